Source: an optimization exercise on an open RTL-to-GDS flow (aim: small area, a short achievable clock period and few clock cycles per item). Production flows keep margins and buffers that such runs may drop.
Function was checked by simulation only, so behaviour that the tests miss may differ from the original.
The runs stand in the order in which they began. Some may have run side by side, so a run need not build on the results above it, and the first need not be the original design.
Some runs may be left out. An edit can pass the tests and still lose a function that they never use.
Power figures rest on the tool's default switching activity, not on a simulated workload.

[design/flow/constraint.sdc]
create_clock -name core_clock -period 11.0 [get_ports {clock}]
set_input_delay 2.2000 -clock core_clock [delete_from_list [all_inputs] [get_ports {clock}]]
set_output_delay 2.2000 -clock core_clock [all_outputs]
set_load 0.01 [all_outputs]
[design/flow/run.sh]
#!/bin/bash
# synth_recipe.tcl (not shown) runs the flow's synth.tcl, then flattens the netlist and writes it again
# the make line also repeats each setting of config.mk as NAME=value (left out here)
make -C /OpenROAD-flow-scripts/flow DESIGN_CONFIG=/design/flow/config.mk WORK_HOME=/design/flow/orfs CLKGATE_MAP_FILE= SYNTH_SCRIPT=/design/flow/synth_recipe.tcl finish
[design/flow/design.v]
`default_nettype none
package ttc_pkg;
   localparam int POS_W     = 32;   
   localparam int UV_W      = 24;   
   localparam int DPOS_W    = POS_W + 1;
   localparam int DUV_W     = UV_W + 1;
   localparam int PROD_W    = DPOS_W + DUV_W;
   localparam int DET_W     = 2 * DUV_W + 1;
   localparam int NUM_W     = PROD_W + 1;
   localparam int FRAC_W    = 16;
   localparam int QUO_W     = POS_W + 1;
   localparam int AXES      = 3;
   localparam int NUM_PRODS = 8;
   localparam int MCNT_W    = 4;
   localparam int STEP_W    = 6;
   localparam int JOB_W     = 2 * AXES * DPOS_W + 4 * DUV_W;   
   localparam logic [QUO_W-1:0] POS_LIMIT = 33'h0_7FFF_FFFF;
   localparam logic [QUO_W-1:0] NEG_LIMIT = 33'h0_8000_0000;
   localparam logic [POS_W-1:0] SAT_MAX   = 32'h7FFF_FFFF;
   localparam logic [POS_W-1:0] SAT_MIN   = 32'h8000_0000;
   typedef logic signed [DPOS_W-1:0] dpos_type;
   typedef logic signed [DUV_W-1:0]  duv_type;
   typedef struct packed {
      dpos_type [AXES-1:0] dp1;
      dpos_type [AXES-1:0] dp2;
      duv_type             du1;
      duv_type             dv1;
      duv_type             du2;
      duv_type             dv2;
   } job_type;
   typedef struct packed {
      logic [POS_W-1:0] value;
      logic             clip;
      logic             done;
   } lane_status_type;
endpackage
`default_nettype wire
`default_nettype none
module ttc_front (
   input  wire logic                              clock,
   input  wire logic                              reset,
   input  wire logic                              req_valid,
   output logic                                   req_stall,
   input  wire logic signed [ttc_pkg::POS_W-1:0]  req_pos_x,
   input  wire logic signed [ttc_pkg::POS_W-1:0]  req_pos_y,
   input  wire logic signed [ttc_pkg::POS_W-1:0]  req_pos_z,
   input  wire logic signed [ttc_pkg::UV_W-1:0]   req_tex_u,
   input  wire logic signed [ttc_pkg::UV_W-1:0]   req_tex_v,
   output logic                                   push_valid,
   input  wire logic                              push_ready,
   output ttc_pkg::job_type                       push_data
);
   localparam logic [1:0] CORNER_FIRST = 2'd0;
   localparam logic [1:0] CORNER_LAST  = 2'd2;
   logic [1:0] count_ff, count_in;
   logic signed [ttc_pkg::POS_W-1:0] pos_ff [0:1][0:ttc_pkg::AXES-1];
   logic signed [ttc_pkg::UV_W-1:0]  u_ff [0:1];
   logic signed [ttc_pkg::UV_W-1:0]  v_ff [0:1];
   logic signed [ttc_pkg::POS_W-1:0] in_pos [0:ttc_pkg::AXES-1];
   logic accept;
   logic last;
   assign in_pos[0] = req_pos_x;
   assign in_pos[1] = req_pos_y;
   assign in_pos[2] = req_pos_z;
   assign last       = (count_ff == CORNER_LAST);
   assign req_stall  = last && !push_ready;
   assign accept     = req_valid && !req_stall;
   assign push_valid = req_valid && last;
   always_comb begin
      count_in = count_ff;
      if (accept) begin
         count_in = last ? CORNER_FIRST : count_ff + 2'd1;
      end
   end
   always_comb begin
      for (int a = 0; a < ttc_pkg::AXES; a++) begin
         push_data.dp1[a] = ttc_pkg::DPOS_W'(pos_ff[1][a]) - ttc_pkg::DPOS_W'(pos_ff[0][a]);
         push_data.dp2[a] = ttc_pkg::DPOS_W'(in_pos[a]) - ttc_pkg::DPOS_W'(pos_ff[0][a]);
      end
      push_data.du1 = ttc_pkg::DUV_W'(u_ff[1]) - ttc_pkg::DUV_W'(u_ff[0]);
      push_data.dv1 = ttc_pkg::DUV_W'(v_ff[1]) - ttc_pkg::DUV_W'(v_ff[0]);
      push_data.du2 = ttc_pkg::DUV_W'(req_tex_u) - ttc_pkg::DUV_W'(u_ff[0]);
      push_data.dv2 = ttc_pkg::DUV_W'(req_tex_v) - ttc_pkg::DUV_W'(v_ff[0]);
   end
   always_ff @(posedge clock) begin
      if (reset) begin
         count_ff <= CORNER_FIRST;
      end else begin
         count_ff <= count_in;
      end
   end
   always_ff @(posedge clock) begin
      if (accept && !last) begin
         for (int a = 0; a < ttc_pkg::AXES; a++) begin
            pos_ff[count_ff[0]][a] <= in_pos[a];
         end
         u_ff[count_ff[0]] <= req_tex_u;
         v_ff[count_ff[0]] <= req_tex_v;
      end
   end
endmodule
`default_nettype wire
`default_nettype none
module ttc_queue #(
   parameter int DEPTH = 2
) (
   input  wire logic              clock,
   input  wire logic              reset,
   input  wire logic              push_valid,
   output logic                   push_ready,
   input  wire ttc_pkg::job_type  push_data,
   output logic                   pop_valid,
   input  wire logic              pop_ready,
   output ttc_pkg::job_type       pop_data
);
   localparam int PTR_W = $clog2(DEPTH);
   localparam int CNT_W = $clog2(DEPTH + 1);
   logic [ttc_pkg::JOB_W-1:0] entry_ff [0:DEPTH-1];
   logic [PTR_W-1:0] wr_ptr_ff, wr_ptr_in;
   logic [PTR_W-1:0] rd_ptr_ff, rd_ptr_in;
   logic [CNT_W-1:0] cnt_ff, cnt_in;
   logic do_push, do_pop;
   assign push_ready = (cnt_ff != CNT_W'(DEPTH));
   assign pop_valid  = (cnt_ff != '0);
   assign pop_data   = entry_ff[rd_ptr_ff];
   assign do_push    = push_valid && push_ready;
   assign do_pop     = pop_valid && pop_ready;
   always_comb begin
      wr_ptr_in = wr_ptr_ff;
      rd_ptr_in = rd_ptr_ff;
      if (do_push) begin
         wr_ptr_in = (wr_ptr_ff == PTR_W'(DEPTH - 1)) ? '0 : wr_ptr_ff + 1'b1;
      end
      if (do_pop) begin
         rd_ptr_in = (rd_ptr_ff == PTR_W'(DEPTH - 1)) ? '0 : rd_ptr_ff + 1'b1;
      end
      cnt_in = cnt_ff + CNT_W'(do_push) - CNT_W'(do_pop);
   end
   always_ff @(posedge clock) begin
      if (reset) begin
         wr_ptr_ff <= '0;
         rd_ptr_ff <= '0;
         cnt_ff    <= '0;
      end else begin
         wr_ptr_ff <= wr_ptr_in;
         rd_ptr_ff <= rd_ptr_in;
         cnt_ff    <= cnt_in;
      end
   end
   always_ff @(posedge clock) begin
      if (do_push) begin
         entry_ff[wr_ptr_ff] <= push_data;
      end
   end
endmodule
`default_nettype wire
`default_nettype none
module ttc_div_lane (
   input  wire logic                           clock,
   input  wire logic                           reset,
   input  wire logic                           start,
   input  wire logic [ttc_pkg::NUM_W-1:0]      num_mag,
   input  wire logic [ttc_pkg::DET_W-1:0]      den_mag,
   input  wire logic                           neg,
   output ttc_pkg::lane_status_type            status
);
   localparam int CMP_W  = ttc_pkg::DET_W + ttc_pkg::FRAC_W + 1;
   localparam int TRY_W  = ttc_pkg::DET_W + 1;
   logic [ttc_pkg::DET_W-1:0]  rem_ff, rem_in;
   logic [ttc_pkg::DET_W-1:0]  den_ff, den_in;
   logic [ttc_pkg::QUO_W-1:0]  bits_ff, bits_in;
   logic [ttc_pkg::QUO_W-1:0]  quo_ff, quo_in;
   logic [ttc_pkg::STEP_W-1:0] step_ff, step_in;
   logic busy_ff, busy_in;
   logic done_ff, done_in;
   logic neg_ff, neg_in;
   logic ovf_ff, ovf_in;
   logic [TRY_W-1:0] trial;
   logic fits;
   logic clip;
   assign trial = {rem_ff, bits_ff[ttc_pkg::QUO_W-1]};
   assign fits  = (trial >= {1'b0, den_ff});
   always_comb begin
      rem_in  = rem_ff;
      den_in  = den_ff;
      bits_in = bits_ff;
      quo_in  = quo_ff;
      step_in = step_ff;
      busy_in = busy_ff;
      done_in = done_ff;
      neg_in  = neg_ff;
      ovf_in  = ovf_ff;
      if (start) begin
         ovf_in  = CMP_W'(num_mag) >= {den_mag, {(ttc_pkg::FRAC_W + 1){1'b0}}};
         rem_in  = ttc_pkg::DET_W'(num_mag >> (ttc_pkg::FRAC_W + 1));
         bits_in = {num_mag[ttc_pkg::FRAC_W:0], {ttc_pkg::FRAC_W{1'b0}}};
         den_in  = den_mag;
         neg_in  = neg;
         quo_in  = '0;
         step_in = ttc_pkg::STEP_W'(ttc_pkg::QUO_W);
         busy_in = 1'b1;
         done_in = 1'b0;
      end else if (busy_ff) begin
         rem_in  = fits ? ttc_pkg::DET_W'(trial - {1'b0, den_ff}) : ttc_pkg::DET_W'(trial);
         quo_in  = {quo_ff[ttc_pkg::QUO_W-2:0], fits};
         bits_in = bits_ff << 1;
         step_in = step_ff - 1'b1;
         if (step_ff == ttc_pkg::STEP_W'(1)) begin
            busy_in = 1'b0;
            done_in = 1'b1;
         end
      end
   end
   always_ff @(posedge clock) begin
      if (reset) begin
         busy_ff <= 1'b0;
         done_ff <= 1'b0;
      end else begin
         busy_ff <= busy_in;
         done_ff <= done_in;
      end
   end
   always_ff @(posedge clock) begin
      rem_ff  <= rem_in;
      den_ff  <= den_in;
      bits_ff <= bits_in;
      quo_ff  <= quo_in;
      step_ff <= step_in;
      neg_ff  <= neg_in;
      ovf_ff  <= ovf_in;
   end
   assign clip = ovf_ff || (neg_ff ? (quo_ff > ttc_pkg::NEG_LIMIT)
                                   : (quo_ff > ttc_pkg::POS_LIMIT));
   always_comb begin
      status.done = done_ff;
      status.clip = clip;
      if (clip) begin
         status.value = neg_ff ? ttc_pkg::SAT_MIN : ttc_pkg::SAT_MAX;
      end else if (neg_ff) begin
         status.value = -quo_ff[ttc_pkg::POS_W-1:0];
      end else begin
         status.value = quo_ff[ttc_pkg::POS_W-1:0];
      end
   end
endmodule
`default_nettype wire
`default_nettype none
module ttc_back (
   input  wire logic                            clock,
   input  wire logic                            reset,
   input  wire logic                            pop_valid,
   output logic                                 pop_ready,
   input  wire ttc_pkg::job_type                pop_data,
   output logic                                 rsp_valid,
   input  wire logic                            rsp_stall,
   output logic signed [ttc_pkg::POS_W-1:0]     rsp_tangent_x,
   output logic signed [ttc_pkg::POS_W-1:0]     rsp_tangent_y,
   output logic signed [ttc_pkg::POS_W-1:0]     rsp_tangent_z,
   output logic                                 rsp_degenerate,
   output logic                                 rsp_clipped
);
   typedef enum logic [5:0] {
      ST_IDLE   = 6'b000001,
      ST_MUL    = 6'b000010,
      ST_PREP   = 6'b000100,
      ST_LAUNCH = 6'b001000,
      ST_DIV    = 6'b010000,
      ST_WRITE  = 6'b100000
   } back_state_type;
   localparam int AX = ttc_pkg::AXES;
   back_state_type state_ff, state_in;
   ttc_pkg::job_type job_ff, job_in;
   logic [ttc_pkg::MCNT_W-1:0]         mcnt_ff, mcnt_in;
   logic signed [ttc_pkg::PROD_W-1:0]  prod_ff, prod_in;
   logic signed [ttc_pkg::DET_W-1:0]   det_ff, det_in;
   logic signed [ttc_pkg::NUM_W-1:0]   num_ff [0:AX-1];
   logic signed [ttc_pkg::NUM_W-1:0]   num_in [0:AX-1];
   logic [ttc_pkg::DET_W-1:0]          den_mag_ff, den_mag_in;
   logic [ttc_pkg::NUM_W-1:0]          num_mag_ff [0:AX-1];
   logic [ttc_pkg::NUM_W-1:0]          num_mag_in [0:AX-1];
   logic                               neg_ff [0:AX-1];
   logic                               neg_in [0:AX-1];
   logic degen_ff, degen_in;
   logic rsp_valid_ff, rsp_valid_in;
   logic [ttc_pkg::POS_W-1:0]          tan_ff [0:AX-1];
   logic [ttc_pkg::POS_W-1:0]          tan_in [0:AX-1];
   logic rsp_degen_ff, rsp_degen_in;
   logic rsp_clip_ff, rsp_clip_in;
   ttc_pkg::dpos_type mul_a;
   ttc_pkg::duv_type  mul_b;
   logic [AX-1:0]                      lane_done;
   logic [AX-1:0]                      lane_clip;
   logic [ttc_pkg::POS_W-1:0]          lane_value [0:AX-1];
   logic lane_start;
   logic all_done;
   logic any_clip;
   logic out_free;
   assign pop_ready  = (state_ff == ST_IDLE);
   assign lane_start = (state_ff == ST_LAUNCH);
   assign out_free   = !rsp_valid_ff || !rsp_stall;
   always_comb begin
      all_done = 1'b1;
      any_clip = 1'b0;
      for (int a = 0; a < AX; a++) begin
         all_done = all_done && lane_done[a];
         any_clip = any_clip || lane_clip[a];
      end
   end
   always_comb begin
      mul_a = ttc_pkg::DPOS_W'(job_ff.du1);
      mul_b = job_ff.dv2;
      if (mcnt_ff == ttc_pkg::MCNT_W'(1)) begin
         mul_a = ttc_pkg::DPOS_W'(job_ff.dv1);
         mul_b = job_ff.du2;
      end
      for (int a = 0; a < AX; a++) begin
         if (mcnt_ff == ttc_pkg::MCNT_W'(2 * a + 2)) begin
            mul_a = job_ff.dp1[a];
            mul_b = job_ff.dv2;
         end else if (mcnt_ff == ttc_pkg::MCNT_W'(2 * a + 3)) begin
            mul_a = job_ff.dp2[a];
            mul_b = job_ff.dv1;
         end
      end
      prod_in = mul_a * mul_b;
   end
   always_comb begin
      state_in     = state_ff;
      job_in       = job_ff;
      mcnt_in      = mcnt_ff;
      det_in       = det_ff;
      den_mag_in   = den_mag_ff;
      degen_in     = degen_ff;
      rsp_valid_in = rsp_valid_ff && rsp_stall;
      rsp_degen_in = rsp_degen_ff;
      rsp_clip_in  = rsp_clip_ff;
      for (int a = 0; a < AX; a++) begin
         num_in[a]     = num_ff[a];
         num_mag_in[a] = num_mag_ff[a];
         neg_in[a]     = neg_ff[a];
         tan_in[a]     = tan_ff[a];
      end
      unique case (state_ff)
         ST_IDLE: begin
            if (pop_valid) begin
               job_in   = pop_data;
               mcnt_in  = '0;
               state_in = ST_MUL;
            end
         end
         ST_MUL: begin
            mcnt_in = mcnt_ff + 1'b1;
            if (mcnt_ff == ttc_pkg::MCNT_W'(1)) begin
               det_in = ttc_pkg::DET_W'(prod_ff);
            end else if (mcnt_ff == ttc_pkg::MCNT_W'(2)) begin
               det_in = det_ff - ttc_pkg::DET_W'(prod_ff);
            end
            for (int a = 0; a < AX; a++) begin
               if (mcnt_ff == ttc_pkg::MCNT_W'(2 * a + 3)) begin
                  num_in[a] = ttc_pkg::NUM_W'(prod_ff);
               end else if (mcnt_ff == ttc_pkg::MCNT_W'(2 * a + 4)) begin
                  num_in[a] = num_ff[a] - ttc_pkg::NUM_W'(prod_ff);
               end
            end
            if (mcnt_ff == ttc_pkg::MCNT_W'(ttc_pkg::NUM_PRODS)) begin
               state_in = ST_PREP;
            end
         end
         ST_PREP: begin
            den_mag_in = det_ff[ttc_pkg::DET_W-1] ? ttc_pkg::DET_W'(-det_ff)
                                                  : ttc_pkg::DET_W'(det_ff);
            degen_in   = (det_ff == '0);
            for (int a = 0; a < AX; a++) begin
               num_mag_in[a] = num_ff[a][ttc_pkg::NUM_W-1] ? ttc_pkg::NUM_W'(-num_ff[a])
                                                           : ttc_pkg::NUM_W'(num_ff[a]);
               neg_in[a]     = num_ff[a][ttc_pkg::NUM_W-1] ^ det_ff[ttc_pkg::DET_W-1];
            end
            state_in = (det_ff == '0) ? ST_WRITE : ST_LAUNCH;
         end
         ST_LAUNCH: begin
            state_in = ST_DIV;
         end
         ST_DIV: begin
            if (all_done) begin
               state_in = ST_WRITE;
            end
         end
         ST_WRITE: begin
            if (out_free) begin
               rsp_valid_in = 1'b1;
               rsp_degen_in = degen_ff;
               rsp_clip_in  = !degen_ff && any_clip;
               for (int a = 0; a < AX; a++) begin
                  tan_in[a] = degen_ff ? '0 : lane_value[a];
               end
               state_in = ST_IDLE;
            end
         end
         default: begin
            state_in = ST_IDLE;
         end
      endcase
   end
   always_ff @(posedge clock) begin
      if (reset) begin
         state_ff     <= ST_IDLE;
         rsp_valid_ff <= 1'b0;
      end else begin
         state_ff     <= state_in;
         rsp_valid_ff <= rsp_valid_in;
      end
   end
   always_ff @(posedge clock) begin
      job_ff       <= job_in;
      mcnt_ff      <= mcnt_in;
      prod_ff      <= prod_in;
      det_ff       <= det_in;
      den_mag_ff   <= den_mag_in;
      degen_ff     <= degen_in;
      rsp_degen_ff <= rsp_degen_in;
      rsp_clip_ff  <= rsp_clip_in;
      for (int a = 0; a < AX; a++) begin
         num_ff[a]     <= num_in[a];
         num_mag_ff[a] <= num_mag_in[a];
         neg_ff[a]     <= neg_in[a];
         tan_ff[a]     <= tan_in[a];
      end
   end
   for (genvar g = 0; g < AX; g++) begin : g_lane
      ttc_pkg::lane_status_type st;
      ttc_div_lane u_lane (
         .clock   (clock),
         .reset   (reset),
         .start   (lane_start),
         .num_mag (num_mag_ff[g]),
         .den_mag (den_mag_ff),
         .neg     (neg_ff[g]),
         .status  (st)
      );
      assign lane_done[g]  = st.done;
      assign lane_clip[g]  = st.clip;
      assign lane_value[g] = st.value;
   end
   assign rsp_valid      = rsp_valid_ff;
   assign rsp_tangent_x  = tan_ff[0];
   assign rsp_tangent_y  = tan_ff[1];
   assign rsp_tangent_z  = tan_ff[2];
   assign rsp_degenerate = rsp_degen_ff;
   assign rsp_clipped    = rsp_clip_ff;
endmodule
`default_nettype wire
`default_nettype none
module triangle_tangent_calc_unit #(
   parameter int QUEUE_DEPTH = 2
) (
   input  wire logic                              clock,
   input  wire logic                              reset,
   input  wire logic                              req_valid,
   output logic                                   req_stall,
   input  wire logic signed [ttc_pkg::POS_W-1:0]  req_pos_x,
   input  wire logic signed [ttc_pkg::POS_W-1:0]  req_pos_y,
   input  wire logic signed [ttc_pkg::POS_W-1:0]  req_pos_z,
   input  wire logic signed [ttc_pkg::UV_W-1:0]   req_tex_u,
   input  wire logic signed [ttc_pkg::UV_W-1:0]   req_tex_v,
   output logic                                   rsp_valid,
   input  wire logic                              rsp_stall,
   output logic signed [ttc_pkg::POS_W-1:0]       rsp_tangent_x,
   output logic signed [ttc_pkg::POS_W-1:0]       rsp_tangent_y,
   output logic signed [ttc_pkg::POS_W-1:0]       rsp_tangent_z,
   output logic                                   rsp_degenerate,
   output logic                                   rsp_clipped
);
   logic q_push_valid, q_push_ready;
   logic q_pop_valid, q_pop_ready;
   ttc_pkg::job_type q_push_data, q_pop_data;
   ttc_front u_front (
      .clock      (clock),
      .reset      (reset),
      .req_valid  (req_valid),
      .req_stall  (req_stall),
      .req_pos_x  (req_pos_x),
      .req_pos_y  (req_pos_y),
      .req_pos_z  (req_pos_z),
      .req_tex_u  (req_tex_u),
      .req_tex_v  (req_tex_v),
      .push_valid (q_push_valid),
      .push_ready (q_push_ready),
      .push_data  (q_push_data)
   );
   ttc_queue #(
      .DEPTH (QUEUE_DEPTH)
   ) u_queue (
      .clock      (clock),
      .reset      (reset),
      .push_valid (q_push_valid),
      .push_ready (q_push_ready),
      .push_data  (q_push_data),
      .pop_valid  (q_pop_valid),
      .pop_ready  (q_pop_ready),
      .pop_data   (q_pop_data)
   );
   ttc_back u_back (
      .clock          (clock),
      .reset          (reset),
      .pop_valid      (q_pop_valid),
      .pop_ready      (q_pop_ready),
      .pop_data       (q_pop_data),
      .rsp_valid      (rsp_valid),
      .rsp_stall      (rsp_stall),
      .rsp_tangent_x  (rsp_tangent_x),
      .rsp_tangent_y  (rsp_tangent_y),
      .rsp_tangent_z  (rsp_tangent_z),
      .rsp_degenerate (rsp_degenerate),
      .rsp_clipped    (rsp_clipped)
   );
endmodule
`default_nettype wire
[design/flow/config.mk]
export PLATFORM = sky130hd
export DESIGN_NAME = triangle_tangent_calc_unit
export DESIGN_NICKNAME = triangle_tangent_calc_unit
export VERILOG_FILES = /design/flow/design.v
export SDC_FILE = /design/flow/constraint.sdc
export NUM_CORES = 4
export LEC_CHECK = 0
export CAP_MARGIN = 20
export CORE_MARGIN = 2
export CORE_UTILIZATION = 30
export PLACE_DENSITY = 0.45
export SLEW_MARGIN = 20
==> impl_metrics.py, run 1 <==
metrics = {
    "timing": {
        "grt_setup_unrepaired": "no",
        "setup-violations-final": 0,
        "finalMaxSlewViolations": 0,
        "slew-limit-headroom": 0.220,
        "final_hold_viol_count": 0,
        "max_freq_mhz": 94.8,
        "timing_worst_slew_pin_value_ns": 1.17,
        "period_minus_slack_ns": 10.54,
        "finClkSkew_ns": 0.0869,
        "period_share": 0.959,
    },
    "run_status": {
        "status": "complete, no violations",
    },
    "finish": {
        "final_util": 0.343,
        "design_area_um2": 172000,
        "fin_cells": 21740,
        "fill_cells": 50452,
        "drive_above_1_share": 0.0764,
        "nets": 16807,
        "syn2layout_area_growth_pct": 13.7,
    },
    "min_path": {
        "hp-class": "flop to flop",
    },
    "drt": {
        "vias": 107176,
        "viasPerCell": 4.93,
        "antenna_left": 0,
        "drc_errors": 0,
        "wl_um": 475000,
        "routedWlPerCell_um": 21.9,
        "drt_first_iter_violations": 7172,
        "drtPass1Iterations": 5,
    },
    "setup_path": {
        "critPathKind": "flop to flop",
        "cp_data_required_time_ns": 11.75,
        "crit_fanout": 24,
        "cpPeakStageDelay_ns": 0.63,
        "cp-end-kind": "flop",
        "cpMostUsedCell": "fa_1",
        "cp_slowest_cell": "or4b_2",
        "crit_arrival_ns": 11.29,
        "start_kind": "flop",
    },
    "grt": {
        "grt_max_degree": 134,
        "grt_first_pass_wirelength_um": 707000,
        "grt_pass1_vias": 108949,
        "track_usage": 0.182,
        "grt_overflow": 0,
        "antenna_found_initial": 13,
    },
    "floorplanning": {
        "start_util": 0.301,
        "die-width_um": 714,
        "rows": 260,
        "core_area_um2": 501000,
        "io_pins": 248,
        "die-height_um": 714,
        "dieArea_um2": 509000,
    },
    "clock_tree": {
        "htreeDepth": 5,
        "clock-sinks": 2199,
        "cts-root-buf": "clkbuf_16",
        "path_clk_slew_ns": 0.06,
        "cts_buffers": 279,
        "cts_tree": "built",
        "clkLatencyLatePin_ns": 0.97,
        "cts_hold_buf": 0,
        "cts.path.max_buffers": 4,
    },
    "synthesis": {
        "yosysMostFrequentCell": "edfxtp_1",
        "synth_area_per_cell_um2": 10.4,
        "ys_seq_area_frac": 0.422,
        "synth_nets": 16554,
        "synthFlopType": "edfxtp_1",
        "ys_types": 93,
        "synth_top_area_frac": 0.393,
        "ys_ff_latch": 2199,
        "synth_top_cell_by_area": "edfxtp_1",
        "syn_inst": 14577,
        "synth_area_leaders": "edfxtp_1 (39%), fa_1 (11%), ha_1 (8.0%), nand2_1 (4.1%), xnor2_1 (3.6%)",
        "synth-edff-count": 1978,
        "yosysWarnings": 23,
        "syn_area_um2": 151000,
        "synthTopCellsByCount": "edfxtp_1 (1978), nand2_1 (1641), inv_1 (1401), nor2_1 (1320), ha_1 (970)",
        "async_flop_share": 0,
    },
    "placement": {
        "place.gp.congestion": 0.905,
        "io_buffer_count": 247,
        "dp_cells": 21228,
        "postPlaceCellArea_um2": 162000,
        "dp_hpwl_um": 370000,
    },
    "run": {
        "max_cap_violations": 0,
    },
}
routing by layer:
| metal | vias to the layer above | global-route usage | part of all wire | routed length, µm |
|---|---|---|---|---|
| li1 | 51601 | - | - | - |
| met1 | 52865 | 0.245 | 0.46 | 218000 |
| met2 | 2107 | 0.310 | 0.47 | 225000 |
| met3 | 603 | 0.0183 | 0.036 | 17000 |
| met4 | 0 | 0.0547 | 0.034 | 16000 |
| met5 | - | 0 | 0 | 0 |
layout make-up:
class                   count  area (µm²)  share of cell area
multi-input cells       10440       80400               0.468
flip-flops and latches   2199       63800               0.372
well taps                6681        8360              0.0487
clock buffers             353        7620              0.0444
inverters                1405        5300              0.0309
repair buffers            505        4580              0.0267
clock inverters           144        1630             0.00949
diodes                     13        32.5            0.000189
placed cells by master (no fill, tap or decap), types with 44 or more instances in the layout:
cell type | synthesis | routed
edfxtp_1 | 1978 | 1978
a211oi_1 | 87 | 86
a31oi_1 | 118 | 116
and3_1 | 65 | 65
nor2_1 | 1320 | 1318
clkbuf_16 | 0 | 290
buf_4 | 3 | 242
or4_1 | 48 | 48
o21bai_1 | 82 | 82
inv_1 | 1401 | 1399
nor3_1 | 186 | 184
ha_1 | 970 | 970
nand2_1 | 1641 | 1632
o41ai_1 | 44 | 44
mux2i_1 | 193 | 189
nand2b_1 | 162 | 160
dfxtp_1 | 221 | 217
nand4_1 | 120 | 120
o21ai_0 | 816 | 809
nor4_1 | 59 | 58
a21oi_1 | 926 | 916
a21boi_0 | 56 | 56
or3_1 | 110 | 109
clkbuf_1 | 488 | 50
o31ai_1 | 124 | 121
mux2_2 | 331 | 327
nand3_1 | 140 | 140
o21a_1 | 112 | 111
o211ai_1 | 44 | 44
clkdlybuf4s50_1 | 0 | 246
nor2b_1 | 131 | 130
a21o_1 | 378 | 378
xor2_1 | 222 | 222
fa_1 | 859 | 859
xnor2_1 | 616 | 616
registers in the layout, indices dropped and copies added (netlist names), 4 cells and up:
signal / count
u_queue.entry_ff: 596
u_back.job_ff: 298
u_front.pos_ff: 192
u_back.num_ff: 177
u_back.num_mag_ff: 177
u_back.g_lane.u_lane.rem_ff: 153
u_back.g_lane.u_lane.quo_ff: 99
u_back.tan_ff: 96
u_back.prod_ff: 58
u_back.den_mag_ff: 51
u_back.det_ff: 51
u_back.g_lane.u_lane.bits_ff: 51
u_back.g_lane.u_lane.den_ff: 51
u_front.u_ff: 48
u_front.v_ff: 48
u_back.g_lane.u_lane.step_ff: 18
u_back.state_ff: 6
u_back.mcnt_ff: 4
kinds of logic (layout without fill, tap and decap cells):
kind of cell / count (synthesis) / in the layout / share of synthesized area
muxes: 524 / 524 / 0.0375
buffers and inverters: 1938 / 2407 / 0.0484
and+or+nand+nor: 4184 / 4184 / 0.124
AOI/OAI and AO/OA: 3065 / 3065 / 0.125
other: 0 / 13 / 0
DFF: 2199 / 2199 / 0.422
xor gates and xnor gates: 838 / 838 / 0.0486
adders and majority gates: 1829 / 1829 / 0.194
metrics by stage:
stage / setup TNS, ns / worst slack, ns / hold slack (ns)
after global placement: -0.0175 / -0.0175 / 0.441
after global routing: 0 / 0.0435 / 0.471
final: 0 / 0.456 / 0.450
after floorplan: 0 / 0.0300 / 0.400
after detailed placement: -0.0762 / -0.0762 / 0.446
after CTS: 0 / 0.0470 / 0.451
worst max-delay path, delay by kind of cell (launching register included):
kind	cells	cell delay [ns]
flip-flops	1	0.46
buffers and inverters	6	0.79
AND/OR/NAND/NOR	5	1.44
AO/OA/AOI/OAI	14	2.84
XOR/XNOR	1	0.09
adder cells (fa/ha/maj)	9	4.37
multiplexers	1	0.33
what timing repair did:
| item | 4_1_cts | 5_1_grt |
|---|---|---|
| setup buffers | 0 | 1 |
| endpoints found under the setup margin | 1 | 6 |
| hold endpoints to repair | 0 | 0 |
| gates resized for setup | 5 | 21 |
| pin swaps | 0 | 1 |
path summary, 6_finish.rpt:
kind                                              to             startpoint  cells after the start  slack (ns)
setup / recovery                  u_back.prod_ff[57]      u_back.mcnt_ff[0]                     36        0.46
hold / removal    u_back.g_lane[0].u_lane.den_ff[10]  u_back.den_mag_ff[10]                      0        0.45
setup reg to reg                  u_back.prod_ff[57]      u_back.mcnt_ff[0]                     36        0.46
hold reg to reg   u_back.g_lane[0].u_lane.den_ff[10]  u_back.den_mag_ff[10]                      0        0.45
Testbench counts, summed over its fixed seeds: cycles 23,781, items 512.
Power of run 1 is not shown: default switching activity piles up to over one toggle a cycle in this logic, so the estimate is an artifact.
==> run 2, diff against run 1 <==
==> design/flow/design.v (replaced) <==
`default_nettype none
package ttc_pkg;
   localparam int POS_W   = 32;             
   localparam int UV_W    = 24;             
   localparam int DPOS_W  = POS_W + 1;      
   localparam int DUV_W   = UV_W + 1;       
   localparam int NUM_W   = DPOS_W + DUV_W + 1;   
   localparam int FRAC_W  = 16;
   localparam int AXES    = 3;
   localparam int DMAG_W  = 2 * (DUV_W - 1) + 1;  
   localparam int Z_W     = DMAG_W + FRAC_W;      
   localparam int W_W     = DMAG_W + 3;           
   localparam int QUO_W   = POS_W;                
   localparam int NCH     = 2;
   localparam int CW      = (DUV_W + NCH - 1) / NCH;
   localparam int LCW     = DUV_W - (NCH - 1) * CW;    
   localparam int ACC_W   = DPOS_W + CW + 2;
   localparam int LO_W    = (NCH - 1) * CW;
   localparam int K       = 4;
   localparam int NRUN    = QUO_W / K;
endpackage
`default_nettype wire
`default_nettype none
module ttc_front (
   input  wire logic                              clock,
   input  wire logic                              reset,
   input  wire logic                              req_valid,
   output logic                                   req_stall,
   input  wire logic signed [ttc_pkg::POS_W-1:0]  req_pos_x,
   input  wire logic signed [ttc_pkg::POS_W-1:0]  req_pos_y,
   input  wire logic signed [ttc_pkg::POS_W-1:0]  req_pos_z,
   input  wire logic signed [ttc_pkg::UV_W-1:0]   req_tex_u,
   input  wire logic signed [ttc_pkg::UV_W-1:0]   req_tex_v,
   output logic                                   job_busy,
   input  wire logic                              job_release,
   output logic [ttc_pkg::AXES-1:0][ttc_pkg::DPOS_W-1:0] dp1,
   output logic [ttc_pkg::AXES-1:0][ttc_pkg::DPOS_W-1:0] dp2,
   output logic signed [ttc_pkg::DUV_W-1:0]       du1,
   output logic signed [ttc_pkg::DUV_W-1:0]       dv1,
   output logic signed [ttc_pkg::DUV_W-1:0]       du2,
   output logic signed [ttc_pkg::DUV_W-1:0]       dv2
);
   logic [1:0] count_ff;
   logic busy_ff;
   logic signed [ttc_pkg::POS_W-1:0] p0_ff [0:ttc_pkg::AXES-1];
   logic signed [ttc_pkg::UV_W-1:0]  u0_ff, v0_ff;
   logic signed [ttc_pkg::POS_W-1:0] in_pos [0:ttc_pkg::AXES-1];
   logic signed [ttc_pkg::DPOS_W-1:0] dp_in [0:ttc_pkg::AXES-1];
   logic signed [ttc_pkg::DUV_W-1:0]  du_in, dv_in;
   logic accept;
   assign in_pos[0] = req_pos_x;
   assign in_pos[1] = req_pos_y;
   assign in_pos[2] = req_pos_z;
   assign req_stall = (count_ff != 2'd0) && busy_ff && !job_release;
   assign accept    = req_valid && !req_stall;
   assign job_busy  = busy_ff;
   always_comb begin
      for (int a = 0; a < ttc_pkg::AXES; a++) begin
         dp_in[a] = ttc_pkg::DPOS_W'(in_pos[a]) - ttc_pkg::DPOS_W'(p0_ff[a]);
      end
      du_in = ttc_pkg::DUV_W'(req_tex_u) - ttc_pkg::DUV_W'(u0_ff);
      dv_in = ttc_pkg::DUV_W'(req_tex_v) - ttc_pkg::DUV_W'(v0_ff);
   end
   always_ff @(posedge clock) begin
      if (reset) begin
         count_ff <= 2'd0;
         busy_ff  <= 1'b0;
      end else begin
         if (accept) begin
            count_ff <= (count_ff == 2'd2) ? 2'd0 : count_ff + 2'd1;
         end
         if (accept && count_ff == 2'd2) begin
            busy_ff <= 1'b1;
         end else if (job_release) begin
            busy_ff <= 1'b0;
         end
      end
   end
   always_ff @(posedge clock) begin
      if (accept && count_ff == 2'd0) begin
         for (int a = 0; a < ttc_pkg::AXES; a++) p0_ff[a] <= in_pos[a];
         u0_ff <= req_tex_u;
         v0_ff <= req_tex_v;
      end
      if (accept && count_ff == 2'd1) begin
         for (int a = 0; a < ttc_pkg::AXES; a++) dp1[a] <= dp_in[a];
         du1 <= du_in;
         dv1 <= dv_in;
      end
      if (accept && count_ff == 2'd2) begin
         for (int a = 0; a < ttc_pkg::AXES; a++) dp2[a] <= dp_in[a];
         du2 <= du_in;
         dv2 <= dv_in;
      end
   end
endmodule
`default_nettype wire
`default_nettype none
module ttc_mul (
   input  wire logic                              clock,
   input  wire logic                              reset,
   input  wire logic                              job_busy,
   output logic                                   job_release,
   input  wire logic [ttc_pkg::AXES-1:0][ttc_pkg::DPOS_W-1:0] dp1,
   input  wire logic [ttc_pkg::AXES-1:0][ttc_pkg::DPOS_W-1:0] dp2,
   input  wire logic signed [ttc_pkg::DUV_W-1:0]  du1,
   input  wire logic signed [ttc_pkg::DUV_W-1:0]  dv1,
   input  wire logic signed [ttc_pkg::DUV_W-1:0]  du2,
   input  wire logic signed [ttc_pkg::DUV_W-1:0]  dv2,
   input  wire logic [ttc_pkg::AXES-1:0]          lane_free,
   output logic [ttc_pkg::AXES-1:0]               lane_load,
   output logic [ttc_pkg::Z_W-1:0]                lane_z,       
   output logic                                   lane_neg,
   output logic                                   lane_ovf,
   output logic                                   lane_degen,
   output logic [ttc_pkg::DMAG_W-1:0]             lane_den      
);
   localparam int CH_W = (ttc_pkg::NCH > 1) ? $clog2(ttc_pkg::NCH) : 1;
   localparam int S_W  = 6;
   localparam int SH_W = ttc_pkg::NUM_W + ttc_pkg::DMAG_W;
   logic [1:0]      k_ff;
   logic [CH_W-1:0] j_ff;
   logic            post_ff;
   logic [1:0]      post_k_ff;
   logic signed [ttc_pkg::ACC_W-1:0] acc_ff, acc_in;
   logic [ttc_pkg::LO_W-1:0] lo_ff;
   logic [ttc_pkg::DMAG_W-1:0] dmag_ff;
   logic [ttc_pkg::DMAG_W-1:0] dnorm_ff;
   logic [S_W-1:0]             s_ff;
   logic                       dneg_ff;
   logic                       degen_ff;
   logic signed [ttc_pkg::DPOS_W-1:0] x1, x2;
   logic signed [ttc_pkg::CW:0]       c1, c2;      
   logic signed [ttc_pkg::ACC_W-1:0]  part;
   logic signed [ttc_pkg::DPOS_W+ttc_pkg::CW:0] pr1, pr2;
   logic last_chunk, adv, post_ok;
   always_comb begin
      x1 = ttc_pkg::DPOS_W'(du1);
      x2 = ttc_pkg::DPOS_W'(du2);
      for (int a = 0; a < ttc_pkg::AXES; a++) begin
         if (k_ff == 2'(a + 1)) begin
            x1 = signed'(dp1[a]);
            x2 = signed'(dp2[a]);
         end
      end
      c1 = '0;
      c2 = '0;
      for (int j = 0; j < ttc_pkg::NCH; j++) begin
         if (j_ff == CH_W'(j)) begin
            if (j == ttc_pkg::NCH - 1) begin
               c1 = (ttc_pkg::CW+1)'(signed'(dv2[ttc_pkg::DUV_W-1 -: ttc_pkg::LCW]));
               c2 = (ttc_pkg::CW+1)'(signed'(dv1[ttc_pkg::DUV_W-1 -: ttc_pkg::LCW]));
            end else begin
               c1 = {1'b0, dv2[j*ttc_pkg::CW +: ttc_pkg::CW]};
               c2 = {1'b0, dv1[j*ttc_pkg::CW +: ttc_pkg::CW]};
            end
         end
      end
      pr1  = x1 * c1;
      pr2  = x2 * c2;
      part = ttc_pkg::ACC_W'(pr1) - ttc_pkg::ACC_W'(pr2);
      if (j_ff == '0) acc_in = part;
      else            acc_in = (acc_ff >>> ttc_pkg::CW) + part;
   end
   assign last_chunk  = (j_ff == CH_W'(ttc_pkg::NCH - 1));
   assign post_ok     = post_ff && ((post_k_ff == 2'd0) || lane_free[post_k_ff - 2'd1]);
   assign adv         = job_busy && (!post_ff || post_ok);
   assign job_release = adv && last_chunk && (k_ff == 2'd3);
   always_ff @(posedge clock) begin
      if (reset) begin
         k_ff    <= '0;
         j_ff    <= '0;
         post_ff <= 1'b0;
      end else begin
         if (adv) begin
            j_ff <= last_chunk ? '0 : j_ff + 1'b1;
            if (last_chunk) k_ff <= k_ff + 2'd1;
         end
         if (adv && last_chunk) begin
            post_ff <= 1'b1;
         end else if (post_ok) begin
            post_ff <= 1'b0;
         end
      end
   end
   always_ff @(posedge clock) begin
      if (adv) begin
         acc_ff <= acc_in;
         if (adv && last_chunk) post_k_ff <= k_ff;
      end
   end
   always_ff @(posedge clock) begin
      if (adv && j_ff != '0) begin
         lo_ff <= ttc_pkg::LO_W'({acc_ff[ttc_pkg::CW-1:0], lo_ff} >> ttc_pkg::CW);
      end
   end
   logic signed [ttc_pkg::NUM_W-1:0] f;
   logic [ttc_pkg::NUM_W-1:0]        fmag;
   logic                             fneg;
   logic [S_W-1:0]                   lz, sh;
   logic [SH_W-1:0]                  shifted;
   assign f    = ttc_pkg::NUM_W'({acc_ff, lo_ff});
   assign fneg = f[ttc_pkg::NUM_W-1];
   assign fmag = fneg ? ttc_pkg::NUM_W'(-f) : ttc_pkg::NUM_W'(f);
   always_comb begin
      lz = S_W'(ttc_pkg::DMAG_W - 1);
      for (int i = 0; i < ttc_pkg::DMAG_W; i++) begin
         if (fmag[i]) lz = S_W'(ttc_pkg::DMAG_W - 1 - i);
      end
   end
   assign sh      = (post_k_ff == 2'd0) ? lz : s_ff;
   assign shifted = SH_W'(fmag) << sh;
   always_ff @(posedge clock) begin
      if (post_ok && post_k_ff == 2'd0) begin
         dmag_ff  <= fmag[ttc_pkg::DMAG_W-1:0];
         dnorm_ff <= shifted[ttc_pkg::DMAG_W-1:0];
         s_ff     <= lz;
         dneg_ff  <= fneg;
         degen_ff <= (f == '0);
      end
   end
   always_comb begin
      lane_load = '0;
      for (int a = 0; a < ttc_pkg::AXES; a++) begin
         lane_load[a] = post_ok && (post_k_ff == 2'(a + 1));
      end
   end
   assign lane_z     = shifted[ttc_pkg::Z_W-1:0];
   assign lane_neg   = fneg ^ dneg_ff;
   assign lane_ovf   = (fmag[ttc_pkg::NUM_W-1:ttc_pkg::FRAC_W] >= ttc_pkg::NUM_W'(dmag_ff));
   assign lane_degen = degen_ff;
   assign lane_den   = dnorm_ff;
endmodule
`default_nettype wire
`default_nettype none
module ttc_div_lane (
   input  wire logic                           clock,
   input  wire logic                           reset,
   input  wire logic                           load,
   input  wire logic [ttc_pkg::Z_W-1:0]        z,
   input  wire logic [ttc_pkg::DMAG_W-1:0]     den,
   input  wire logic                           neg,
   input  wire logic                           ovf,
   input  wire logic                           degen,
   output logic                                free,      
   output logic                                done,      
   input  wire logic                           take,      
   output logic [ttc_pkg::POS_W-1:0]           value,
   output logic                                clip,
   output logic                                degenerate
);
   localparam int W   = ttc_pkg::W_W;
   localparam int QW  = ttc_pkg::QUO_W;
   localparam int CN_W = $clog2(ttc_pkg::NRUN + 1);
   logic run_ff, done_ff;
   logic [CN_W-1:0] cnt_ff;
   logic [W-1:0]  s_ff, c_ff;
   logic [QW-1:0] pq_ff, nq_ff;
   logic [ttc_pkg::DMAG_W-1:0] den_ff;
   logic neg_ff, ovf_ff, degen_ff;
   logic [W-1:0]  s_st [0:ttc_pkg::K];
   logic [W-1:0]  c_st [0:ttc_pkg::K];
   logic [QW-1:0] p_st [0:ttc_pkg::K];
   logic [QW-1:0] n_st [0:ttc_pkg::K];
   always_comb begin
      logic [W-1:0] a, b, e, m, dz;
      logic [3:0]   est;
      logic         qp, qn;
      dz = W'(den_ff);
      s_st[0] = s_ff;
      c_st[0] = c_ff;
      p_st[0] = pq_ff;
      n_st[0] = nq_ff;
      for (int i = 0; i < ttc_pkg::K; i++) begin
         a   = {s_st[i][W-2:0], p_st[i][QW-1]};
         b   = {c_st[i][W-2:0], 1'b0};
         est = a[W-1:W-4] + b[W-1:W-4];
         qp  = !est[3];                  
         qn  = est[3] && (est != 4'hF);  
         e   = qp ? ~dz : (qn ? dz : '0);
         s_st[i+1] = a ^ b ^ e;
         m         = (a & b) | (a & e) | (b & e);
         c_st[i+1] = {m[W-2:0], qp};
         p_st[i+1] = {p_st[i][QW-2:0], qp};
         n_st[i+1] = {n_st[i][QW-2:0], qn};
      end
   end
   always_ff @(posedge clock) begin
      if (reset) begin
         run_ff  <= 1'b0;
         done_ff <= 1'b0;
      end else begin
         if (load) begin
            run_ff  <= 1'b1;
            done_ff <= 1'b0;
         end else begin
            if (run_ff && cnt_ff == '0) begin
               run_ff  <= 1'b0;
               done_ff <= 1'b1;
            end
            if (done_ff && take) done_ff <= 1'b0;
         end
      end
   end
   always_ff @(posedge clock) begin
      if (load) begin
         s_ff     <= W'(z[ttc_pkg::Z_W-1:ttc_pkg::FRAC_W]);
         c_ff     <= '0;
         pq_ff    <= {z[ttc_pkg::FRAC_W-1:0], {(QW - ttc_pkg::FRAC_W){1'b0}}};
         nq_ff    <= '0;
         den_ff   <= den;
         neg_ff   <= neg;
         ovf_ff   <= ovf;
         degen_ff <= degen;
         cnt_ff   <= CN_W'(ttc_pkg::NRUN - 1);
      end else if (run_ff) begin
         s_ff   <= s_st[ttc_pkg::K];
         c_ff   <= c_st[ttc_pkg::K];
         pq_ff  <= p_st[ttc_pkg::K];
         nq_ff  <= n_st[ttc_pkg::K];
         cnt_ff <= cnt_ff - 1'b1;
      end
   end
   logic [W-1:0]  wsum;
   logic [QW-1:0] q;
   logic          sat;
   assign wsum = s_ff + c_ff;
   assign q    = pq_ff - nq_ff - QW'(wsum[W-1]);
   assign sat  = ovf_ff || (neg_ff ? (q[QW-1] && (q[QW-2:0] != '0)) : q[QW-1]);
   always_comb begin
      if (degen_ff) begin
         value = '0;
      end else if (sat) begin
         value = neg_ff ? 32'h8000_0000 : 32'h7FFF_FFFF;
      end else if (neg_ff) begin
         value = -q;
      end else begin
         value = q;
      end
   end
   assign clip = !degen_ff && sat;
   assign done = done_ff;
   assign degenerate = degen_ff;
   assign free = (!run_ff && !done_ff) || (done_ff && take);
endmodule
`default_nettype wire
`default_nettype none
module ttc_back (
   input  wire logic                            clock,
   input  wire logic                            reset,
   input  wire logic [ttc_pkg::AXES-1:0]        lane_load,
   input  wire logic [ttc_pkg::Z_W-1:0]         lane_z,
   input  wire logic                            lane_neg,
   input  wire logic                            lane_ovf,
   input  wire logic                            lane_degen,
   input  wire logic [ttc_pkg::DMAG_W-1:0]      lane_den,
   output logic [ttc_pkg::AXES-1:0]             lane_free,
   output logic                                 rsp_valid,
   input  wire logic                            rsp_stall,
   output logic signed [ttc_pkg::POS_W-1:0]     rsp_tangent_x,
   output logic signed [ttc_pkg::POS_W-1:0]     rsp_tangent_y,
   output logic signed [ttc_pkg::POS_W-1:0]     rsp_tangent_z,
   output logic                                 rsp_degenerate,
   output logic                                 rsp_clipped
);
   localparam int AX = ttc_pkg::AXES;
   logic [AX-1:0] full_ff;
   logic [AX-1:0] clip_ff;
   logic [ttc_pkg::POS_W-1:0] tan_ff [0:AX-1];
   logic degen_ff;
   logic [AX-1:0] done, take, clip;
   logic [ttc_pkg::POS_W-1:0] value [0:AX-1];
   logic [AX-1:0] dg;
   logic taken;
   for (genvar g = 0; g < AX; g++) begin : g_lane
      ttc_div_lane u_lane (
         .clock (clock),
         .reset (reset),
         .load  (lane_load[g]),
         .z     (lane_z),
         .den   (lane_den),
         .neg   (lane_neg),
         .ovf   (lane_ovf),
         .degen (lane_degen),
         .free  (lane_free[g]),
         .done  (done[g]),
         .take  (take[g]),
         .value (value[g]),
         .clip  (clip[g]),
         .degenerate (dg[g])
      );
      assign take[g] = done[g] && !full_ff[g];
   end
   assign rsp_valid = &full_ff;
   assign taken     = rsp_valid && !rsp_stall;
   always_ff @(posedge clock) begin
      if (reset) begin
         full_ff <= '0;
      end else begin
         for (int a = 0; a < AX; a++) begin
            if (take[a]) full_ff[a] <= 1'b1;
            else if (taken) full_ff[a] <= 1'b0;
         end
      end
   end
   always_ff @(posedge clock) begin
      for (int a = 0; a < AX; a++) begin
         if (take[a]) begin
            tan_ff[a]  <= value[a];
            clip_ff[a] <= clip[a];
         end
      end
      if (take[0]) degen_ff <= dg[0];
   end
   assign rsp_tangent_x  = tan_ff[0];
   assign rsp_tangent_y  = tan_ff[1];
   assign rsp_tangent_z  = tan_ff[2];
   assign rsp_degenerate = degen_ff;
   assign rsp_clipped    = |clip_ff;
endmodule
`default_nettype wire
`default_nettype none
module triangle_tangent_calc_unit (
   input  wire logic                              clock,
   input  wire logic                              reset,
   input  wire logic                              req_valid,
   output logic                                   req_stall,
   input  wire logic signed [ttc_pkg::POS_W-1:0]  req_pos_x,
   input  wire logic signed [ttc_pkg::POS_W-1:0]  req_pos_y,
   input  wire logic signed [ttc_pkg::POS_W-1:0]  req_pos_z,
   input  wire logic signed [ttc_pkg::UV_W-1:0]   req_tex_u,
   input  wire logic signed [ttc_pkg::UV_W-1:0]   req_tex_v,
   output logic                                   rsp_valid,
   input  wire logic                              rsp_stall,
   output logic signed [ttc_pkg::POS_W-1:0]       rsp_tangent_x,
   output logic signed [ttc_pkg::POS_W-1:0]       rsp_tangent_y,
   output logic signed [ttc_pkg::POS_W-1:0]       rsp_tangent_z,
   output logic                                   rsp_degenerate,
   output logic                                   rsp_clipped
);
   logic job_busy, job_release;
   logic [ttc_pkg::AXES-1:0][ttc_pkg::DPOS_W-1:0] dp1;
   logic [ttc_pkg::AXES-1:0][ttc_pkg::DPOS_W-1:0] dp2;
   logic signed [ttc_pkg::DUV_W-1:0]  du1, dv1, du2, dv2;
   logic [ttc_pkg::AXES-1:0]          lane_free, lane_load;
   logic [ttc_pkg::Z_W-1:0]           lane_z;
   logic                              lane_neg, lane_ovf, lane_degen;
   logic [ttc_pkg::DMAG_W-1:0]        lane_den;
   ttc_front u_front (
      .clock       (clock),
      .reset       (reset),
      .req_valid   (req_valid),
      .req_stall   (req_stall),
      .req_pos_x   (req_pos_x),
      .req_pos_y   (req_pos_y),
      .req_pos_z   (req_pos_z),
      .req_tex_u   (req_tex_u),
      .req_tex_v   (req_tex_v),
      .job_busy    (job_busy),
      .job_release (job_release),
      .dp1         (dp1),
      .dp2         (dp2),
      .du1         (du1),
      .dv1         (dv1),
      .du2         (du2),
      .dv2         (dv2)
   );
   ttc_mul u_mul (
      .clock       (clock),
      .reset       (reset),
      .job_busy    (job_busy),
      .job_release (job_release),
      .dp1         (dp1),
      .dp2         (dp2),
      .du1         (du1),
      .dv1         (dv1),
      .du2         (du2),
      .dv2         (dv2),
      .lane_free   (lane_free),
      .lane_load   (lane_load),
      .lane_z      (lane_z),
      .lane_neg    (lane_neg),
      .lane_ovf    (lane_ovf),
      .lane_degen  (lane_degen),
      .lane_den    (lane_den)
   );
   ttc_back u_back (
      .clock          (clock),
      .reset          (reset),
      .lane_load      (lane_load),
      .lane_z         (lane_z),
      .lane_neg       (lane_neg),
      .lane_ovf       (lane_ovf),
      .lane_degen     (lane_degen),
      .lane_den       (lane_den),
      .lane_free      (lane_free),
      .rsp_valid      (rsp_valid),
      .rsp_stall      (rsp_stall),
      .rsp_tangent_x  (rsp_tangent_x),
      .rsp_tangent_y  (rsp_tangent_y),
      .rsp_tangent_z  (rsp_tangent_z),
      .rsp_degenerate (rsp_degenerate),
      .rsp_clipped    (rsp_clipped)
   );
endmodule
`default_nettype wire
==> run 2 against run 1 <==
Still clean on timing, DRC and antenna. Wire length fell by 11%. Synthesized cell count fell by 4.9%. Clock skew rose by 0.025 ns. Sequential share of layout area fell by 12 points. Die area fell by 12%. Non-clock buffer count rose by 253. Maximum frequency barely moved. First-iteration DRC count fell by 17%. Critical path depth rose by 9.
==> impl_metrics.py, run 2 <==
metrics = {
    "run_status": {
        "status": "complete, no violations",
    },
    "floorplanning": {
        "die-height_um": 669,
        "dieArea_um2": 448000,
        "io_pins": 248,
        "die-width_um": 669,
        "start_util": 0.301,
        "core_area_um2": 441000,
        "rows": 244,
    },
    "timing": {
        "finClkSkew_ns": 0.112,
        "setup-violations-final": 0,
        "timing_worst_slew_pin_value_ns": 1.26,
        "period_share": 0.958,
        "final_hold_viol_count": 0,
        "grt_setup_unrepaired": "yes",
        "period_minus_slack_ns": 10.54,
        "max_freq_mhz": 94.9,
        "finalMaxSlewViolations": 0,
        "slew-limit-headroom": 0.155,
        "whs_ns": 0.484,
    },
    "drt": {
        "wl_um": 421000,
        "drc_errors": 0,
        "antenna_left": 0,
        "drt_first_iter_violations": 5922,
        "vias": 97432,
        "drtPass1Iterations": 7,
        "viasPerCell": 4.83,
        "routedWlPerCell_um": 20.9,
    },
    "synthesis": {
        "synth_top_cell_by_area": "edfxtp_1",
        "ys_seq_area_frac": 0.290,
        "synth-edff-count": 1062,
        "synth_fa_ha_area_frac": 0.310,
        "ys_ff_latch": 1396,
        "async_flop_share": 0,
        "synth_compound_area_frac": 0.119,
        "yosysWarnings": 14,
        "synth_area_leaders": "edfxtp_1 (24%), fa_1 (23%), ha_1 (7.5%), inv_1 (6.0%), dfxtp_1 (5.0%)",
        "yosysMostFrequentCell": "inv_1",
        "syn_inst": 13867,
        "synth_area_per_cell_um2": 9.58,
        "synth_mux_area_frac": 0.0450,
        "synth_comb_area_leader": "adder cells",
        "syn_area_um2": 133000,
        "synth_xor_area_frac": 0.0287,
        "synth_top_area_frac": 0.240,
        "ys_types": 120,
        "synth-simple-area-share": 0.126,
        "synthFlopType": "edfxtp_1",
        "synthTopCellsByCount": "inv_1 (2107), fa_1 (1558), nor2_1 (1507), nand2_1 (1191), edfxtp_1 (1062)",
        "synth_nets": 16368,
    },
    "setup_path": {
        "critPathKind": "flop to flop",
        "crit_fanout": 7,
        "cp-end-kind": "flop",
        "cpMostUsedCell": "fa_1",
        "crit_arrival_ns": 11.19,
        "startpoint": "u_mul.k_ff[1]",
        "cp_slowest_cell": "fa_1",
        "cp_data_required_time_ns": 11.65,
        "cpPeakStageDelay_ns": 0.54,
        "r2r_start": "u_mul.k_ff[1]",
        "start_kind": "flop",
    },
    "min_path": {
        "hp-class": "flop to flop",
        "min_from": "u_back.g_lane[0].u_lane.c_ff[50]",
    },
    "clock_tree": {
        "cts_tree": "built",
        "htreeDepth": 4,
        "cts_buffers": 181,
        "cts-root-buf": "clkbuf_16",
        "cts_hold_buf": 0,
        "cts.path.max_buffers": 4,
        "clkLatencyLatePin_ns": 0.92,
        "path_clk_slew_ns": 0.06,
        "clock-sinks": 1396,
    },
    "placement": {
        "io_buffer_count": 247,
        "place.gp.congestion": 0.901,
        "dp_hpwl_um": 330000,
    },
    "finish": {
        "multiInputGateArea_um2": 84600,
        "nets": 16588,
        "fill_cells": 45172,
        "layout_commonest_cell": "inv_1",
        "syn2layout_area_growth_pct": 14.4,
        "mostFrequentLayoutCells": "inv_1 (2104), fa_1 (1548), nor2_1 (1500), nand2_1 (1181), edfxtp_1 (1062)",
        "drive_above_1_share": 0.0909,
        "seq_area_um2": 38600,
    },
    "grt": {
        "antenna_found_initial": 16,
        "grt_pass1_vias": 100348,
        "grt_overflow": 0,
        "track_usage": 0.186,
        "grt_max_degree": 157,
        "grt_first_pass_wirelength_um": 645000,
    },
    "run": {
        "max_cap_violations": 0,
    },
}
-- run 2: kinds of logic after synthesis --
family	count (synthesis)
AND/OR/NAND/NOR	3768
buffers and inverters	2838
AO/OA/AOI/OAI	2507
adder cells (fa/ha/maj)	2353
flip-flops	1396
multiplexers	573
XOR/XNOR	432
-- run 2: worst max-delay path: cells and delay by family (launching register included) --
kind,cells,cell delay [ns]
adders and majority gates,11,4.59
AOI/OAI and AO/OA,17,3.35
buffers and inverters,11,1.26
DFF,1,0.33
and+or+nand+nor,3,0.27
muxes,1,0.25
xor gates and xnor gates,2,0.20
-- run 2: layer usage --
metal | vias to the layer above | track usage | part of all wire
li1 | 46600 | - | -
met1 | 48346 | 0.245 | 0.44
met2 | 2002 | 0.322 | 0.49
met3 | 484 | 0.0207 | 0.041
met4 | 0 | 0.0502 | 0.029
met5 | - | 0 | 0
-- run 2: timing repair --
action / CTS / global route
pin swaps: 1 / 55
setup endpoints to repair: 12 / 95
gates cloned: 3 / 5
setup buffers: 0 / 21
gates resized for setup: 17 / 117
-- run 2: area by class of cell --
cell class                      instances  area share
Antenna cell                           27    0.000445
Clock buffer                          226      0.0320
Clock inverter                        108     0.00910
Inverter                             2117      0.0525
Multi-Input combinational cell       9633       0.557
Sequential cell                      1396       0.254
Tap cell                             5904      0.0486
Timing Repair Buffer                  758      0.0459
-- run 2: worst paths after layout --
| check | depth (start not counted) | endpoint | slack, ns |
|---|---|---|---|
| max reg2reg | 45 | u_mul.acc_ff[44] | 0.46 |
| min | 2 | u_back.g_lane[0].u_lane.c_ff[50] | 0.48 |
| min reg2reg | 2 | u_back.g_lane[0].u_lane.c_ff[50] | 0.48 |
| max | 45 | u_mul.acc_ff[44] | 0.46 |
-- run 2: stage by stage --
step / setup WS, ns / cells / instance area (µm²) / utilization / TNS (ns)
global placement: -0.293 / 19779 / 145000 / 0.328 / -1.69
floorplan: 0.00670 / 13867 / 133000 / - / 0
detailed placement: -0.330 / 19779 / 145000 / 0.328 / -2.45
global route: -0.0442 / 20144 / 152000 / 0.344 / -0.112
CTS: 0.00967 / 20116 / 151000 / 0.342 / 0
finish: 0.463 / 20169 / 152000 / 0.344 / 0
Testbench counts for the RTL of run 2, summed over its fixed seeds: cycles 4,712, items 512.
Power of run 2 is left out for the same reason.
==> run 3, diff against run 2 <==
--- a/design/flow/design.v
+++ b/design/flow/design.v
@@ -34,4 +34,8 @@
    output logic                                   job_busy,
    input  wire logic                              job_release,
+   input  wire logic                              release_next,   
+   output logic                                   job_start,      
+   output logic signed [ttc_pkg::DUV_W-1:0]       du_new,         
+   output logic signed [ttc_pkg::DUV_W-1:0]       dv_new,
    output logic [ttc_pkg::AXES-1:0][ttc_pkg::DPOS_W-1:0] dp1,
    output logic [ttc_pkg::AXES-1:0][ttc_pkg::DPOS_W-1:0] dp2,
@@ -41,6 +45,7 @@
    output logic signed [ttc_pkg::DUV_W-1:0]       dv2
 );
-   logic [1:0] count_ff;
-   logic busy_ff;
+   logic [1:0] count_ff, count_in;
+   logic busy_ff, busy_in;
+   logic stall_ff;
    logic signed [ttc_pkg::POS_W-1:0] p0_ff [0:ttc_pkg::AXES-1];
    logic signed [ttc_pkg::UV_W-1:0]  u0_ff, v0_ff;
@@ -52,7 +57,17 @@
    assign in_pos[1] = req_pos_y;
    assign in_pos[2] = req_pos_z;
-   assign req_stall = (count_ff != 2'd0) && busy_ff && !job_release;
-   assign accept    = req_valid && !req_stall;
+   assign req_stall = stall_ff;
+   assign accept    = req_valid && !stall_ff;
    assign job_busy  = busy_ff;
+   assign job_start = accept && (count_ff == 2'd2);
+   assign du_new    = du_in;
+   assign dv_new    = dv_in;
+   always_comb begin
+      count_in = count_ff;
+      if (accept) count_in = (count_ff == 2'd2) ? 2'd0 : count_ff + 2'd1;
+      busy_in = busy_ff;
+      if (job_start) busy_in = 1'b1;
+      else if (job_release) busy_in = 1'b0;
+   end
    always_comb begin
       for (int a = 0; a < ttc_pkg::AXES; a++) begin
@@ -66,13 +81,9 @@
          count_ff <= 2'd0;
          busy_ff  <= 1'b0;
+         stall_ff <= 1'b0;
       end else begin
-         if (accept) begin
-            count_ff <= (count_ff == 2'd2) ? 2'd0 : count_ff + 2'd1;
-         end
-         if (accept && count_ff == 2'd2) begin
-            busy_ff <= 1'b1;
-         end else if (job_release) begin
-            busy_ff <= 1'b0;
-         end
+         count_ff <= count_in;
+         busy_ff  <= busy_in;
+         stall_ff <= (count_in != 2'd0) && busy_in && !release_next;
       end
    end
@@ -102,4 +113,8 @@
    input  wire logic                              job_busy,
    output logic                                   job_release,
+   output logic                                   release_next,
+   input  wire logic                              job_start,
+   input  wire logic signed [ttc_pkg::DUV_W-1:0]  du_new,
+   input  wire logic signed [ttc_pkg::DUV_W-1:0]  dv_new,
    input  wire logic [ttc_pkg::AXES-1:0][ttc_pkg::DPOS_W-1:0] dp1,
    input  wire logic [ttc_pkg::AXES-1:0][ttc_pkg::DPOS_W-1:0] dp2,
@@ -130,36 +145,65 @@
    logic                       dneg_ff;
    logic                       degen_ff;
-   logic signed [ttc_pkg::DPOS_W-1:0] x1, x2;
-   logic signed [ttc_pkg::CW:0]       c1, c2;      
-   logic signed [ttc_pkg::ACC_W-1:0]  part;
+   logic signed [ttc_pkg::DPOS_W-1:0] x1_ff, x2_ff, x1_in, x2_in;
+   logic signed [ttc_pkg::CW:0]       c1_ff, c2_ff, c1_in, c2_in;    
+   logic signed [ttc_pkg::ACC_W-1:0]  base, acc_sh;
    logic signed [ttc_pkg::DPOS_W+ttc_pkg::CW:0] pr1, pr2;
    logic last_chunk, adv, post_ok;
+   logic [1:0]      k_in;
+   logic [CH_W-1:0] j_in;
+   logic            post_in;
+   function automatic logic signed [ttc_pkg::CW:0] chunk(input logic [ttc_pkg::DUV_W-1:0] y,
+                                                         input logic [CH_W-1:0] j);
+      chunk = '0;
+      for (int i = 0; i < ttc_pkg::NCH; i++) begin
+         if (j == CH_W'(i)) begin
+            if (i == ttc_pkg::NCH - 1)
+               chunk = (ttc_pkg::CW+1)'(signed'(y[ttc_pkg::DUV_W-1 -: ttc_pkg::LCW]));
+            else
+               chunk = {1'b0, y[i*ttc_pkg::CW +: ttc_pkg::CW]};
+         end
+      end
+   endfunction
    always_comb begin
-      x1 = ttc_pkg::DPOS_W'(du1);
-      x2 = ttc_pkg::DPOS_W'(du2);
+      k_in = k_ff;
+      j_in = j_ff;
+      if (adv) begin
+         j_in = last_chunk ? '0 : j_ff + 1'b1;
+         if (last_chunk) k_in = k_ff + 2'd1;
+      end
+      post_in = post_ff;
+      if (adv && last_chunk) post_in = 1'b1;
+      else if (post_ok)      post_in = 1'b0;
+      x1_in = ttc_pkg::DPOS_W'(du1);
+      x2_in = ttc_pkg::DPOS_W'(du2);
       for (int a = 0; a < ttc_pkg::AXES; a++) begin
-         if (k_ff == 2'(a + 1)) begin
-            x1 = signed'(dp1[a]);
-            x2 = signed'(dp2[a]);
+         if (k_in == 2'(a + 1)) begin
+            x1_in = signed'(dp1[a]);
+            x2_in = signed'(dp2[a]);
          end
       end
-      c1 = '0;
-      c2 = '0;
-      for (int j = 0; j < ttc_pkg::NCH; j++) begin
-         if (j_ff == CH_W'(j)) begin
-            if (j == ttc_pkg::NCH - 1) begin
-               c1 = (ttc_pkg::CW+1)'(signed'(dv2[ttc_pkg::DUV_W-1 -: ttc_pkg::LCW]));
-               c2 = (ttc_pkg::CW+1)'(signed'(dv1[ttc_pkg::DUV_W-1 -: ttc_pkg::LCW]));
-            end else begin
-               c1 = {1'b0, dv2[j*ttc_pkg::CW +: ttc_pkg::CW]};
-               c2 = {1'b0, dv1[j*ttc_pkg::CW +: ttc_pkg::CW]};
-            end
-         end
+      c1_in = chunk(dv2, j_in);
+      c2_in = chunk(dv1, j_in);
+      if (job_start) begin
+         x1_in = ttc_pkg::DPOS_W'(du1);
+         x2_in = ttc_pkg::DPOS_W'(du_new);
+         c1_in = chunk(dv_new, '0);
+         c2_in = chunk(dv1, '0);
       end
-      pr1  = x1 * c1;
-      pr2  = x2 * c2;
-      part = ttc_pkg::ACC_W'(pr1) - ttc_pkg::ACC_W'(pr2);
-      if (j_ff == '0) acc_in = part;
-      else            acc_in = (acc_ff >>> ttc_pkg::CW) + part;
+   end
+   always_ff @(posedge clock) begin
+      if (adv || job_start) begin
+         x1_ff <= x1_in;
+         x2_ff <= x2_in;
+         c1_ff <= c1_in;
+         c2_ff <= c2_in;
+      end
+   end
+   always_comb begin
+      pr1    = x1_ff * c1_ff;
+      pr2    = x2_ff * c2_ff;
+      acc_sh = acc_ff >>> ttc_pkg::CW;
+      base   = (j_ff == '0) ? '0 : acc_sh;
+      acc_in = base + ttc_pkg::ACC_W'(pr1) - ttc_pkg::ACC_W'(pr2);
    end
    assign last_chunk  = (j_ff == CH_W'(ttc_pkg::NCH - 1));
@@ -167,4 +211,5 @@
    assign adv         = job_busy && (!post_ff || post_ok);
    assign job_release = adv && last_chunk && (k_ff == 2'd3);
+   assign release_next = (k_in == 2'd3) && (j_in == CH_W'(ttc_pkg::NCH - 1)) && !post_in;
    always_ff @(posedge clock) begin
       if (reset) begin
@@ -173,13 +218,7 @@
          post_ff <= 1'b0;
       end else begin
-         if (adv) begin
-            j_ff <= last_chunk ? '0 : j_ff + 1'b1;
-            if (last_chunk) k_ff <= k_ff + 2'd1;
-         end
-         if (adv && last_chunk) begin
-            post_ff <= 1'b1;
-         end else if (post_ok) begin
-            post_ff <= 1'b0;
-         end
+         k_ff    <= k_in;
+         j_ff    <= j_in;
+         post_ff <= post_in;
       end
    end
@@ -263,25 +302,37 @@
    logic [QW-1:0] p_st [0:ttc_pkg::K];
    logic [QW-1:0] n_st [0:ttc_pkg::K];
+   logic [3:0]    e_st [0:ttc_pkg::K];
+   logic [3:0]    est_ff;
    always_comb begin
       logic [W-1:0] a, b, e, m, dz;
-      logic [3:0]   est;
+      logic [W-1:0] ec [0:2];
+      logic [3:0]   cand [0:2];
       logic         qp, qn;
       dz = W'(den_ff);
+      ec[0] = ~dz;       
+      ec[1] = '0;        
+      ec[2] = dz;        
       s_st[0] = s_ff;
       c_st[0] = c_ff;
       p_st[0] = pq_ff;
       n_st[0] = nq_ff;
+      e_st[0] = est_ff;
       for (int i = 0; i < ttc_pkg::K; i++) begin
-         a   = {s_st[i][W-2:0], p_st[i][QW-1]};
-         b   = {c_st[i][W-2:0], 1'b0};
-         est = a[W-1:W-4] + b[W-1:W-4];
-         qp  = !est[3];                  
-         qn  = est[3] && (est != 4'hF);  
-         e   = qp ? ~dz : (qn ? dz : '0);
+         a  = {s_st[i][W-2:0], p_st[i][QW-1]};
+         b  = {c_st[i][W-2:0], 1'b0};
+         qp = !e_st[i][3];                      
+         qn = e_st[i][3] && (e_st[i] != 4'hF);  
+         e  = qp ? ec[0] : (qn ? ec[2] : ec[1]);
+         m  = (a & b) | (a & e) | (b & e);
          s_st[i+1] = a ^ b ^ e;
-         m         = (a & b) | (a & e) | (b & e);
          c_st[i+1] = {m[W-2:0], qp};
          p_st[i+1] = {p_st[i][QW-2:0], qp};
          n_st[i+1] = {n_st[i][QW-2:0], qn};
+         for (int d = 0; d < 3; d++) begin
+            cand[d] = (a[W-2:W-5] ^ b[W-2:W-5] ^ ec[d][W-2:W-5])
+                    + ((a[W-3:W-6] & b[W-3:W-6]) | (a[W-3:W-6] & ec[d][W-3:W-6])
+                       | (b[W-3:W-6] & ec[d][W-3:W-6]));
+         end
+         e_st[i+1] = qp ? cand[0] : (qn ? cand[2] : cand[1]);
       end
    end
@@ -314,5 +365,7 @@
          degen_ff <= degen;
          cnt_ff   <= CN_W'(ttc_pkg::NRUN - 1);
+         est_ff   <= {2'b00, z[ttc_pkg::Z_W-1 -: 2]};
       end else if (run_ff) begin
+         est_ff <= e_st[ttc_pkg::K];
          s_ff   <= s_st[ttc_pkg::K];
          c_ff   <= c_st[ttc_pkg::K];
@@ -323,9 +376,15 @@
    end
    logic [W-1:0]  wsum;
-   logic [QW-1:0] q;
+   logic          wneg;
+   logic [QW-1:0] opa, opb, t;
+   logic [1:0]    cin;
    logic          sat;
    assign wsum = s_ff + c_ff;
-   assign q    = pq_ff - nq_ff - QW'(wsum[W-1]);
-   assign sat  = ovf_ff || (neg_ff ? (q[QW-1] && (q[QW-2:0] != '0)) : q[QW-1]);
+   assign wneg = wsum[W-1];
+   assign opa  = neg_ff ? nq_ff : pq_ff;
+   assign opb  = neg_ff ? ~pq_ff : ~nq_ff;
+   assign cin  = neg_ff ? (wneg ? 2'd2 : 2'd1) : (wneg ? 2'd0 : 2'd1);
+   assign t    = opa + opb + QW'(cin);
+   assign sat  = ovf_ff || (neg_ff ? (!t[QW-1] && (t != '0)) : t[QW-1]);
    always_comb begin
       if (degen_ff) begin
@@ -333,8 +392,6 @@
       end else if (sat) begin
          value = neg_ff ? 32'h8000_0000 : 32'h7FFF_FFFF;
-      end else if (neg_ff) begin
-         value = -q;
       end else begin
-         value = q;
+         value = t;
       end
    end
@@ -439,5 +496,6 @@
    output logic                                   rsp_clipped
 );
-   logic job_busy, job_release;
+   logic job_busy, job_release, release_next, job_start;
+   logic signed [ttc_pkg::DUV_W-1:0]  du_new, dv_new;
    logic [ttc_pkg::AXES-1:0][ttc_pkg::DPOS_W-1:0] dp1;
    logic [ttc_pkg::AXES-1:0][ttc_pkg::DPOS_W-1:0] dp2;
@@ -459,4 +517,8 @@
       .job_busy    (job_busy),
       .job_release (job_release),
+      .release_next(release_next),
+      .job_start   (job_start),
+      .du_new      (du_new),
+      .dv_new      (dv_new),
       .dp1         (dp1),
       .dp2         (dp2),
@@ -471,4 +533,8 @@
       .job_busy    (job_busy),
       .job_release (job_release),
+      .release_next(release_next),
+      .job_start   (job_start),
+      .du_new      (du_new),
+      .dv_new      (dv_new),
       .dp1         (dp1),
       .dp2         (dp2),
--- a/design/flow/config.mk
+++ b/design/flow/config.mk
@@ -6,7 +6,9 @@
 export NUM_CORES = 4
 export LEC_CHECK = 0
+export ABC_CLOCK_PERIOD_IN_PS = 6500
 export CAP_MARGIN = 20
 export CORE_MARGIN = 2
-export CORE_UTILIZATION = 30
-export PLACE_DENSITY = 0.45
+export CORE_UTILIZATION = 40
+export PLACE_DENSITY = 0.55
+export SETUP_SLACK_MARGIN = 3.5
 export SLEW_MARGIN = 20
==> run 3 against run 2 <==
Die area shrank 21%. Worst hold slack lost 0.0011 ns. Clock-buffer cell count rose by 19. Wire length is 1.1% higher. Flip-flop and latch count increased by 107. Non-clock buffer count increased by 34. Sequential share of layout area grew 0.81 points. Critical path type unchanged. Largest cell class unchanged.
==> impl_metrics.py, run 3 <==
metrics = {
    "drt": {
        "wl_um": 426000,
        "viasPerCell": 5.39,
        "routedWlPerCell_um": 22.6,
        "antenna_left": 0,
        "wl_met3_um": 26100,
        "vias": 101692,
        "drt_first_iter_violations": 8468,
        "dr.max_layer_used": "met5",
        "drtPass1Iterations": 7,
        "m1WireLength_um": 180000,
        "wl_met2_um": 198000,
        "drc_errors": 0,
    },
    "timing": {
        "slew-limit-headroom": 0.0778,
        "finalMaxSlewViolations": 0,
        "final_hold_viol_count": 0,
        "whs_ns": 0.483,
        "period_minus_slack_ns": 8.37,
        "max_freq_mhz": 119,
        "finClkSkew_ns": 0.0706,
        "period_share": 0.761,
        "fin_tns_setup_ns": 0,
        "setup-violations-final": 0,
        "grt_setup_unrepaired": "yes",
        "timing_worst_slew_pin_value_ns": 1.37,
    },
    "floorplanning": {
        "dieArea_um2": 353000,
        "rows": 216,
        "die-height_um": 594,
        "start_util": 0.402,
        "core_area_um2": 346000,
        "io_pins": 248,
        "die-width_um": 594,
    },
    "synthesis": {
        "synth_top_area_frac": 0.251,
        "synth-edff-count": 1162,
        "ys_types": 113,
        "synthTopCellsByCount": "inv_1 (1965), fa_1 (1676), edfxtp_1 (1162), nor2_1 (1115), nand2_1 (1091)",
        "synth_area_leaders": "edfxtp_1 (25%), fa_1 (24%), ha_1 (7.8%), inv_1 (5.3%), dfxtp_1 (4.9%)",
        "yosysWarnings": 17,
        "syn_inst": 13879,
        "syn_area_um2": 139000,
        "synthFlopType": "edfxtp_1",
        "ys_seq_area_frac": 0.300,
        "synth_nets": 16569,
        "ys_ff_latch": 1503,
        "async_flop_share": 0,
        "yosysMostFrequentCell": "inv_1",
        "synth_area_per_cell_um2": 10.0,
        "synth_top_cell_by_area": "edfxtp_1",
    },
    "setup_path": {
        "cp_slowest_cell": "fa_1",
        "crit_arrival_ns": 9.00,
        "critPathKind": "flop to flop",
        "critPathTopFamily": "adder cells",
        "start_kind": "flop",
        "cpMostUsedCell": "fa_1",
        "crit_fanout": 6,
        "path_buf_inv": 6,
        "cp-end-kind": "flop",
        "cpPeakStageDelay_ns": 0.55,
        "cp_data_required_time_ns": 11.63,
    },
    "finish": {
        "mostFrequentLayoutCells": "inv_1 (1942), fa_1 (1650), edfxtp_1 (1162), nor2_1 (1096), nand2_1 (1078)",
        "nets": 16781,
        "largest_reg_flops": 156,
        "syn2layout_area_growth_pct": 14.4,
        "layout_commonest_cell": "inv_1",
        "drive_above_1_share": 0.113,
        "regMostFlops": "u_back.g_lane.u_lane.s_ff",
    },
    "clock_tree": {
        "clkLatencyLatePin_ns": 0.91,
        "cts.path.max_buffers": 4,
        "cts_tree": "built",
        "cts_buffers": 186,
        "clock-sinks": 1503,
        "htreeDepth": 4,
        "cts_hold_buf": 0,
        "path_clk_slew_ns": 0.06,
        "cts-root-buf": "clkbuf_16",
    },
    "run_status": {
        "status": "complete, no violations",
    },
    "placement": {
        "place.gp.congestion": 0.972,
        "io_buffer_count": 247,
        "dp_hpwl_um": 306000,
    },
    "min_path": {
        "hp-class": "flop to flop",
    },
    "grt": {
        "grt_overflow": 0,
        "grt_max_degree": 150,
        "antenna_found_initial": 32,
        "grt_pass1_vias": 103658,
        "grt_first_pass_wirelength_um": 645000,
        "track_usage": 0.237,
    },
    "run": {
        "max_cap_violations": 0,
    },
}
## run 3: cell count changes in the layout (fill, tap and decap cells not counted), moves of 69 or more
cell / delta
nor2_1: -404
and2_1: +367
a21oi_1: -189
inv_1: -162
nand3_1: +156
nor2b_1: -116
nand2_1: -103
fa_1: +102
edfxtp_1: +100
ha_1: +71
a21oi_2: +69
## run 3: cells by family (layout without fill, tap and decap cells)
group	after synthesis	after routing	share of synthesized area
AO/OA/AOI/OAI	2324	2327	0.103
XOR/XNOR	395	395	0.0249
adder cells (fa/ha/maj)	2542	2542	0.319
buffers and inverters	2756	3104	0.0753
flip-flops	1503	1503	0.300
multiplexers	687	687	0.0564
other	0	35	0
AND/OR/NAND/NOR	3672	3687	0.122
## run 3: repair_timing
action                                  4_1_cts  5_1_grt
endpoints found under the setup margin      471      408
resized for setup                           295      372
gates cloned                                 24       19
endpoints found under the hold margin         0        0
setup buffers                               232      135
pin swaps                                   149      185
## run 3: worst min-delay path: cells and delay by family (launching register included)
family          cells  cell delay [ns]
compound gates      1             0.04
simple gates        1             0.08
flops               1             0.31
## run 3: through the flow
step	cell area [µm²]	std cells	utilization	setup WS, ns
CTS	156000	18668	0.451	2.56
finish	159000	18858	0.460	2.63
global route	159000	18836	0.460	2.33
detailed placement	146000	18070	0.422	1.50
floorplan	139000	13879	-	3.15
global placement	146000	18070	0.422	1.66
## run 3: path summary, 6_finish.rpt
kind	from	to	slack (ns)	depth (start not counted)
setup / recovery	u_mul.x2_ff[9]	u_mul.acc_ff[46]	2.63	31
hold / removal	u_back.g_lane[2].u_lane.c_ff[49]	u_back.g_lane[2].u_lane.c_ff[49]	0.48	2
setup reg to reg	u_mul.x2_ff[9]	u_mul.acc_ff[46]	2.63	31
hold reg to reg	u_back.g_lane[2].u_lane.c_ff[49]	u_back.g_lane[2].u_lane.c_ff[49]	0.48	2
## run 3: per-layer routing
layer  up-vias  global-route usage
met5         -                   0
met4        16               0.104
met3       753              0.0376
met2      3040               0.386
met1     51069               0.313
li1      46814                   -
## run 3: area by class of cell
cell class,count,area (µm²)
Sequential cell,1503,41700
Multi-Input combinational cell,9638,90000
Inverter,1970,7450
Timing Repair Buffer,792,7990
Antenna cell,35,87.6
Clock inverter,97,1060
Fill cell,32535,187000
Tap cell,4578,5730
Clock buffer,245,5140
Testbench counts for the RTL of run 3, summed over its fixed seeds: cycles 4,712, items 512.
Power of run 3 is left out for the same reason.
==> run 4, diff against run 3 <==
--- a/design/flow/config.mk
+++ b/design/flow/config.mk
@@ -6,9 +6,9 @@
 export NUM_CORES = 4
 export LEC_CHECK = 0
-export ABC_CLOCK_PERIOD_IN_PS = 6500
+export ABC_CLOCK_PERIOD_IN_PS = 5500
 export CAP_MARGIN = 20
 export CORE_MARGIN = 2
 export CORE_UTILIZATION = 40
 export PLACE_DENSITY = 0.55
-export SETUP_SLACK_MARGIN = 3.5
+export SETUP_SLACK_MARGIN = 5
 export SLEW_MARGIN = 20
==> run 4 against run 3 <==
Global-route usage grew 1.1 points. Core utilization grew 2.9 points. Non-clock buffer count grew 395. Flip-flop and latch count is the same. Cell count grew 2.2%. Clock-buffer cell count grew 8. Setup slack lost 0.0042 ns. Clock skew grew 0.040 ns. Critical path depth shrank 1. Wire length grew 5.2%.
==> impl_metrics.py, run 4 <==
metrics = {
    "run_status": {
        "status": "complete, no violations",
    },
    "setup_path": {
        "crit_fanout": 4,
        "critPathKind": "flop to flop",
        "cp_slowest_cell": "fa_1",
        "cpMostUsedCell": "fa_1",
        "r2r_start": "u_mul.c2_ff[10]",
        "r2r_slack_ns": 2.62,
        "cp_data_required_time_ns": 11.61,
        "cp-end-kind": "flop",
        "start_kind": "flop",
        "crit_arrival_ns": 8.99,
        "cpPeakStageDelay_ns": 0.51,
        "startpoint": "u_mul.c2_ff[10]",
    },
    "grt": {
        "grt_overflow": 0,
        "track_usage": 0.248,
        "grt_max_degree": 132,
        "antenna_found_initial": 31,
        "grt_pass1_vias": 106351,
        "grt_first_pass_wirelength_um": 673000,
    },
    "finish": {
        "largest_reg_flops": 156,
        "layout_commonest_cell": "inv_1",
        "final_util": 0.489,
        "regMostFlops": "u_back.g_lane.u_lane.s_ff",
        "drive_above_1_share": 0.192,
        "syn2layout_area_growth_pct": 21.7,
        "mostFrequentLayoutCells": "inv_1 (1901), fa_1 (1462), edfxtp_1 (1162), nand2_1 (1023), nor2_1 (958)",
        "nets": 17184,
    },
    "drt": {
        "wl_um": 448000,
        "routedWlPerCell_um": 23.3,
        "drc_errors": 0,
        "drt_first_iter_violations": 8476,
        "viasPerCell": 5.45,
        "antenna_left": 0,
        "drtPass1Iterations": 6,
        "vias": 104941,
    },
    "synthesis": {
        "synth_area_per_cell_um2": 10.0,
        "synth_top_area_frac": 0.251,
        "synth_area_leaders": "edfxtp_1 (25%), fa_1 (24%), ha_1 (7.8%), inv_1 (5.3%), dfxtp_1 (4.9%)",
        "synthFlopType": "edfxtp_1",
        "ys_ff_latch": 1503,
        "yosysMostFrequentCell": "inv_1",
        "yosysWarnings": 17,
        "syn_inst": 13879,
        "synth-edff-count": 1162,
        "ys_seq_area_frac": 0.300,
        "ys_types": 113,
        "synthTopCellsByCount": "inv_1 (1965), fa_1 (1676), edfxtp_1 (1162), nor2_1 (1115), nand2_1 (1091)",
        "syn_area_um2": 139000,
        "synth_nets": 16569,
        "synth_top_cell_by_area": "edfxtp_1",
        "async_flop_share": 0,
    },
    "clock_tree": {
        "cts_buffers": 186,
        "cts_hold_buf": 0,
        "cts.path.max_buffers": 4,
        "cts_tree": "built",
        "htreeDepth": 4,
        "path_clk_slew_ns": 0.06,
        "clkLatencyLatePin_ns": 0.93,
        "clock-sinks": 1503,
        "cts-root-buf": "clkbuf_16",
    },
    "timing": {
        "finClkSkew_ns": 0.110,
        "fin_tns_setup_ns": 0,
        "timing_worst_slew_pin_value_ns": 1.32,
        "finalMaxSlewViolations": 0,
        "max_freq_mhz": 119,
        "period_share": 0.761,
        "grt_setup_unrepaired": "yes",
        "final_hold_viol_count": 0,
        "slew-limit-headroom": 0.116,
        "period_minus_slack_ns": 8.38,
        "setup-violations-final": 0,
    },
    "placement": {
        "dp_hpwl_um": 306000,
        "place.gp.congestion": 0.975,
        "io_buffer_count": 247,
    },
    "floorplanning": {
        "core_area_um2": 346000,
        "rows": 216,
        "start_util": 0.402,
        "die-height_um": 594,
        "die-width_um": 594,
        "dieArea_um2": 353000,
        "io_pins": 248,
    },
    "min_path": {
        "hp-class": "flop to flop",
        "min_from": "u_front.du1[21]",
    },
    "run": {
        "max_cap_violations": 0,
    },
}
run 4: cell counts after synthesis:
Identical to the previous run, type by type.
run 4: final cells by class:
type	instances	area [µm²]
timing repair buffer	1187	13200
fill	31478	177000
antenna	47	118
inverter	1970	7480
clock inverter	88	986
multi-input combinational	9646	94900
clock buffer	253	5250
sequential	1503	41800
tap	4578	5730
run 4: cells by family (layout without fill, tap and decap cells):
| kind of cell | Yosys count | count (layout) | synth area share |
|---|---|---|---|
| AO/OA/AOI/OAI | 2324 | 2327 | 0.103 |
| XOR/XNOR | 395 | 395 | 0.0249 |
| adder cells (fa/ha/maj) | 2542 | 2542 | 0.319 |
| buffers and inverters | 2756 | 3498 | 0.0753 |
| flip-flops | 1503 | 1503 | 0.300 |
| multiplexers | 687 | 688 | 0.0564 |
| other | 0 | 47 | 0 |
| AND/OR/NAND/NOR | 3672 | 3694 | 0.122 |
run 4: metal layers:
layer	vias up	track usage	wire (µm)
li1	47641	-	-
met1	52697	0.329	185000
met2	3668	0.401	208000
met3	919	0.0370	30300
met4	16	0.114	25200
met5	-	0	106
run 4: timing repair:
item	4_1_cts	5_1_grt
gates cloned	77	17
gates resized for setup	1444	550
hold endpoints to repair	0	0
setup buffers	506	198
setup endpoints to repair	612	591
pin swaps	594	341
run 4: final timing paths:
check                     end  depth (start not counted)
max          u_mul.acc_ff[46]                         30
min reg2reg   u_mul.x1_ff[21]                          2
max reg2reg  u_mul.acc_ff[46]                         30
min           u_mul.x1_ff[21]                          2
run 4: per-stage QoR:
step           instance area [µm²]  hold WS (ns)  setup slack [ns]  cells
2_1_floorplan               141000         0.424              3.23  13879
3_3_place_gp                147000         0.474              1.55  18082
3_5_place_dp                147000         0.478              1.50  18083
4_1_cts                     165000         0.488              2.69  19007
5_1_grt                     169000         0.523              2.36  19250
6_report                    169000         0.495              2.62  19272
run 4: critical path: cells and delay by family (launching register included):
family	cells	cell delay, ns
XOR/XNOR	1	0.09
AO/OA/AOI/OAI	9	1.93
AND/OR/NAND/NOR	6	0.97
flip-flops	1	0.47
adder cells (fa/ha/maj)	9	4.13
buffers and inverters	5	0.51
Power of run 4 is left out for the same reason.
==> run 5, diff against run 4 <==
--- a/design/flow/design.v
+++ b/design/flow/design.v
@@ -15,5 +15,5 @@
    localparam int CW      = (DUV_W + NCH - 1) / NCH;
    localparam int LCW     = DUV_W - (NCH - 1) * CW;    
-   localparam int ACC_W   = DPOS_W + CW + 2;
+   localparam int ACC_W   = DPOS_W + CW + 2;    
    localparam int LO_W    = (NCH - 1) * CW;
    localparam int K       = 4;
@@ -133,128 +133,152 @@
    localparam int CH_W = (ttc_pkg::NCH > 1) ? $clog2(ttc_pkg::NCH) : 1;
    localparam int S_W  = 6;
-   localparam int SH_W = ttc_pkg::NUM_W + ttc_pkg::DMAG_W;
-   logic [1:0]      k_ff;
-   logic [CH_W-1:0] j_ff;
-   logic            post_ff;
-   logic [1:0]      post_k_ff;
-   logic signed [ttc_pkg::ACC_W-1:0] acc_ff, acc_in;
-   logic [ttc_pkg::LO_W-1:0] lo_ff;
-   logic [ttc_pkg::DMAG_W-1:0] dmag_ff;
-   logic [ttc_pkg::DMAG_W-1:0] dnorm_ff;
-   logic [S_W-1:0]             s_ff;
-   logic                       dneg_ff;
-   logic                       degen_ff;
+   localparam int NW   = ttc_pkg::NUM_W;
+   localparam int ND   = (ttc_pkg::CW + 2) / 2;      
+   localparam int SH_W = ttc_pkg::Z_W;
+   logic [1:0]      k_ff, k_in;
+   logic [CH_W-1:0] j_ff, j_in;
+   logic            p1_ff, p1_in;         
+   logic [1:0]      p1_k_ff;
+   logic            p2_ff, p2_in;         
+   logic [1:0]      p2_k_ff;
+   logic last_chunk, adv, p1_go, p2_go;
    logic signed [ttc_pkg::DPOS_W-1:0] x1_ff, x2_ff, x1_in, x2_in;
-   logic signed [ttc_pkg::CW:0]       c1_ff, c2_ff, c1_in, c2_in;    
-   logic signed [ttc_pkg::ACC_W-1:0]  base, acc_sh;
-   logic signed [ttc_pkg::DPOS_W+ttc_pkg::CW:0] pr1, pr2;
-   logic last_chunk, adv, post_ok;
-   logic [1:0]      k_in;
-   logic [CH_W-1:0] j_in;
-   logic            post_in;
-   function automatic logic signed [ttc_pkg::CW:0] chunk(input logic [ttc_pkg::DUV_W-1:0] y,
-                                                         input logic [CH_W-1:0] j);
+   logic [3*ND-1:0] b1_ff, b2_ff, b1_in, b2_in;    
+   logic [NW-1:0]   s_ff, c_ff, s_in, c_in;
+   function automatic logic [3*ND-1:0] booth(input logic [ttc_pkg::CW:0] c, input logic neg_y);
+      logic [ttc_pkg::CW+1:0] e;
+      logic b2, b1, b0;
+      e = {c, 1'b0};
+      for (int m = 0; m < ND; m++) begin
+         b2 = e[2*m+2]; b1 = e[2*m+1]; b0 = e[2*m];
+         booth[3*m]   = b1 ^ b0;
+         booth[3*m+1] = (b2 & !b1 & !b0) | (!b2 & b1 & b0);
+         booth[3*m+2] = neg_y ? (!b2 & (b1 | b0)) : (b2 & !(b1 & b0));
+      end
+   endfunction
+   function automatic logic [ttc_pkg::CW:0] chunk(input logic [ttc_pkg::DUV_W-1:0] y,
+                                                  input logic [CH_W-1:0] j);
       chunk = '0;
       for (int i = 0; i < ttc_pkg::NCH; i++) begin
          if (j == CH_W'(i)) begin
-            if (i == ttc_pkg::NCH - 1)
+            if (i == 0)
                chunk = (ttc_pkg::CW+1)'(signed'(y[ttc_pkg::DUV_W-1 -: ttc_pkg::LCW]));
             else
-               chunk = {1'b0, y[i*ttc_pkg::CW +: ttc_pkg::CW]};
+               chunk = {1'b0, y[(ttc_pkg::NCH-1-i)*ttc_pkg::CW +: ttc_pkg::CW]};
          end
       end
    endfunction
+   assign last_chunk   = (j_ff == CH_W'(ttc_pkg::NCH - 1));
+   assign p2_go        = p2_ff && ((p2_k_ff == 2'd0) || lane_free[p2_k_ff - 2'd1]);
+   assign p1_go        = p1_ff && (!p2_ff || p2_go);
+   assign adv          = job_busy && (!p1_ff || p1_go);
+   assign job_release  = adv && last_chunk && (k_ff == 2'd3);
+   assign release_next = (k_in == 2'd3) && (j_in == CH_W'(ttc_pkg::NCH - 1)) && !p1_in;
+   logic [1:0]      k_adv;
+   logic [CH_W-1:0] j_adv;
    always_comb begin
-      k_in = k_ff;
-      j_in = j_ff;
-      if (adv) begin
-         j_in = last_chunk ? '0 : j_ff + 1'b1;
-         if (last_chunk) k_in = k_ff + 2'd1;
-      end
-      post_in = post_ff;
-      if (adv && last_chunk) post_in = 1'b1;
-      else if (post_ok)      post_in = 1'b0;
+      j_adv = last_chunk ? '0 : j_ff + 1'b1;
+      k_adv = last_chunk ? k_ff + 2'd1 : k_ff;
+      k_in = adv ? k_adv : k_ff;
+      j_in = adv ? j_adv : j_ff;
+      p1_in = p1_ff;
+      if (adv && last_chunk) p1_in = 1'b1;
+      else if (p1_go)        p1_in = 1'b0;
+      p2_in = p2_ff;
+      if (p1_go)      p2_in = 1'b1;
+      else if (p2_go) p2_in = 1'b0;
       x1_in = ttc_pkg::DPOS_W'(du1);
       x2_in = ttc_pkg::DPOS_W'(du2);
       for (int a = 0; a < ttc_pkg::AXES; a++) begin
-         if (k_in == 2'(a + 1)) begin
+         if (k_adv == 2'(a + 1)) begin
             x1_in = signed'(dp1[a]);
             x2_in = signed'(dp2[a]);
          end
       end
-      c1_in = chunk(dv2, j_in);
-      c2_in = chunk(dv1, j_in);
+      b1_in = booth(chunk(dv2, j_adv), 1'b0);
+      b2_in = booth(chunk(dv1, j_adv), 1'b1);
       if (job_start) begin
          x1_in = ttc_pkg::DPOS_W'(du1);
          x2_in = ttc_pkg::DPOS_W'(du_new);
-         c1_in = chunk(dv_new, '0);
-         c2_in = chunk(dv1, '0);
-      end
-   end
-   always_ff @(posedge clock) begin
-      if (adv || job_start) begin
-         x1_ff <= x1_in;
-         x2_ff <= x2_in;
-         c1_ff <= c1_in;
-         c2_ff <= c2_in;
+         b1_in = booth(chunk(dv_new, '0), 1'b0);
+         b2_in = booth(chunk(dv1, '0), 1'b1);
       end
    end
-   always_comb begin
-      pr1    = x1_ff * c1_ff;
-      pr2    = x2_ff * c2_ff;
-      acc_sh = acc_ff >>> ttc_pkg::CW;
-      base   = (j_ff == '0) ? '0 : acc_sh;
-      acc_in = base + ttc_pkg::ACC_W'(pr1) - ttc_pkg::ACC_W'(pr2);
-   end
-   assign last_chunk  = (j_ff == CH_W'(ttc_pkg::NCH - 1));
-   assign post_ok     = post_ff && ((post_k_ff == 2'd0) || lane_free[post_k_ff - 2'd1]);
-   assign adv         = job_busy && (!post_ff || post_ok);
-   assign job_release = adv && last_chunk && (k_ff == 2'd3);
-   assign release_next = (k_in == 2'd3) && (j_in == CH_W'(ttc_pkg::NCH - 1)) && !post_in;
    always_ff @(posedge clock) begin
       if (reset) begin
-         k_ff    <= '0;
-         j_ff    <= '0;
-         post_ff <= 1'b0;
+         k_ff  <= '0;
+         j_ff  <= '0;
+         p1_ff <= 1'b0;
+         p2_ff <= 1'b0;
       end else begin
-         k_ff    <= k_in;
-         j_ff    <= j_in;
-         post_ff <= post_in;
+         k_ff  <= k_in;
+         j_ff  <= j_in;
+         p1_ff <= p1_in;
+         p2_ff <= p2_in;
       end
    end
    always_ff @(posedge clock) begin
-      if (adv) begin
-         acc_ff <= acc_in;
-         if (adv && last_chunk) post_k_ff <= k_ff;
+      if (adv || job_start) begin
+         x1_ff <= x1_in;
+         x2_ff <= x2_in;
+         b1_ff <= b1_in;
+         b2_ff <= b2_in;
       end
-   end
-   always_ff @(posedge clock) begin
-      if (adv && j_ff != '0) begin
-         lo_ff <= ttc_pkg::LO_W'({acc_ff[ttc_pkg::CW-1:0], lo_ff} >> ttc_pkg::CW);
+      if (adv) begin
+         s_ff <= s_in;
+         c_ff <= c_in;
+         if (last_chunk) p1_k_ff <= k_ff;
+      end
+   end
+   ttc_dot_cs #(
+      .XW (ttc_pkg::DPOS_W),
+      .ND (ND),
+      .AW (NW),
+      .SH (ttc_pkg::CW)
+   ) u_dot (
+      .first (j_ff == '0),
+      .x1    (x1_ff),
+      .x2    (x2_ff),
+      .b1    (b1_ff),
+      .b2    (b2_ff),
+      .s     (s_ff),
+      .c     (c_ff),
+      .s_out (s_in),
+      .c_out (c_in)
+   );
+   logic [NW-1:0] f_pos, f_negv;
+   logic [NW-1:0] fmag_ff;
+   logic          fneg_ff;
+   assign f_pos  = s_ff + c_ff;
+   assign f_negv = ~s_ff + ~c_ff + NW'(2);
+   always_ff @(posedge clock) begin
+      if (p1_go) begin
+         fmag_ff <= f_pos[NW-1] ? f_negv : f_pos;
+         fneg_ff <= f_pos[NW-1];
+         p2_k_ff <= p1_k_ff;
       end
    end
-   logic signed [ttc_pkg::NUM_W-1:0] f;
-   logic [ttc_pkg::NUM_W-1:0]        fmag;
-   logic                             fneg;
-   logic [S_W-1:0]                   lz, sh;
-   logic [SH_W-1:0]                  shifted;
-   assign f    = ttc_pkg::NUM_W'({acc_ff, lo_ff});
-   assign fneg = f[ttc_pkg::NUM_W-1];
-   assign fmag = fneg ? ttc_pkg::NUM_W'(-f) : ttc_pkg::NUM_W'(f);
+   logic [ttc_pkg::DMAG_W-1:0] dmag_ff;
+   logic [ttc_pkg::DMAG_W-1:0] dnorm_ff;
+   logic [S_W-1:0]             s_sh_ff;
+   logic                       dneg_ff;
+   logic                       degen_ff;
+   logic [S_W-1:0]             lz, sh;
+   logic [SH_W-1:0]            shifted;
    always_comb begin
       lz = S_W'(ttc_pkg::DMAG_W - 1);
       for (int i = 0; i < ttc_pkg::DMAG_W; i++) begin
-         if (fmag[i]) lz = S_W'(ttc_pkg::DMAG_W - 1 - i);
+         if (fmag_ff[i]) lz = S_W'(ttc_pkg::DMAG_W - 1 - i);
       end
    end
-   assign sh      = (post_k_ff == 2'd0) ? lz : s_ff;
-   assign shifted = SH_W'(fmag) << sh;
+   assign sh      = (p2_k_ff == 2'd0) ? lz : s_sh_ff;
+   assign shifted = SH_W'(fmag_ff) << sh;
    always_ff @(posedge clock) begin
-      if (post_ok && post_k_ff == 2'd0) begin
-         dmag_ff  <= fmag[ttc_pkg::DMAG_W-1:0];
+      if (p2_go && p2_k_ff == 2'd0) begin
+         dmag_ff  <= fmag_ff[ttc_pkg::DMAG_W-1:0];
          dnorm_ff <= shifted[ttc_pkg::DMAG_W-1:0];
-         s_ff     <= lz;
-         dneg_ff  <= fneg;
-         degen_ff <= (f == '0);
+         s_sh_ff  <= lz;
+         dneg_ff  <= fneg_ff;
+         degen_ff <= (fmag_ff == '0);
       end
    end
@@ -262,13 +286,105 @@
       lane_load = '0;
       for (int a = 0; a < ttc_pkg::AXES; a++) begin
-         lane_load[a] = post_ok && (post_k_ff == 2'(a + 1));
+         lane_load[a] = p2_go && (p2_k_ff == 2'(a + 1));
       end
    end
-   assign lane_z     = shifted[ttc_pkg::Z_W-1:0];
-   assign lane_neg   = fneg ^ dneg_ff;
-   assign lane_ovf   = (fmag[ttc_pkg::NUM_W-1:ttc_pkg::FRAC_W] >= ttc_pkg::NUM_W'(dmag_ff));
+   assign lane_z     = shifted;
+   assign lane_neg   = fneg_ff ^ dneg_ff;
+   assign lane_ovf   = (fmag_ff[NW-1:ttc_pkg::FRAC_W] >= NW'(dmag_ff));
    assign lane_degen = degen_ff;
    assign lane_den   = dnorm_ff;
 endmodule
+module ttc_dot_cs #(
+   parameter int XW = 33,
+   parameter int ND = 7,
+   parameter int AW = 59,
+   parameter int SH = 13
+) (
+   input  wire logic                 first,
+   input  wire logic signed [XW-1:0] x1,
+   input  wire logic signed [XW-1:0] x2,
+   input  wire logic [3*ND-1:0]      b1,
+   input  wire logic [3*ND-1:0]      b2,
+   input  wire logic [AW-1:0]        s,
+   input  wire logic [AW-1:0]        c,
+   output logic [AW-1:0]             s_out,
+   output logic [AW-1:0]             c_out
+);
+   localparam int RW = XW + 2;                 
+   localparam int NR = 2 * ND + 5;             
+   function automatic int count_at(input int n, input int lvl);
+      count_at = n;
+      for (int i = 0; i < 16; i++) begin
+         if (i < lvl && count_at > 2) count_at = (count_at / 3) * 2 + (count_at % 3);
+      end
+   endfunction
+   function automatic int levels(input int n);
+      int cnt;
+      cnt = n;
+      levels = 0;
+      for (int i = 0; i < 16; i++) begin
+         if (cnt > 2) begin
+            cnt = (cnt / 3) * 2 + (cnt % 3);
+            levels = levels + 1;
+         end
+      end
+   endfunction
+   function automatic logic [AW-1:0] sign_const();
+      logic [AW-1:0] k;
+      k = '0;
+      for (int m = 0; m < ND; m++) begin
+         k = k - (AW'(1) << (RW - 1 + 2 * m));
+         k = k - (AW'(1) << (RW - 1 + 2 * m));
+      end
+      sign_const = k;
+   endfunction
+   localparam int NL = levels(NR);
+   logic [AW-1:0] rows [0:NR-1];
+   always_comb begin
+      logic [RW-1:0] mag, r;
+      logic [AW-1:0] n1, n2;
+      n1 = '0;
+      n2 = '0;
+      for (int m = 0; m < ND; m++) begin
+         mag = b1[3*m] ? RW'(x1) : (b1[3*m+1] ? (RW'(x1) << 1) : '0);
+         r   = b1[3*m+2] ? ~mag : mag;
+         rows[2*m] = AW'({!r[RW-1], r[RW-2:0]}) << (2 * m);
+         n1[2*m] = b1[3*m+2];
+         mag = b2[3*m] ? RW'(x2) : (b2[3*m+1] ? (RW'(x2) << 1) : '0);
+         r   = b2[3*m+2] ? ~mag : mag;
+         rows[2*m+1] = AW'({!r[RW-1], r[RW-2:0]}) << (2 * m);
+         n2[2*m] = b2[3*m+2];
+      end
+      rows[2*ND]   = n1;
+      rows[2*ND+1] = n2;
+      rows[2*ND+2] = sign_const();
+      rows[2*ND+3] = first ? '0 : (s << SH);
+      rows[2*ND+4] = first ? '0 : (c << SH);
+   end
+   for (genvar l = 0; l <= NL; l++) begin : g_lv
+      localparam int N = count_at(NR, l);
+      logic [AW-1:0] v [0:N-1];
+      if (l == 0) begin : g_in
+         for (genvar i = 0; i < N; i++) begin : g_i
+            assign v[i] = rows[i];
+         end
+      end else begin : g_red
+         localparam int P = count_at(NR, l - 1);
+         for (genvar i = 0; i < P / 3; i++) begin : g_csa
+            logic [AW-1:0] a, b, cc;
+            assign a  = g_lv[l-1].v[3*i];
+            assign b  = g_lv[l-1].v[3*i+1];
+            assign cc = g_lv[l-1].v[3*i+2];
+            assign v[2*i]   = a ^ b ^ cc;
+            assign v[2*i+1] = ((a & b) | (a & cc) | (b & cc)) << 1;
+         end
+         for (genvar i = 0; i < P % 3; i++) begin : g_pass
+            assign v[2*(P/3)+i] = g_lv[l-1].v[3*(P/3)+i];
+         end
+      end
+   end
+   assign s_out = g_lv[NL].v[0];
+   assign c_out = g_lv[NL].v[1];
+endmodule
 `default_nettype wire
 `default_nettype none
@@ -285,7 +401,11 @@
    output logic                                done,      
    input  wire logic                           take,      
-   output logic [ttc_pkg::POS_W-1:0]           value,
-   output logic                                clip,
-   output logic                                degenerate
+   output logic [ttc_pkg::W_W-1:0]             res_s,
+   output logic [ttc_pkg::W_W-1:0]             res_c,
+   output logic [ttc_pkg::QUO_W-1:0]           res_p,
+   output logic [ttc_pkg::QUO_W-1:0]           res_n,
+   output logic                                res_neg,
+   output logic                                res_ovf,
+   output logic                                res_degen
 );
    localparam int W   = ttc_pkg::W_W;
@@ -375,28 +495,12 @@
       end
    end
-   logic [W-1:0]  wsum;
-   logic          wneg;
-   logic [QW-1:0] opa, opb, t;
-   logic [1:0]    cin;
-   logic          sat;
-   assign wsum = s_ff + c_ff;
-   assign wneg = wsum[W-1];
-   assign opa  = neg_ff ? nq_ff : pq_ff;
-   assign opb  = neg_ff ? ~pq_ff : ~nq_ff;
-   assign cin  = neg_ff ? (wneg ? 2'd2 : 2'd1) : (wneg ? 2'd0 : 2'd1);
-   assign t    = opa + opb + QW'(cin);
-   assign sat  = ovf_ff || (neg_ff ? (!t[QW-1] && (t != '0)) : t[QW-1]);
-   always_comb begin
-      if (degen_ff) begin
-         value = '0;
-      end else if (sat) begin
-         value = neg_ff ? 32'h8000_0000 : 32'h7FFF_FFFF;
-      end else begin
-         value = t;
-      end
-   end
-   assign clip = !degen_ff && sat;
+   assign res_s     = s_ff;
+   assign res_c     = c_ff;
+   assign res_p     = pq_ff;
+   assign res_n     = nq_ff;
+   assign res_neg   = neg_ff;
+   assign res_ovf   = ovf_ff;
+   assign res_degen = degen_ff;
    assign done = done_ff;
-   assign degenerate = degen_ff;
    assign free = (!run_ff && !done_ff) || (done_ff && take);
 endmodule
@@ -422,30 +526,92 @@
 );
    localparam int AX = ttc_pkg::AXES;
+   localparam int W  = ttc_pkg::W_W;
+   localparam int QW = ttc_pkg::QUO_W;
    logic [AX-1:0] full_ff;
    logic [AX-1:0] clip_ff;
    logic [ttc_pkg::POS_W-1:0] tan_ff [0:AX-1];
    logic degen_ff;
-   logic [AX-1:0] done, take, clip;
-   logic [ttc_pkg::POS_W-1:0] value [0:AX-1];
-   logic [AX-1:0] dg;
+   logic [AX-1:0] done, ready, take;
+   logic [W-1:0]  r_s [0:AX-1];
+   logic [W-1:0]  r_c [0:AX-1];
+   logic [QW-1:0] r_p [0:AX-1];
+   logic [QW-1:0] r_n [0:AX-1];
+   logic [AX-1:0] r_neg, r_ovf, r_degen;
    logic taken;
+   logic f2_ff;
+   logic [AX-1:0] f2_ax_ff;
    for (genvar g = 0; g < AX; g++) begin : g_lane
       ttc_div_lane u_lane (
-         .clock (clock),
-         .reset (reset),
-         .load  (lane_load[g]),
-         .z     (lane_z),
-         .den   (lane_den),
-         .neg   (lane_neg),
-         .ovf   (lane_ovf),
-         .degen (lane_degen),
-         .free  (lane_free[g]),
-         .done  (done[g]),
-         .take  (take[g]),
-         .value (value[g]),
-         .clip  (clip[g]),
-         .degenerate (dg[g])
+         .clock     (clock),
+         .reset     (reset),
+         .load      (lane_load[g]),
+         .z         (lane_z),
+         .den       (lane_den),
+         .neg       (lane_neg),
+         .ovf       (lane_ovf),
+         .degen     (lane_degen),
+         .free      (lane_free[g]),
+         .done      (done[g]),
+         .take      (take[g]),
+         .res_s     (r_s[g]),
+         .res_c     (r_c[g]),
+         .res_p     (r_p[g]),
+         .res_n     (r_n[g]),
+         .res_neg   (r_neg[g]),
+         .res_ovf   (r_ovf[g]),
+         .res_degen (r_degen[g])
       );
-      assign take[g] = done[g] && !full_ff[g];
+      assign ready[g] = done[g] && !full_ff[g] && !(f2_ff && f2_ax_ff[g]);
+   end
+   assign take[0] = ready[0];
+   assign take[1] = ready[1] && !ready[0];
+   assign take[2] = ready[2] && !ready[1] && !ready[0];
+   logic [W-1:0]  f_s, f_c, wsum;
+   logic [QW-1:0] f_p, f_n, opa, opb, t0, t1, t2, t, value;
+   logic          f_neg, f_ovf, f_degen, wneg, sat, clip;
+   logic [QW-1:0] t_ff;
+   logic          neg_ff, ovf_ff, dg_ff;
+   always_comb begin
+      f_s = r_s[0]; f_c = r_c[0]; f_p = r_p[0]; f_n = r_n[0];
+      f_neg = r_neg[0]; f_ovf = r_ovf[0]; f_degen = r_degen[0];
+      for (int a = 1; a < AX; a++) begin
+         if (take[a]) begin
+            f_s = r_s[a]; f_c = r_c[a]; f_p = r_p[a]; f_n = r_n[a];
+            f_neg = r_neg[a]; f_ovf = r_ovf[a]; f_degen = r_degen[a];
+         end
+      end
+   end
+   assign wsum = f_s + f_c;
+   assign wneg = wsum[W-1];
+   assign opa  = f_neg ? f_n : f_p;
+   assign opb  = f_neg ? ~f_p : ~f_n;
+   assign t0   = opa + opb;
+   assign t1   = opa + opb + QW'(1);
+   assign t2   = opa + opb + QW'(2);
+   assign t    = !wneg ? t1 : (f_neg ? t2 : t0);
+   always_ff @(posedge clock) begin
+      if (reset) begin
+         f2_ff <= 1'b0;
+      end else begin
+         f2_ff <= |take;
+      end
+   end
+   always_ff @(posedge clock) begin
+      t_ff     <= t;
+      neg_ff   <= f_neg;
+      ovf_ff   <= f_ovf;
+      dg_ff    <= f_degen;
+      f2_ax_ff <= take;
+   end
+   assign sat  = ovf_ff || (neg_ff ? (!t_ff[QW-1] && (t_ff != '0)) : t_ff[QW-1]);
+   assign clip = !dg_ff && sat;
+   always_comb begin
+      if (dg_ff) begin
+         value = '0;
+      end else if (sat) begin
+         value = neg_ff ? 32'h8000_0000 : 32'h7FFF_FFFF;
+      end else begin
+         value = t_ff;
+      end
    end
    assign rsp_valid = &full_ff;
@@ -456,5 +622,5 @@
       end else begin
          for (int a = 0; a < AX; a++) begin
-            if (take[a]) full_ff[a] <= 1'b1;
+            if (f2_ff && f2_ax_ff[a]) full_ff[a] <= 1'b1;
             else if (taken) full_ff[a] <= 1'b0;
          end
@@ -463,10 +629,10 @@
    always_ff @(posedge clock) begin
       for (int a = 0; a < AX; a++) begin
-         if (take[a]) begin
-            tan_ff[a]  <= value[a];
-            clip_ff[a] <= clip[a];
+         if (f2_ff && f2_ax_ff[a]) begin
+            tan_ff[a]  <= value;
+            clip_ff[a] <= clip;
          end
       end
-      if (take[0]) degen_ff <= dg[0];
+      if (f2_ff && f2_ax_ff[0]) degen_ff <= dg_ff;
    end
    assign rsp_tangent_x  = tan_ff[0];
--- a/design/flow/config.mk
+++ b/design/flow/config.mk
@@ -6,9 +6,8 @@
 export NUM_CORES = 4
 export LEC_CHECK = 0
-export ABC_CLOCK_PERIOD_IN_PS = 5500
 export CAP_MARGIN = 20
 export CORE_MARGIN = 2
-export CORE_UTILIZATION = 40
-export PLACE_DENSITY = 0.55
-export SETUP_SLACK_MARGIN = 5
+export CORE_UTILIZATION = 35
+export PLACE_DENSITY = 0.5
+export SETUP_SLACK_MARGIN = 2.5
 export SLEW_MARGIN = 20
==> run 5 against run 4 <==
Still clean. Worst hold slack got worse by 0.077 ns. Clock skew fell by 0.055 ns. Area after synthesis fell by 1.9%. Wire length rose by 0.26%. Core utilization fell by 9.9 points. Cell count fell by 1.2%. Setup slack improved by 0.20 ns. First-iteration DRC count fell by 6.0%. Flip-flop and latch count rose by 171. Cell area fell by 10%.
==> impl_metrics.py, run 5 <==
metrics = {
    "drt": {
        "antenna_left": 0,
        "routedWlPerCell_um": 23.6,
        "drc_errors": 0,
        "drt_first_iter_violations": 7968,
        "drtPass1Iterations": 7,
        "viasPerCell": 5.21,
        "vias": 99288,
        "wl_um": 449000,
    },
    "floorplanning": {
        "start_util": 0.351,
        "die-height_um": 629,
        "dieArea_um2": 395000,
        "io_pins": 248,
        "rows": 229,
        "core_area_um2": 389000,
        "die-width_um": 629,
    },
    "setup_path": {
        "r2r_start": "u_back.g_lane[2].u_lane.est_ff[3]",
        "startpoint": "u_back.g_lane[2].u_lane.est_ff[3]",
        "cp_data_required_time_ns": 11.64,
        "critPathKind": "flop to flop",
        "cp-end-kind": "flop",
        "crit_arrival_ns": 8.82,
        "r2r_cells": 25,
        "crit_fanout": 54,
        "start_kind": "flop",
    },
    "placement": {
        "place.gp.congestion": 0.901,
        "io_buffer_count": 247,
        "dp_hpwl_um": 339000,
    },
    "synthesis": {
        "async_flop_share": 0,
        "synth_compound_area_frac": 0.123,
        "ys_seq_area_frac": 0.340,
        "synth_area_per_cell_um2": 9.94,
        "synth_top_cell_by_area": "edfxtp_1",
        "synth_mux_area_frac": 0.0693,
        "syn_area_um2": 137000,
        "synth_fa_ha_area_frac": 0.245,
        "synth_top_area_frac": 0.284,
        "synth_nets": 15847,
        "synthFlopType": "edfxtp_1",
        "synth_comb_area_leader": "adder cells",
        "synthTopCellsByCount": "inv_1 (1819), nand2_1 (1522), edfxtp_1 (1293), fa_1 (1164), o21ai_0 (934)",
        "synth_xor_area_frac": 0.0560,
        "yosysWarnings": 29,
        "yosysMostFrequentCell": "inv_1",
        "ys_ff_latch": 1674,
        "synth-edff-count": 1293,
        "synth-simple-area-share": 0.0964,
        "ys_types": 103,
        "syn_inst": 13730,
        "synth_area_leaders": "edfxtp_1 (28%), fa_1 (17%), ha_1 (7.4%), dfxtp_1 (5.6%), inv_1 (5.0%)",
    },
    "clock_tree": {
        "clkLatencyLatePin_ns": 0.91,
        "cts_tree": "built",
        "path_clk_slew_ns": 0.06,
        "cts-root-buf": "clkbuf_16",
        "cts.path.max_buffers": 4,
        "clock-sinks": 1674,
        "cts_buffers": 202,
        "htreeDepth": 4,
    },
    "timing": {
        "grt_setup_unrepaired": "yes",
        "timing_worst_slew_pin_value_ns": 1.17,
        "period_minus_slack_ns": 8.18,
        "period_share": 0.744,
        "fin_tns_setup_ns": 0,
        "max_freq_mhz": 122,
        "setup-violations-final": 0,
        "slew-limit-headroom": 0.216,
        "whs_ns": 0.418,
        "final_hold_viol_count": 0,
        "finClkSkew_ns": 0.0550,
        "finalMaxSlewViolations": 0,
    },
    "grt": {
        "grt_overflow": 0,
        "grt_pass1_vias": 100684,
        "grt_first_pass_wirelength_um": 667000,
        "track_usage": 0.223,
        "antenna_found_initial": 28,
        "grt_max_degree": 180,
    },
    "finish": {
        "layout_commonest_cell": "inv_1",
        "syn2layout_area_growth_pct": 11.1,
        "nets": 15790,
        "drive_above_1_share": 0.0616,
        "largest_reg_flops": 156,
        "regMostFlops": "u_back.g_lane.u_lane.s_ff",
        "fill_cells": 38630,
        "mostFrequentLayoutCells": "inv_1 (1812), nand2_1 (1511), edfxtp_1 (1293), fa_1 (1163), o21ai_0 (929)",
    },
    "run": {
        "max_cap_violations": 0,
    },
    "min_path": {
        "min_from": "u_mul.p1_k_ff[1]",
        "hold-path-cell-count": 0,
        "hp-class": "flop to flop",
    },
    "run_status": {
        "status": "complete, no violations",
    },
}
==> run 5: changes by cell type in the layout (fill, tap and decap cells not counted), moves of 147 or more <==
cell / delta
a22oi_1: +342
o21ai_0: +469
fa_1: -299
nor2_1: -150
xor2_1: +175
a21oi_1: +147
mux2i_1: +216
nand3_1: -200
nand2_1: +488
buf_4: -432
fa_2: -213
xnor2_1: +319
and2_1: -342
==> run 5: metal layers <==
metal / GRT usage / vias up / share of wire
li1: - / 46354 / -
met4: 0.0748 / 14 / 0.036
met5: 0 / - / 0.00020
met2: 0.383 / 2958 / 0.49
met1: 0.288 / 49239 / 0.42
met3: 0.0280 / 723 / 0.054
==> run 5: final timing paths <==
path | to | slack (ns)
setup / recovery | u_back.g_lane[2].u_lane.est_ff[1] | 2.82
hold reg to reg | u_mul.p2_k_ff[1] | 0.42
hold / removal | u_mul.p2_k_ff[1] | 0.42
setup reg to reg | u_back.g_lane[2].u_lane.est_ff[1] | 2.82
==> run 5: logic make-up after synthesis <==
group / Yosys count
fa+ha+maj: 1970
buf+inv: 2523
flops: 1674
other cells: 1
xor+xnor: 859
compound gates: 2777
mux: 858
simple gates: 3068
==> run 5: what timing repair did <==
item / in CTS / in global routing
setup buffers: 7 / 1
cloned: 1 / 2
resized for setup: 22 / 38
endpoints found under the setup margin: 301 / 191
hold buffers: 0 / 0
pin swaps: 1 / 4
==> run 5: worst max-delay path, stage by stage (launching register included) <==
cell and delay, ns:
dfxtp_2 0.77, and2_4 0.50, buf_4 0.54, a21oi_1 0.17
fa_1 0.57, fa_1 0.65, inv_1 0.10, ha_1 0.28
a21o_1 0.17, a21oi_1 0.14, mux2i_1 0.11, xnor2_1 0.16
mux2i_1 0.32, xnor2_4 0.16, buf_6 0.52, o21ai_0 0.23
fa_1 0.48, inv_1 0.17, fa_1 0.50, inv_1 0.09
ha_1 0.15, inv_1 0.06, fa_1 0.53, nor2_1 0.05
o311ai_1 0.31, o21ai_1 0.10
==> run 5: through the flow <==
| step | worst slack [ns] | utilization | cell area (µm²) | cells |
|---|---|---|---|---|
| after global routing | 2.46 | 0.390 | 152000 | 19049 |
| after global placement | 1.45 | 0.372 | 145000 | 18655 |
| after floorplan | 2.68 | - | 137000 | 13730 |
| after detailed placement | 1.41 | 0.372 | 145000 | 18655 |
| final | 2.82 | 0.390 | 152000 | 19050 |
| after CTS | 2.57 | 0.390 | 151000 | 19033 |
==> run 5: layout make-up <==
cell class | count | area [µm²] | area share
timing repair buffer | 432 | 4080 | 0.0269
sequential | 1674 | 46500 | 0.306
tap | 5197 | 6500 | 0.0429
multi-input combinational | 9535 | 81000 | 0.534
antenna | 14 | 35.0 | 0.000231
inverter | 1828 | 6900 | 0.0455
clock buffer | 248 | 5400 | 0.0356
clock inverter | 122 | 1260 | 0.00831
Testbench counts for the RTL of run 5, summed over its fixed seeds: cycles 4,728, items 512.
Power of run 5 is left out for the same reason.
==> run 6, diff against run 5 <==
--- a/design/flow/design.v
+++ b/design/flow/design.v
@@ -17,6 +17,8 @@
    localparam int ACC_W   = DPOS_W + CW + 2;    
    localparam int LO_W    = (NCH - 1) * CW;
-   localparam int K       = 4;
+   localparam int K       = 2;
    localparam int NRUN    = QUO_W / K;
+   localparam int NSET    = 2;
+   localparam int NLANE   = NSET * AXES;
 endpackage
 `default_nettype wire
@@ -123,6 +125,6 @@
    input  wire logic signed [ttc_pkg::DUV_W-1:0]  du2,
    input  wire logic signed [ttc_pkg::DUV_W-1:0]  dv2,
-   input  wire logic [ttc_pkg::AXES-1:0]          lane_free,
-   output logic [ttc_pkg::AXES-1:0]               lane_load,
+   input  wire logic [ttc_pkg::NLANE-1:0]         lane_free,
+   output logic [ttc_pkg::NLANE-1:0]              lane_load,
    output logic [ttc_pkg::Z_W-1:0]                lane_z,       
    output logic                                   lane_neg,
@@ -170,5 +172,16 @@
    endfunction
    assign last_chunk   = (j_ff == CH_W'(ttc_pkg::NCH - 1));
-   assign p2_go        = p2_ff && ((p2_k_ff == 2'd0) || lane_free[p2_k_ff - 2'd1]);
+   localparam int SET_W = (ttc_pkg::NSET > 1) ? $clog2(ttc_pkg::NSET) : 1;
+   logic [SET_W-1:0] set_ff;
+   logic [ttc_pkg::AXES-1:0] set_free;
+   always_comb begin
+      for (int a = 0; a < ttc_pkg::AXES; a++) begin
+         set_free[a] = 1'b0;
+         for (int t = 0; t < ttc_pkg::NSET; t++) begin
+            if (set_ff == SET_W'(t)) set_free[a] = lane_free[t * ttc_pkg::AXES + a];
+         end
+      end
+   end
+   assign p2_go        = p2_ff && ((p2_k_ff == 2'd0) || set_free[p2_k_ff - 2'd1]);
    assign p1_go        = p1_ff && (!p2_ff || p2_go);
    assign adv          = job_busy && (!p1_ff || p1_go);
@@ -207,9 +220,13 @@
    always_ff @(posedge clock) begin
       if (reset) begin
-         k_ff  <= '0;
-         j_ff  <= '0;
-         p1_ff <= 1'b0;
-         p2_ff <= 1'b0;
+         k_ff   <= '0;
+         j_ff   <= '0;
+         p1_ff  <= 1'b0;
+         p2_ff  <= 1'b0;
+         set_ff <= '0;
       end else begin
+         if (p2_go && p2_k_ff == 2'd3) begin
+            set_ff <= (set_ff == SET_W'(ttc_pkg::NSET - 1)) ? '0 : set_ff + 1'b1;
+         end
          k_ff  <= k_in;
          j_ff  <= j_in;
@@ -285,6 +302,8 @@
    always_comb begin
       lane_load = '0;
-      for (int a = 0; a < ttc_pkg::AXES; a++) begin
-         lane_load[a] = p2_go && (p2_k_ff == 2'(a + 1));
+      for (int t = 0; t < ttc_pkg::NSET; t++) begin
+         for (int a = 0; a < ttc_pkg::AXES; a++) begin
+            lane_load[t * ttc_pkg::AXES + a] = p2_go && (p2_k_ff == 2'(a + 1)) && (set_ff == SET_W'(t));
+         end
       end
    end
@@ -510,5 +529,5 @@
    input  wire logic                            clock,
    input  wire logic                            reset,
-   input  wire logic [ttc_pkg::AXES-1:0]        lane_load,
+   input  wire logic [ttc_pkg::NLANE-1:0]       lane_load,
    input  wire logic [ttc_pkg::Z_W-1:0]         lane_z,
    input  wire logic                            lane_neg,
@@ -516,5 +535,5 @@
    input  wire logic                            lane_degen,
    input  wire logic [ttc_pkg::DMAG_W-1:0]      lane_den,
-   output logic [ttc_pkg::AXES-1:0]             lane_free,
+   output logic [ttc_pkg::NLANE-1:0]            lane_free,
    output logic                                 rsp_valid,
    input  wire logic                            rsp_stall,
@@ -532,14 +551,19 @@
    logic [ttc_pkg::POS_W-1:0] tan_ff [0:AX-1];
    logic degen_ff;
-   logic [AX-1:0] done, ready, take;
-   logic [W-1:0]  r_s [0:AX-1];
-   logic [W-1:0]  r_c [0:AX-1];
-   logic [QW-1:0] r_p [0:AX-1];
-   logic [QW-1:0] r_n [0:AX-1];
-   logic [AX-1:0] r_neg, r_ovf, r_degen;
+   localparam int NL    = ttc_pkg::NLANE;
+   localparam int NS    = ttc_pkg::NSET;
+   localparam int SET_W = (NS > 1) ? $clog2(NS) : 1;
+   logic [NL-1:0] done, take;
+   logic [AX-1:0] ready, take_ax;
+   logic [W-1:0]  r_s [0:NL-1];
+   logic [W-1:0]  r_c [0:NL-1];
+   logic [QW-1:0] r_p [0:NL-1];
+   logic [QW-1:0] r_n [0:NL-1];
+   logic [NL-1:0] r_neg, r_ovf, r_degen;
    logic taken;
    logic f2_ff;
    logic [AX-1:0] f2_ax_ff;
-   for (genvar g = 0; g < AX; g++) begin : g_lane
+   logic [SET_W-1:0] ns_ff [0:AX-1];     
+   for (genvar g = 0; g < NL; g++) begin : g_lane
       ttc_div_lane u_lane (
          .clock     (clock),
@@ -562,22 +586,44 @@
          .res_degen (r_degen[g])
       );
-      assign ready[g] = done[g] && !full_ff[g] && !(f2_ff && f2_ax_ff[g]);
+      assign take[g] = take_ax[g % AX] && (ns_ff[g % AX] == SET_W'(g / AX));
+   end
+   always_comb begin
+      for (int a = 0; a < AX; a++) begin
+         ready[a] = 1'b0;
+         for (int t = 0; t < NS; t++) begin
+            if (ns_ff[a] == SET_W'(t)) ready[a] = done[t * AX + a];
+         end
+         ready[a] = ready[a] && !full_ff[a] && !(f2_ff && f2_ax_ff[a]);
+      end
+   end
+   assign take_ax[0] = ready[0];
+   assign take_ax[1] = ready[1] && !ready[0];
+   assign take_ax[2] = ready[2] && !ready[1] && !ready[0];
+   always_ff @(posedge clock) begin
+      for (int a = 0; a < AX; a++) begin
+         if (reset) begin
+            ns_ff[a] <= '0;
+         end else if (take_ax[a]) begin
+            ns_ff[a] <= (ns_ff[a] == SET_W'(NS - 1)) ? '0 : ns_ff[a] + 1'b1;
+         end
+      end
    end
-   assign take[0] = ready[0];
-   assign take[1] = ready[1] && !ready[0];
-   assign take[2] = ready[2] && !ready[1] && !ready[0];
    logic [W-1:0]  f_s, f_c, wsum;
-   logic [QW-1:0] f_p, f_n, opa, opb, t0, t1, t2, t, value;
+   logic [QW-1:0] f_p, f_n, opa, opb, t, value;
    logic          f_neg, f_ovf, f_degen, wneg, sat, clip;
-   logic [QW-1:0] t_ff;
+   logic [QW-1:0] opa_ff, opb_ff;
+   logic [1:0]    cin_ff;
    logic          neg_ff, ovf_ff, dg_ff;
    always_comb begin
-      f_s = r_s[0]; f_c = r_c[0]; f_p = r_p[0]; f_n = r_n[0];
-      f_neg = r_neg[0]; f_ovf = r_ovf[0]; f_degen = r_degen[0];
-      for (int a = 1; a < AX; a++) begin
-         if (take[a]) begin
-            f_s = r_s[a]; f_c = r_c[a]; f_p = r_p[a]; f_n = r_n[a];
-            f_neg = r_neg[a]; f_ovf = r_ovf[a]; f_degen = r_degen[a];
-         end
+      f_s = '0; f_c = '0; f_p = '0; f_n = '0;
+      f_neg = 1'b0; f_ovf = 1'b0; f_degen = 1'b0;
+      for (int l = 0; l < NL; l++) begin
+         f_s     = f_s     | (r_s[l] & {W{take[l]}});
+         f_c     = f_c     | (r_c[l] & {W{take[l]}});
+         f_p     = f_p     | (r_p[l] & {QW{take[l]}});
+         f_n     = f_n     | (r_n[l] & {QW{take[l]}});
+         f_neg   = f_neg   | (r_neg[l] & take[l]);
+         f_ovf   = f_ovf   | (r_ovf[l] & take[l]);
+         f_degen = f_degen | (r_degen[l] & take[l]);
       end
    end
@@ -586,8 +632,4 @@
    assign opa  = f_neg ? f_n : f_p;
    assign opb  = f_neg ? ~f_p : ~f_n;
-   assign t0   = opa + opb;
-   assign t1   = opa + opb + QW'(1);
-   assign t2   = opa + opb + QW'(2);
-   assign t    = !wneg ? t1 : (f_neg ? t2 : t0);
    always_ff @(posedge clock) begin
       if (reset) begin
@@ -598,11 +640,14 @@
    end
    always_ff @(posedge clock) begin
-      t_ff     <= t;
+      opa_ff   <= opa;
+      opb_ff   <= opb;
+      cin_ff   <= f_neg ? (wneg ? 2'd2 : 2'd1) : (wneg ? 2'd0 : 2'd1);
       neg_ff   <= f_neg;
       ovf_ff   <= f_ovf;
       dg_ff    <= f_degen;
-      f2_ax_ff <= take;
+      f2_ax_ff <= take_ax;
    end
-   assign sat  = ovf_ff || (neg_ff ? (!t_ff[QW-1] && (t_ff != '0)) : t_ff[QW-1]);
+   assign t    = opa_ff + opb_ff + QW'(cin_ff);
+   assign sat  = ovf_ff || (neg_ff ? (!t[QW-1] && (t != '0)) : t[QW-1]);
    assign clip = !dg_ff && sat;
    always_comb begin
@@ -612,5 +657,5 @@
          value = neg_ff ? 32'h8000_0000 : 32'h7FFF_FFFF;
       end else begin
-         value = t_ff;
+         value = t;
       end
    end
@@ -667,5 +712,5 @@
    logic [ttc_pkg::AXES-1:0][ttc_pkg::DPOS_W-1:0] dp2;
    logic signed [ttc_pkg::DUV_W-1:0]  du1, dv1, du2, dv2;
-   logic [ttc_pkg::AXES-1:0]          lane_free, lane_load;
+   logic [ttc_pkg::NLANE-1:0]         lane_free, lane_load;
    logic [ttc_pkg::Z_W-1:0]           lane_z;
    logic                              lane_neg, lane_ovf, lane_degen;
--- a/design/flow/config.mk
+++ b/design/flow/config.mk
@@ -10,4 +10,4 @@
 export CORE_UTILIZATION = 35
 export PLACE_DENSITY = 0.5
-export SETUP_SLACK_MARGIN = 2.5
+export SETUP_SLACK_MARGIN = 5
 export SLEW_MARGIN = 20
==> run 6 against run 5 <==
Still clean on timing, DRC and antenna. Sequential share of layout area up 5.0 points. Synthesized cell count increased by 13%. Clock-buffer cell count up 151. Die area increased by 19%. Critical path type unchanged. Cell count is 14% higher. Core utilization is 0.19 points higher. Maximum frequency increased by 40%. Cell area up 20%. Via count up 21%. Global-route usage grew 1.3 points. Setup slack better by 2.3 ns. First-iteration DRC count up 56%.
==> impl_metrics.py, run 6 <==
metrics = {
    "run_status": {
        "status": "complete, no violations",
    },
    "floorplanning": {
        "start_util": 0.351,
        "rows": 250,
        "die-width_um": 685,
        "die-height_um": 685,
        "core_area_um2": 463000,
        "io_pins": 248,
        "dieArea_um2": 470000,
    },
    "min_path": {
        "hold-path-cell-count": 2,
        "hp-class": "flop to flop",
    },
    "finish": {
        "regMostFlops": "u_back.g_lane.u_lane.s_ff",
        "syn2layout_area_growth_pct": 11.7,
        "seq_area_um2": 64700,
        "fill_cells": 45222,
        "layout_commonest_cell": "edfxtp_1",
        "nets": 17442,
        "design_area_um2": 182000,
        "drive_above_1_share": 0.0673,
        "multiInputGateArea_um2": 89600,
        "largest_reg_flops": 312,
        "mostFrequentLayoutCells": "edfxtp_1 (1650), nand2_1 (1550), inv_1 (1350), o21ai_0 (1237), fa_1 (1175)",
        "fin_cells": 21709,
    },
    "power_and_ir_drop": {
        "clkPwrFrac": 0.241,
        "irDropWorstVdd_mv": 0.384,
        "power_density_nw_per_um2": 231,
        "p_leak_nw": 71.4,
        "p_sw_mw": 16.8,
        "comb_power_share": 0.459,
        "switching_share": 0.400,
        "seqPwrFrac": 0.300,
        "p_int_mw": 25.2,
    },
    "synthesis": {
        "synth_area_per_cell_um2": 10.5,
        "ys_ff_latch": 2405,
        "yosysMostFrequentCell": "edfxtp_1",
        "ys_seq_area_frac": 0.398,
        "synth-edff-count": 1650,
        "synth_top_cell_by_area": "edfxtp_1",
        "synth_nets": 17617,
        "synth_area_leaders": "edfxtp_1 (31%), fa_1 (14%), dfxtp_1 (9.3%), ha_1 (6.4%), mux2i_1 (4.5%)",
        "syn_inst": 15459,
        "yosysWarnings": 31,
        "syn_area_um2": 162000,
        "synthTopCellsByCount": "edfxtp_1 (1650), nand2_1 (1557), inv_1 (1351), o21ai_0 (1241), fa_1 (1175)",
        "async_flop_share": 0,
        "synthFlopType": "edfxtp_1",
        "synth_top_area_frac": 0.305,
        "ys_types": 103,
    },
    "setup_path": {
        "cp_data_required_time_ns": 11.65,
        "crit_arrival_ns": 6.49,
        "start_kind": "flop",
        "crit_fanout": 28,
        "critPathKind": "flop to flop",
        "r2r_cells": 11,
        "cp-end-kind": "flop",
    },
    "clock_tree": {
        "cts_hold_buf": 0,
        "path_clk_slew_ns": 0.05,
        "cts.path.max_buffers": 4,
        "cts_tree": "built",
        "clkLatencyLatePin_ns": 0.98,
        "clock-sinks": 2405,
        "cts_buffers": 292,
        "cts-root-buf": "clkbuf_16",
        "htreeDepth": 5,
    },
    "placement": {
        "postPlaceCellArea_um2": 171000,
        "dp_cells": 21154,
        "place_ws_ns": 3.93,
        "io_buffer_count": 247,
        "dp_hpwl_um": 417000,
        "place.gp.congestion": 0.891,
    },
    "timing": {
        "fin_tns_setup_ns": 0,
        "whs_ns": 0.483,
        "period_minus_slack_ns": 5.84,
        "grt_setup_unrepaired": "no",
        "finClkSkew_ns": 0.0644,
        "finalMaxSlewViolations": 0,
        "timing_worst_slew_pin_value_ns": 1.23,
        "period_share": 0.531,
        "setup-violations-final": 0,
        "slew-limit-headroom": 0.175,
        "final_hold_viol_count": 0,
        "max_freq_mhz": 171,
        "finalWorstSetupSlack_ns": 5.16,
    },
    "grt": {
        "grt_max_degree": 134,
        "grt_pass1_vias": 119052,
        "grt_overflow": 0,
        "antenna_found_initial": 29,
        "grt_first_pass_wirelength_um": 830000,
        "track_usage": 0.236,
    },
    "drt": {
        "antenna_left": 0,
        "vias": 119672,
        "drc_errors": 0,
        "drtPass1Iterations": 12,
        "viasPerCell": 5.51,
        "routedWlPerCell_um": 26.1,
        "wl_um": 568000,
        "drt_first_iter_violations": 12414,
    },
    "run": {
        "max_cap_violations": 0,
    },
}
==> run 6: changes by cell type in the layout (fill, tap and decap cells not counted), moves of 204 or more <==
| cell | previous run | this run |
|---|---|---|
| a21oi_1 | 699 | 495 |
| a222oi_1 | 1 | 279 |
| dfxtp_1 | 374 | 742 |
| edfxtp_1 | 1293 | 1650 |
| inv_1 | 1812 | 1350 |
| nand3_1 | 153 | 483 |
| o21ai_0 | 929 | 1237 |
==> run 6: power by group through the flow <==
stage / clock (mW) / sequential [mW] / combinational, mW
2_1_floorplan: 0 / 12.2 / 13.1
3_3_place_gp: 0 / 12.8 / 19.0
3_5_place_dp: 0 / 12.8 / 19.2
4_1_cts: 10.3 / 12.6 / 19.4
5_1_grt: 10.7 / 12.7 / 21.9
6_report: 10.1 / 12.6 / 19.2
==> run 6: routing by layer <==
metal | part of all wire | track usage
met1 | 0.42 | 0.306
met2 | 0.48 | 0.398
met3 | 0.063 | 0.0343
met4 | 0.043 | 0.0905
met5 | 0.00010 | 0
==> run 6: logic make-up (layout without fill, tap and decap cells) <==
| family | Yosys count | count (layout) | synth area share |
|---|---|---|---|
| flops | 2405 | 2405 | 0.398 |
| xor+xnor | 845 | 845 | 0.0456 |
| simple gates | 3634 | 3636 | 0.0965 |
| other cells | 1 | 12 | 0.0000231 |
| compound gates | 3336 | 3336 | 0.134 |
| fa+ha+maj | 2011 | 2011 | 0.209 |
| buf+inv | 2308 | 2371 | 0.0547 |
| mux | 919 | 919 | 0.0617 |
==> run 6: worst max-delay path, stage by stage, from the launching register on <==
cell      delay [ns]
edfxtp_1        0.82
nor2b_4         1.04
a22oi_1         0.19
xnor2_1         0.21
fa_1            0.58
inv_1           0.06
fa_1            0.49
fa_1            0.61
fa_1            0.49
fa_1            0.51
inv_1           0.05
fa_1            0.47
==> run 6: stage by stage <==
step	power, mW	util
after floorplan	25.2	-
after global placement	31.8	0.370
after detailed placement	32.0	0.370
after CTS	42.3	0.392
after global routing	45.2	0.392
final	42.0	0.392
==> run 6: final cells by class <==
| class | instances | area share |
|---|---|---|
| Clock buffer | 399 | 0.0452 |
| Clock inverter | 135 | 0.00903 |
| Sequential cell | 2405 | 0.357 |
| Timing Repair Buffer | 479 | 0.0242 |
| Multi-Input combinational cell | 10748 | 0.494 |
| Tap cell | 6174 | 0.0426 |
| Antenna cell | 11 | 0.000152 |
| Inverter | 1358 | 0.0284 |
==> run 6: worst paths after layout <==
| check | slack (ns) | to | startpoint |
|---|---|---|---|
| worst min-delay path | 0.48 | u_back.g_lane[0].u_lane.cnt_ff[2] | u_back.g_lane[0].u_lane.cnt_ff[2] |
| worst max register to register | 5.16 | u_mul.s_ff[26] | u_mul.b1_ff[4] |
| worst min register to register | 0.48 | u_back.g_lane[0].u_lane.cnt_ff[2] | u_back.g_lane[0].u_lane.cnt_ff[2] |
| worst max-delay path | 5.16 | u_mul.s_ff[26] | u_mul.b1_ff[4] |
==> run 6: repair_timing <==
item	CTS	global route
setup buffers	3	3
pin swaps	3	2
gates resized for setup	15	30
cloned	2	1
setup endpoints to repair	365	383
Testbench counts for the RTL of run 6, summed over its fixed seeds: cycles 4,792, items 512.
==> run 7, diff against run 6 <==
--- a/design/flow/config.mk
+++ b/design/flow/config.mk
@@ -7,7 +7,9 @@
 export LEC_CHECK = 0
 export CAP_MARGIN = 20
+export CELL_PAD_IN_SITES_DETAIL_PLACEMENT = 0
+export CELL_PAD_IN_SITES_GLOBAL_PLACEMENT = 0
 export CORE_MARGIN = 2
-export CORE_UTILIZATION = 35
-export PLACE_DENSITY = 0.5
+export CORE_UTILIZATION = 45
+export PLACE_DENSITY = 0.6
 export SETUP_SLACK_MARGIN = 5
 export SLEW_MARGIN = 20
==> run 7 against run 6 <==
Largest cell class unchanged. Sequential share of layout area rose by 0.52 points. Critical path depth rose by 8. Critical endpoint is now u_back.cin_ff[1]. Non-clock buffer count fell by 22. Setup slack improved by 0.073 ns.
==> impl_metrics.py, run 7 <==
metrics = {
    "setup_path": {
        "cp.depth": 19,
        "start_kind": "flop",
        "critPathTopFamily": "compound AO/OA/AOI/OAI gates",
        "cp_data_required_time_ns": 11.81,
        "critPathKind": "flop to flop",
        "crit_fanout": 115,
        "crit_arrival_ns": 6.58,
        "r2r_slack_ns": 5.23,
        "path_buf_inv": 2,
        "cpPeakStageDelay_ns": 0.59,
        "cp_cell_sequence": "mux2_2 -> a211oi_4 -> buf_12 -> buf_6 -> a222oi_1 -> nand2_1 -> ha_1 -> a21o_1 -> a21o_1 -> a21o_1 -> a21oi_1 -> nor2b_1 -> o21ai_0 -> nand2b_1 -> a21oi_1 -> o21ai_0 -> a21oi_2 -> xnor2_1 -> nor2_1",
        "cp_slowest_cell": "a211oi_4",
        "r2r_cells": 19,
        "cp-end-kind": "flop",
        "cpMostUsedCell": "a21o_1",
    },
    "finish": {
        "syn2layout_area_growth_pct": 10.1,
        "regMostFlops": "u_back.g_lane.u_lane.s_ff",
        "design_area_um2": 179000,
        "layout_commonest_cell": "edfxtp_1",
        "largest_reg_flops": 312,
        "seq_area_um2": 64700,
        "nets": 17411,
        "multiInputGateArea_um2": 89600,
        "mostFrequentLayoutCells": "edfxtp_1 (1650), nand2_1 (1550), inv_1 (1349), o21ai_0 (1237), fa_1 (1175)",
        "fin_cells": 20263,
        "final_util": 0.498,
        "fill_cells": 32377,
        "drive_above_1_share": 0.0643,
    },
    "drt": {
        "drtPass1Iterations": 12,
        "drc_errors": 0,
        "routedWlPerCell_um": 25.8,
        "drt_first_iter_violations": 14341,
        "wl_um": 524000,
        "antenna_left": 0,
        "viasPerCell": 5.91,
        "vias": 119831,
    },
    "power_and_ir_drop": {
        "comb_power_share": 0.460,
        "p_int_mw": 24.7,
        "report.power.total_mw": 41.0,
        "p_leak_nw": 71.1,
        "p_sw_mw": 16.2,
        "seqPwrFrac": 0.306,
        "switching_share": 0.396,
        "power_density_nw_per_um2": 229,
        "irDropWorstVdd_mv": 0.290,
        "clkPwrFrac": 0.234,
    },
    "synthesis": {
        "synth_area_leaders": "edfxtp_1 (31%), fa_1 (14%), dfxtp_1 (9.3%), ha_1 (6.4%), mux2i_1 (4.5%)",
        "synth_area_per_cell_um2": 10.5,
        "syn_area_um2": 162000,
        "synthTopCellsByCount": "edfxtp_1 (1650), nand2_1 (1557), inv_1 (1351), o21ai_0 (1241), fa_1 (1175)",
        "ys_seq_area_frac": 0.398,
        "ys_types": 103,
        "synthFlopType": "edfxtp_1",
        "yosysWarnings": 31,
        "synth_top_area_frac": 0.305,
        "synth_nets": 17617,
        "yosysMostFrequentCell": "edfxtp_1",
        "syn_inst": 15459,
        "synth-edff-count": 1650,
        "synth_top_cell_by_area": "edfxtp_1",
        "async_flop_share": 0,
        "ys_ff_latch": 2405,
    },
    "clock_tree": {
        "path_clk_slew_ns": 0.06,
        "cts_buffers": 283,
        "cts-root-buf": "clkbuf_16",
        "cts_tree": "built",
        "cts.path.max_buffers": 4,
        "clock-sinks": 2405,
        "htreeDepth": 5,
        "clkLatencyLatePin_ns": 0.93,
    },
    "timing": {
        "period_minus_slack_ns": 5.77,
        "setup-violations-final": 0,
        "max_freq_mhz": 173,
        "timing_worst_slew_pin_value_ns": 1.24,
        "final_hold_viol_count": 0,
        "finalWorstSetupSlack_ns": 5.23,
        "whs_ns": 0.425,
        "fin_tns_setup_ns": 0,
        "period_share": 0.524,
        "finalMaxSlewViolations": 0,
        "slew-limit-headroom": 0.174,
        "finClkSkew_ns": 0.0711,
        "grt_setup_unrepaired": "yes",
    },
    "grt": {
        "track_usage": 0.281,
        "grt_max_degree": 122,
        "grt_overflow": 0,
        "grt_pass1_vias": 118458,
        "antenna_found_initial": 22,
        "grt_first_pass_wirelength_um": 776000,
    },
    "min_path": {
        "hp-class": "flop to flop",
        "hold-path-cell-count": 0,
    },
    "floorplanning": {
        "die-width_um": 605,
        "rows": 220,
        "die-height_um": 605,
        "io_pins": 248,
        "dieArea_um2": 366000,
        "core_area_um2": 359000,
        "start_util": 0.452,
    },
    "placement": {
        "place.gp.congestion": 0.944,
        "io_buffer_count": 247,
        "dp_cells": 19732,
        "place_ws_ns": 4.42,
        "dp_hpwl_um": 379000,
        "postPlaceCellArea_um2": 169000,
    },
    "run": {
        "max_cap_violations": 0,
    },
    "run_status": {
        "status": "complete, no violations",
    },
}
[run 7: cell counts after synthesis]
Identical to the previous run, type by type.
[run 7: final cells by class]
type,count,share of cell area
Clock inverter,133,0.00796
Antenna cell,4,0.0000559
Clock buffer,385,0.0443
Sequential cell,2405,0.362
Multi-Input combinational cell,10748,0.501
Tap cell,4773,0.0334
Inverter,1358,0.0288
Timing Repair Buffer,457,0.0232
[run 7: worst paths after layout]
kind / from / end
worst max-delay path: u_back.ns_ff[0] / u_back.cin_ff[1]
worst min-delay path: u_mul.p1_k_ff[0] / u_mul.p2_k_ff[0]
worst max register to register: u_back.ns_ff[0] / u_back.cin_ff[1]
worst min register to register: u_mul.p1_k_ff[0] / u_mul.p2_k_ff[0]
[run 7: per-layer routing]
layer  global-route usage  vias up  wire length, µm
li1                     -    54067                -
met5                    0        -               43
met1                0.362    59205           207000
met3               0.0415     1194            40500
met2                0.469     5359           249000
met4                0.127        6            26800
[run 7: worst reg2reg max path, cell delays in order (launching register included)]
cell and delay (ns):
dfxtp_1 0.44, mux2_2 0.42, a211oi_4 0.59, buf_12 0.55
buf_6 0.63, a222oi_1 0.22, nand2_1 0.12, ha_1 0.24
a21o_1 0.19, a21o_1 0.17, a21o_1 0.20, a21oi_1 0.17
nor2b_1 0.06, o21ai_0 0.15, nand2b_1 0.07, a21oi_1 0.54
o21ai_0 0.24, a21oi_2 0.41, xnor2_1 0.20, nor2_1 0.06
[run 7: cell families after synthesis]
family,Yosys count,synth area share
AOI/OAI and AO/OA,3336,0.134
xor gates and xnor gates,845,0.0456
adders and majority gates,2011,0.209
buffers and inverters,2308,0.0547
DFF,2405,0.398
muxes,919,0.0617
other,1,0.0000231
and+or+nand+nor,3634,0.0965
[run 7: repair_timing]
item,CTS,global route
endpoints found under the setup margin,30,179
gates cloned,1,1
hold buffers,0,0
pin swaps,1,1
gates resized for setup,2,14
setup buffers,2,2
[run 7: power groups by stage]
stage               Combinational, mW  Sequential, mW  Clock [mW]
detailed placement               18.6            12.7           0
floorplan                        13.1            12.2           0
CTS                              18.8            12.5        9.76
finish                           18.8            12.5        9.60
global placement                 18.2            12.7           0
global route                     21.4            12.6        10.1
==> run 8, diff against run 7 <==
--- a/design/flow/design.v
+++ b/design/flow/design.v
@@ -37,4 +37,5 @@
    input  wire logic                              job_release,
    input  wire logic                              release_next,   
+   input  wire logic                              d1_next,        
    output logic                                   job_start,      
    output logic signed [ttc_pkg::DUV_W-1:0]       du_new,         
@@ -87,5 +88,6 @@
          count_ff <= count_in;
          busy_ff  <= busy_in;
-         stall_ff <= (count_in != 2'd0) && busy_in && !release_next;
+         stall_ff <= busy_in && (((count_in == 2'd1) && d1_next)
+                                 || ((count_in == 2'd2) && !release_next));
       end
    end
@@ -116,4 +118,5 @@
    output logic                                   job_release,
    output logic                                   release_next,
+   output logic                                   d1_next,
    input  wire logic                              job_start,
    input  wire logic signed [ttc_pkg::DUV_W-1:0]  du_new,
@@ -188,6 +191,16 @@
    assign job_release  = adv && last_chunk && (k_ff == 2'd3);
    assign release_next = (k_in == 2'd3) && (j_in == CH_W'(ttc_pkg::NCH - 1)) && !p1_in;
+   assign d1_next      = ((j_in == CH_W'(ttc_pkg::NCH - 1)) ? k_in + 2'd1 : k_in) <= 2'd1;
    logic [1:0]      k_adv;
    logic [CH_W-1:0] j_adv;
+   logic [ttc_pkg::DPOS_W-1:0]        dp1b_ff, dp1c_ff;
+   logic [ttc_pkg::DUV_W-1:0]         dv1_ff;
+   always_ff @(posedge clock) begin
+      if (job_start) begin
+         dp1b_ff <= dp1[1];
+         dp1c_ff <= dp1[2];
+         dv1_ff  <= dv1;
+      end
+   end
    always_comb begin
       j_adv = last_chunk ? '0 : j_ff + 1'b1;
@@ -203,12 +216,18 @@
       x1_in = ttc_pkg::DPOS_W'(du1);
       x2_in = ttc_pkg::DPOS_W'(du2);
-      for (int a = 0; a < ttc_pkg::AXES; a++) begin
-         if (k_adv == 2'(a + 1)) begin
-            x1_in = signed'(dp1[a]);
-            x2_in = signed'(dp2[a]);
-         end
+      if (k_adv == 2'd1) begin
+         x1_in = signed'(dp1[0]);
+         x2_in = signed'(dp2[0]);
+      end
+      if (k_adv == 2'd2) begin
+         x1_in = signed'(dp1b_ff);
+         x2_in = signed'(dp2[1]);
+      end
+      if (k_adv == 2'd3) begin
+         x1_in = signed'(dp1c_ff);
+         x2_in = signed'(dp2[2]);
       end
       b1_in = booth(chunk(dv2, j_adv), 1'b0);
-      b2_in = booth(chunk(dv1, j_adv), 1'b1);
+      b2_in = booth(chunk(dv1_ff, j_adv), 1'b1);
       if (job_start) begin
          x1_in = ttc_pkg::DPOS_W'(du1);
@@ -707,5 +726,5 @@
    output logic                                   rsp_clipped
 );
-   logic job_busy, job_release, release_next, job_start;
+   logic job_busy, job_release, release_next, d1_next, job_start;
    logic signed [ttc_pkg::DUV_W-1:0]  du_new, dv_new;
    logic [ttc_pkg::AXES-1:0][ttc_pkg::DPOS_W-1:0] dp1;
@@ -729,4 +748,5 @@
       .job_release (job_release),
       .release_next(release_next),
+      .d1_next     (d1_next),
       .job_start   (job_start),
       .du_new      (du_new),
@@ -745,4 +765,5 @@
       .job_release (job_release),
       .release_next(release_next),
+      .d1_next     (d1_next),
       .job_start   (job_start),
       .du_new      (du_new),
==> run 8 against run 7 <==
Still clean. Worst hold slack got worse by 0.034 ns. Maximum frequency decreased by 2.8%. Non-clock buffer count decreased by 5. Sequential power increased by 5%. Register-to-register slack got worse by 0.16 ns. Synthesized cell count increased by 1.7%. Largest power group unchanged.
==> impl_metrics.py, run 8 <==
metrics = {
    "power_and_ir_drop": {
        "p_int_mw": 25.8,
        "clkPwrFrac": 0.235,
        "switching_share": 0.397,
        "seqPwrFrac": 0.308,
        "power_density_nw_per_um2": 235,
        "p_leak_nw": 71.9,
        "comb_power_share": 0.458,
        "irDropWorstVdd_mv": 0.298,
        "p_sw_mw": 16.9,
    },
    "finish": {
        "nets": 17692,
        "regMostFlops": "u_back.g_lane.u_lane.s_ff",
        "syn2layout_area_growth_pct": 10.5,
        "drive_above_1_share": 0.0568,
        "layout_commonest_cell": "edfxtp_1",
        "largest_reg_flops": 312,
        "design_area_um2": 182000,
        "mostFrequentLayoutCells": "edfxtp_1 (1741), nand2_1 (1656), inv_1 (1306), o21ai_0 (1273), fa_1 (1175)",
    },
    "placement": {
        "postPlaceCellArea_um2": 171000,
        "place.gp.congestion": 0.932,
        "place_ws_ns": 4.21,
        "dp_hpwl_um": 370000,
        "io_buffer_count": 247,
    },
    "synthesis": {
        "synth_top_cell_by_area": "edfxtp_1",
        "ys_seq_area_frac": 0.410,
        "synth_xor_area_frac": 0.0452,
        "syn_inst": 15718,
        "ys_types": 94,
        "synthFlopType": "edfxtp_1",
        "synth-edff-count": 1741,
        "synth_comb_area_leader": "adder cells",
        "synth_mux_area_frac": 0.0552,
        "ys_ff_latch": 2496,
        "synth_area_leaders": "edfxtp_1 (32%), fa_1 (14%), dfxtp_1 (9.2%), ha_1 (6.4%), mux2i_1 (4.8%)",
        "synth_nets": 17878,
        "yosysWarnings": 31,
        "synth_top_area_frac": 0.318,
        "synth-simple-area-share": 0.107,
        "yosysMostFrequentCell": "edfxtp_1",
        "async_flop_share": 0,
        "synth_compound_area_frac": 0.123,
        "synth_area_per_cell_um2": 10.5,
        "syn_area_um2": 164000,
        "synth_fa_ha_area_frac": 0.207,
        "synthTopCellsByCount": "edfxtp_1 (1741), nand2_1 (1656), inv_1 (1307), o21ai_0 (1275), fa_1 (1175)",
    },
    "drt": {
        "antenna_left": 0,
        "routedWlPerCell_um": 24.9,
        "drt_first_iter_violations": 13396,
        "viasPerCell": 5.85,
        "drc_errors": 0,
        "wl_um": 513000,
        "vias": 120446,
        "drtPass1Iterations": 10,
    },
    "timing": {
        "period_minus_slack_ns": 5.93,
        "finalMaxSlewViolations": 0,
        "setup-violations-final": 0,
        "max_freq_mhz": 169,
        "finalWorstSetupSlack_ns": 5.07,
        "timing_worst_slew_pin_value_ns": 1.16,
        "grt_setup_unrepaired": "yes",
        "period_share": 0.539,
        "whs_ns": 0.391,
        "fin_tns_setup_ns": 0,
        "finClkSkew_ns": 0.109,
        "final_hold_viol_count": 0,
        "slew-limit-headroom": 0.228,
    },
    "floorplanning": {
        "io_pins": 248,
        "dieArea_um2": 370000,
        "core_area_um2": 363000,
        "die-height_um": 608,
        "die-width_um": 608,
        "rows": 221,
        "start_util": 0.453,
    },
    "setup_path": {
        "cpMostUsedCell": "buf_6",
        "r2r-end": "u_back.g_lane[5].u_lane.s_ff[39]",
        "startpoint": "u_back.f2_ax_ff[0]",
        "cp-endpoint": "u_back.g_lane[5].u_lane.s_ff[39]",
        "start_kind": "flop",
        "r2r_cells": 13,
        "crit_arrival_ns": 6.62,
        "critPathKind": "flop to flop",
        "cp_cell_sequence": "a21oi_4 -> and3_4 -> buf_6 -> nor4_4 -> buf_12 -> nor3b_1 -> o31ai_1 -> a221o_1 -> and2_1 -> nand3_4 -> clkinv_16 -> buf_6 -> mux2_2",
        "cp_data_required_time_ns": 11.69,
        "cpPeakStageDelay_ns": 0.66,
        "cp_slowest_cell": "nand3_4",
        "crit_fanout": 113,
        "r2r_start": "u_back.f2_ax_ff[0]",
        "cp-end-kind": "flop",
        "r2r_slack_ns": 5.07,
    },
    "clock_tree": {
        "path_clk_slew_ns": 0.06,
        "cts-root-buf": "clkbuf_16",
        "clkLatencyLatePin_ns": 0.94,
        "cts_hold_buf": 0,
        "cts_buffers": 290,
        "htreeDepth": 5,
        "cts_tree": "built",
        "cts.path.max_buffers": 4,
        "clock-sinks": 2496,
    },
    "grt": {
        "grt_max_degree": 156,
        "grt_overflow": 0,
        "track_usage": 0.271,
        "antenna_found_initial": 25,
        "grt_pass1_vias": 118581,
        "grt_first_pass_wirelength_um": 767000,
    },
    "run": {
        "max_cap_violations": 0,
    },
    "min_path": {
        "hp-class": "flop to flop",
    },
    "run_status": {
        "status": "complete, no violations",
    },
}
run 8: worst min path at each step:
stage | end | slack (ns) | depth (start not counted) | from
final | u_mul.dv1_ff[11] | 0.39 | 0 | u_front.dv1[11]
after global routing | u_mul.dp1c_ff[10] | 0.39 | 0 | u_front.dp1[76]
after CTS | u_mul.dp1c_ff[10] | 0.39 | 0 | u_front.dp1[76]
after detailed placement | u_mul.dp1b_ff[14] | 0.40 | 0 | u_front.dp1[47]
after global placement | u_mul.dv1_ff[5] | 0.40 | 0 | u_front.dv1[5]
after floorplan | u_mul.dp1b_ff[0] | 0.40 | 0 | u_front.dp1[33]
run 8: logic make-up after synthesis:
group	after synthesis
flops	2496
xor+xnor	848
other cells	1
mux	893
fa+ha+maj	2014
buf+inv	2251
compound gates	3180
simple gates	4035
run 8: metrics by stage:
stage,power [mW],utilization,std cells
after floorplan,26.4,-,15718
after global placement,32.3,0.472,20021
after detailed placement,32.7,0.472,20022
after CTS,42.8,0.499,20560
after global routing,46.0,0.500,20569
final,42.7,0.500,20574
run 8: what timing repair did:
action                     CTS  global route
resized for setup           11            22
setup endpoints to repair  280           211
setup buffers                2             3
pin swaps                    3             4
gates cloned                 4             3
run 8: critical path, delay by kind of cell (launching register included):
kind                   cells  cell delay, ns
flip-flops                 1            0.54
AO/OA/AOI/OAI              3            0.72
multiplexers               1            0.39
AND/OR/NAND/NOR            5            2.03
buffers and inverters      4            1.77
run 8: power by group through the flow:
| stage | Combinational, mW | Clock, mW | Sequential [mW] |
|---|---|---|---|
| 6_report | 19.5 | 10.0 | 13.1 |
| 4_1_cts | 19.6 | 10.2 | 13.1 |
| 2_1_floorplan | 13.6 | 0 | 12.7 |
| 3_5_place_dp | 19.4 | 0 | 13.3 |
| 5_1_grt | 22.2 | 10.5 | 13.2 |
| 3_3_place_gp | 19.0 | 0 | 13.3 |
run 8: metal layers:
| metal | share of wire | track usage | up-vias |
|---|---|---|---|
| met2 | 0.48 | 0.451 | 4956 |
| met4 | 0.040 | 0.101 | 6 |
| met5 | 0.000078 | 0 | - |
| met3 | 0.074 | 0.0394 | 932 |
| met1 | 0.41 | 0.360 | 59918 |
| li1 | - | - | 54634 |
run 8: area by class of cell:
| cell class | count | area [µm²] |
|---|---|---|
| flip-flops and latches | 2496 | 67400 |
| fillers | 32848 | 182000 |
| clock inverters | 122 | 1550 |
| multi-input cells | 10977 | 89100 |
| clock buffers | 410 | 8250 |
| diodes | 8 | 20.0 |
| inverters | 1315 | 5010 |
| repair buffers | 452 | 4190 |
| well taps | 4794 | 6000 |
Testbench counts for the RTL of run 8, summed over its fixed seeds: cycles 4,536, items 512.
==> run 9, diff against run 8 <==
--- a/design/flow/config.mk
+++ b/design/flow/config.mk
@@ -11,4 +11,5 @@
 export CORE_MARGIN = 2
 export CORE_UTILIZATION = 45
+export CTS_BUF_LIST = sky130_fd_sc_hd__clkbuf_8
 export PLACE_DENSITY = 0.6
 export SETUP_SLACK_MARGIN = 5
==> run 9 against run 8 <==
Synthesized cell count is the same. Clock skew grew 0.058 ns. Die area is the same. Sequential share of layout area grew 0.24 points. Power shrank 3.3%. Clock power shrank 14%. Highest routed layer unchanged. Flip-flop and latch count is the same. Cell count grew 1.3%. Combinational power is essentially flat. Clock-buffer cell count grew 86.
==> impl_metrics.py, run 9 <==
metrics = {
    "floorplanning": {
        "core_area_um2": 363000,
        "dieArea_um2": 370000,
        "die-width_um": 608,
        "io_pins": 248,
        "die-height_um": 608,
        "start_util": 0.453,
        "rows": 221,
    },
    "synthesis": {
        "ys_ff_latch": 2496,
        "yosysMostFrequentCell": "edfxtp_1",
        "ys_seq_area_frac": 0.410,
        "synth_area_leaders": "edfxtp_1 (32%), fa_1 (14%), dfxtp_1 (9.2%), ha_1 (6.4%), mux2i_1 (4.8%)",
        "synth_area_per_cell_um2": 10.5,
        "synthTopCellsByCount": "edfxtp_1 (1741), nand2_1 (1656), inv_1 (1307), o21ai_0 (1275), fa_1 (1175)",
        "async_flop_share": 0,
        "syn_area_um2": 164000,
        "synth_top_cell_by_area": "edfxtp_1",
        "yosysWarnings": 31,
        "synthFlopType": "edfxtp_1",
        "synth_top_area_frac": 0.318,
        "synth-edff-count": 1741,
        "synth_nets": 17878,
        "syn_inst": 15718,
        "ys_types": 94,
    },
    "timing": {
        "max_freq_mhz": 166,
        "slew-limit-headroom": 0.160,
        "period_minus_slack_ns": 6.01,
        "fin_tns_setup_ns": 0,
        "final_hold_viol_count": 0,
        "setup-violations-final": 0,
        "finClkSkew_ns": 0.167,
        "timing_worst_slew_pin_value_ns": 1.26,
        "period_share": 0.546,
        "grt_setup_unrepaired": "yes",
        "finalMaxSlewViolations": 0,
        "finalWorstSetupSlack_ns": 4.99,
        "whs_ns": 0.346,
    },
    "min_path": {
        "whs_endpoint": "u_mul.dv1_ff[0]",
        "hold-path-cell-count": 0,
        "min_from": "u_front.dv1[0]",
        "hp-class": "flop to flop",
    },
    "setup_path": {
        "r2r_cells": 21,
        "r2r_slack_ns": 4.99,
        "r2r-end": "u_back.cin_ff[1]",
        "crit_arrival_ns": 7.01,
        "cp-end-kind": "flop",
        "start_kind": "flop",
        "cp_data_required_time_ns": 12.00,
        "crit_fanout": 32,
        "r2r_start": "u_back.f2_ax_ff[0]",
        "critPathKind": "flop to flop",
    },
    "drt": {
        "vias": 121383,
        "wl_um": 515000,
        "routedWlPerCell_um": 24.7,
        "drtPass1Iterations": 11,
        "viasPerCell": 5.83,
        "drc_errors": 0,
        "antenna_left": 0,
        "drt_first_iter_violations": 13297,
    },
    "finish": {
        "fill_cells": 33175,
        "nets": 17839,
        "syn2layout_area_growth_pct": 9.76,
        "layout_commonest_cell": "edfxtp_1",
        "mostFrequentLayoutCells": "edfxtp_1 (1741), nand2_1 (1656), inv_1 (1469), o21ai_0 (1273), fa_1 (1175)",
        "drive_above_1_share": 0.0649,
        "regMostFlops": "u_back.g_lane.u_lane.s_ff",
        "largest_reg_flops": 312,
        "final_util": 0.497,
    },
    "placement": {
        "dp_hpwl_um": 370000,
        "place_ws_ns": 4.21,
        "io_buffer_count": 247,
        "place.gp.congestion": 0.932,
    },
    "clock_tree": {
        "cts.path.max_buffers": 4,
        "clock-sinks": 2496,
        "cts_hold_buf": 0,
        "cts_buffers": 436,
        "clkLatencyLatePin_ns": 1.18,
        "cts_tree": "built",
        "htreeDepth": 5,
        "cts-root-buf": "clkbuf_8",
        "path_clk_slew_ns": 0.06,
    },
    "grt": {
        "gr-usage-met1": 0.357,
        "grt_max_degree": 156,
        "top_usage_layer": "met2",
        "grt_first_pass_wirelength_um": 769000,
        "met2_usage": 0.451,
        "antenna_found_initial": 23,
        "grt_overflow": 0,
        "track_usage": 0.272,
        "grt_pass1_vias": 119758,
        "use_met3": 0.0429,
    },
    "power_and_ir_drop": {
        "p_leak_nw": 72.2,
        "report.power.total_mw": 41.3,
        "irDropWorstVdd_mv": 0.313,
        "power_density_nw_per_um2": 229,
    },
    "run_status": {
        "status": "complete, no violations",
    },
    "run": {
        "max_cap_violations": 0,
    },
}
==> run 9: timing repair <==
item                                    in CTS  in global routing
endpoints found under the setup margin     281                171
gates cloned                                 5                  4
pin swaps                                    3                  3
setup buffers                                3                  0
resized for setup                           10                 16
==> run 9: worst max path at each step <==
stage / startpoint / end / slack, ns
3_3_place_gp: req_pos_x[0] / u_front.dp1[30] / 4.25
5_1_grt: u_back.f2_ax_ff[0] / u_back.cin_ff[1] / 4.91
6_report: u_back.f2_ax_ff[0] / u_back.cin_ff[1] / 4.99
2_1_floorplan: req_valid / u_front.dp1[0] / 4.59
3_5_place_dp: req_pos_x[0] / u_front.dp2[32] / 4.21
4_1_cts: u_back.f2_ff / u_back.cin_ff[1] / 5.02
==> run 9: cells by family after synthesis <==
logic type	synth area share
mux	0.0552
compound gates	0.123
buf+inv	0.0521
xor+xnor	0.0452
fa+ha+maj	0.207
simple gates	0.107
flops	0.410
other cells	0.0000228
==> run 9: metrics by stage <==
| stage | instance area (µm²) | std cells |
|---|---|---|
| after floorplan | 164000 | 15718 |
| after global placement | 171000 | 20021 |
| after detailed placement | 171000 | 20022 |
| after CTS | 180000 | 20824 |
| after global routing | 180000 | 20832 |
| final | 180000 | 20835 |
==> run 9: per-layer routing <==
| layer | vias to the layer above | part of all wire |
|---|---|---|
| met5 | - | 0.000049 |
| met4 | 4 | 0.042 |
| met3 | 1072 | 0.077 |
| met2 | 5087 | 0.48 |
| met1 | 60267 | 0.40 |
| li1 | 54953 | - |
==> run 9: report_power, final <==
group / switching [mW] / leakage, nW / internal (mW)
sequential: 1.03 / 22.0 / 12.1
clock: 4.09 / 5.02 / 4.54
combinational: 11.7 / 45.1 / 7.79
total: 16.9 / 72.2 / 24.4
==> run 9: area by class of cell <==
cell class	count	area [µm²]	area share
Clock buffer	496	6830	0.0378
Inverter	1315	5010	0.0278
Timing Repair Buffer	450	4150	0.0230
Timing Repair inverter	1	8.76	0.0000486
Sequential cell	2496	67400	0.374
Tap cell	4794	6000	0.0333
Clock inverter	298	1850	0.0103
Multi-Input combinational cell	10979	89100	0.494
Antenna cell	6	15.0	0.0000832
==> run 9: worst max-delay path, stage by stage (launching register included) <==
cell	delay, ns
dfxtp_1	0.51
a21oi_2	0.22
and3_4	0.32
or4_4	0.67
nor2_4	0.35
buf_6	0.32
a22oi_1	0.16
nand3_1	0.12
ha_1	0.25
a21o_1	0.19
a21o_1	0.19
a21o_1	0.18
a21o_1	0.18
a21oi_1	0.14
nor2b_1	0.05
o21ai_0	0.27
a311o_1	0.36
a311o_1	0.35
nand3_1	0.35
a311oi_1	0.41
xnor2_1	0.20
nor2b_1	0.08
==> run 10, diff against run 9 <==
==> design/flow/flow/run.sh (new file) <==
#!/bin/bash
# The standard layout (standard.sh, unchanged synthesis and steps), with timing
# repair aiming for 7.0 ns of setup slack at the design's 11 ns clock. make's full output
# goes to layout.log here; each ORFS step also keeps its own log under orfs/logs/.
set -euo pipefail
bash standard.sh SETUP_SLACK_MARGIN=7.0 finish > layout.log 2>&1
==> design/flow/standard.sh (new file) <==
#!/bin/bash
# synth_recipe.tcl (not shown) runs the flow's synth.tcl, then flattens the netlist and writes it again
# the make line also repeats each setting of config.mk as NAME=value (left out here)
make -C /OpenROAD-flow-scripts/flow DESIGN_CONFIG=/design/flow/config.mk WORK_HOME=/design/flow/orfs CLKGATE_MAP_FILE= SYNTH_SCRIPT=/design/flow/synth_recipe.tcl "${@:-finish}"
--- a/design/flow/config.mk
+++ b/design/flow/config.mk
@@ -11,6 +11,4 @@
 export CORE_MARGIN = 2
 export CORE_UTILIZATION = 45
-export CTS_BUF_LIST = sky130_fd_sc_hd__clkbuf_8
 export PLACE_DENSITY = 0.6
-export SETUP_SLACK_MARGIN = 5
 export SLEW_MARGIN = 20
removed: design/flow/run.sh
==> run 10 against run 9 <==
Still clean. Core utilization is 8.0 points higher. Clock-buffer cell count decreased by 86. Cell area rose by 16%. Die area unchanged. Worst hold slack better by 0.067 ns. First-iteration DRC count grew 26%. Largest cell class unchanged. Largest power group unchanged. Highest routed layer unchanged.
==> impl_metrics.py, run 10 <==
metrics = {
    "run_status": {
        "status": "complete, no violations",
    },
    "grt": {
        "antenna_found_initial": 21,
        "grt_first_pass_wirelength_um": 869000,
        "grt_overflow": 0,
        "grt_pass1_vias": 128742,
        "track_usage": 0.315,
        "grt_max_degree": 110,
    },
    "finish": {
        "largest_reg_flops": 312,
        "multiInputGateArea_um2": 101000,
        "drive_above_1_share": 0.250,
        "fill_cells": 29500,
        "design_area_um2": 209000,
        "regMostFlops": "u_back.g_lane.u_lane.s_ff",
        "nets": 18967,
        "fin_cells": 21851,
        "syn2layout_area_growth_pct": 27.4,
        "seq_area_um2": 67500,
        "layout_commonest_cell": "edfxtp_1",
        "final_util": 0.577,
        "mostFrequentLayoutCells": "edfxtp_1 (1741), nand2_1 (1504), inv_1 (1145), nor2_1 (914), fa_1 (828)",
    },
    "clock_tree": {
        "path_clk_slew_ns": 0.06,
        "cts_tree": "built",
        "clock-sinks": 2496,
        "cts_buffers": 289,
        "htreeDepth": 5,
        "cts-root-buf": "clkbuf_16",
        "cts.path.max_buffers": 4,
        "clkLatencyLatePin_ns": 0.95,
    },
    "timing": {
        "whs_ns": 0.413,
        "period_share": 0.455,
        "period_minus_slack_ns": 5.00,
        "finalMaxSlewViolations": 0,
        "final_hold_viol_count": 0,
        "timing_worst_slew_pin_value_ns": 1.33,
        "grt_setup_unrepaired": "yes",
        "setup-violations-final": 0,
        "fin_tns_setup_ns": 0,
        "finClkSkew_ns": 0.0794,
        "max_freq_mhz": 200,
        "slew-limit-headroom": 0.108,
        "finalWorstSetupSlack_ns": 6.00,
    },
    "floorplanning": {
        "start_util": 0.453,
        "die-height_um": 608,
        "die-width_um": 608,
        "dieArea_um2": 370000,
        "core_area_um2": 363000,
        "rows": 221,
        "io_pins": 248,
    },
    "synthesis": {
        "synth_nets": 17878,
        "syn_inst": 15718,
        "async_flop_share": 0,
        "ys_seq_area_frac": 0.410,
        "yosysWarnings": 31,
        "synth_top_cell_by_area": "edfxtp_1",
        "synthFlopType": "edfxtp_1",
        "synthTopCellsByCount": "edfxtp_1 (1741), nand2_1 (1656), inv_1 (1307), o21ai_0 (1275), fa_1 (1175)",
        "yosysMostFrequentCell": "edfxtp_1",
        "synth_top_area_frac": 0.318,
        "syn_area_um2": 164000,
        "synth_area_per_cell_um2": 10.5,
        "ys_types": 94,
        "synth_area_leaders": "edfxtp_1 (32%), fa_1 (14%), dfxtp_1 (9.2%), ha_1 (6.4%), mux2i_1 (4.8%)",
        "ys_ff_latch": 2496,
        "synth-edff-count": 1741,
    },
    "power_and_ir_drop": {
        "irDropWorstVdd_mv": 0.299,
        "report.power.total_mw": 53.3,
        "power_density_nw_per_um2": 254,
        "p_leak_nw": 82.7,
    },
    "placement": {
        "place.gp.congestion": 0.909,
        "dp_cells": 20032,
        "dp_hpwl_um": 371000,
        "io_buffer_count": 247,
        "postPlaceCellArea_um2": 172000,
        "place_ws_ns": 4.18,
    },
    "setup_path": {
        "r2r_cells": 16,
        "cp-end-kind": "flop",
        "r2r_start": "u_mul.fmag_ff[9]",
        "startpoint": "u_mul.fmag_ff[9]",
        "critPathKind": "flop to flop",
        "cp_data_required_time_ns": 11.67,
        "start_kind": "flop",
        "cp_slowest_cell": "edfxtp_1",
        "crit_fanout": 54,
        "cpPeakStageDelay_ns": 0.67,
        "r2r_slack_ns": 6.00,
        "cp_cell_sequence": "or4_1 -> a21oi_1 -> o21ai_0 -> a21oi_1 -> o21ai_1 -> a41oi_4 -> buf_8 -> o21ai_1 -> o22ai_1 -> a211oi_1 -> a221o_1 -> o211ai_1 -> o21a_4 -> buf_12 -> clkbuf_16 -> mux2i_1",
        "cp-endpoint": "u_back.g_lane[4].u_lane.s_ff[48]",
        "r2r-end": "u_back.g_lane[4].u_lane.s_ff[48]",
        "crit_arrival_ns": 5.67,
    },
    "drt": {
        "drc_errors": 0,
        "wl_um": 629000,
        "routedWlPerCell_um": 28.8,
        "drtPass1Iterations": 11,
        "vias": 133873,
        "drt_first_iter_violations": 16753,
        "antenna_left": 0,
        "viasPerCell": 6.13,
    },
    "run": {
        "max_cap_violations": 0,
    },
    "min_path": {
        "min_from": "u_front.dp1[50]",
        "hp-class": "flop to flop",
    },
}
## run 10: cell counts after synthesis
No cell type changed its count.
## run 10: area by class of cell
| type | instances | area share |
|---|---|---|
| antenna | 17 | 0.000203 |
| clock buffer | 410 | 0.0398 |
| clock inverter | 114 | 0.00539 |
| inverter | 1315 | 0.0245 |
| multi-input combinational | 10997 | 0.481 |
| sequential | 2496 | 0.322 |
| tap | 4794 | 0.0286 |
| timing repair buffer | 1696 | 0.0978 |
| timing repair inverter | 12 | 0.000514 |
## run 10: per-layer routing
metal / track usage / share of wire
met1: 0.388 / 0.36
met2: 0.506 / 0.45
met3: 0.0611 / 0.10
met4: 0.205 / 0.087
met5: 0 / 0.000064
## run 10: how the worst min path moves through the flow
stage	end	slack (ns)	depth (start not counted)
after floorplan	u_mul.dp1b_ff[0]	0.40	0
after global placement	u_mul.dp1b_ff[20]	0.40	0
after detailed placement	u_mul.dp1b_ff[25]	0.40	0
after CTS	u_mul.dp1c_ff[22]	0.42	0
after global routing	u_mul.dp1b_ff[27]	0.42	0
final	u_mul.dp1b_ff[17]	0.41	0
## run 10: logic make-up after synthesis
group           after synthesis  synth area share
other cells                   1         0.0000228
flops                      2496             0.410
buf+inv                    2251            0.0521
xor+xnor                    848            0.0452
simple gates               4035             0.107
compound gates             3180             0.123
mux                         893            0.0552
fa+ha+maj                  2014             0.207
## run 10: repair_timing
action	in CTS	in global routing
endpoints found under the setup margin	3025	1853
resized for setup	2575	1796
hold buffers	0	0
pin swaps	671	783
gates cloned	129	44
setup buffers	756	349
## run 10: critical path, delay by kind of cell (launching register included)
family,cells,cell delay [ns]
flops,1,0.67
simple gates,1,0.55
mux,1,0.08
buf+inv,3,0.76
compound gates,11,2.68
## run 10: power by group
group | switching [mW] | total [mW] | internal, mW
combinational | 17.0 | 30.4 | 13.4
clock | 4.15 | 9.81 | 5.66
sequential | 0.923 | 13.0 | 12.1
==> run 11, diff against run 10 <==
==> design/flow/flow/run.sh (replaced) <==
#!/bin/bash
# The standard layout (standard.sh, unchanged synthesis and steps), with timing
# repair aiming for 6 ns of setup slack at the design's 11 ns clock. make's full output
# goes to layout.log here; each ORFS step also keeps its own log under orfs/logs/.
set -euo pipefail
bash standard.sh SETUP_SLACK_MARGIN=6 finish > layout.log 2>&1
==> run 11 against run 10 <==
Non-clock buffer count decreased by 1049. Flip-flop and latch count unchanged. Cell count decreased by 4.9%. Maximum frequency increased by 1.0%.
==> impl_metrics.py, run 11 <==
metrics = {
    "run_status": {
        "status": "complete, no violations",
    },
    "finish": {
        "nets": 17904,
        "syn2layout_area_growth_pct": 13.1,
        "layout_commonest_cell": "edfxtp_1",
        "drive_above_1_share": 0.0824,
        "fin_cells": 20776,
        "largest_reg_flops": 312,
        "seq_area_um2": 67500,
        "mostFrequentLayoutCells": "edfxtp_1 (1741), nand2_1 (1650), inv_1 (1300), o21ai_0 (1242), fa_1 (1165)",
        "multiInputGateArea_um2": 90700,
        "regMostFlops": "u_back.g_lane.u_lane.s_ff",
        "final_util": 0.512,
        "fill_cells": 32485,
    },
    "synthesis": {
        "syn_inst": 15718,
        "synth_fa_ha_area_frac": 0.207,
        "synth_compound_area_frac": 0.123,
        "synth_top_cell_by_area": "edfxtp_1",
        "ys_types": 94,
        "ys_ff_latch": 2496,
        "syn_area_um2": 164000,
        "synth_nets": 17878,
        "synth_xor_area_frac": 0.0452,
        "synth_top_area_frac": 0.318,
        "synth_mux_area_frac": 0.0552,
        "ys_seq_area_frac": 0.410,
        "synthFlopType": "edfxtp_1",
        "synthTopCellsByCount": "edfxtp_1 (1741), nand2_1 (1656), inv_1 (1307), o21ai_0 (1275), fa_1 (1175)",
        "synth_area_per_cell_um2": 10.5,
        "synth-edff-count": 1741,
        "synth_comb_area_leader": "adder cells",
        "yosysWarnings": 31,
        "async_flop_share": 0,
        "synth_area_leaders": "edfxtp_1 (32%), fa_1 (14%), dfxtp_1 (9.2%), ha_1 (6.4%), mux2i_1 (4.8%)",
        "synth-simple-area-share": 0.107,
        "yosysMostFrequentCell": "edfxtp_1",
    },
    "setup_path": {
        "crit_fanout": 47,
        "r2r_cells": 12,
        "cp_data_required_time_ns": 11.78,
        "critPathKind": "flop to flop",
        "cp_cell_sequence": "o31ai_1 -> a211oi_1 -> o31ai_1 -> a21oi_1 -> or3_1 -> nand2_2 -> buf_12 -> nor2_1 -> nand2_1 -> o21ai_1 -> nand2_1 -> o21ai_0",
        "start_kind": "flop",
        "r2r_slack_ns": 6.05,
        "crit_arrival_ns": 5.73,
        "cp-end-kind": "flop",
        "cp_slowest_cell": "edfxtp_1",
        "r2r-end": "u_back.g_lane[2].u_lane.pq_ff[25]",
        "r2r_start": "u_mul.fmag_ff[4]",
        "cpPeakStageDelay_ns": 0.76,
    },
    "clock_tree": {
        "cts_buffers": 293,
        "cts_hold_buf": 0,
        "path_clk_slew_ns": 0.06,
        "cts_tree": "built",
        "cts.path.max_buffers": 4,
        "clkLatencyLatePin_ns": 0.96,
        "cts-root-buf": "clkbuf_16",
        "htreeDepth": 5,
        "clock-sinks": 2496,
    },
    "floorplanning": {
        "io_pins": 248,
        "core_area_um2": 363000,
        "rows": 221,
        "die-width_um": 608,
        "die-height_um": 608,
        "start_util": 0.453,
        "dieArea_um2": 370000,
    },
    "min_path": {
        "min_from": "u_front.dp1[43]",
        "whs_endpoint": "u_mul.dp1b_ff[10]",
        "hp-class": "flop to flop",
        "hold-path-cell-count": 0,
    },
    "drt": {
        "drt_first_iter_violations": 13170,
        "antenna_left": 0,
        "wl_um": 535000,
        "viasPerCell": 5.90,
        "drtPass1Iterations": 10,
        "routedWlPerCell_um": 25.8,
        "drc_errors": 0,
        "vias": 122613,
    },
    "grt": {
        "grt_pass1_vias": 119462,
        "grt_overflow": 0,
        "grt_first_pass_wirelength_um": 785000,
        "grt_max_degree": 148,
        "antenna_found_initial": 23,
        "track_usage": 0.279,
    },
    "placement": {
        "dp_cells": 20022,
        "io_buffer_count": 247,
        "place.gp.congestion": 0.914,
        "place_ws_ns": 4.06,
        "dp_hpwl_um": 369000,
    },
    "timing": {
        "final_hold_viol_count": 0,
        "period_minus_slack_ns": 4.95,
        "finalMaxSlewViolations": 0,
        "fin_tns_setup_ns": 0,
        "period_share": 0.450,
        "max_freq_mhz": 202,
        "timing_worst_slew_pin_value_ns": 1.13,
        "grt_setup_unrepaired": "no",
        "finalWorstSetupSlack_ns": 6.05,
        "slew-limit-headroom": 0.230,
        "setup-violations-final": 0,
        "finClkSkew_ns": 0.0973,
    },
    "run": {
        "max_cap_violations": 0,
    },
    "power_and_ir_drop": {
        "p_leak_nw": 73.6,
        "power_density_nw_per_um2": 239,
        "irDropWorstVdd_mv": 0.340,
    },
}
[run 11: final cells by class]
class,count,area share
multi-input combinational,10989,0.488
timing repair inverter,2,0.0000942
timing repair buffer,647,0.0374
clock buffer,383,0.0435
inverter,1315,0.0272
tap,4794,0.0323
clock inverter,142,0.00822
antenna,8,0.000108
sequential,2496,0.363
[run 11: worst max-delay path by stage]
stage                  startpoint                                end  slack [ns]  depth (start not counted)
2_1_floorplan           req_valid                     u_front.dp1[0]        4.59                          3
3_3_place_gp        req_pos_z[10]                    u_front.dp1[97]        4.10                         15
3_5_place_dp        req_pos_z[10]                    u_front.dp2[97]        4.06                         15
4_1_cts        u_back.f2_ax_ff[0]                   u_back.cin_ff[1]        5.91                         21
5_1_grt          u_mul.fmag_ff[4]  u_back.g_lane[3].u_lane.est_ff[1]        5.90                         15
6_report         u_mul.fmag_ff[4]  u_back.g_lane[2].u_lane.pq_ff[25]        6.05                         12
[run 11: worst max-delay path: cells and delay by family (launching register included)]
family / cells / cell delay (ns)
buf+inv: 1 / 0.28
compound gates: 6 / 2.00
flops: 1 / 0.76
simple gates: 5 / 1.76
[run 11: power by group]
group | total (mW) | internal, mW | switching (mW)
Combinational | 21.5 | 8.61 | 12.9
Clock | 9.91 | 5.77 | 4.14
Sequential | 13.1 | 12.1 | 1.02
[run 11: metrics by stage]
stage | power, mW | hold slack (ns) | cell area, µm²
floorplan | 26.4 | 0.400 | 165000
global placement | 32.5 | 0.400 | 172000
detailed placement | 32.9 | 0.405 | 172000
CTS | 43.9 | 0.399 | 184000
global route | 47.7 | 0.411 | 186000
finish | 44.5 | 0.406 | 186000
[run 11: what timing repair did]
item	in CTS	in global routing
pin swaps	47	87
setup buffers	81	93
cloned	31	16
endpoints found under the setup margin	1342	659
resized for setup	254	249
[run 11: logic make-up after synthesis]
logic type               count (synthesis)
AND/OR/NAND/NOR                       4035
AO/OA/AOI/OAI                         3180
flip-flops                            2496
buffers and inverters                 2251
adder cells (fa/ha/maj)               2014
multiplexers                           893
XOR/XNOR                               848
other                                    1
[run 11: routing by layer]
| metal | track usage | vias up | routed length, µm |
|---|---|---|---|
| met2 | 0.461 | 5265 | 252000 |
| met5 | 0 | - | 100 |
| met1 | 0.363 | 61035 | 212000 |
| met4 | 0.123 | 14 | 29400 |
| met3 | 0.0437 | 1202 | 42000 |
| li1 | - | 55097 | - |
==> run 12, diff against run 11 <==
--- a/design/flow/config.mk
+++ b/design/flow/config.mk
@@ -11,4 +11,5 @@
 export CORE_MARGIN = 2
 export CORE_UTILIZATION = 45
+export CTS_BUF_LIST = sky130_fd_sc_hd__clkbuf_8
 export PLACE_DENSITY = 0.6
 export SLEW_MARGIN = 20
==> run 12 against run 11 <==
Cell count increased by 1.3%. Power decreased by 2.7%. Sequential share of layout area increased by 0.25 points. Highest routed layer unchanged. Clock-buffer cell count increased by 100. Still clean on timing, DRC and antenna. Maximum frequency decreased by 1.1%. Die area unchanged.
==> impl_metrics.py, run 12 <==
metrics = {
    "synthesis": {
        "yosysMostFrequentCell": "edfxtp_1",
        "synth_top_area_frac": 0.318,
        "synth_area_per_cell_um2": 10.5,
        "synthTopCellsByCount": "edfxtp_1 (1741), nand2_1 (1656), inv_1 (1307), o21ai_0 (1275), fa_1 (1175)",
        "synth_nets": 17878,
        "ys_seq_area_frac": 0.410,
        "synth_top_cell_by_area": "edfxtp_1",
        "ys_ff_latch": 2496,
        "synth-edff-count": 1741,
        "syn_area_um2": 164000,
        "ys_types": 94,
        "yosysWarnings": 31,
        "synthFlopType": "edfxtp_1",
        "syn_inst": 15718,
        "synth_area_leaders": "edfxtp_1 (32%), fa_1 (14%), dfxtp_1 (9.2%), ha_1 (6.4%), mux2i_1 (4.8%)",
        "async_flop_share": 0,
    },
    "clock_tree": {
        "cts-root-buf": "clkbuf_8",
        "path_clk_slew_ns": 0.06,
        "htreeDepth": 5,
        "cts_buffers": 432,
        "cts.path.max_buffers": 4,
        "clock-sinks": 2496,
        "clkLatencyLatePin_ns": 1.19,
        "cts_hold_buf": 0,
        "cts_tree": "built",
    },
    "setup_path": {
        "cp-end-kind": "flop",
        "path_buf_inv": 2,
        "critPathKind": "flop to flop",
        "cp_cell_sequence": "and3_4 -> buf_4 -> buf_12 -> a222oi_1 -> nand3_1 -> ha_1 -> nand4_1 -> nor3_4 -> nand3_1 -> a311o_1 -> a311o_2 -> nand3_4 -> a311oi_2 -> xnor2_1 -> nor2b_1",
        "r2r_start": "u_back.g_lane[3].u_lane.done_ff",
        "crit_fanout": 95,
        "start_kind": "flop",
        "startpoint": "u_back.g_lane[3].u_lane.done_ff",
        "cp_data_required_time_ns": 12.04,
        "crit_arrival_ns": 6.05,
        "cp_slowest_cell": "a222oi_1",
        "cpPeakStageDelay_ns": 0.82,
        "cpMostUsedCell": "nand3_1",
        "critPathTopFamily": "compound AO/OA/AOI/OAI gates",
    },
    "power_and_ir_drop": {
        "p_leak_nw": 73.9,
        "p_int_mw": 25.2,
        "switching_share": 0.417,
        "comb_power_share": 0.499,
        "irDropWorstVdd_mv": 0.337,
        "seqPwrFrac": 0.303,
        "clkPwrFrac": 0.198,
        "power_density_nw_per_um2": 234,
        "p_sw_mw": 18.1,
    },
    "min_path": {
        "hp-class": "flop to flop",
        "min_from": "u_front.dp1[43]",
    },
    "drt": {
        "vias": 123351,
        "drtPass1Iterations": 11,
        "antenna_left": 0,
        "routedWlPerCell_um": 25.5,
        "viasPerCell": 5.86,
        "drt_first_iter_violations": 13167,
        "drc_errors": 0,
        "wl_um": 537000,
    },
    "timing": {
        "grt_setup_unrepaired": "no",
        "max_freq_mhz": 200,
        "finalMaxSlewViolations": 0,
        "setup-violations-final": 0,
        "period_minus_slack_ns": 5.01,
        "slew-limit-headroom": 0.245,
        "fin_tns_setup_ns": 0,
        "finClkSkew_ns": 0.177,
        "timing_worst_slew_pin_value_ns": 1.10,
        "final_hold_viol_count": 0,
        "period_share": 0.455,
        "whs_ns": 0.395,
    },
    "placement": {
        "place.gp.congestion": 0.914,
        "postPlaceCellArea_um2": 172000,
        "io_buffer_count": 247,
        "dp_hpwl_um": 369000,
    },
    "floorplanning": {
        "start_util": 0.453,
        "rows": 221,
        "dieArea_um2": 370000,
        "core_area_um2": 363000,
        "io_pins": 248,
        "die-width_um": 608,
        "die-height_um": 608,
    },
    "finish": {
        "fill_cells": 32911,
        "largest_reg_flops": 312,
        "final_util": 0.509,
        "syn2layout_area_growth_pct": 12.4,
        "regMostFlops": "u_back.g_lane.u_lane.s_ff",
        "layout_commonest_cell": "edfxtp_1",
        "design_area_um2": 185000,
        "nets": 18033,
        "drive_above_1_share": 0.0893,
        "mostFrequentLayoutCells": "edfxtp_1 (1741), nand2_1 (1650), inv_1 (1455), o21ai_0 (1248), fa_1 (1165)",
    },
    "grt": {
        "track_usage": 0.281,
        "grt_pass1_vias": 120850,
        "grt_max_degree": 148,
        "grt_first_pass_wirelength_um": 789000,
        "antenna_found_initial": 22,
        "grt_overflow": 0,
    },
    "run_status": {
        "status": "complete, no violations",
    },
    "run": {
        "max_cap_violations": 0,
    },
}
run 12: cell types whose count changed in the layout (fill, tap and decap cells not counted), moves of 7 or more:
cell,change
clkbuf_1,-57
clkbuf_8,+460
clkinv_2,+30
clkinv_4,-7
clkbuf_16,-304
inv_1,+155
clkinv_1,+15
buf_4,-12
bufinv_16,-9
buf_12,+11
buf_6,-10
run 12: layout make-up:
cell class | instances | area (µm²) | area share
multi-input combinational | 10989 | 90500 | 0.490
sequential | 2496 | 67500 | 0.365
timing repair buffer | 637 | 6990 | 0.0379
clock buffer | 483 | 6650 | 0.0360
tap | 4794 | 6000 | 0.0325
inverter | 1315 | 5060 | 0.0274
clock inverter | 319 | 1940 | 0.0105
antenna | 9 | 22.5 | 0.000122
timing repair inverter | 2 | 17.5 | 0.0000949
run 12: worst paths after layout:
check / slack [ns] / cells past startpoint / to
setup / recovery: 5.99 / 15 / u_back.cin_ff[1]
hold / removal: 0.40 / 0 / u_mul.dp1b_ff[10]
setup reg to reg: 5.99 / 15 / u_back.cin_ff[1]
hold reg to reg: 0.40 / 0 / u_mul.dp1b_ff[10]
run 12: worst reg2reg max path: cells and delay by family (launching register included):
family / cells / cell delay, ns
AO/OA/AOI/OAI: 4 / 2.01
AND/OR/NAND/NOR: 7 / 1.47
buffers and inverters: 2 / 0.42
flip-flops: 1 / 0.41
adder cells (fa/ha/maj): 1 / 0.35
XOR/XNOR: 1 / 0.20
run 12: cells by family after synthesis:
group                      Yosys count  share of synthesized area
DFF                               2496                      0.410
buffers and inverters             2251                     0.0521
AOI/OAI and AO/OA                 3180                      0.123
other                                1                  0.0000228
xor gates and xnor gates           848                     0.0452
muxes                              893                     0.0552
adders and majority gates         2014                      0.207
and+or+nand+nor                   4035                      0.107
run 12: through the flow:
stage	power, mW	cells	setup WS, ns
3_3_place_gp	32.5	20021	4.10
4_1_cts	42.7	20942	5.94
6_report	43.3	21044	5.99
3_5_place_dp	32.9	20022	4.06
5_1_grt	46.5	21037	5.96
2_1_floorplan	26.4	15718	4.59
run 12: timing repair:
item,4_1_cts,5_1_grt
pin swaps,31,64
resized for setup,220,227
gates cloned,34,11
setup buffers,84,82
endpoints found under the setup margin,1315,770
run 12: power groups by stage:
| stage | Clock [mW] | Combinational (mW) | Sequential (mW) |
|---|---|---|---|
| detailed placement | 0 | 19.6 | 13.3 |
| global route | 9.12 | 24.2 | 13.2 |
| floorplan | 0 | 13.7 | 12.7 |
| finish | 8.58 | 21.6 | 13.1 |
| CTS | 8.73 | 20.9 | 13.1 |
| global placement | 0 | 19.2 | 13.3 |
run 12: per-layer routing:
layer  part of all wire  GRT usage
met5            0.00014          0
met2               0.47      0.462
met3              0.083     0.0461
met1               0.39      0.363
met4              0.055      0.128
==> run 13, diff against run 12 <==
==> design/flow/flow/run.sh (replaced) <==
#!/bin/bash
# The standard layout (standard.sh, unchanged synthesis and steps), with timing
# repair aiming for 6.25 ns of setup slack at the design's 11 ns clock. make's full output
# goes to layout.log here; each ORFS step also keeps its own log under orfs/logs/.
set -euo pipefail
bash standard.sh SETUP_SLACK_MARGIN=6.25 finish > layout.log 2>&1
==> run 13 against run 12 <==
Critical endpoint unchanged. Sequential power is essentially flat. Sequential share of layout area fell by 0.55 points. Flip-flop and latch count did not move. Power is 1.8% lower. Register-to-register slack lost 0.03 ns. Critical path type unchanged. Setup slack lost 0.026 ns. Wire length is 0.32% lower. Synthesized cell count unchanged.
==> impl_metrics.py, run 13 <==
metrics = {
    "setup_path": {
        "start_kind": "flop",
        "critPathKind": "flop to flop",
        "cp-end-kind": "flop",
        "cp_cell_sequence": "and2_4 -> nor4_4 -> buf_4 -> buf_6 -> bufbuf_16 -> a222oi_1 -> nand3_1 -> ha_1 -> nand4_1 -> nor3_4 -> nand3_2 -> a311o_1 -> a311o_2 -> nand3_4 -> a311oi_4 -> xnor2_2 -> nor2b_1",
        "cpPeakStageDelay_ns": 0.84,
        "critPathTopFamily": "compound AO/OA/AOI/OAI gates",
        "crit_fanout": 19,
        "cp_slowest_cell": "a222oi_1",
        "cp_data_required_time_ns": 12.02,
        "crit_arrival_ns": 6.05,
        "path_buf_inv": 3,
    },
    "timing": {
        "whs_ns": 0.400,
        "period_share": 0.458,
        "finalMaxSlewViolations": 0,
        "slew-limit-headroom": 0.124,
        "period_minus_slack_ns": 5.04,
        "timing_worst_slew_pin_value_ns": 1.31,
        "fin_tns_setup_ns": 0,
        "max_freq_mhz": 199,
        "finClkSkew_ns": 0.145,
        "grt_setup_unrepaired": "yes",
        "final_hold_viol_count": 0,
        "setup-violations-final": 0,
    },
    "run": {
        "max_cap_violations": 0,
    },
    "power_and_ir_drop": {
        "p_int_mw": 25.1,
        "switching_share": 0.410,
        "p_leak_nw": 74.9,
        "seqPwrFrac": 0.308,
        "report.power.total_mw": 42.5,
        "irDropWorstVdd_mv": 0.284,
        "clkPwrFrac": 0.199,
        "p_sw_mw": 17.4,
        "power_density_nw_per_um2": 227,
        "comb_power_share": 0.493,
    },
    "grt": {
        "grt_pass1_vias": 121500,
        "track_usage": 0.276,
        "antenna_found_initial": 20,
        "grt_max_degree": 159,
        "grt_overflow": 0,
        "grt_first_pass_wirelength_um": 779000,
    },
    "drt": {
        "drc_errors": 0,
        "drtPass1Iterations": 14,
        "vias": 123965,
        "drt_first_iter_violations": 13583,
        "antenna_left": 0,
        "viasPerCell": 5.85,
        "routedWlPerCell_um": 25.3,
        "wl_um": 535000,
    },
    "synthesis": {
        "syn_area_um2": 164000,
        "synth_nets": 17878,
        "synth-edff-count": 1741,
        "synth_area_per_cell_um2": 10.5,
        "synth_top_cell_by_area": "edfxtp_1",
        "ys_seq_area_frac": 0.410,
        "synthTopCellsByCount": "edfxtp_1 (1741), nand2_1 (1656), inv_1 (1307), o21ai_0 (1275), fa_1 (1175)",
        "async_flop_share": 0,
        "ys_ff_latch": 2496,
        "ys_types": 94,
        "synth_area_leaders": "edfxtp_1 (32%), fa_1 (14%), dfxtp_1 (9.2%), ha_1 (6.4%), mux2i_1 (4.8%)",
        "synth_top_area_frac": 0.318,
        "yosysMostFrequentCell": "edfxtp_1",
        "yosysWarnings": 31,
        "syn_inst": 15718,
        "synthFlopType": "edfxtp_1",
    },
    "run_status": {
        "status": "complete, no violations",
    },
    "clock_tree": {
        "cts_hold_buf": 0,
        "clkLatencyLatePin_ns": 1.17,
        "path_clk_slew_ns": 0.06,
        "cts-root-buf": "clkbuf_8",
        "cts.path.max_buffers": 4,
        "clock-sinks": 2496,
        "htreeDepth": 5,
        "cts_tree": "built",
        "cts_buffers": 429,
    },
    "floorplanning": {
        "dieArea_um2": 370000,
        "rows": 221,
        "die-height_um": 608,
        "die-width_um": 608,
        "start_util": 0.453,
        "io_pins": 248,
        "core_area_um2": 363000,
    },
    "finish": {
        "drive_above_1_share": 0.112,
        "fill_cells": 32510,
        "mostFrequentLayoutCells": "edfxtp_1 (1741), nand2_1 (1647), inv_1 (1460), o21ai_0 (1230), fa_1 (1070)",
        "nets": 18180,
        "fin_cells": 21186,
        "design_area_um2": 187000,
        "layout_commonest_cell": "edfxtp_1",
        "syn2layout_area_growth_pct": 14.1,
        "regMostFlops": "u_back.g_lane.u_lane.s_ff",
        "largest_reg_flops": 312,
    },
    "placement": {
        "io_buffer_count": 247,
        "dp_hpwl_um": 368000,
        "dp_cells": 20027,
        "postPlaceCellArea_um2": 172000,
        "place.gp.congestion": 0.925,
    },
    "min_path": {
        "hp-class": "flop to flop",
    },
}
run 13: cell count changes in the layout (fill, tap and decap cells not counted), sizes merged:
cell	delta
nor2	+2
dlymetal6s2s	+3
clkinv	-45
buf	+145
bufbuf	-6
clkdlybuf4s50	-8
nand2b	+4
inv	+38
nand3	+1
diode	+1
bufinv	+1
clkbuf	+6
run 13: through the flow:
step | util | setup slack, ns
after floorplan | - | 4.59
after global placement | 0.473 | 4.31
after detailed placement | 0.473 | 4.30
after CTS | 0.505 | 6.07
after global routing | 0.516 | 5.86
final | 0.516 | 5.96
run 13: cell families after synthesis:
family	Yosys count	synth area share
compound gates	3180	0.123
xor+xnor	848	0.0452
fa+ha+maj	2014	0.207
buf+inv	2251	0.0521
flops	2496	0.410
mux	893	0.0552
other cells	1	0.0000228
simple gates	4035	0.107
run 13: routing by layer:
| metal | wire (µm) | track usage | vias up |
|---|---|---|---|
| li1 | - | - | 55699 |
| met1 | 212000 | 0.357 | 61322 |
| met2 | 251000 | 0.454 | 5626 |
| met3 | 45000 | 0.0473 | 1316 |
| met4 | 27700 | 0.124 | 2 |
| met5 | 3 | 0 | - |
run 13: worst reg2reg max path, stage by stage, from the launching register on:
cell and delay, ns:
dfxtp_4 0.39, and2_4 0.17, nor4_4 0.05, buf_4 0.21
buf_6 0.18, bufbuf_16 0.34, a222oi_1 0.86, nand3_1 0.18
ha_1 0.36, nand4_1 0.23, nor3_4 0.34, nand3_2 0.14
a311o_1 0.40, a311o_2 0.44, nand3_4 0.17, a311oi_4 0.12
xnor2_2 0.25, nor2b_1 0.07
run 13: final timing paths:
check,start,end,slack [ns],cells past startpoint
setup reg to reg,u_back.f2_ax_ff[0],u_back.cin_ff[1],5.96,17
hold / removal,u_front.dp1[36],u_mul.dp1b_ff[3],0.40,0
setup / recovery,u_back.f2_ax_ff[0],u_back.cin_ff[1],5.96,17
hold reg to reg,u_front.dp1[36],u_mul.dp1b_ff[3],0.40,0
run 13: layout make-up:
class	count	area [µm²]	area share
Antenna cell	10	25.0	0.000134
Sequential cell	2496	67500	0.360
Inverter	1315	5030	0.0268
Multi-Input combinational cell	10996	91800	0.490
Clock inverter	315	1860	0.00991
Timing Repair Buffer	782	8650	0.0462
Tap cell	4794	6000	0.0320
Clock buffer	478	6580	0.0351
run 13: power groups by stage:
stage,clock [mW],combinational (mW),sequential (mW)
finish,8.46,20.9,13.1
global route,8.99,23.6,13.2
CTS,8.62,20.2,13.1
detailed placement,0,19.3,13.3
global placement,0,18.9,13.3
floorplan,0,13.7,12.7
run 13: what timing repair did:
action	in CTS	in global routing
cloned	35	23
gates resized for setup	367	495
setup buffers	124	173
hold endpoints to repair	0	0
endpoints found under the setup margin	1965	777
pin swaps	107	272
==> run 14, diff against run 13 <==
==> design/flow/flow/run.sh (replaced) <==
#!/bin/bash
# The standard layout (standard.sh, unchanged synthesis and steps), with timing
# repair aiming for 5.75 ns of setup slack at the design's 11 ns clock. make's full output
# goes to layout.log here; each ORFS step also keeps its own log under orfs/logs/.
set -euo pipefail
bash standard.sh SETUP_SLACK_MARGIN=5.75 finish > layout.log 2>&1
==> run 14 against run 13 <==
Largest power group unchanged. Sequential share of layout area up 1.1 points. Wire length decreased by 2.0%. Largest cell class unchanged. Still clean on timing, DRC and antenna. Worst hold slack worse by 0.0029 ns.
==> impl_metrics.py, run 14 <==
metrics = {
    "timing": {
        "setup-violations-final": 0,
        "timing_worst_slew_pin_value_ns": 1.15,
        "fin_tns_setup_ns": 0,
        "period_share": 0.477,
        "max_freq_mhz": 191,
        "slew-limit-headroom": 0.234,
        "finClkSkew_ns": 0.159,
        "period_minus_slack_ns": 5.25,
        "grt_setup_unrepaired": "yes",
        "finalMaxSlewViolations": 0,
        "final_hold_viol_count": 0,
    },
    "setup_path": {
        "startpoint": "u_back.f2_ff",
        "r2r_start": "u_back.f2_ff",
        "r2r_slack_ns": 5.75,
        "crit_arrival_ns": 5.98,
        "r2r_cells": 13,
        "r2r-end": "u_back.g_lane[5].u_lane.s_ff[19]",
        "cp-end-kind": "flop",
        "critPathKind": "flop to flop",
        "crit_fanout": 48,
        "cp_data_required_time_ns": 11.73,
        "start_kind": "flop",
        "cp-endpoint": "u_back.g_lane[5].u_lane.s_ff[19]",
    },
    "floorplanning": {
        "core_area_um2": 363000,
        "dieArea_um2": 370000,
        "io_pins": 248,
        "die-height_um": 608,
        "rows": 221,
        "start_util": 0.453,
        "die-width_um": 608,
    },
    "grt": {
        "grt_overflow": 0,
        "grt_max_degree": 130,
        "grt_pass1_vias": 120330,
        "antenna_found_initial": 17,
        "grt_first_pass_wirelength_um": 775000,
        "track_usage": 0.275,
    },
    "synthesis": {
        "synthFlopType": "edfxtp_1",
        "yosysMostFrequentCell": "edfxtp_1",
        "ys_ff_latch": 2496,
        "synthTopCellsByCount": "edfxtp_1 (1741), nand2_1 (1656), inv_1 (1307), o21ai_0 (1275), fa_1 (1175)",
        "syn_inst": 15718,
        "synth_top_cell_by_area": "edfxtp_1",
        "ys_seq_area_frac": 0.410,
        "synth-edff-count": 1741,
        "ys_types": 94,
        "synth_top_area_frac": 0.318,
        "synth_area_leaders": "edfxtp_1 (32%), fa_1 (14%), dfxtp_1 (9.2%), ha_1 (6.4%), mux2i_1 (4.8%)",
        "async_flop_share": 0,
        "yosysWarnings": 31,
        "synth_area_per_cell_um2": 10.5,
        "synth_nets": 17878,
        "syn_area_um2": 164000,
    },
    "clock_tree": {
        "cts_tree": "built",
        "cts.path.max_buffers": 4,
        "cts-root-buf": "clkbuf_8",
        "path_clk_slew_ns": 0.06,
        "clkLatencyLatePin_ns": 1.18,
        "cts_hold_buf": 0,
        "htreeDepth": 5,
        "clock-sinks": 2496,
        "cts_buffers": 431,
    },
    "power_and_ir_drop": {
        "irDropWorstVdd_mv": 0.421,
        "report.power.total_mw": 41.8,
        "power_density_nw_per_um2": 230,
        "p_leak_nw": 72.7,
    },
    "min_path": {
        "hp-class": "flop to flop",
    },
    "placement": {
        "dp_hpwl_um": 369000,
        "io_buffer_count": 247,
        "postPlaceCellArea_um2": 172000,
        "place.gp.congestion": 0.918,
    },
    "finish": {
        "syn2layout_area_growth_pct": 10.7,
        "regMostFlops": "u_back.g_lane.u_lane.s_ff",
        "drive_above_1_share": 0.0763,
        "mostFrequentLayoutCells": "edfxtp_1 (1741), nand2_1 (1654), inv_1 (1442), o21ai_0 (1260), fa_1 (1174)",
        "nets": 17907,
        "layout_commonest_cell": "edfxtp_1",
        "fill_cells": 33088,
        "largest_reg_flops": 312,
        "design_area_um2": 182000,
    },
    "drt": {
        "drtPass1Iterations": 9,
        "vias": 122493,
        "drc_errors": 0,
        "antenna_left": 0,
        "wl_um": 525000,
        "drt_first_iter_violations": 12480,
        "viasPerCell": 5.86,
        "routedWlPerCell_um": 25.1,
    },
    "run_status": {
        "status": "complete, no violations",
    },
    "run": {
        "max_cap_violations": 0,
    },
}
## run 14: cell counts after synthesis
No cell type changed its count.
## run 14: layer usage
metal / part of all wire / track usage / wire length (µm) / up-vias
met1: 0.40 / 0.357 / 209000 / 60780
met3: 0.080 / 0.0452 / 41800 / 1203
met5: 0.00010 / 0 / 53 / -
li1: - / - / - / 55159
met2: 0.47 / 0.453 / 248000 / 5343
met4: 0.048 / 0.121 / 25400 / 8
## run 14: worst max-delay path: stages (launching register included)
cell and delay, ns:
dfxtp_4 0.46, and2_4 0.20, nor4_4 0.05, buf_12 0.18, nor4_4 0.37, buf_4 0.37
buf_4 0.35, nor3_1 0.09, o31ai_1 0.25, a221o_1 0.23, and2_2 0.48, nand3_4 0.56
nand2b_4 0.55, buf_6 0.52
## run 14: power by group
part | switching [mW] | leakage (nW) | total, mW | internal [mW]
clock | 4.15 | 4.93 | 8.60 | 4.45
sequential | 1.04 | 22.0 | 13.1 | 12.1
combinational | 12.1 | 45.8 | 20.1 | 8.02
total | 17.3 | 72.7 | 41.8 | 24.6
## run 14: cell type report
class,instances,area [µm²],share of cell area
Antenna cell,16,40.0,0.000220
Clock buffer,493,6790,0.0373
Clock inverter,298,1780,0.00980
Inverter,1315,5040,0.0277
Multi-Input combinational cell,10992,89800,0.494
Sequential cell,2496,67500,0.371
Tap cell,4794,6000,0.0330
Timing Repair Buffer,508,4950,0.0272
Timing Repair inverter,3,26.3,0.000144
## run 14: worst min-delay path by stage
stage / from / endpoint / slack, ns / cells past startpoint
6_report: u_front.dp1[40] / u_mul.dp1b_ff[7] / 0.40 / 0
5_1_grt: u_front.dp1[40] / u_mul.dp1b_ff[7] / 0.40 / 0
4_1_cts: u_front.dp1[40] / u_mul.dp1b_ff[7] / 0.39 / 0
3_5_place_dp: u_front.dp1[46] / u_mul.dp1b_ff[13] / 0.40 / 0
3_3_place_gp: u_front.dp1[86] / u_mul.dp1c_ff[20] / 0.40 / 0
2_1_floorplan: u_front.dp1[33] / u_mul.dp1b_ff[0] / 0.40 / 0
## run 14: kinds of logic (layout without fill, tap and decap cells)
logic type,count (synthesis),after routing,synth area share
other,1,17,0.0000228
xor gates and xnor gates,848,848,0.0452
and+or+nand+nor,4035,4056,0.107
AOI/OAI and AO/OA,3180,3180,0.123
DFF,2496,2496,0.410
muxes,893,893,0.0552
buffers and inverters,2251,2617,0.0521
adders and majority gates,2014,2014,0.207
## run 14: what timing repair did
action	4_1_cts	5_1_grt
cloned	22	8
gates resized for setup	92	143
setup buffers	16	35
setup endpoints to repair	1288	811
pin swaps	10	22
## run 14: per-stage QoR
step	cells	utilization	hold slack, ns	setup slack [ns]
floorplan	15718	-	0.400	4.59
global route	20901	0.501	0.401	5.70
detailed placement	20027	0.472	0.405	4.34
finish	20915	0.501	0.397	5.75
global placement	20027	0.472	0.400	4.33
CTS	20856	0.498	0.392	5.69
==> run 15, diff against run 14 <==
==> design/flow/flow/run.sh (replaced) <==
#!/bin/bash
# The standard layout (standard.sh, unchanged synthesis and steps), with timing
# repair aiming for 6 ns of setup slack at the design's 11 ns clock. make's full output
# goes to layout.log here; each ORFS step also keeps its own log under orfs/logs/.
set -euo pipefail
bash standard.sh SETUP_SLACK_MARGIN=6 finish > layout.log 2>&1
--- a/design/flow/config.mk
+++ b/design/flow/config.mk
@@ -10,6 +10,6 @@
 export CELL_PAD_IN_SITES_GLOBAL_PLACEMENT = 0
 export CORE_MARGIN = 2
-export CORE_UTILIZATION = 45
+export CORE_UTILIZATION = 55
 export CTS_BUF_LIST = sky130_fd_sc_hd__clkbuf_8
-export PLACE_DENSITY = 0.6
+export PLACE_DENSITY = 0.7
 export SLEW_MARGIN = 20
==> run 15 against run 14 <==
Via count rose by 2.9%. Power up 6.3%. Sequential share of layout area down 0.38 points. Clock-buffer cell count is 17 lower. Setup slack gained 0.29 ns. Register-to-register slack improved by 0.29 ns. Critical path depth grew 1. Worst hold slack improved by 0.017 ns. Die area shrank 18%. Maximum frequency is 5.8% higher. Clock power grew 0.9%. Clock skew is 0.056 ns lower.
==> impl_metrics.py, run 15 <==
metrics = {
    "run_status": {
        "status": "complete, no violations",
    },
    "setup_path": {
        "cpMostUsedCell": "fa_1",
        "crit_fanout": 21,
        "crit_arrival_ns": 5.72,
        "r2r-end": "u_mul.s_ff[27]",
        "critPathKind": "flop to flop",
        "r2r_slack_ns": 6.04,
        "cp_slowest_cell": "fa_1",
        "r2r_cells": 14,
        "start_kind": "flop",
        "cp-end-kind": "flop",
        "cpPeakStageDelay_ns": 0.56,
        "cp_cell_sequence": "buf_12 -> nor2b_4 -> buf_12 -> clkbuf_16 -> a22oi_1 -> xnor2_1 -> fa_1 -> inv_1 -> fa_1 -> fa_1 -> fa_1 -> fa_1 -> inv_1 -> fa_1",
        "cp_data_required_time_ns": 11.77,
        "r2r_start": "u_mul.b2_ff[6]",
    },
    "timing": {
        "setup-violations-final": 0,
        "period_share": 0.451,
        "fin_tns_setup_ns": 0,
        "timing_worst_slew_pin_value_ns": 1.16,
        "final_hold_viol_count": 0,
        "slew-limit-headroom": 0.221,
        "whs_ns": 0.414,
        "finClkSkew_ns": 0.103,
        "finalMaxSlewViolations": 0,
        "grt_setup_unrepaired": "yes",
        "max_freq_mhz": 202,
        "period_minus_slack_ns": 4.96,
    },
    "placement": {
        "dp_hpwl_um": 362000,
        "place.gp.congestion": 0.941,
        "io_buffer_count": 247,
    },
    "drt": {
        "drc_errors": 0,
        "antenna_left": 0,
        "drt_first_iter_violations": 17043,
        "routedWlPerCell_um": 26.5,
        "drtPass1Iterations": 10,
        "wl_um": 534000,
        "viasPerCell": 6.25,
        "vias": 126097,
    },
    "synthesis": {
        "synth_top_cell_by_area": "edfxtp_1",
        "synth_area_per_cell_um2": 10.5,
        "ys_ff_latch": 2496,
        "synth_top_area_frac": 0.318,
        "yosysMostFrequentCell": "edfxtp_1",
        "yosysWarnings": 31,
        "syn_inst": 15718,
        "synthTopCellsByCount": "edfxtp_1 (1741), nand2_1 (1656), inv_1 (1307), o21ai_0 (1275), fa_1 (1175)",
        "synth_area_leaders": "edfxtp_1 (32%), fa_1 (14%), dfxtp_1 (9.2%), ha_1 (6.4%), mux2i_1 (4.8%)",
        "synthFlopType": "edfxtp_1",
        "synth_nets": 17878,
        "async_flop_share": 0,
        "syn_area_um2": 164000,
        "ys_types": 94,
        "ys_seq_area_frac": 0.410,
        "synth-edff-count": 1741,
    },
    "clock_tree": {
        "cts_tree": "built",
        "clkLatencyLatePin_ns": 1.15,
        "cts_hold_buf": 0,
        "cts-root-buf": "clkbuf_8",
        "cts_buffers": 420,
        "cts.path.max_buffers": 4,
        "path_clk_slew_ns": 0.06,
        "htreeDepth": 5,
        "clock-sinks": 2496,
    },
    "finish": {
        "layout_commonest_cell": "edfxtp_1",
        "regMostFlops": "u_back.g_lane.u_lane.s_ff",
        "nets": 18015,
        "mostFrequentLayoutCells": "edfxtp_1 (1741), nand2_1 (1647), inv_1 (1421), o21ai_0 (1238), fa_1 (1159)",
        "largest_reg_flops": 312,
        "drive_above_1_share": 0.0901,
        "fill_cells": 24019,
        "syn2layout_area_growth_pct": 11.9,
    },
    "grt": {
        "grt_first_pass_wirelength_um": 776000,
        "grt_pass1_vias": 121702,
        "track_usage": 0.340,
        "grt_max_degree": 150,
        "grt_overflow": 0,
        "antenna_found_initial": 31,
    },
    "min_path": {
        "min_from": "u_front.dp1[93]",
        "whs_endpoint": "u_mul.dp1c_ff[27]",
        "hp-class": "flop to flop",
        "hold-path-cell-count": 0,
    },
    "floorplanning": {
        "die-width_um": 551,
        "io_pins": 248,
        "start_util": 0.553,
        "dieArea_um2": 303000,
        "rows": 200,
        "core_area_um2": 297000,
        "die-height_um": 551,
    },
    "run": {
        "max_cap_violations": 0,
    },
    "power_and_ir_drop": {
        "irDropWorstVdd_mv": 0.264,
        "report.power.total_mw": 44.5,
        "power_density_nw_per_um2": 242,
        "p_leak_nw": 73.8,
    },
}
-- run 15: changes by cell type in the layout (fill, tap and decap cells not counted), sizes merged, moves of 7 or more --
cell,previous run,this run
clkdlybuf4s50,246,237
inv,1464,1453
dlymetal6s2s,0,10
clkinvlp,11,18
bufinv,16,27
bufbuf,2,9
buf,255,349
-- run 15: final cells by class --
class | instances | area, µm² | share of cell area
antenna | 20 | 50.0 | 0.000272
clock buffer | 476 | 6550 | 0.0356
clock inverter | 308 | 2110 | 0.0115
inverter | 1315 | 5090 | 0.0277
multi-input combinational | 10990 | 90500 | 0.493
sequential | 2496 | 67500 | 0.367
tap | 3939 | 4930 | 0.0268
timing repair buffer | 628 | 7030 | 0.0383
timing repair inverter | 4 | 35.0 | 0.000191
-- run 15: cells by family after synthesis --
family / synth area share
other: 0.0000228
and+or+nand+nor: 0.107
muxes: 0.0552
adders and majority gates: 0.207
buffers and inverters: 0.0521
DFF: 0.410
AOI/OAI and AO/OA: 0.123
xor gates and xnor gates: 0.0452
-- run 15: per-stage QoR --
stage | std cells | cell area (µm²) | utilization | setup slack [ns]
global placement | 19154 | 170000 | 0.573 | 4.16
global route | 20160 | 184000 | 0.619 | 5.95
finish | 20176 | 184000 | 0.619 | 6.04
detailed placement | 19154 | 170000 | 0.574 | 4.06
CTS | 20047 | 181000 | 0.611 | 5.98
floorplan | 15718 | 165000 | - | 4.59
-- run 15: worst max-delay path: cells and delay by family, from the launching register on --
family                   cells  cell delay [ns]
AO/OA/AOI/OAI                1             0.09
XOR/XNOR                     1             0.19
adder cells (fa/ha/maj)      6             3.14
buffers and inverters        5             0.64
flip-flops                   1             0.43
AND/OR/NAND/NOR              1             0.14
-- run 15: repair_timing --
item,4_1_cts,5_1_grt
endpoints found under the setup margin,2308,705
setup buffers,77,84
pin swaps,34,101
resized for setup,256,278
hold endpoints to repair,0,0
gates cloned,32,25
-- run 15: worst max path at each step --
stage,endpoint,from,slack (ns)
after floorplan,u_front.dp1[0],req_valid,4.59
after global placement,u_back.g_lane[3].u_lane.s_ff[22],u_back.f2_ff,4.16
after detailed placement,u_back.g_lane[3].u_lane.s_ff[22],u_back.f2_ff,4.06
after CTS,u_back.g_lane[1].u_lane.s_ff[39],u_back.g_lane[1].u_lane.s_ff[47],5.98
after global routing,u_back.tan_ff[1][18],u_back.cin_ff[1],5.95
final,u_mul.s_ff[27],u_mul.b2_ff[6],6.04
-- run 15: layer usage --
metal | routed length, µm | global-route usage
met5 | 84 | 0
met4 | 35900 | 0.193
met3 | 57300 | 0.0682
met2 | 240000 | 0.531
met1 | 201000 | 0.444
-- run 15: report_power, final --
group	internal, mW	leakage, nW	total (mW)	switching, mW
registers	12.1	22.0	13.1	1.02
clock network	4.58	4.90	8.68	4.10
logic	9.05	46.9	22.7	13.6
total	25.7	73.8	44.5	18.7
==> run 16, diff against run 15 <==
--- a/design/flow/config.mk
+++ b/design/flow/config.mk
@@ -11,5 +11,5 @@
 export CORE_MARGIN = 2
 export CORE_UTILIZATION = 55
-export CTS_BUF_LIST = sky130_fd_sc_hd__clkbuf_8
+export CTS_BUF_LIST = sky130_fd_sc_hd__clkbuf_4 sky130_fd_sc_hd__clkbuf_8
 export PLACE_DENSITY = 0.7
 export SLEW_MARGIN = 20
==> run 16 against run 15 <==
Cell count is essentially flat. Clock-buffer cell count is 125 higher. First-iteration DRC count rose by 0.56%. Sequential power about the same. Power increased by 1.3%. Die area is the same.
==> impl_metrics.py, run 16 <==
metrics = {
    "run_status": {
        "status": "complete, no violations",
    },
    "grt": {
        "track_usage": 0.340,
        "grt_pass1_vias": 121609,
        "grt_first_pass_wirelength_um": 776000,
        "antenna_found_initial": 32,
        "grt_max_degree": 150,
        "grt_overflow": 0,
    },
    "run": {
        "max_cap_violations": 0,
    },
    "placement": {
        "place.gp.congestion": 0.941,
        "place_ws_ns": 4.06,
        "dp_cells": 19154,
        "dp_hpwl_um": 362000,
        "io_buffer_count": 247,
    },
    "setup_path": {
        "start_kind": "flop",
        "cpMostUsedCell": "nor2_1",
        "cp_slowest_cell": "xnor2_1",
        "cp-end-kind": "flop",
        "cpPeakStageDelay_ns": 0.55,
        "path_buf_inv": 1,
        "cp_data_required_time_ns": 11.83,
        "cp_cell_sequence": "fa_1 -> ha_1 -> a211oi_1 -> o21a_1 -> o21ai_1 -> a211oi_2 -> buf_4 -> nor2_1 -> xnor2_1 -> and4_1 -> o2111ai_1 -> nor4_2 -> a31oi_2 -> o21ai_2 -> nand2b_4 -> nor2_1",
        "critPathTopFamily": "compound AO/OA/AOI/OAI gates",
        "crit_fanout": 7,
        "critPathKind": "flop to flop",
        "crit_arrival_ns": 5.81,
    },
    "clock_tree": {
        "cts.path.max_buffers": 4,
        "cts_buffers": 420,
        "cts-root-buf": "clkbuf_8",
        "path_clk_slew_ns": 0.06,
        "clock-sinks": 2496,
        "clkLatencyLatePin_ns": 1.13,
        "cts_tree": "built",
        "cts_hold_buf": 0,
        "htreeDepth": 5,
    },
    "finish": {
        "mostFrequentLayoutCells": "edfxtp_1 (1741), nand2_1 (1647), inv_1 (1298), o21ai_0 (1239), fa_1 (1154)",
        "syn2layout_area_growth_pct": 12.1,
        "seq_area_um2": 67500,
        "largest_reg_flops": 312,
        "drive_above_1_share": 0.0979,
        "fill_cells": 23963,
        "regMostFlops": "u_back.g_lane.u_lane.s_ff",
        "layout_commonest_cell": "edfxtp_1",
        "fin_cells": 20168,
        "multiInputGateArea_um2": 90500,
        "nets": 18011,
    },
    "power_and_ir_drop": {
        "power_density_nw_per_um2": 244,
        "p_leak_nw": 73.7,
        "irDropWorstVdd_mv": 0.265,
    },
    "synthesis": {
        "synth_top_area_frac": 0.318,
        "ys_types": 94,
        "synthTopCellsByCount": "edfxtp_1 (1741), nand2_1 (1656), inv_1 (1307), o21ai_0 (1275), fa_1 (1175)",
        "syn_area_um2": 164000,
        "ys_seq_area_frac": 0.410,
        "synth-edff-count": 1741,
        "async_flop_share": 0,
        "yosysWarnings": 31,
        "synth_nets": 17878,
        "synth_top_cell_by_area": "edfxtp_1",
        "yosysMostFrequentCell": "edfxtp_1",
        "synthFlopType": "edfxtp_1",
        "synth_area_per_cell_um2": 10.5,
        "ys_ff_latch": 2496,
        "synth_area_leaders": "edfxtp_1 (32%), fa_1 (14%), dfxtp_1 (9.2%), ha_1 (6.4%), mux2i_1 (4.8%)",
        "syn_inst": 15718,
    },
    "drt": {
        "viasPerCell": 6.26,
        "drt_first_iter_violations": 17138,
        "drtPass1Iterations": 14,
        "wl_um": 534000,
        "vias": 126177,
        "drc_errors": 0,
        "routedWlPerCell_um": 26.5,
        "antenna_left": 0,
    },
    "floorplanning": {
        "start_util": 0.553,
        "rows": 200,
        "die-height_um": 551,
        "die-width_um": 551,
        "core_area_um2": 297000,
        "io_pins": 248,
        "dieArea_um2": 303000,
    },
    "timing": {
        "finalMaxSlewViolations": 0,
        "period_minus_slack_ns": 4.98,
        "finClkSkew_ns": 0.0992,
        "final_hold_viol_count": 0,
        "grt_setup_unrepaired": "yes",
        "finalWorstSetupSlack_ns": 6.02,
        "max_freq_mhz": 201,
        "period_share": 0.453,
        "setup-violations-final": 0,
        "timing_worst_slew_pin_value_ns": 1.15,
        "slew-limit-headroom": 0.231,
        "fin_tns_setup_ns": 0,
    },
    "min_path": {
        "hp-class": "flop to flop",
    },
}
==> run 16: power by group <==
part	total (mW)	leakage (nW)	internal, mW	switching, mW
clock network	9.10	4.81	5.00	4.10
logic	22.8	46.9	9.12	13.7
registers	13.1	22.0	12.1	1.02
total	45.0	73.7	26.2	18.8
==> run 16: logic make-up after synthesis <==
group / Yosys count / synth area share
buffers and inverters: 2251 / 0.0521
multiplexers: 893 / 0.0552
AO/OA/AOI/OAI: 3180 / 0.123
flip-flops: 2496 / 0.410
XOR/XNOR: 848 / 0.0452
AND/OR/NAND/NOR: 4035 / 0.107
other: 1 / 0.0000228
adder cells (fa/ha/maj): 2014 / 0.207
==> run 16: final timing paths <==
path / from / to / slack, ns / cells past startpoint
setup reg to reg: u_back.cin_ff[1] / u_back.tan_ff[2][16] / 6.02 / 16
hold / removal: u_front.dp1[91] / u_mul.dp1c_ff[25] / 0.41 / 0
setup / recovery: u_back.cin_ff[1] / u_back.tan_ff[2][16] / 6.02 / 16
hold reg to reg: u_front.dp1[91] / u_mul.dp1c_ff[25] / 0.41 / 0
==> run 16: what timing repair did <==
action                     in CTS  in global routing
gates resized for setup       257                272
gates cloned                   31                 27
pin swaps                      33                 88
setup endpoints to repair    2308                689
setup buffers                  77                 79
==> run 16: layout make-up <==
cell class	instances	share of cell area
multi-input cells	10990	0.491
flip-flops and latches	2496	0.366
clock buffers	601	0.0406
repair buffers	625	0.0383
inverters	1315	0.0276
well taps	3939	0.0267
clock inverters	183	0.00893
diodes	16	0.000217
repair inverters	3	0.000143
==> run 16: per-layer routing <==
metal,wire length [µm],global-route usage
met5,103,0
met4,35800,0.195
met3,57500,0.0662
met2,240000,0.530
met1,201000,0.445
==> run 16: stage by stage <==
stage / cell area, µm² / total power [mW] / hold slack (ns) / util
after floorplan: 165000 / 26.4 / 0.400 / -
after global placement: 170000 / 32.7 / 0.401 / 0.573
after detailed placement: 170000 / 33.2 / 0.405 / 0.574
after CTS: 182000 / 43.3 / 0.408 / 0.612
after global routing: 184000 / 47.8 / 0.407 / 0.620
final: 184000 / 45.0 / 0.414 / 0.620
==> run 17, diff against run 16 <==
--- a/design/flow/config.mk
+++ b/design/flow/config.mk
@@ -10,6 +10,6 @@
 export CELL_PAD_IN_SITES_GLOBAL_PLACEMENT = 0
 export CORE_MARGIN = 2
-export CORE_UTILIZATION = 55
-export CTS_BUF_LIST = sky130_fd_sc_hd__clkbuf_4 sky130_fd_sc_hd__clkbuf_8
-export PLACE_DENSITY = 0.7
+export CORE_UTILIZATION = 60
+export CTS_BUF_LIST = sky130_fd_sc_hd__clkbuf_8
+export PLACE_DENSITY = 0.75
 export SLEW_MARGIN = 20
==> run 17 against run 16 <==
First-iteration DRC count grew 2.3%. Setup slack lost 0.058 ns. Wire length is 2.3% lower. Via count rose by 0.86%. Non-clock buffer count grew 17. Still clean on timing, DRC and antenna. Sequential power is essentially flat. Synthesized cell count unchanged. Register-to-register slack got worse by 0.06 ns. Clock power fell by 7.8%.
==> impl_metrics.py, run 17 <==
metrics = {
    "placement": {
        "place_ws_ns": 4.61,
        "place.gp.congestion": 0.967,
        "io_buffer_count": 247,
        "dp_hpwl_um": 356000,
    },
    "drt": {
        "wl_um": 522000,
        "drt_first_iter_violations": 17534,
        "dr.max_layer_used": "met5",
        "m1WireLength_um": 192000,
        "wl_met3_um": 59900,
        "vias": 127259,
        "drc_errors": 0,
        "drtPass1Iterations": 13,
        "routedWlPerCell_um": 26.4,
        "viasPerCell": 6.42,
        "wl_met2_um": 232000,
        "antenna_left": 0,
    },
    "setup_path": {
        "cp_cell_sequence": "inv_1 -> ha_1 -> ha_1 -> and3_1 -> o211ai_1 -> a2111oi_2 -> o31ai_4 -> a21oi_2 -> a22oi_2 -> nand3b_1 -> a31oi_2 -> nor2b_1 -> o21ai_1 -> a21oi_1 -> xnor2_1 -> mux2i_2",
        "cpMostUsedCell": "ha_1",
        "crit_fanout": 5,
        "cp_data_required_time_ns": 11.86,
        "crit_arrival_ns": 5.90,
        "cp_slowest_cell": "edfxtp_1",
        "cp-end-kind": "flop",
        "r2r_cells": 16,
        "cpPeakStageDelay_ns": 0.76,
        "start_kind": "flop",
        "critPathKind": "flop to flop",
    },
    "grt": {
        "grt_max_degree": 150,
        "grt_pass1_vias": 123141,
        "grt_overflow": 0,
        "grt_first_pass_wirelength_um": 762000,
        "antenna_found_initial": 22,
        "track_usage": 0.361,
    },
    "synthesis": {
        "synth-edff-count": 1741,
        "synth_top_cell_by_area": "edfxtp_1",
        "ys_seq_area_frac": 0.410,
        "ys_ff_latch": 2496,
        "synth_top_area_frac": 0.318,
        "syn_inst": 15718,
        "syn_area_um2": 164000,
        "synthTopCellsByCount": "edfxtp_1 (1741), nand2_1 (1656), inv_1 (1307), o21ai_0 (1275), fa_1 (1175)",
        "async_flop_share": 0,
        "synth_area_per_cell_um2": 10.5,
        "ys_types": 94,
        "synth_area_leaders": "edfxtp_1 (32%), fa_1 (14%), dfxtp_1 (9.2%), ha_1 (6.4%), mux2i_1 (4.8%)",
        "synth_nets": 17878,
        "yosysWarnings": 31,
        "yosysMostFrequentCell": "edfxtp_1",
        "synthFlopType": "edfxtp_1",
    },
    "clock_tree": {
        "cts_hold_buf": 0,
        "clkLatencyLatePin_ns": 1.17,
        "htreeDepth": 5,
        "clock-sinks": 2496,
        "cts.path.max_buffers": 4,
        "cts_buffers": 418,
        "cts-root-buf": "clkbuf_8",
        "cts_tree": "built",
        "path_clk_slew_ns": 0.06,
    },
    "floorplanning": {
        "dieArea_um2": 278000,
        "die-height_um": 527,
        "start_util": 0.602,
        "rows": 192,
        "die-width_um": 527,
        "io_pins": 248,
        "core_area_um2": 273000,
    },
    "power_and_ir_drop": {
        "p_sw_mw": 18.0,
        "irDropWorstVdd_mv": 0.319,
        "switching_share": 0.418,
        "p_leak_nw": 73.7,
        "clkPwrFrac": 0.195,
        "comb_power_share": 0.501,
        "power_density_nw_per_um2": 235,
        "p_int_mw": 25.0,
        "seqPwrFrac": 0.305,
    },
    "finish": {
        "final_util": 0.670,
        "fill_cells": 20410,
        "largest_reg_flops": 312,
        "layout_commonest_cell": "edfxtp_1",
        "drive_above_1_share": 0.0882,
        "syn2layout_area_growth_pct": 11.4,
        "mostFrequentLayoutCells": "edfxtp_1 (1741), nand2_1 (1648), inv_1 (1438), o21ai_0 (1250), fa_1 (1161)",
        "nets": 18017,
        "regMostFlops": "u_back.g_lane.u_lane.s_ff",
    },
    "timing": {
        "period_minus_slack_ns": 5.04,
        "finClkSkew_ns": 0.107,
        "grt_setup_unrepaired": "yes",
        "slew-limit-headroom": 0.156,
        "max_freq_mhz": 199,
        "timing_worst_slew_pin_value_ns": 1.26,
        "finalWorstSetupSlack_ns": 5.96,
        "whs_ns": 0.394,
        "setup-violations-final": 0,
        "finalMaxSlewViolations": 0,
        "final_hold_viol_count": 0,
        "fin_tns_setup_ns": 0,
        "period_share": 0.458,
    },
    "min_path": {
        "hp-class": "flop to flop",
        "hold-path-cell-count": 0,
    },
    "run": {
        "max_cap_violations": 0,
    },
    "run_status": {
        "status": "complete, no violations",
    },
}
## run 17: cell counts after synthesis
No cell type changed its count.
## run 17: path summary, 6_finish.rpt
check	start	to	slack, ns
max	u_mul.s_ff[12]	u_mul.fmag_ff[58]	5.96
min	u_front.dp1[83]	u_mul.dp1c_ff[17]	0.39
max reg2reg	u_mul.s_ff[12]	u_mul.fmag_ff[58]	5.96
min reg2reg	u_front.dp1[83]	u_mul.dp1c_ff[17]	0.39
## run 17: logic make-up after synthesis
group	count (synthesis)	share of synthesized area
xor gates and xnor gates	848	0.0452
buffers and inverters	2251	0.0521
muxes	893	0.0552
and+or+nand+nor	4035	0.107
adders and majority gates	2014	0.207
other	1	0.0000228
DFF	2496	0.410
AOI/OAI and AO/OA	3180	0.123
## run 17: through the flow
| stage | power (mW) | std cells | area, µm² |
|---|---|---|---|
| 3_5_place_dp | 33.2 | 18794 | 170000 |
| 3_3_place_gp | 32.5 | 18793 | 170000 |
| 6_report | 43.0 | 19818 | 183000 |
| 4_1_cts | 42.0 | 19661 | 180000 |
| 5_1_grt | 45.8 | 19808 | 183000 |
| 2_1_floorplan | 26.4 | 15718 | 165000 |
## run 17: worst max-delay path: cells and delay by family (launching register included)
kind / cells / cell delay [ns]
AOI/OAI and AO/OA: 8 / 2.03
muxes: 1 / 0.42
buffers and inverters: 1 / 0.10
xor gates and xnor gates: 1 / 0.17
DFF: 1 / 0.76
adders and majority gates: 2 / 0.72
and+or+nand+nor: 3 / 0.55
## run 17: per-layer routing
layer / track usage / up-vias
met5: 0 / -
met4: 0.215 / 18
met3: 0.0753 / 1901
met2: 0.556 / 8366
met1: 0.471 / 61603
li1: - / 55371
## run 17: power groups by stage
stage	Clock (mW)	Combinational (mW)	Sequential (mW)
final	8.39	21.5	13.1
after global routing	8.81	23.8	13.2
after CTS	8.42	20.5	13.1
after detailed placement	0	19.9	13.3
after global placement	0	19.2	13.2
after floorplan	0	13.7	12.7
## run 17: cell type report
class	instances	area, µm²	share of cell area
antenna	16	40.0	0.000219
tap	3589	4490	0.0245
inverter	1315	5020	0.0274
sequential	2496	67500	0.369
timing repair buffer	642	7290	0.0398
clock inverter	299	1780	0.00975
clock buffer	477	6570	0.0359
multi-input combinational	10984	90300	0.494
## run 17: timing repair
item	4_1_cts	5_1_grt
setup buffers	69	118
endpoints found under the setup margin	1447	759
pin swaps	23	76
gates cloned	22	23
resized for setup	188	249
==> run 18, diff against run 17 <==
--- a/design/flow/config.mk
+++ b/design/flow/config.mk
@@ -10,6 +10,7 @@
 export CELL_PAD_IN_SITES_GLOBAL_PLACEMENT = 0
 export CORE_MARGIN = 2
-export CORE_UTILIZATION = 60
+export CORE_UTILIZATION = 50
 export CTS_BUF_LIST = sky130_fd_sc_hd__clkbuf_8
-export PLACE_DENSITY = 0.75
+export PLACE_DENSITY = 0.65
 export SLEW_MARGIN = 20
+export TNS_END_PERCENT = 100
==> run 18 against run 17 <==
Clock skew up 0.0070 ns. Power fell by 1.0%. Die area up 20%. Highest routed layer unchanged. Maximum frequency grew 2.1%. Combinational power is 3% lower. Worst hold slack worse by 0.039 ns. Still clean on timing, DRC and antenna. Register-to-register slack better by 0.10 ns.
==> impl_metrics.py, run 18 <==
metrics = {
    "clock_tree": {
        "clock-sinks": 2496,
        "cts_tree": "built",
        "htreeDepth": 5,
        "clkLatencyLatePin_ns": 1.15,
        "path_clk_slew_ns": 0.06,
        "cts_buffers": 424,
        "cts-root-buf": "clkbuf_8",
        "cts_hold_buf": 0,
        "cts.path.max_buffers": 4,
    },
    "synthesis": {
        "synth_area_leaders": "edfxtp_1 (32%), fa_1 (14%), dfxtp_1 (9.2%), ha_1 (6.4%), mux2i_1 (4.8%)",
        "synth_top_area_frac": 0.318,
        "synthTopCellsByCount": "edfxtp_1 (1741), nand2_1 (1656), inv_1 (1307), o21ai_0 (1275), fa_1 (1175)",
        "synthFlopType": "edfxtp_1",
        "syn_area_um2": 164000,
        "yosysWarnings": 31,
        "synth_top_cell_by_area": "edfxtp_1",
        "ys_types": 94,
        "synth_nets": 17878,
        "ys_seq_area_frac": 0.410,
        "synth_mux_area_frac": 0.0552,
        "synth-simple-area-share": 0.107,
        "syn_inst": 15718,
        "synth-edff-count": 1741,
        "yosysMostFrequentCell": "edfxtp_1",
        "synth_comb_area_leader": "adder cells",
        "synth_xor_area_frac": 0.0452,
        "ys_ff_latch": 2496,
        "synth_area_per_cell_um2": 10.5,
        "synth_fa_ha_area_frac": 0.207,
        "async_flop_share": 0,
        "synth_compound_area_frac": 0.123,
    },
    "grt": {
        "track_usage": 0.307,
        "grt_overflow": 0,
        "antenna_found_initial": 33,
        "grt_first_pass_wirelength_um": 774000,
        "grt_pass1_vias": 120823,
        "grt_max_degree": 149,
    },
    "power_and_ir_drop": {
        "p_leak_nw": 73.3,
        "irDropWorstVdd_mv": 0.407,
        "p_sw_mw": 17.6,
        "power_density_nw_per_um2": 233,
        "comb_power_share": 0.489,
        "p_int_mw": 24.9,
        "switching_share": 0.414,
        "seqPwrFrac": 0.308,
        "clkPwrFrac": 0.202,
    },
    "timing": {
        "max_freq_mhz": 203,
        "timing_worst_slew_pin_value_ns": 1.25,
        "fin_tns_setup_ns": 0,
        "finClkSkew_ns": 0.114,
        "period_share": 0.449,
        "final_hold_viol_count": 0,
        "finalMaxSlewViolations": 0,
        "finalWorstSetupSlack_ns": 6.06,
        "setup-violations-final": 0,
        "grt_setup_unrepaired": "yes",
        "period_minus_slack_ns": 4.94,
        "slew-limit-headroom": 0.167,
    },
    "finish": {
        "drive_above_1_share": 0.0840,
        "layout_commonest_cell": "edfxtp_1",
        "regMostFlops": "u_back.g_lane.u_lane.s_ff",
        "design_area_um2": 183000,
        "largest_reg_flops": 312,
        "mostFrequentLayoutCells": "edfxtp_1 (1741), nand2_1 (1650), inv_1 (1440), o21ai_0 (1251), fa_1 (1169)",
        "fin_cells": 20515,
        "nets": 17956,
        "fill_cells": 28297,
        "syn2layout_area_growth_pct": 11.2,
    },
    "placement": {
        "postPlaceCellArea_um2": 171000,
        "dp_hpwl_um": 366000,
        "io_buffer_count": 247,
        "dp_cells": 19567,
        "place_ws_ns": 4.43,
        "place.gp.congestion": 0.932,
    },
    "setup_path": {
        "cp-end-kind": "flop",
        "r2r_cells": 17,
        "r2r-end": "u_back.cin_ff[1]",
        "crit_arrival_ns": 5.95,
        "crit_fanout": 55,
        "start_kind": "flop",
        "critPathKind": "flop to flop",
        "r2r_slack_ns": 6.06,
        "cp-endpoint": "u_back.cin_ff[1]",
        "startpoint": "u_back.g_lane[0].u_lane.done_ff",
        "cp_data_required_time_ns": 12.02,
        "r2r_start": "u_back.g_lane[0].u_lane.done_ff",
    },
    "floorplanning": {
        "die-width_um": 577,
        "dieArea_um2": 333000,
        "die-height_um": 577,
        "start_util": 0.502,
        "io_pins": 248,
        "rows": 210,
        "core_area_um2": 327000,
    },
    "drt": {
        "viasPerCell": 6.05,
        "drt_first_iter_violations": 14192,
        "wl_um": 527000,
        "drc_errors": 0,
        "antenna_left": 0,
        "routedWlPerCell_um": 25.7,
        "drtPass1Iterations": 11,
        "vias": 124155,
    },
    "run": {
        "max_cap_violations": 0,
    },
    "min_path": {
        "hp-class": "flop to flop",
    },
    "run_status": {
        "status": "complete, no violations",
    },
}
==> run 18: cell families after synthesis <==
logic type,after synthesis
and+or+nand+nor,4035
AOI/OAI and AO/OA,3180
DFF,2496
buffers and inverters,2251
adders and majority gates,2014
muxes,893
xor gates and xnor gates,848
other,1
==> run 18: area by class of cell <==
class	count	area, µm²	area share
Antenna cell	13	32.5	0.000178
Clock buffer	488	6720	0.0368
Clock inverter	298	1860	0.0102
Inverter	1315	5050	0.0277
Multi-Input combinational cell	10990	90300	0.494
Sequential cell	2496	67500	0.369
Tap cell	4346	5440	0.0298
Timing Repair Buffer	567	5850	0.0320
Timing Repair inverter	2	17.5	0.0000959
==> run 18: per-layer routing <==
layer | routed length (µm) | share of wire | up-vias | global-route usage
li1 | - | - | 55253 | -
met1 | 203000 | 0.39 | 61323 | 0.400
met2 | 245000 | 0.47 | 6205 | 0.495
met3 | 49400 | 0.094 | 1362 | 0.0569
met4 | 28900 | 0.055 | 12 | 0.150
met5 | 73 | 0.00014 | - | 0
==> run 18: repair_timing <==
action                                  CTS  global route
cloned                                   23            13
resized for setup                       198           182
endpoints found under the hold margin     0             0
setup buffers                            44            68
pin swaps                                20            48
setup endpoints to repair              1566           730
==> run 18: per-stage QoR <==
stage	power, mW	utilization	hold slack (ns)
final	42.6	0.559	0.355
after CTS	42.1	0.553	0.344
after global routing	45.6	0.559	0.368
after detailed placement	33.1	0.523	0.405
after global placement	32.6	0.523	0.400
after floorplan	26.4	-	0.400
==> run 18: power by group through the flow <==
stage / sequential (mW) / clock (mW) / combinational (mW)
after floorplan: 12.7 / 0 / 13.7
after global placement: 13.3 / 0 / 19.3
after detailed placement: 13.3 / 0 / 19.8
after CTS: 13.1 / 8.72 / 20.3
after global routing: 13.2 / 9.09 / 23.3
final: 13.1 / 8.61 / 20.8
==> run 18: worst min-delay path by stage <==
stage / slack (ns) / cells after the start / end / startpoint
after CTS: 0.34 / 0 / u_mul.p2_k_ff[0] / u_mul.p1_k_ff[0]
after detailed placement: 0.40 / 0 / u_mul.dp1b_ff[18] / u_front.dp1[51]
after floorplan: 0.40 / 0 / u_mul.dp1b_ff[0] / u_front.dp1[33]
final: 0.36 / 0 / u_mul.p2_k_ff[0] / u_mul.p1_k_ff[0]
after global routing: 0.37 / 0 / u_mul.p2_k_ff[0] / u_mul.p1_k_ff[0]
after global placement: 0.40 / 0 / u_mul.dv1_ff[8] / u_front.dv1[8]
==> run 18: critical path, cell delays in order, from the launching register on <==
cell and delay [ns]:
dfxtp_1 0.34, inv_1 0.08, nor4_4 0.32, buf_6 0.24, nor4_4 0.07, buf_12 0.17
a222oi_1 0.50, nand3_1 0.15, ha_1 0.35, nand4_1 0.22, nor3_1 0.57, a2111oi_1 0.13
a311o_1 0.47, a311o_1 0.45, nand3_4 0.16, a311oi_4 0.12, xnor2_2 0.31, nor2b_1 0.08

re-timing with driven ports:
In the flow no input, the clock included, has a driving cell. The finished layouts below were timed again as built, in two steps.
Step 1 (the two cells are an assumption about what drives the block):
set clk [get_ports {clock}]
set_driving_cell -lib_cell sky130_fd_sc_hd__clkbuf_16 $clk
set_driving_cell -lib_cell sky130_fd_sc_hd__buf_2 [delete_from_list [all_inputs] $clk]
Step 2 also shifts input and output timing later by t, the mid clock arrival at the registers, as if the neighbouring blocks saw the same clock.
Three values: ideal ports, drivers, drivers and shift; two values: the first two.
| run | shift t [ns] | setup WS [ns] | slew at the worst register clock pin (ns) | cell pins on the clock port's net |
|---|---|---|---|---|
| run 1 | 1.058 | 0.456 / 0.456 / 0.456 | 0.07 / 0.07 | 1 |
| run 2 | 0.979 | 0.463 / 0.463 / 0.463 | 0.09 / 0.09 | 1 |
| run 3 | 0.976 | 2.628 / 2.628 / 2.628 | 0.07 / 0.07 | 1 |
| run 4 | 0.981 | 2.624 / 2.624 / 2.624 | 0.07 / 0.07 | 1 |
| run 5 | 1.001 | 2.820 / 2.820 / 2.820 | 0.07 / 0.07 | 1 |
| run 6 | 1.077 | 5.161 / 5.161 / 4.333 | 0.07 / 0.07 | 1 |
| run 7 | 1.020 | 5.235 / 5.235 / 4.558 | 0.07 / 0.07 | 1 |
| run 8 | 1.008 | 5.071 / 5.071 / 4.311 | 0.07 / 0.07 | 1 |
| run 9 | 1.224 | 4.992 / 4.992 / 4.213 | 0.07 / 0.07 | 1 |
| run 10 | 1.036 | 5.996 / 5.996 / 5.316 | 0.07 / 0.07 | 1 |
| run 11 | 1.026 | 6.046 / 6.046 / 5.160 | 0.07 / 0.07 | 1 |
| run 12 | 1.219 | 5.991 / 5.991 / 4.942 | 0.08 / 0.08 | 1 |
| run 13 | 1.204 | 5.964 / 5.964 / 5.175 | 0.08 / 0.08 | 1 |
| run 14 | 1.208 | 5.753 / 5.753 / 4.712 | 0.07 / 0.07 | 1 |
| run 15 | 1.209 | 6.043 / 6.043 / 4.968 | 0.08 / 0.08 | 1 |
| run 16 | 1.196 | 6.020 / 6.020 / 4.957 | 0.08 / 0.08 | 1 |
| run 17 | 1.230 | 5.963 / 5.963 / 4.970 | 0.08 / 0.08 | 1 |
| run 18 | 1.204 | 6.065 / 6.065 / 4.979 | 0.08 / 0.08 | 1 |
After both steps every run listed still meets setup and hold. The setup slack of run 18, which loses most, moves by 0.000 ns with the drivers and by -1.086 ns with both steps.
